From an optimization exercise on the open Yosys and OpenROAD flow, aimed at small area; shortcuts taken in it are not production practice. Only simulation tests tie the RTL to the original design; equivalence was not proved. The runs stand in the order in which they began. Some may have run side by side, so a run need not build on the results above it, and the first need not be the original design. Some runs may be left out. An edit can pass the tests and still lose a function that they never use. Power and IR drop assume default switching activity.

===== flow/design.v =====
`default_nettype none
package skinny_data_pkg;
   typedef logic [128-1:0] block_t;
   typedef logic [8-1:0] cell_t;
   typedef logic [6-1:0] rc_t;
   typedef struct packed {
      block_t tk1;  
      block_t tk2;  
      block_t tk3;  
   } tweakey_t;
endpackage
`default_nettype wire
`default_nettype none
package skinny_ctrl_pkg;
   typedef enum logic [1:0] {
      st_idle,
      st_run,
      st_done
   } ctrl_state_t;
   typedef logic [6-1:0] round_t;
endpackage
`default_nettype wire
`timescale 1ns/10ps
`default_nettype none
module skinny_round_ctrl (
   input  wire logic clk,
   input  wire logic rst,
   input  wire logic start,
   input  wire logic last_round,
   output logic      busy,
   output logic      done,
   output logic      round_end,
   output logic      s_hold,
   output logic      s_sbox,
   output logic      s_art,
   output logic      s_c0,
   output logic      s_c1,
   output logic      s_c2,
   output logic      s_tap4,
   output logic      s_tap8,
   output logic      s_tap12,
   output logic      k_hold,
   output logic      k_lfsr
);
   localparam int ROUND_CYC = 87;
   logic [6:0] t;
   assign round_end = (t == 7'(ROUND_CYC - 1));
   always_ff @(posedge clk) begin
      if (rst) begin
         busy <= 1'b0;
         done <= 1'b0;
      end else begin
         busy <= busy ? !(round_end && last_round) : (start && !done);
         done <= busy && round_end && last_round;
      end
   end
   always_ff @(posedge clk) begin
      if (!busy || round_end) begin
         t <= '0;
      end else begin
         t <= t + 1'b1;
      end
   end
   always_comb begin
      s_sbox  = (t < 7'd16);
      s_art   = (t < 7'd8);
      s_c0    = (t == 7'd0);
      s_c1    = (t == 7'd4);
      s_c2    = (t == 7'd11);
      s_hold  = (t >= 7'd8  && t <= 7'd10) || (t >= 7'd12 && t <= 7'd14) ||
                (t >= 7'd23 && t <= 7'd34) || (t >= 7'd39 && t <= 7'd41);
      s_tap4  = (t >= 7'd75 && t <= 7'd78) || (t >= 7'd83);
      s_tap8  = (t >= 7'd55 && t <= 7'd62) || (t >= 7'd67 && t <= 7'd70) ||
                (t >= 7'd79 && t <= 7'd82);
      s_tap12 = (t >= 7'd63 && t <= 7'd66) || (t >= 7'd71 && t <= 7'd74);
      k_hold  = (t == 7'd8) || (t >= 7'd11 && t <= 7'd13) || (t >= 7'd27 && t <= 7'd28) ||
                (t == 7'd42) || (t >= 7'd47 && t <= 7'd55);
      k_lfsr  = (t >= 7'd8 && t <= 7'd15);
   end
endmodule
`default_nettype wire
`timescale 1ns/10ps
`default_nettype none
module skinny_round_counter (
   input  wire logic            clk,
   input  wire logic            busy,
   input  wire logic            round_end,
   output skinny_data_pkg::rc_t rc,
   output logic                 last_round
);
   localparam skinny_data_pkg::rc_t RC_LAST = 6'h1A;
   assign last_round = (rc == RC_LAST);
   always_ff @(posedge clk) begin
      if (!busy) begin
         rc <= 6'h01;
      end else if (round_end) begin
         rc <= {rc[4:0], rc[5] ^ rc[4] ^ 1'b1};
      end
   end
endmodule
`default_nettype wire
`timescale 1ns/10ps
`default_nettype none
module skinny_sbox_layer (
   input  wire logic [7:0] state_in,
   output logic [7:0]      state_out
);
   function automatic logic cfn(input logic x, input logic y, input logic z);
      cfn = ~(x | y) ^ z;
   endfunction
   logic [7:0] si;
   logic [7:0] a;
   assign si   = state_in;
   assign a[0] = cfn(si[7], si[6], si[4]);
   assign a[1] = cfn(si[3], si[2], si[0]);
   assign a[2] = cfn(si[2], si[1], si[6]);
   assign a[3] = cfn(a[0], a[1], si[5]);
   assign a[4] = cfn(a[1], si[3], si[1]);
   assign a[5] = cfn(a[2], a[3], si[7]);
   assign a[6] = cfn(a[3], a[0], si[3]);
   assign a[7] = cfn(a[4], a[5], si[2]);
   assign state_out = {a[3], a[0], a[1], a[6], a[4], a[2], a[5], a[7]};
endmodule
`default_nettype wire
`timescale 1ns/10ps
`default_nettype none
module skinny_round_datapath (
   input  wire logic                   clk,
   input  wire logic                   busy,
   input  wire logic                   hold,
   input  wire logic                   sbox_en,
   input  wire logic                   art,
   input  wire logic                   c0,
   input  wire logic                   c1,
   input  wire logic                   c2,
   input  wire logic                   tap4,
   input  wire logic                   tap8,
   input  wire logic                   tap12,
   input  wire skinny_data_pkg::rc_t    rc,
   input  wire logic [7:0]             tk_x,
   input  wire skinny_data_pkg::block_t plaintext,
   output skinny_data_pkg::block_t      ciphertext
);
   logic [7:0] s [16];
   logic [7:0] src;
   logic [7:0] sb;
   logic [7:0] add;
   logic [7:0] nxt;
   assign src = hold ? s[1] : s[0];
   skinny_sbox_layer u_sbox (
      .state_in  (src),
      .state_out (sb)
   );
   assign add = (art ? tk_x : 8'h00) ^
                (c0 ? {4'h0, rc[3:0]} : 8'h00) ^
                (c1 ? {6'h0, rc[5:4]} : 8'h00) ^
                {6'h0, c2, 1'b0} ^
                (tap4 ? s[4] : 8'h00) ^
                (tap8 ? s[8] : 8'h00) ^
                (tap12 ? s[12] : 8'h00);
   assign nxt = (sbox_en ? sb : src) ^ add;
   always_ff @(posedge clk) begin
      if (!busy) begin
         for (int i = 0; i < 16; i++) begin
            s[i] <= plaintext[127-8*i -: 8];
         end
      end else begin
         s[0] <= hold ? s[0] : s[1];
         for (int i = 1; i < 15; i++) begin
            s[i] <= s[i+1];
         end
         s[15] <= nxt;
      end
   end
   for (genvar i = 0; i < 16; i++) begin : g_out
      assign ciphertext[127-8*i -: 8] = s[i];
   end
endmodule
`default_nettype wire
`timescale 1ns/10ps
`default_nettype none
module skinny_tweakey_schedule (
   input  wire logic                     clk,
   input  wire logic                     busy,
   input  wire logic                     hold,
   input  wire logic                     lfsr,
   input  wire skinny_data_pkg::tweakey_t tweakey,
   output logic [7:0]                    head_x
);
   logic [7:0] k1 [16];
   logic [7:0] k2 [16];
   logic [7:0] k3 [16];
   logic [7:0] s1, s2, s3;
   assign s1 = hold ? k1[1] : k1[0];
   assign s2 = hold ? k2[1] : k2[0];
   assign s3 = hold ? k3[1] : k3[0];
   assign head_x = k1[0] ^ k2[0] ^ k3[0];
   always_ff @(posedge clk) begin
      if (!busy) begin
         for (int i = 0; i < 16; i++) begin
            k1[i] <= tweakey.tk1[127-8*i -: 8];
            k2[i] <= tweakey.tk2[127-8*i -: 8];
            k3[i] <= tweakey.tk3[127-8*i -: 8];
         end
      end else begin
         k1[0] <= hold ? k1[0] : k1[1];
         k2[0] <= hold ? k2[0] : k2[1];
         k3[0] <= hold ? k3[0] : k3[1];
         for (int i = 1; i < 15; i++) begin
            k1[i] <= k1[i+1];
            k2[i] <= k2[i+1];
            k3[i] <= k3[i+1];
         end
         k1[15] <= s1;
         k2[15] <= lfsr ? {s2[6:0], s2[7] ^ s2[5]} : s2;
         k3[15] <= lfsr ? {s3[0] ^ s3[6], s3[7:1]} : s3;
      end
   end
endmodule
`default_nettype wire
`timescale 1ns/10ps
`default_nettype none
module skinny_core (
   input  wire logic                     clk,
   input  wire logic                     rst,
   input  wire logic                     start,
   input  wire skinny_data_pkg::block_t   plaintext,
   input  wire skinny_data_pkg::tweakey_t tweakey,
   output logic                          busy,
   output logic                          done,
   output skinny_data_pkg::block_t        ciphertext
);
   logic round_end;
   logic last_round;
   logic s_hold, s_sbox, s_art, s_c0, s_c1, s_c2, s_tap4, s_tap8, s_tap12;
   logic k_hold, k_lfsr;
   logic [7:0] tk_x;
   skinny_data_pkg::rc_t rc;
   skinny_round_ctrl u_ctrl (
      .clk        (clk),
      .rst        (rst),
      .start      (start),
      .last_round (last_round),
      .busy       (busy),
      .done       (done),
      .round_end  (round_end),
      .s_hold     (s_hold),
      .s_sbox     (s_sbox),
      .s_art      (s_art),
      .s_c0       (s_c0),
      .s_c1       (s_c1),
      .s_c2       (s_c2),
      .s_tap4     (s_tap4),
      .s_tap8     (s_tap8),
      .s_tap12    (s_tap12),
      .k_hold     (k_hold),
      .k_lfsr     (k_lfsr)
   );
   skinny_round_counter u_counter (
      .clk        (clk),
      .busy       (busy),
      .round_end  (round_end),
      .rc         (rc),
      .last_round (last_round)
   );
   skinny_tweakey_schedule u_schedule (
      .clk     (clk),
      .busy    (busy),
      .hold    (k_hold),
      .lfsr    (k_lfsr),
      .tweakey (tweakey),
      .head_x  (tk_x)
   );
   skinny_round_datapath u_datapath (
      .clk        (clk),
      .busy       (busy),
      .hold       (s_hold),
      .sbox_en    (s_sbox),
      .art        (s_art),
      .c0         (s_c0),
      .c1         (s_c1),
      .c2         (s_c2),
      .tap4       (s_tap4),
      .tap8       (s_tap8),
      .tap12      (s_tap12),
      .rc         (rc),
      .tk_x       (tk_x),
      .plaintext  (plaintext),
      .ciphertext (ciphertext)
   );
endmodule
`default_nettype wire

===== flow/run.sh =====
#!/bin/bash
# synth_recipe.tcl (not shown) runs the flow's synth.tcl, then flattens the netlist and writes it again
# the make line also repeats each setting of config.mk as NAME=value (left out here)
make -C /OpenROAD-flow-scripts/flow DESIGN_CONFIG=/design/flow/config.mk WORK_HOME=/design/flow/orfs CLKGATE_MAP_FILE= SYNTH_SCRIPT=/design/flow/synth_recipe.tcl finish

===== flow/config.mk =====
export PLATFORM = sky130hd
export DESIGN_NAME = skinny_core
export DESIGN_NICKNAME = skinny_core
export VERILOG_FILES = /design/flow/design.v
export SDC_FILE = /design/flow/constraint.sdc
export NUM_CORES = 4
export LEC_CHECK = 0
export CAP_MARGIN = 20
export CORE_MARGIN = 2
export CORE_UTILIZATION = 40
export SLEW_MARGIN = 20

===== flow/constraint.sdc =====
create_clock -name core_clock -period 4.5 [get_ports {clk}]
set_input_delay 0.9000 -clock core_clock [delete_from_list [all_inputs] [get_ports {clk}]]
set_output_delay 0.9000 -clock core_clock [all_outputs]
set_load 0.01 [all_outputs]

==> key figures, run 1 <==
Status
  – Outcome: finished clean

Placed design
  – Routability cong.: 0.891
  – Post-Place Cells: 2,613
  – DP HPWL: 50,600 um
  – Area of placed instances: 26,300 um^2
  – Dpl ws: 1330 ps
  – Number of I/O port buffers: 644

Synthesis
  – Sequential area share after synthesis: 56.3%
  – Post-synth EDFFs: 32
  – FF+latch count, synth: 527
  – Largest area contributor in the netlist: dfxtp_1
  – Synthesized instance count: 1,422
  – Top cells by area, synth: dfxtp_1, mux2_2, edfxtp_1, mux2i_1, xnor2_1
  – Post-Syn Area per Cell: 13.6 um^2
  – Mapped Nets: 1,942
  – FFs w/ async S/R, synth: 0%
  – Post-Syn Area: 19,300 um^2
  – Ys flop type: dfxtp_1
  – Synthesis warning total: 9
  – Area share of the largest cell type after synthesis: 51.4%
  – Post-synth cell types: 61

Floorplanning
  – Core box area: 47,600 um^2
  – Die Y: 224 um
  – Die area: 50,000 um^2
  – Die Wd: 224 um
  – I/O pin total: 645
  – Rows: 80
  – Initial Util: 40.5%

Layout
  – Fin util: 59.5%
  – Fill cells: 3,950
  – Nets: 2,577
  – Finished Cell Area: 28,400 um^2
  – Commonest non-fill, non-tap cell in the layout: clkdlybuf4s50_1
  – Most frequent cells in the layout: clkdlybuf4s50_1, mux2_2, dfxtp_1
  – Area growth syn-to-layout: 46.9%
  – Non-Filler Instances: 2,733
  – Share of layout cells above drive strength 1: 30.0%

Detailed routing
  – # DRC: 0
  – Post-route ant nets: 0
  – Pre-antenna DRT Iters: 4
  – Via-to-Cell Ratio: 4.82
  – Total detailed-routing wirelength: 64,000 um
  – DR vias: 13,200
  – Initial drt markers: 741
  – DR WL/cell: 23.4 um

Power and ir drop
  – Reported net switching power: 2.85 mW
  – Worst-case vdd ir drop: 0.277 mV
  – Clock Power Share: 39.8%
  – Internal: 9.36 mW
  – Total power: 12.2 mW
  – Pwr dens: 431 nW/um^2
  – Leak Pwr: 11.1 nW
  – Switching part of the total: 23.3%
  – Share of power burned in registers: 45.3%
  – Gate power share: 14.9%

Timing
  – Max-slew headroom: 38.3%
  – Max Transition Viols Final: 0
  – RSZ-0062 raised after global routing: false
  – Least-Margin Pin Slew: 925 ps
  – Period minus WS final: 3230 ps
  – Min Hold Slack: 444 ps
  – Final Cycle Share: 71.7%
  – Setup ws final: 1270 ps
  – Setup_tns: 0 ps
  – Fmax: 310 MHz
  – Final Hold Viols: 0
  – Setup-failing EPs final: 0
  – Setup skew after layout: 24.4 ps

Worst setup path
  – Slowest-stage cell, CP: dfxtp_1
  – CP dominant cell by count: mux2i_1
  – CP max stage delay: 760 ps
  – Crit-path cells: nand3_1 -> nor2_1 -> o221ai_1 -> a311oi_4 -> buf_4 -> mux2i_1 -> mux2i_1 -> mux2_2
  – Buf+Inv Stages, Crit Path: 1
  – Crit Path Class: reg -> reg
  – Crit path arrival time: 3720 ps
  – Levels on crit path: 8
  – Startpoint Class: flip-flop
  – Crit-path leading delay family: flip-flops
  – CP endpoint kind: flip-flop
  – R2R depth: 8
  – CP required: 4990 ps
  – Crit Path Max Fanout: 26

Global route
  – Vias in the first global route: 13,800
  – Gr usage total: 24.8%
  – First-pass GRT wire length: 90,600 um
  – Grt total ovfl: 0
  – Largest net degree at the start of global routing: 106
  – Initial antenna violation count: 26

Clock tree
  – Num CTS Buffers: 57
  – CTS Root Cell: clkbuf_16
  – CTS tree: built
  – Clock Pin Slew Worst Setup and Hold Paths: 60 ps
  – Worst-skew pair later-pin latency: 620 ps
  – CTS sink count: 527
  – Post_cts resized: 0
  – H-tree lvl count: 2
  – CTS max path bufs: 3
  – Setup Fix Bufs, Post-CTS: 0
  – Cts hold-fix bufs: 0

Min path
  – Worst hold path class: reg -> reg
  – Hold path cells: 1

Job
  – Max Cap Viol: 0
-- cell families after synthesis --
family                     after synthesis  share of synthesized area, %
AOI/OAI and AO/OA                       61                          2.31
muxes                                  566                          32.9
buffers and inverters                   89                          1.93
and+or+nand+nor                        115                          3.24
adders and majority gates                5                         0.324
DFF                                    527                          56.3
xor gates and xnor gates                59                          2.93
-- registers in the layout, summed over array words and instances, names as in the netlist --
| name | count |
|---|---|
| u_schedule.k1 | 128 |
| u_datapath.s | 128 |
| u_ctrl.done | 1 |
| u_schedule.k2 | 128 |
| u_ctrl.busy | 1 |
| u_ctrl.t | 7 |
| u_schedule.k3 | 128 |
| u_counter.rc | 6 |
-- metal layers --
| metal | vias up | global-route usage, % | routed length [um] |
|---|---|---|---|
| met5 | - | 0 | 161 |
| met4 | 28 | 7.61 | 1700 |
| met3 | 111 | 9.38 | 5490 |
| met2 | 478 | 46.1 | 33600 |
| met1 | 6215 | 25.7 | 23100 |
| li1 | 6330 | - | - |
-- cell type report --
cell class	count	area (um^2)	area share, %
Multi-Input combinational cell	806	8070	28.5
Antenna cell	13	32.5	0.115
Tap cell	615	769	2.71
Timing Repair Buffer	654	6570	23.2
Sequential cell	527	10900	38.4
Clock inverter	16	233	0.821
Inverter	11	41.3	0.146
Clock buffer	91	1760	6.20
-- power groups by stage --
stage	clock [mW]	combinational, mW	sequential (mW)
after floorplan	0	0.878	5.52
after global placement	0	1.81	5.64
after detailed placement	0	1.82	5.63
after CTS	4.97	1.84	5.54
after global routing	5.17	1.94	5.58
final	4.86	1.82	5.53
-- worst register-to-register path, cell delays in order (launching register included) --
cell	delay [ps]
dfxtp_1	760
nand3_1	410
nor2_1	240
o221ai_1	180
a311oi_4	350
buf_4	440
mux2i_1	340
mux2i_1	110
mux2_2	290
-- Yosys cell counts, types with 4 or more instances --
master	number
mux2_2	503
dfxtp_1	495
clkbuf_1	59
mux2i_1	57
xnor2_1	40
edfxtp_1	32
nor2_1	31
nand2_1	26
a21oi_1	19
xor2_1	15
buf_2	10
inv_1	10
nor2b_1	8
or3_1	7
nand3_1	6
nor3_1	6
a22oi_1	5
ha_1	5
o21ai_0	5
a211oi_1	4
buf_1	4
mux4_2	4
nand3b_1	4
nand4_1	4
o21a_1	4
-- worst paths after layout --
path | start | endpoint | slack [ps]
worst max-delay path | u_ctrl.t[2]$_SDFF_PP0_ | u_schedule.k2[15][1]$_DFF_P_ | 1270
worst min-delay path | u_schedule.k3[5][2]$_DFF_P_ | u_schedule.k3[4][2]$_DFF_P_ | 440
worst max register to register | u_ctrl.t[2]$_SDFF_PP0_ | u_schedule.k2[15][1]$_DFF_P_ | 1270
worst min register to register | u_schedule.k3[5][2]$_DFF_P_ | u_schedule.k3[4][2]$_DFF_P_ | 440
==> inputs of run 2 (changes only) <==
--- a/flow/design.v
+++ b/flow/design.v
@@ -30,2 +30,4 @@
    output logic      busy,
+   output logic      idle,
+   output logic      pol,
    output logic      done,
@@ -46,2 +48,5 @@
    logic [6:0] t;
+   logic       busy_nxt;
+   logic       rpar;
+   assign pol = ~(t[0] ^ rpar);
    assign round_end = (t == 7'(ROUND_CYC - 1));
@@ -50,5 +55,7 @@
          busy <= 1'b0;
+         idle <= 1'b1;
          done <= 1'b0;
       end else begin
-         busy <= busy ? !(round_end && last_round) : (start && !done);
+         busy <= busy_nxt;
+         idle <= !busy_nxt;
          done <= busy && round_end && last_round;
@@ -56,2 +63,10 @@
    end
+   assign busy_nxt = busy ? !(round_end && last_round) : (start && !done);
+   always_ff @(posedge clk) begin
+      if (!busy) begin
+         rpar <= 1'b0;
+      end else if (round_end) begin
+         rpar <= !rpar;
+      end
+   end
    always_ff @(posedge clk) begin
@@ -129,2 +144,4 @@
    input  wire logic                   busy,
+   input  wire logic                   idle,
+   input  wire logic                   pol,
    input  wire logic                   hold,
@@ -153,3 +170,3 @@
    );
-   assign add = (art ? tk_x : 8'h00) ^
+   assign add = (art ? tk_x ^ {8{pol}} : 8'h00) ^
                 (c0 ? {4'h0, rc[3:0]} : 8'h00) ^
@@ -161,14 +178,12 @@
    assign nxt = (sbox_en ? sb : src) ^ add;
+   function automatic logic [7:0] stage(input logic b, input logic nb,
+                                        input logic [7:0] d, input logic [7:0] p);
+      stage = (d & {8{b}}) | (p & {8{nb}});
+   endfunction
    always_ff @(posedge clk) begin
-      if (!busy) begin
-         for (int i = 0; i < 16; i++) begin
-            s[i] <= plaintext[127-8*i -: 8];
-         end
-      end else begin
-         s[0] <= hold ? s[0] : s[1];
-         for (int i = 1; i < 15; i++) begin
-            s[i] <= s[i+1];
-         end
-         s[15] <= nxt;
+      s[0] <= stage(busy, idle, hold ? s[0] : s[1], plaintext[127 -: 8]);
+      for (int i = 1; i < 15; i++) begin
+         s[i] <= stage(busy, idle, s[i+1], plaintext[127-8*i -: 8]);
       end
+      s[15] <= stage(busy, idle, nxt, plaintext[7:0]);
    end
@@ -184,4 +199,6 @@
    input  wire logic                     busy,
+   input  wire logic                     idle,
    input  wire logic                     hold,
    input  wire logic                     lfsr,
+   input  wire logic                     pol,
    input  wire skinny_data_pkg::tweakey_t tweakey,
@@ -193,2 +210,7 @@
    logic [7:0] s1, s2, s3;
+   logic [7:0] x1, x2, x3;
+   function automatic logic [7:0] stage(input logic b, input logic nb,
+                                        input logic [7:0] d, input logic [7:0] p);
+      stage = ~((d | {8{nb}}) & (p | {8{b}}));
+   endfunction
    assign s1 = hold ? k1[1] : k1[0];
@@ -196,23 +218,19 @@
    assign s3 = hold ? k3[1] : k3[0];
+   assign x1 = s1;
+   assign x2 = lfsr ? {s2[6:0], s2[7] ^ s2[5] ^ pol} : s2;
+   assign x3 = lfsr ? {s3[0] ^ s3[6] ^ pol, s3[7:1]} : s3;
    assign head_x = k1[0] ^ k2[0] ^ k3[0];
+   logic [7:0] h1, h2, h3;
+   assign h1 = hold ? k1[0] : k1[1];
+   assign h2 = hold ? k2[0] : k2[1];
+   assign h3 = hold ? k3[0] : k3[1];
    always_ff @(posedge clk) begin
-      if (!busy) begin
-         for (int i = 0; i < 16; i++) begin
-            k1[i] <= tweakey.tk1[127-8*i -: 8];
-            k2[i] <= tweakey.tk2[127-8*i -: 8];
-            k3[i] <= tweakey.tk3[127-8*i -: 8];
-         end
-      end else begin
-         k1[0] <= hold ? k1[0] : k1[1];
-         k2[0] <= hold ? k2[0] : k2[1];
-         k3[0] <= hold ? k3[0] : k3[1];
-         for (int i = 1; i < 15; i++) begin
-            k1[i] <= k1[i+1];
-            k2[i] <= k2[i+1];
-            k3[i] <= k3[i+1];
-         end
-         k1[15] <= s1;
-         k2[15] <= lfsr ? {s2[6:0], s2[7] ^ s2[5]} : s2;
-         k3[15] <= lfsr ? {s3[0] ^ s3[6], s3[7:1]} : s3;
+      for (int i = 0; i < 15; i++) begin
+         k1[i] <= stage(busy, idle, (i == 0) ? h1 : k1[i+1], tweakey.tk1[127-8*i -: 8]);
+         k2[i] <= stage(busy, idle, (i == 0) ? h2 : k2[i+1], tweakey.tk2[127-8*i -: 8]);
+         k3[i] <= stage(busy, idle, (i == 0) ? h3 : k3[i+1], tweakey.tk3[127-8*i -: 8]);
       end
+      k1[15] <= stage(busy, idle, x1, tweakey.tk1[7:0]);
+      k2[15] <= stage(busy, idle, x2, tweakey.tk2[7:0]);
+      k3[15] <= stage(busy, idle, x3, tweakey.tk3[7:0]);
    end
@@ -233,2 +251,4 @@
    logic round_end;
+   logic idle;
+   logic pol;
    logic last_round;
@@ -244,2 +264,4 @@
       .busy       (busy),
+      .idle       (idle),
+      .pol        (pol),
       .done       (done),
@@ -268,3 +290,5 @@
       .busy    (busy),
+      .idle    (idle),
       .hold    (k_hold),
+      .pol     (pol),
       .lfsr    (k_lfsr),
@@ -276,2 +300,4 @@
       .busy       (busy),
+      .idle       (idle),
+      .pol        (pol),
       .hold       (s_hold),
==> flow/flow/run.sh (new file) <==
#!/bin/bash
# The standard layout, with the smallest buffer on each port instead of the
# one buffer_ports picks by default.
set -euo pipefail
export BUFFER_PORTS_ARGS="-buffer_cell sky130_fd_sc_hd__buf_1"
bash standard.sh > standard.log 2>&1
==> flow/standard.sh (new file) <==
#!/bin/bash
# synth_recipe.tcl (not shown) runs the flow's synth.tcl, then flattens the netlist and writes it again
# the make line also repeats each setting of config.mk as NAME=value (left out here)
make -C /OpenROAD-flow-scripts/flow DESIGN_CONFIG=/design/flow/config.mk WORK_HOME=/design/flow/orfs CLKGATE_MAP_FILE= SYNTH_SCRIPT=/design/flow/synth_recipe.tcl "${@:-finish}"
removed: flow/run.sh
==> run 2 against run 1 <==
Net effect: worst setup slack improved by 41 ps; register-to-register slack better by 40 ps; wire length is 2.4% higher; count of clock-buffer cells in the layout is 17 lower; first-iteration DRC count grew 57%; utilization is 8.0 points lower.
==> key figures, run 2 <==
Worst setup path
  – CP max stage delay: 650 ps
  – CP required: 5030 ps
  – Crit-path cells: ha_1 -> a21o_1 -> nor2_1 -> a211oi_1 -> a311o_2 -> buf_12 -> mux2_1 -> o22ai_1
  – CP endpoint kind: flip-flop
  – Slowest-stage cell, CP: dfxtp_1
  – Crit Path Class: reg -> reg
  – Startpoint Class: flip-flop
  – Crit Path Max Fanout: 29
  – Crit path arrival time: 3720 ps

Detailed routing
  – Initial drt markers: 1,167
  – Post-route ant nets: 0
  – Pre-antenna DRT Iters: 5
  – Total detailed-routing wirelength: 65,600 um
  – DR vias: 14,800
  – Via-to-Cell Ratio: 5.35
  – DR WL/cell: 23.7 um
  – # DRC: 0

Global route
  – First-pass GRT wire length: 93,900 um
  – Largest net degree at the start of global routing: 208
  – Vias in the first global route: 14,500
  – Grt total ovfl: 0
  – Met1 usage: 34.9%
  – Global-route met3 utilization: 8.09%
  – M2 GR Usage: 44.1%
  – Gr usage total: 27.4%
  – Initial antenna violation count: 20
  – Gr busiest metal: met2

Synthesis
  – Post-Syn Area per Cell: 11.3 um^2
  – Synthesis warning total: 9
  – Top cells by count, synth: dfxtp_1, o22ai_1, a22o_1
  – Top cells by area, synth: dfxtp_1, o22ai_1, a22o_1, mux2i_1, xnor2_1
  – Mapped Nets: 2,075
  – Ys flop type: dfxtp_1
  – Post-synth EDFFs: 0
  – Area share of the largest cell type after synthesis: 60.0%
  – Count leader, synth: dfxtp_1
  – FFs w/ async S/R, synth: 0%
  – Post-Syn Area: 17,600 um^2
  – Sequential area share after synthesis: 60.0%
  – Largest area contributor in the netlist: dfxtp_1
  – FF+latch count, synth: 529
  – Synthesized instance count: 1,555
  – Post-synth cell types: 60

Timing
  – Final Hold Viols: 0
  – RSZ-0062 raised after global routing: false
  – Final Cycle Share: 70.8%
  – Max-slew headroom: 37.6%
  – Period minus WS final: 3190 ps
  – Setup-failing EPs final: 0
  – Setup skew after layout: 27.0 ps
  – Max Transition Viols Final: 0
  – Least-Margin Pin Slew: 936 ps
  – Setup_tns: 0 ps
  – Fmax: 314 MHz

Min path
  – Worst hold path class: reg -> reg

Power and ir drop
  – Reported net switching power: 3.00 mW
  – Share of power burned in registers: 48.5%
  – Pwr dens: 515 nW/um^2
  – Internal: 8.46 mW
  – Leak Pwr: 8.56 nW
  – Switching part of the total: 26.1%
  – Clock Power Share: 39.7%
  – Gate power share: 11.8%
  – Worst-case vdd ir drop: 0.370 mV

Clock tree
  – CTS sink count: 529
  – Setup Fix Bufs, Post-CTS: 0
  – Post_cts resized: 0
  – H-tree lvl count: 2
  – Cts hold-fix bufs: 0
  – Num CTS Buffers: 53
  – Clock Pin Slew Worst Setup and Hold Paths: 60 ps
  – CTS tree: built
  – Worst-skew pair later-pin latency: 610 ps
  – CTS max path bufs: 3
  – CTS Root Cell: clkbuf_16

Layout
  – Most frequent cells in the layout: buf_1, dfxtp_1, o22ai_1
  – Multi-input gate area: 6430 um^2
  – Seq. cell area: 10,600 um^2
  – Area growth syn-to-layout: 26.2%
  – Non-Filler Instances: 2,767
  – Finished Cell Area: 22,300 um^2
  – Commonest non-fill, non-tap cell in the layout: buf_1
  – Share of layout cells above drive strength 1: 5.53%
  – Nets: 2,647
  – Fill cells: 4,097

Floorplanning
  – Die Wd: 214 um
  – Rows: 76
  – Die Y: 214 um
  – Initial Util: 40.8%
  – Core box area: 43,300 um^2
  – I/O pin total: 645
  – Die area: 45,800 um^2

Status
  – Outcome: finished clean

Placed design
  – DP HPWL: 49,700 um
  – Routability cong.: 0.931
  – Area of placed instances: 20,400 um^2
  – Number of I/O port buffers: 644
  – Post-Place Cells: 2,657

Job
  – Max Cap Viol: 0
-- run 2: final cells by class --
| type | count | share of cell area [%] |
|---|---|---|
| diodes | 12 | 0.135 |
| clock buffers | 74 | 6.76 |
| clock inverters | 24 | 1.37 |
| inverters | 14 | 0.236 |
| multi-input cells | 872 | 28.9 |
| flip-flops and latches | 529 | 47.6 |
| well taps | 585 | 3.29 |
| repair buffers | 657 | 11.7 |
-- run 2: final timing paths --
| check | from | end | slack [ps] | cells past startpoint |
|---|---|---|---|---|
| worst max-delay path | u_ctrl.t[0]$_SDFF_PP0_ | u_schedule.k1[15][3]$_DFF_P_ | 1310 | 8 |
| worst min-delay path | u_schedule.k3[9][6]$_DFF_P_ | u_schedule.k3[8][6]$_DFF_P_ | 410 | 1 |
| worst max register to register | u_ctrl.t[0]$_SDFF_PP0_ | u_schedule.k1[15][3]$_DFF_P_ | 1310 | 8 |
| worst min register to register | u_schedule.k3[9][6]$_DFF_P_ | u_schedule.k3[8][6]$_DFF_P_ | 410 | 1 |
-- run 2: per-layer routing --
layer  routed length (um)  part of all wire, %
met1                27800                   42
met2                30400                   46
met3                 5090                  7.8
met4                 2160                  3.3
met5                   88                 0.13
-- run 2: kinds of logic after synthesis --
kind of cell               after synthesis  synth area share [%]
and+or+nand+nor                        120                  3.61
adders and majority gates                5                 0.355
DFF                                    529                  60.0
AOI/OAI and AO/OA                      569                  22.2
xor gates and xnor gates                73                  3.97
muxes                                  105                  6.27
buffers and inverters                  154                  3.55
-- run 2: through the flow --
stage / hold slack (ps) / total power, mW / util [%] / worst slack [ps]
global route: 419 / 11.9 / 51.5 / 1100
floorplan: 399 / 6.34 / - / 2250
global placement: 401 / 6.98 / 47.2 / 1440
finish: 411 / 11.5 / 51.5 / 1310
detailed placement: 405 / 7.00 / 47.2 / 1410
CTS: 406 / 11.5 / 51.4 / 1350
-- run 2: worst max-delay path, delay by kind of cell, from the launching register on --
family                   cells  cell delay (ps)
buffers and inverters        1              280
AO/OA/AOI/OAI                4             1290
multiplexers                 1              370
flip-flops                   1              650
adder cells (fa/ha/maj)      1              420
AND/OR/NAND/NOR              1               70
-- run 2: power by group through the flow --
stage / clock [mW] / combinational, mW / sequential, mW
2_1_floorplan: 0 / 0.822 / 5.52
3_3_place_gp: 0 / 1.33 / 5.65
3_5_place_dp: 0 / 1.35 / 5.65
4_1_cts: 4.62 / 1.35 / 5.55
5_1_grt: 4.83 / 1.48 / 5.60
6_report: 4.55 / 1.35 / 5.56
==> inputs of run 3 (changes only) <==
--- a/flow/config.mk
+++ b/flow/config.mk
@@ -9,3 +9,4 @@
 export CORE_MARGIN = 2
-export CORE_UTILIZATION = 40
+export CORE_UTILIZATION = 55
+export CTS_BUF_LIST = sky130_fd_sc_hd__clkbuf_4 sky130_fd_sc_hd__clkbuf_2
 export SLEW_MARGIN = 20
==> run 3 against run 2 <==
Net effect: still clean; largest cell class unchanged; first-iteration DRC count shrank 3.9%; critical path type unchanged; count of clock-buffer cells in the layout grew 109; via count grew 5.6%; utilization grew 18 points; worst setup slack lost 120 ps; largest power group unchanged; global-route usage grew 9.6 points; critical path depth grew 1; register-to-register slack lost 120 ps; clock power shrank 13%; wire length shrank 1.4%.
==> key figures, run 3 <==
Status
  – Outcome: finished clean

Power and ir drop
  – Gate power share: 12.5%
  – Reported net switching power: 3.00 mW
  – Leak Pwr: 8.66 nW
  – Switching part of the total: 27.6%
  – Share of power burned in registers: 51.0%
  – Pwr dens: 497 nW/um^2
  – Worst-case vdd ir drop: 0.321 mV
  – Internal: 7.88 mW
  – Total power: 10.9 mW
  – Clock Power Share: 36.6%

Synthesis
  – Post-synth EDFFs: 0
  – Top cells by count, synth: dfxtp_1, o22ai_1, a22o_1
  – Post-Syn Area: 17,600 um^2
  – FFs w/ async S/R, synth: 0%
  – Area share of the largest cell type after synthesis: 60.0%
  – Synthesis warning total: 9
  – Count leader, synth: dfxtp_1
  – Post-Syn Area per Cell: 11.3 um^2
  – Ys flop type: dfxtp_1
  – Post-synth cell types: 60
  – FF+latch count, synth: 529
  – Mapped Nets: 2,075
  – Top cells by area, synth: dfxtp_1, o22ai_1, a22o_1, mux2i_1, xnor2_1
  – Largest area contributor in the netlist: dfxtp_1
  – Sequential area share after synthesis: 60.0%
  – Synthesized instance count: 1,555

Clock tree
  – Num CTS Buffers: 133
  – Setup Fix Bufs, Post-CTS: 0
  – CTS max path bufs: 3
  – Post_cts resized: 0
  – CTS sink count: 529
  – CTS Root Cell: clkbuf_4
  – H-tree lvl count: 4
  – Worst-skew pair later-pin latency: 840 ps
  – Cts hold-fix bufs: 0
  – CTS tree: built
  – Clock Pin Slew Worst Setup and Hold Paths: 70 ps

Timing
  – Min Hold Slack: 225 ps
  – Setup skew after layout: 57.9 ps
  – Fmax: 302 MHz
  – Setup-failing EPs final: 0
  – Setup_tns: 0 ps
  – RSZ-0062 raised after global routing: false
  – Final Cycle Share: 73.6%
  – Least-Margin Pin Slew: 878 ps
  – Period minus WS final: 3310 ps
  – Final Hold Viols: 0
  – Max Transition Viols Final: 0
  – Max-slew headroom: 41.3%

Layout
  – Most frequent cells in the layout: buf_1, dfxtp_1, o22ai_1
  – Multi-input gate area: 6430 um^2
  – Fill cells: 2,590
  – Area growth syn-to-layout: 24.2%
  – Share of layout cells above drive strength 1: 10.3%
  – Nets: 2,728
  – Seq. cell area: 10,600 um^2
  – Commonest non-fill, non-tap cell in the layout: buf_1

Placed design
  – Routability cong.: 0.905
  – DP HPWL: 48,600 um
  – Number of I/O port buffers: 644

Floorplanning
  – I/O pin total: 645
  – Rows: 65
  – Die Y: 183 um
  – Die Wd: 183 um
  – Core box area: 31,600 um^2
  – Initial Util: 55.9%
  – Die area: 33,500 um^2

Worst setup path
  – Crit-path leading delay family: compound AO/OA/AOI/OAI gates
  – Crit path arrival time: 4050 ps
  – Crit Path Max Fanout: 33
  – CP dominant cell by count: mux2i_1
  – Worst r2r src: u_ctrl.t[0]$_SDFF_PP0_
  – Slowest-stage cell, CP: a311o_2
  – R2R Path End: u_schedule.k3[15][1]$_DFF_P_
  – Crit-path cells: ha_1 -> a21o_1 -> nor2_1 -> a211oi_1 -> a311o_2 -> buf_4 -> mux2i_1 -> mux2i_1 -> o22ai_1
  – R2R depth: 9
  – CP required: 5240 ps
  – Startpoint Class: flip-flop
  – CP endpoint kind: flip-flop
  – CP max stage delay: 690 ps
  – Reg2reg setup slack: 1190 ps
  – Buf+Inv Stages, Crit Path: 1
  – Crit Path Class: reg -> reg

Min path
  – Worst hold path class: in -> reg
  – Hold path start: tweakey[211]
  – Hold path cells: 2
  – Hold EP: u_schedule.k2[5][3]$_DFF_P_

Global route
  – First-pass GRT wire length: 91,400 um
  – Largest net degree at the start of global routing: 143
  – Gr usage total: 37.0%
  – Grt total ovfl: 0
  – Vias in the first global route: 15,100
  – Initial antenna violation count: 19

Detailed routing
  – Total detailed-routing wirelength: 64,700 um
  – DR vias: 15,600
  – DR WL/cell: 23.8 um
  – Pre-antenna DRT Iters: 7
  – Post-route ant nets: 0
  – Initial drt markers: 1,122
  – # DRC: 0
  – Via-to-Cell Ratio: 5.77

Job
  – Max Cap Viol: 0
run 3: changes by cell type in the layout (fill, tap and decap cells not counted):
cell / change
buf_16: +1
clkinv_1: +18
inv_16: -1
clkbuf_4: +183
clkinv_2: -6
clkbuf_16: -53
clkinv_16: -1
inv_2: +2
bufinv_16: -2
diode_2: +7
clkbuf_1: -11
clkbuf_8: -10
clkinv_4: +3
run 3: stage by stage:
stage | utilization [%] | std cells | instance area, um^2 | setup slack, ps
floorplan | - | 1555 | 17600 | 2250
global placement | 64.0 | 2474 | 20200 | 1320
detailed placement | 64.0 | 2474 | 20200 | 1220
CTS | 69.2 | 2694 | 21800 | 1200
global route | 69.4 | 2707 | 21900 | 918
finish | 69.4 | 2714 | 21900 | 1190
run 3: area by class of cell:
cell class | instances | area share [%]
multi-input combinational | 872 | 29.3
inverter | 14 | 0.240
tap | 402 | 2.30
antenna | 19 | 0.217
clock inverter | 37 | 1.21
timing repair buffer | 658 | 12.1
clock buffer | 183 | 6.27
sequential | 529 | 48.4
run 3: cells by family after synthesis:
group	synth area share [%]
compound gates	22.2
xor+xnor	3.97
fa+ha+maj	0.355
buf+inv	3.55
flops	60.0
mux	6.27
simple gates	3.61
run 3: layer usage:
metal | up-vias | routed length (um) | track usage, %
met5 | - | 52 | 0
met4 | 8 | 2490 | 18.8
met2 | 727 | 32400 | 62.5
met3 | 140 | 5750 | 12.0
li1 | 7259 | - | -
met1 | 7515 | 24000 | 42.0
run 3: how the worst max path moves through the flow:
stage                                 from                            to  depth (start not counted)
global placement    u_ctrl.t[0]$_SDFF_PP0_  u_schedule.k3[15][1]$_DFF_P_                          9
CTS                 u_ctrl.t[0]$_SDFF_PP0_  u_schedule.k3[15][1]$_DFF_P_                          9
global route        u_ctrl.t[0]$_SDFF_PP0_  u_schedule.k3[15][1]$_DFF_P_                          9
detailed placement  u_ctrl.t[0]$_SDFF_PP0_  u_schedule.k3[15][1]$_DFF_P_                          9
finish              u_ctrl.t[0]$_SDFF_PP0_  u_schedule.k3[15][1]$_DFF_P_                          9
floorplan           u_ctrl.t[0]$_SDFF_PP0_   u_datapath.s[15][1]$_DFF_P_                         10
run 3: power by group through the flow:
stage	combinational (mW)	sequential, mW	clock [mW]
after global placement	1.30	5.64	0
after detailed placement	1.32	5.64	0
after global routing	1.47	5.57	4.30
after CTS	1.33	5.55	4.03
final	1.35	5.54	3.98
after floorplan	0.822	5.52	0
==> inputs of run 4 (changes only) <==
==> flow/flow/run.sh (replaced) <==
#!/bin/bash
# The standard layout, with the smallest buffer on each port instead of the
# one buffer_ports picks by default, and a clock tree built from fewer,
# smaller buffers without dummy loads.
set -euo pipefail
export BUFFER_PORTS_ARGS="-buffer_cell sky130_fd_sc_hd__buf_1"
export CTS_ARGS="-sink_clustering_enable -repair_clock_nets -dont_use_dummy_load -buf_list sky130_fd_sc_hd__clkbuf_8 -sink_clustering_size 16 -sink_clustering_max_diameter 60"
bash standard.sh > standard.log 2>&1
--- a/flow/config.mk
+++ b/flow/config.mk
@@ -10,3 +10,2 @@
 export CORE_UTILIZATION = 55
-export CTS_BUF_LIST = sky130_fd_sc_hd__clkbuf_4 sky130_fd_sc_hd__clkbuf_2
 export SLEW_MARGIN = 20
==> run 4 against run 3 <==
Net effect: first-iteration DRC count fell by 4.7%; worst hold slack improved by 120 ps; largest power group unchanged; largest cell class unchanged; still clean on timing, DRC and antenna; critical path type unchanged; cell area fell by 4.9%; worst setup slack worse by 56 ps; wire length is 2.1% lower.
==> key figures, run 4 <==
Status
  – Outcome: finished clean

Clock tree
  – CTS sink count: 529
  – Post_cts resized: 0
  – Cts hold-fix bufs: 0
  – H-tree lvl count: 2
  – Num CTS Buffers: 41
  – CTS Root Cell: clkbuf_8
  – CTS max path bufs: 3
  – CTS tree: built
  – Setup Fix Bufs, Post-CTS: 0
  – Worst-skew pair later-pin latency: 610 ps
  – Clock Pin Slew Worst Setup and Hold Paths: 100 ps

Min path
  – Hold path cells: 1
  – Hold path start: u_schedule.k2[8][3]$_DFF_P_
  – Worst hold path class: reg -> reg
  – Hold EP: u_schedule.k2[7][3]$_DFF_P_

Worst setup path
  – CP max stage delay: 690 ps
  – CP required: 5010 ps
  – R2R depth: 9
  – Reg2reg setup slack: 1130 ps
  – R2R Path End: u_schedule.k3[15][1]$_DFF_P_
  – CP dominant cell by count: mux2i_1
  – CP endpoint kind: flip-flop
  – Crit-path cells: ha_1 -> a21o_1 -> nor2_1 -> a211oi_1 -> a311o_2 -> buf_4 -> mux2i_1 -> mux2i_1 -> o22ai_1
  – Startpoint Class: flip-flop
  – Crit Path Class: reg -> reg
  – Slowest-stage cell, CP: dfxtp_1
  – Crit path arrival time: 3880 ps
  – Crit Path Max Fanout: 33
  – Worst r2r src: u_ctrl.t[0]$_SDFF_PP0_

Placed design
  – Number of I/O port buffers: 644
  – DP HPWL: 48,600 um
  – Routability cong.: 0.905
  – Post-Place Cells: 2,474

Layout
  – Share of layout cells above drive strength 1: 3.55%
  – Non-Filler Instances: 2,537
  – Commonest non-fill, non-tap cell in the layout: buf_1
  – Nets: 2,636
  – Most frequent cells in the layout: buf_1, dfxtp_1, o22ai_1
  – Area growth syn-to-layout: 18.1%

Timing
  – Max Transition Viols Final: 0
  – Final Hold Viols: 0
  – Max-slew headroom: 40.2%
  – Setup_tns: 0 ps
  – Setup skew after layout: 99.0 ps
  – Fmax: 297 MHz
  – Period minus WS final: 3370 ps
  – RSZ-0062 raised after global routing: false
  – Setup-failing EPs final: 0
  – Min Hold Slack: 348 ps
  – Final Cycle Share: 74.8%
  – Least-Margin Pin Slew: 894 ps

Synthesis
  – Adder-cell area share of the yosys netlist: 0.355%
  – FFs w/ async S/R, synth: 0%
  – Main combinational cell family by area after synthesis: compound AO/OA/AOI/OAI gates
  – Post-Syn Area per Cell: 11.3 um^2
  – Top cells by area, synth: dfxtp_1, o22ai_1, a22o_1, mux2i_1, xnor2_1
  – Top cells by count, synth: dfxtp_1, o22ai_1, a22o_1
  – Post-synthesis simple-gate area fraction: 3.61%
  – Synthesis warning total: 9
  – Post-synth EDFFs: 0
  – FF+latch count, synth: 529
  – Post-synthesis compound-gate area fraction: 22.2%
  – Sequential area share after synthesis: 60.0%
  – Synthesized instance count: 1,555
  – Post-synth cell types: 60
  – Count leader, synth: dfxtp_1
  – Area share of the largest cell type after synthesis: 60.0%
  – Ys flop type: dfxtp_1
  – Xor/xnor share of the synthesized area: 3.97%
  – Mapped Nets: 2,075
  – Largest area contributor in the netlist: dfxtp_1
  – Post-Syn Area: 17,600 um^2
  – Proportion of synthesized area in mux cells: 6.27%

Global route
  – Grt total ovfl: 0
  – Largest net degree at the start of global routing: 143
  – Gr usage total: 35.8%
  – Gr busiest metal: met2
  – Initial antenna violation count: 21
  – Vias in the first global route: 14,200
  – First-pass GRT wire length: 88,800 um
  – Met1 usage: 43.3%
  – Global-route met3 utilization: 7.29%
  – M2 GR Usage: 61.3%

Floorplanning
  – Core box area: 31,600 um^2
  – Die area: 33,500 um^2
  – Die Y: 183 um
  – Initial Util: 55.9%
  – Die Wd: 183 um
  – Rows: 65
  – I/O pin total: 645

Power and ir drop
  – Worst-case vdd ir drop: 0.341 mV
  – Total power: 9.16 mW
  – Pwr dens: 440 nW/um^2
  – Leak Pwr: 7.98 nW

Job
  – Max Cap Viol: 0

Detailed routing
  – Via-to-Cell Ratio: 5.91
  – Total detailed-routing wirelength: 63,300 um
  – # DRC: 0
  – DR vias: 15,000
  – DR WL/cell: 25.0 um
  – Post-route ant nets: 0
  – Initial drt markers: 1,069
  – Pre-antenna DRT Iters: 5
-- run 4: cell counts after synthesis --
No cell type changed its count.
-- run 4: metrics by stage --
step | util, % | area [um^2] | setup WS, ps
2_1_floorplan | - | 17600 | 2250
3_3_place_gp | 64.0 | 20200 | 1320
3_5_place_dp | 64.0 | 20200 | 1220
4_1_cts | 65.8 | 20800 | 1150
5_1_grt | 66.0 | 20800 | 851
6_report | 66.0 | 20800 | 1130
-- run 4: cell families (layout without fill, tap and decap cells) --
group,Yosys count,after routing
AO/OA/AOI/OAI,569,569
flip-flops,529,529
buffers and inverters,154,713
AND/OR/NAND/NOR,120,120
multiplexers,105,105
XOR/XNOR,73,73
adder cells (fa/ha/maj),5,5
other,0,21
-- run 4: report_power, final --
part	switching (mW)	leakage (nW)	internal, mW
Sequential	0.355	4.46	5.19
Combinational	0.717	3.23	0.627
Clock	1.45	0.295	0.820
Total	2.53	7.98	6.63
-- run 4: routing by layer --
metal / vias to the layer above / share of wire [%]
met5: - / 0.041
met4: 4 / 4.3
met3: 135 / 7.6
met2: 640 / 50
met1: 7249 / 38
li1: 6958 / -
-- run 4: final cells by class --
class / instances / area [um^2]
Fill cell: 2682 / 10700
Timing Repair Buffer: 658 / 2640
Inverter: 14 / 52.6
Tap cell: 402 / 503
Sequential cell: 529 / 10600
Antenna cell: 21 / 52.6
Clock buffer: 41 / 564
Multi-Input combinational cell: 872 / 6430
-- run 4: worst max-delay path by stage --
stage | from | end | slack (ps)
6_report | u_ctrl.t[0]$_SDFF_PP0_ | u_schedule.k3[15][1]$_DFF_P_ | 1130
5_1_grt | u_ctrl.t[0]$_SDFF_PP0_ | u_schedule.k3[15][1]$_DFF_P_ | 850
4_1_cts | u_ctrl.t[0]$_SDFF_PP0_ | u_schedule.k3[15][1]$_DFF_P_ | 1150
3_5_place_dp | u_ctrl.t[0]$_SDFF_PP0_ | u_schedule.k3[15][1]$_DFF_P_ | 1220
3_3_place_gp | u_ctrl.t[0]$_SDFF_PP0_ | u_schedule.k3[15][1]$_DFF_P_ | 1320
2_1_floorplan | u_ctrl.t[0]$_SDFF_PP0_ | u_datapath.s[15][1]$_DFF_P_ | 2250
-- run 4: critical path: cells and delay by family, from the launching register on --
family | cells | cell delay (ps)
AO/OA/AOI/OAI | 4 | 1360
adder cells (fa/ha/maj) | 1 | 420
buffers and inverters | 1 | 310
flip-flops | 1 | 690
multiplexers | 2 | 380
AND/OR/NAND/NOR | 1 | 70
==> inputs of run 5 (changes only) <==
==> flow/flow/run.sh (replaced) <==
#!/bin/bash
# The standard layout, with the smallest buffer on each port instead of the
# one buffer_ports picks by default, and a clock tree built from fewer,
# smaller buffers without dummy loads.
set -euo pipefail
export BUFFER_PORTS_ARGS="-buffer_cell sky130_fd_sc_hd__buf_1"
export CTS_ARGS="-sink_clustering_enable -repair_clock_nets -dont_use_dummy_load -buf_list sky130_fd_sc_hd__clkbuf_4 -sink_clustering_size 10 -sink_clustering_max_diameter 50"
bash standard.sh > standard.log 2>&1
--- a/flow/config.mk
+++ b/flow/config.mk
@@ -9,3 +9,3 @@
 export CORE_MARGIN = 2
-export CORE_UTILIZATION = 55
+export CORE_UTILIZATION = 60
 export SLEW_MARGIN = 20
==> run 5 against run 4 <==
Net effect: the run now fails in I/O pin placement (3_2_place_iop); synthesized area unchanged; synthesized cell count unchanged.
==> key figures, run 5 <==
Status
  – Outcome: stopped before the end
  – Stopping stage: I/O pin placement (3_2_place_iop)
  – Stop err: [ERROR PPL-0024] Number of IO pins (645) exceeds maximum number of available positions (628). Increase the die perimeter from 701.98um to 877.20um.

Synthesis
  – Sequential area share after synthesis: 60.0%
  – FFs w/ async S/R, synth: 0%
  – Synthesized instance count: 1,555
  – Post-synth EDFFs: 0
  – Count leader, synth: dfxtp_1
  – FF+latch count, synth: 529
  – Synthesis warning total: 9
  – Area share of the largest cell type after synthesis: 60.0%
  – Mapped Nets: 2,075
  – Top cells by area, synth: dfxtp_1, o22ai_1, a22o_1, mux2i_1, xnor2_1
  – Post-Syn Area per Cell: 11.3 um^2
  – Post-Syn Area: 17,600 um^2
  – Ys flop type: dfxtp_1
  – Post-synth cell types: 60
  – Top cells by count, synth: dfxtp_1, o22ai_1, a22o_1
  – Largest area contributor in the netlist: dfxtp_1

Floorplanning
  – Die Wd: 175 um
  – Die Y: 175 um
  – Initial Util: 61.2%
  – Rows: 62
==> run 5: cell counts after synthesis <==
Identical to the previous run, type by type.
==> run 5: cell families after synthesis <==
group                      count (synthesis)  synth area share [%]
AOI/OAI and AO/OA                        569                  22.2
DFF                                      529                  60.0
buffers and inverters                    154                  3.55
and+or+nand+nor                          120                  3.61
muxes                                    105                  6.27
xor gates and xnor gates                  73                  3.97
adders and majority gates                  5                 0.355
==> inputs of run 6 (changes only) <==
--- a/flow/design.v
+++ b/flow/design.v
@@ -50,3 +50,3 @@
    logic       rpar;
-   assign pol = ~(t[0] ^ rpar);
+   assign pol = t[0] ^ rpar;
    assign round_end = (t == 7'(ROUND_CYC - 1));
@@ -72,3 +72,5 @@
    always_ff @(posedge clk) begin
-      if (!busy || round_end) begin
+      if (!busy) begin
+         t <= '1;
+      end else if (round_end) begin
          t <= '0;
@@ -86,3 +88,3 @@
                 (t >= 7'd23 && t <= 7'd34) || (t >= 7'd39 && t <= 7'd41);
-      s_tap4  = (t >= 7'd75 && t <= 7'd78) || (t >= 7'd83);
+      s_tap4  = (t >= 7'd75 && t <= 7'd78) || (t >= 7'd83 && t <= 7'd86);
       s_tap8  = (t >= 7'd55 && t <= 7'd62) || (t >= 7'd67 && t <= 7'd70) ||
@@ -165,8 +167,12 @@
    logic [7:0] nxt;
-   assign src = hold ? s[1] : s[0];
+   logic [7:0] sb_in;
+   logic       fix;
+   assign src   = hold ? s[1] : s[0];
+   assign sb_in = src ^ {8{pol}};
    skinny_sbox_layer u_sbox (
-      .state_in  (src),
+      .state_in  (sb_in),
       .state_out (sb)
    );
-   assign add = (art ? tk_x ^ {8{pol}} : 8'h00) ^
+   assign fix = pol & ((sbox_en & !art) | tap4 | tap8 | tap12);
+   assign add = (art ? tk_x : 8'h00) ^ {8{fix}} ^
                 (c0 ? {4'h0, rc[3:0]} : 8'h00) ^
@@ -180,10 +186,10 @@
                                         input logic [7:0] d, input logic [7:0] p);
-      stage = (d & {8{b}}) | (p & {8{nb}});
+      stage = ~((d | {8{nb}}) & (p | {8{b}}));
    endfunction
    always_ff @(posedge clk) begin
-      s[0] <= stage(busy, idle, hold ? s[0] : s[1], plaintext[127 -: 8]);
+      s[0] <= stage(busy, idle, hold ? s[0] : s[1], plaintext[7:0]);
       for (int i = 1; i < 15; i++) begin
-         s[i] <= stage(busy, idle, s[i+1], plaintext[127-8*i -: 8]);
+         s[i] <= stage(busy, idle, s[i+1], plaintext[135-8*i -: 8]);
       end
-      s[15] <= stage(busy, idle, nxt, plaintext[7:0]);
+      s[15] <= stage(busy, idle, nxt, plaintext[15:8]);
    end
@@ -227,10 +233,13 @@
    always_ff @(posedge clk) begin
-      for (int i = 0; i < 15; i++) begin
-         k1[i] <= stage(busy, idle, (i == 0) ? h1 : k1[i+1], tweakey.tk1[127-8*i -: 8]);
-         k2[i] <= stage(busy, idle, (i == 0) ? h2 : k2[i+1], tweakey.tk2[127-8*i -: 8]);
-         k3[i] <= stage(busy, idle, (i == 0) ? h3 : k3[i+1], tweakey.tk3[127-8*i -: 8]);
-      end
-      k1[15] <= stage(busy, idle, x1, tweakey.tk1[7:0]);
-      k2[15] <= stage(busy, idle, x2, tweakey.tk2[7:0]);
-      k3[15] <= stage(busy, idle, x3, tweakey.tk3[7:0]);
+      k1[0] <= stage(busy, idle, h1, tweakey.tk1[7:0]);
+      k2[0] <= stage(busy, idle, h2, tweakey.tk2[7:0]);
+      k3[0] <= stage(busy, idle, h3, tweakey.tk3[7:0]);
+      for (int i = 1; i < 15; i++) begin
+         k1[i] <= stage(busy, idle, k1[i+1], tweakey.tk1[135-8*i -: 8]);
+         k2[i] <= stage(busy, idle, k2[i+1], tweakey.tk2[135-8*i -: 8]);
+         k3[i] <= stage(busy, idle, k3[i+1], tweakey.tk3[135-8*i -: 8]);
+      end
+      k1[15] <= stage(busy, idle, x1, tweakey.tk1[15:8]);
+      k2[15] <= stage(busy, idle, x2, tweakey.tk2[15:8]);
+      k3[15] <= stage(busy, idle, x3, tweakey.tk3[15:8]);
    end
==> flow/flow/run.sh (replaced) <==
#!/bin/bash
# The standard layout, with the smallest buffer on each port instead of the
# one buffer_ports picks by default, and a clock tree built from fewer,
# smaller buffers without dummy loads.
set -euo pipefail
export BUFFER_PORTS_ARGS="-buffer_cell sky130_fd_sc_hd__buf_1"
export CTS_ARGS="-sink_clustering_enable -repair_clock_nets -dont_use_dummy_load -buf_list sky130_fd_sc_hd__clkbuf_8 -sink_clustering_size 16 -sink_clustering_max_diameter 60"
bash standard.sh > standard.log 2>&1
--- a/flow/config.mk
+++ b/flow/config.mk
@@ -9,3 +9,3 @@
 export CORE_MARGIN = 2
-export CORE_UTILIZATION = 60
+export CORE_UTILIZATION = 55
 export SLEW_MARGIN = 20
==> run 6 against run 5 <==
Net effect: the run now finishes clean; synthesized cell count grew 0.32%; synthesized area shrank 1.5%.
==> key figures, run 6 <==
Status
  – Outcome: finished clean

Synthesis
  – Post-Syn Area: 17,400 um^2
  – Sequential area share after synthesis: 60.9%
  – FFs w/ async S/R, synth: 0%
  – Largest area contributor in the netlist: dfxtp_1
  – Area share of the largest cell type after synthesis: 60.9%
  – FF+latch count, synth: 529
  – Synthesis warning total: 9
  – Ys flop type: dfxtp_1
  – Post-synth EDFFs: 0
  – Post-Syn Area per Cell: 11.1 um^2
  – Top cells by area, synth: dfxtp_1, o22ai_1, mux2_2, xnor2_1, mux2i_1
  – Synthesized instance count: 1,560
  – Mapped Nets: 2,080
  – Count leader, synth: dfxtp_1
  – Post-synth cell types: 63
  – Top cells by count, synth: dfxtp_1, o22ai_1, clkbuf_1

Clock tree
  – CTS sink count: 529
  – Cts hold-fix bufs: 0
  – CTS max path bufs: 3
  – Num CTS Buffers: 41
  – H-tree lvl count: 2
  – CTS Root Cell: clkbuf_8
  – CTS tree: built
  – Worst-skew pair later-pin latency: 610 ps
  – Post_cts resized: 0
  – Clock Pin Slew Worst Setup and Hold Paths: 100 ps
  – Setup Fix Bufs, Post-CTS: 0

Global route
  – Vias in the first global route: 14,100
  – Largest net degree at the start of global routing: 157
  – Gr busiest metal: met2
  – Global-route met3 utilization: 8.80%
  – Initial antenna violation count: 17
  – Met1 usage: 42.8%
  – First-pass GRT wire length: 86,300 um
  – M2 GR Usage: 60.0%
  – Grt total ovfl: 0
  – Gr usage total: 34.6%

Timing
  – Final Cycle Share: 87.1%
  – Setup-failing EPs final: 0
  – Max-slew headroom: 32.1%
  – RSZ-0062 raised after global routing: false
  – Fmax: 255 MHz
  – Least-Margin Pin Slew: 1020 ps
  – Min Hold Slack: 371 ps
  – Setup_tns: 0 ps
  – Setup skew after layout: 103 ps
  – Final Hold Viols: 0
  – Period minus WS final: 3920 ps
  – Max Transition Viols Final: 0

Detailed routing
  – Post-route ant nets: 0
  – Via-to-Cell Ratio: 5.82
  – Initial drt markers: 1,090
  – DR WL/cell: 23.6 um
  – Total detailed-routing wirelength: 60,100 um
  – Pre-antenna DRT Iters: 5
  – # DRC: 0
  – DR vias: 14,800

Layout
  – Most frequent cells in the layout: buf_1, dfxtp_1, o22ai_1
  – Commonest non-fill, non-tap cell in the layout: buf_1
  – Nets: 2,647
  – Multi-input gate area: 6160 um^2
  – Seq. cell area: 10,600 um^2
  – Area growth syn-to-layout: 18.2%
  – Fill cells: 2,699
  – Share of layout cells above drive strength 1: 6.21%

Worst setup path
  – Worst setup path start: u_ctrl.t[0]$_SDFF_PN1_
  – CP required: 4920 ps
  – Crit Path Max Fanout: 27
  – Crit path arrival time: 4340 ps
  – Startpoint Class: flip-flop
  – Worst r2r src: u_ctrl.t[0]$_SDFF_PN1_
  – Crit Path Class: reg -> reg
  – CP endpoint kind: flip-flop

Job
  – Max Cap Viol: 0

Floorplanning
  – Die Wd: 182 um
  – Core box area: 31,300 um^2
  – I/O pin total: 645
  – Initial Util: 55.5%
  – Rows: 65
  – Die Y: 182 um
  – Die area: 33,000 um^2

Power and ir drop
  – Clock Power Share: 24.2%
  – Pwr dens: 450 nW/um^2
  – Worst-case vdd ir drop: 0.382 mV
  – Switching part of the total: 27.9%
  – Leak Pwr: 7.57 nW
  – Gate power share: 15.6%
  – Share of power burned in registers: 60.2%
  – Reported net switching power: 2.59 mW
  – Internal: 6.67 mW

Placed design
  – DP HPWL: 45,500 um
  – Routability cong.: 0.933
  – Number of I/O port buffers: 644

Min path
  – Worst hold path class: reg -> reg
  – Hold path start: u_schedule.k2[6][6]$_DFF_P_
## run 6: cell count changes after synthesis, moves of 6 or more
cell / before / now
clkbuf_1: 110 / 116
mux2i_1: 61 / 44
nand3_1: 16 / 7
mux2_1: 41 / 1
a21oi_1: 13 / 20
maj3_1: 0 / 6
xnor2_1: 56 / 63
a22o_1: 128 / 0
buf_6: 2 / 8
o22ai_1: 384 / 512
mux2_2: 3 / 49
buf_2: 15 / 5
## run 6: cell type report
class	count	share of cell area, %
tap	402	2.45
timing repair buffer	665	13.0
multi-input combinational	880	29.9
antenna	14	0.170
inverter	10	0.183
sequential	529	51.6
clock buffer	41	2.75
## run 6: worst paths after layout
check | end | slack, ps | depth (start not counted)
hold / removal | u_schedule.k2[5][6]$_DFF_P_ | 370 | 1
hold reg to reg | u_schedule.k2[5][6]$_DFF_P_ | 370 | 1
setup / recovery | u_datapath.s[15][0]$_DFF_P_ | 580 | 12
setup reg to reg | u_datapath.s[15][0]$_DFF_P_ | 580 | 12
## run 6: stage by stage
step	setup slack, ps	area, um^2	utilization (%)	cells	power, mW
finish	583	20600	65.7	2541	9.25
global route	359	20500	65.6	2535	9.62
CTS	603	20500	65.5	2527	9.26
detailed placement	653	20000	63.7	2486	7.09
global placement	677	20000	63.7	2486	7.07
floorplan	1220	17400	-	1560	6.45
## run 6: logic make-up (layout without fill, tap and decap cells)
kind of cell               Yosys count  in the layout  synth area share [%]
other                                0             14                     0
and+or+nand+nor                    118            118                  3.55
adders and majority gates           11             11                 0.705
buffers and inverters              151            716                  3.72
xor gates and xnor gates            79             79                  3.98
muxes                               94             94                  5.77
DFF                                529            529                  60.9
AOI/OAI and AO/OA                  578            578                  21.4
## run 6: critical path: stages (launching register included)
cell	delay, ps
dfxtp_1	480
ha_1	400
a21oi_4	230
o221ai_2	160
a211oi_4	420
buf_4	400
mux2_1	350
a211o_1	240
o211ai_2	90
mux2i_1	230
xor2_1	230
a2111oi_0	140
or3b_1	390
## run 6: layer usage
layer  wire length [um]  share of wire, %  vias up
met2              30000                50      600
met1              23900                40     7082
met4               1450               2.4        6
met3               4620               7.7      101
li1                   -                 -     7009
met5                 40             0.067        -
## run 6: power groups by stage
stage          sequential [mW]  combinational [mW]  clock [mW]
2_1_floorplan             5.54               0.907           0
3_3_place_gp              5.66                1.42           0
3_5_place_dp              5.66                1.43           0
4_1_cts                   5.56                1.44        2.26
5_1_grt                   5.61                1.57        2.44
6_report                  5.57                1.44        2.24
==> inputs of run 7 (changes only) <==
==> flow/flow/run.sh (replaced) <==
#!/bin/bash
# The standard layout, with the smallest buffer on each port instead of the
# one buffer_ports picks by default, and a clock tree built from fewer,
# smaller buffers without dummy loads.
set -euo pipefail
export BUFFER_PORTS_ARGS="-buffer_cell sky130_fd_sc_hd__buf_1"
export CTS_ARGS="-sink_clustering_enable -repair_clock_nets -dont_use_dummy_load -buf_list sky130_fd_sc_hd__clkbuf_8 -sink_clustering_size 18 -sink_clustering_max_diameter 70"
bash standard.sh > standard.log 2>&1
==> run 7 against run 6 <==
Net effect: still clean on timing, DRC and antenna; wire length up 0.12%; maximum frequency up 1.4%; global-route usage about the same; utilization down 0.22 points; final cell count down 0.20%; worst setup slack better by 54 ps; count of clock-buffer cells in the layout down 5; non-clock buffer count unchanged; critical path depth unchanged; synthesized cell count unchanged; clock power down 5%.
==> key figures, run 7 <==
Layout
  – Fill cells: 2,703
  – Share of layout cells above drive strength 1: 5.99%
  – Non-Filler Instances: 2,536
  – Commonest non-fill, non-tap cell in the layout: buf_1
  – Nets: 2,642
  – Fin util: 65.4%
  – Most frequent cells in the layout: buf_1, dfxtp_1, o22ai_1
  – Area growth syn-to-layout: 17.8%

Synthesis
  – Post-Syn Area: 17,400 um^2
  – Area share of the largest cell type after synthesis: 60.9%
  – Top cells by count, synth: dfxtp_1, o22ai_1, clkbuf_1
  – Mapped Nets: 2,080
  – Count leader, synth: dfxtp_1
  – Top cells by area, synth: dfxtp_1, o22ai_1, mux2_2, xnor2_1, mux2i_1
  – Post-synth EDFFs: 0
  – Post-Syn Area per Cell: 11.1 um^2
  – FF+latch count, synth: 529
  – Synthesized instance count: 1,560
  – FFs w/ async S/R, synth: 0%
  – Synthesis warning total: 9
  – Ys flop type: dfxtp_1
  – Largest area contributor in the netlist: dfxtp_1
  – Sequential area share after synthesis: 60.9%
  – Post-synth cell types: 63

Worst setup path
  – Buf+Inv Stages, Crit Path: 1
  – Levels on crit path: 12
  – CP required: 4930 ps
  – Worst r2r src: u_ctrl.t[0]$_SDFF_PN1_
  – CP max stage delay: 470 ps
  – Startpoint Class: flip-flop
  – Crit-path cells: ha_1 -> a21oi_4 -> o221ai_2 -> a211oi_4 -> buf_4 -> mux2_1 -> a211o_1 -> o211ai_2 -> mux2i_1 -> xor2_1 -> a2111oi_0 -> or3b_1
  – Crit Path Class: reg -> reg
  – Crit-path leading delay family: compound AO/OA/AOI/OAI gates
  – R2R depth: 12
  – Worst setup path start: u_ctrl.t[0]$_SDFF_PN1_
  – Crit Path Max Fanout: 27
  – Critical Path End: u_datapath.s[15][0]$_DFF_P_
  – Reg2reg setup slack: 640 ps
  – CP endpoint kind: flip-flop
  – Slowest-stage cell, CP: dfxtp_1
  – Crit path arrival time: 4290 ps
  – R2R Path End: u_datapath.s[15][0]$_DFF_P_

Floorplanning
  – Die area: 33,000 um^2
  – Die Y: 182 um
  – Initial Util: 55.5%
  – Core box area: 31,300 um^2
  – Rows: 65
  – Die Wd: 182 um
  – I/O pin total: 645

Timing
  – Least-Margin Pin Slew: 1010 ps
  – Setup-failing EPs final: 0
  – Max Transition Viols Final: 0
  – Setup skew after layout: 94.9 ps
  – RSZ-0062 raised after global routing: false
  – Min Hold Slack: 409 ps
  – Final Cycle Share: 85.8%
  – Setup_tns: 0 ps
  – Final Hold Viols: 0
  – Max-slew headroom: 32.6%
  – Fmax: 259 MHz
  – Period minus WS final: 3860 ps

Global route
  – Vias in the first global route: 14,000
  – Largest net degree at the start of global routing: 157
  – First-pass GRT wire length: 86,200 um
  – Initial antenna violation count: 16
  – Grt total ovfl: 0
  – Gr usage total: 34.6%

Power and ir drop
  – Pwr dens: 446 nW/um^2
  – Reported net switching power: 2.57 mW
  – Internal: 6.57 mW
  – Clock Power Share: 23.2%
  – Total power: 9.14 mW
  – Worst-case vdd ir drop: 0.382 mV
  – Gate power share: 15.8%
  – Leak Pwr: 7.54 nW
  – Share of power burned in registers: 60.9%
  – Switching part of the total: 28.1%

Clock tree
  – CTS Root Cell: clkbuf_8
  – CTS sink count: 529
  – Cts hold-fix bufs: 0
  – Worst-skew pair later-pin latency: 590 ps
  – H-tree lvl count: 2
  – Setup Fix Bufs, Post-CTS: 0
  – CTS max path bufs: 3
  – Post_cts resized: 0
  – Num CTS Buffers: 36
  – Clock Pin Slew Worst Setup and Hold Paths: 110 ps
  – CTS tree: built

Detailed routing
  – DR WL/cell: 23.7 um
  – Via-to-Cell Ratio: 5.80
  – Post-route ant nets: 0
  – Initial drt markers: 1,095
  – Pre-antenna DRT Iters: 6
  – Total detailed-routing wirelength: 60,100 um
  – DR vias: 14,700
  – # DRC: 0

Status
  – Outcome: finished clean

Placed design
  – DP HPWL: 45,500 um
  – Routability cong.: 0.933
  – Number of I/O port buffers: 644
  – Post-Place Cells: 2,486

Job
  – Max Cap Viol: 0

Min path
  – Worst hold path class: reg -> reg
==> run 7: changes by cell type in the layout (fill, tap and decap cells not counted), sizes merged <==
| cell | previous run | this run |
|---|---|---|
| clkbuf | 41 | 36 |
==> run 7: kinds of logic (layout without fill, tap and decap cells) <==
| logic type | count (synthesis) | after routing | synth area share, % |
|---|---|---|---|
| flops | 529 | 529 | 60.9 |
| buf+inv | 151 | 711 | 3.72 |
| fa+ha+maj | 11 | 11 | 0.705 |
| xor+xnor | 79 | 79 | 3.98 |
| other cells | 0 | 14 | 0 |
| compound gates | 578 | 578 | 21.4 |
| mux | 94 | 94 | 5.77 |
| simple gates | 118 | 118 | 3.55 |
==> run 7: layer usage <==
layer	vias to the layer above	GRT usage (%)	wire (um)	part of all wire (%)
li1	6995	-	-	-
met5	-	0	46	0.077
met4	6	9.50	1240	2.1
met2	596	60.2	30100	50
met3	83	7.70	4390	7.3
met1	7023	43.4	24300	40
==> run 7: worst min-delay path by stage <==
stage / startpoint / endpoint / slack, ps / cells past startpoint
after floorplan: u_schedule.k1[11][0]$_DFF_P_ / u_schedule.k1[10][0]$_DFF_P_ / 400 / 1
final: u_schedule.k3[6][5]$_DFF_P_ / u_schedule.k3[5][5]$_DFF_P_ / 410 / 1
after detailed placement: u_schedule.k3[7][7]$_DFF_P_ / u_schedule.k3[6][7]$_DFF_P_ / 410 / 1
after global routing: u_schedule.k3[11][1]$_DFF_P_ / u_schedule.k3[10][1]$_DFF_P_ / 430 / 1
after global placement: u_schedule.k3[5][7]$_DFF_P_ / u_schedule.k3[4][7]$_DFF_P_ / 400 / 1
after CTS: u_schedule.k3[6][5]$_DFF_P_ / u_schedule.k3[5][5]$_DFF_P_ / 400 / 1
==> run 7: cell type report <==
type | count | area, um^2 | area share, %
flip-flops and latches | 529 | 10600 | 51.7
repair buffers | 665 | 2660 | 13.0
clock buffers | 36 | 495 | 2.42
inverters | 10 | 37.5 | 0.183
multi-input cells | 880 | 6160 | 30.0
diodes | 14 | 35.0 | 0.171
well taps | 402 | 503 | 2.46
==> run 7: through the flow <==
stage,setup WS [ps],cell area (um^2)
after floorplan,1220,17400
after CTS,636,20500
final,637,20500
after global routing,405,20500
after global placement,677,20000
after detailed placement,653,20000
==> run 7: power groups by stage <==
stage,logic [mW],registers (mW),clock network (mW)
3_3_place_gp,1.42,5.66,0
5_1_grt,1.57,5.61,2.32
4_1_cts,1.44,5.56,2.14
6_report,1.45,5.57,2.12
3_5_place_dp,1.43,5.66,0
2_1_floorplan,0.907,5.54,0
==> inputs of run 8 (changes only) <==
--- a/flow/design.v
+++ b/flow/design.v
@@ -188,4 +188,7 @@
    endfunction
+   logic hb, nhb;
+   assign hb  = busy & hold;
+   assign nhb = busy & !hold;
    always_ff @(posedge clk) begin
-      s[0] <= stage(busy, idle, hold ? s[0] : s[1], plaintext[7:0]);
+      s[0] <= ~((s[0] & {8{hb}}) | (s[1] & {8{nhb}}) | (plaintext[7:0] & {8{idle}}));
       for (int i = 1; i < 15; i++) begin
@@ -228,10 +231,13 @@
    assign head_x = k1[0] ^ k2[0] ^ k3[0];
-   logic [7:0] h1, h2, h3;
-   assign h1 = hold ? k1[0] : k1[1];
-   assign h2 = hold ? k2[0] : k2[1];
-   assign h3 = hold ? k3[0] : k3[1];
+   logic hb, nhb;
+   assign hb  = busy & hold;
+   assign nhb = busy & !hold;
+   function automatic logic [7:0] head(input logic [7:0] h0, input logic [7:0] h1,
+                                       input logic [7:0] p);
+      head = ~((h0 & {8{hb}}) | (h1 & {8{nhb}}) | (p & {8{idle}}));
+   endfunction
    always_ff @(posedge clk) begin
-      k1[0] <= stage(busy, idle, h1, tweakey.tk1[7:0]);
-      k2[0] <= stage(busy, idle, h2, tweakey.tk2[7:0]);
-      k3[0] <= stage(busy, idle, h3, tweakey.tk3[7:0]);
+      k1[0] <= head(k1[0], k1[1], tweakey.tk1[7:0]);
+      k2[0] <= head(k2[0], k2[1], tweakey.tk2[7:0]);
+      k3[0] <= head(k3[0], k3[1], tweakey.tk3[7:0]);
       for (int i = 1; i < 15; i++) begin
==> flow/flow/run.sh (replaced) <==
#!/bin/bash
# The standard layout, with the smallest buffer on each port instead of the
# one buffer_ports picks by default, and a clock tree built from fewer,
# smaller buffers without dummy loads.
set -euo pipefail
export BUFFER_PORTS_ARGS="-buffer_cell sky130_fd_sc_hd__buf_1"
export CTS_ARGS="-sink_clustering_enable -repair_clock_nets -dont_use_dummy_load -buf_list sky130_fd_sc_hd__clkbuf_8 -sink_clustering_size 16 -sink_clustering_max_diameter 60"
bash standard.sh > standard.log 2>&1
--- a/flow/config.mk
+++ b/flow/config.mk
@@ -7,2 +7,3 @@
 export LEC_CHECK = 0
+export ABC_AREA = 1
 export CAP_MARGIN = 20
==> run 8 against run 7 <==
Net effect: the run now fails in I/O pin placement (3_2_place_iop); synthesized cell count up 8.5%; synthesized area down 2.1%.
==> key figures, run 8 <==
Status
  – Stop err: [ERROR PPL-0024] Number of IO pins (645) exceeds maximum number of available positions (644). Increase the die perimeter from 719.72um to 877.20um.
  – Stopping stage: I/O pin placement (3_2_place_iop)
  – Outcome: stopped before the end

Synthesis
  – Ys flop type: dfxtp_1
  – Post-Syn Area per Cell: 10.1 um^2
  – Area share of the largest cell type after synthesis: 62.2%
  – Post-Syn Area: 17,000 um^2
  – FF+latch count, synth: 529
  – Post-synth EDFFs: 0
  – Largest area contributor in the netlist: dfxtp_1
  – Synthesis warning total: 9
  – Synthesized instance count: 1,693
  – Mapped Nets: 2,213
  – Post-synth cell types: 46
  – Sequential area share after synthesis: 62.2%
  – FFs w/ async S/R, synth: 0%
  – Top cells by count, synth: dfxtp_1, o22ai_1, nand2_1
  – Count leader, synth: dfxtp_1
  – Top cells by area, synth: dfxtp_1, o22ai_1, nand2_1, clkbuf_1, xor2_1

Floorplanning
  – Die Wd: 180 um
  – Rows: 64
  – Initial Util: 55.8%
  – Die Y: 180 um
==> run 8: cell families after synthesis <==
kind of cell,synth area share (%)
flops,62.2
compound gates,22.3
fa+ha+maj,0.367
simple gates,7.07
buf+inv,4.86
xor+xnor,3.18
==> inputs of run 9 (changes only) <==
--- a/flow/design.v
+++ b/flow/design.v
@@ -218,4 +218,2 @@
    logic [7:0] k3 [16];
-   logic [7:0] s1, s2, s3;
-   logic [7:0] x1, x2, x3;
    function automatic logic [7:0] stage(input logic b, input logic nb,
@@ -224,8 +222,13 @@
    endfunction
-   assign s1 = hold ? k1[1] : k1[0];
-   assign s2 = hold ? k2[1] : k2[0];
-   assign s3 = hold ? k3[1] : k3[0];
-   assign x1 = s1;
-   assign x2 = lfsr ? {s2[6:0], s2[7] ^ s2[5] ^ pol} : s2;
-   assign x3 = lfsr ? {s3[0] ^ s3[6] ^ pol, s3[7:1]} : s3;
+   logic t0, t1, l0, l1;
+   assign t0 = busy & !hold & !lfsr;
+   assign t1 = busy & hold & !lfsr;
+   assign l0 = busy & !hold & lfsr;
+   assign l1 = busy & hold & lfsr;
+   function automatic logic [7:0] lfsr2(input logic [7:0] x);
+      lfsr2 = {x[6:0], x[7] ^ x[5] ^ pol};
+   endfunction
+   function automatic logic [7:0] lfsr3(input logic [7:0] x);
+      lfsr3 = {x[0] ^ x[6] ^ pol, x[7:1]};
+   endfunction
    assign head_x = k1[0] ^ k2[0] ^ k3[0];
@@ -247,5 +250,10 @@
       end
-      k1[15] <= stage(busy, idle, x1, tweakey.tk1[15:8]);
-      k2[15] <= stage(busy, idle, x2, tweakey.tk2[15:8]);
-      k3[15] <= stage(busy, idle, x3, tweakey.tk3[15:8]);
+      k1[15] <= ~((k1[0] & {8{nhb}}) | (k1[1] & {8{hb}}) |
+                  (tweakey.tk1[15:8] & {8{idle}}));
+      k2[15] <= ~((k2[0] & {8{t0}}) | (k2[1] & {8{t1}}) |
+                  (lfsr2(k2[0]) & {8{l0}}) | (lfsr2(k2[1]) & {8{l1}}) |
+                  (tweakey.tk2[15:8] & {8{idle}}));
+      k3[15] <= ~((k3[0] & {8{t0}}) | (k3[1] & {8{t1}}) |
+                  (lfsr3(k3[0]) & {8{l0}}) | (lfsr3(k3[1]) & {8{l1}}) |
+                  (tweakey.tk3[15:8] & {8{idle}}));
    end
--- a/flow/config.mk
+++ b/flow/config.mk
@@ -10,3 +10,3 @@
 export CORE_MARGIN = 2
-export CORE_UTILIZATION = 55
+export CORE_UTILIZATION = 48
 export SLEW_MARGIN = 20
==> run 9 against run 8 <==
Net effect: now clean on timing, DRC and antenna; synthesized cell count down 1.5%; synthesized area shrank 0.14%.
==> key figures, run 9 <==
Status
  – Outcome: finished clean

Synthesis
  – Mapped Nets: 2,188
  – Synthesis warning total: 9
  – Post-Syn Area: 17,000 um^2
  – Count leader, synth: dfxtp_1
  – Post-synth cell types: 41
  – Area share of the largest cell type after synthesis: 62.3%
  – FFs w/ async S/R, synth: 0%
  – Post-Syn Area per Cell: 10.2 um^2
  – Top cells by area, synth: dfxtp_1, o22ai_1, nand2_1, clkbuf_1, a221oi_1
  – Ys flop type: dfxtp_1
  – Synthesized instance count: 1,668
  – Sequential area share after synthesis: 62.3%
  – Largest area contributor in the netlist: dfxtp_1
  – FF+latch count, synth: 529
  – Top cells by count, synth: dfxtp_1, o22ai_1, nand2_1
  – Post-synth EDFFs: 0

Timing
  – Period minus WS final: 3410 ps
  – RSZ-0062 raised after global routing: false
  – Final Hold Viols: 0
  – Max Transition Viols Final: 0
  – Final Cycle Share: 75.8%
  – Setup ws final: 1090 ps
  – Setup_tns: 0 ps
  – Setup skew after layout: 102 ps
  – Fmax: 293 MHz
  – Setup-failing EPs final: 0
  – Max-slew headroom: 33.7%
  – Least-Margin Pin Slew: 995 ps

Global route
  – Vias in the first global route: 14,500
  – Gr usage total: 33.7%
  – Largest net degree at the start of global routing: 207
  – Initial antenna violation count: 24
  – First-pass GRT wire length: 90,900 um
  – Grt total ovfl: 0

Worst setup path
  – R2R Path End: u_datapath.s[15][4]$_DFF_P_
  – R2R depth: 23
  – Worst r2r src: u_ctrl.t[0]$_SDFF_PN1_
  – Reg2reg setup slack: 1090 ps
  – Crit Path Max Fanout: 16
  – CP dominant cell by count: nand2_1
  – CP endpoint kind: flip-flop
  – Crit-path leading delay family: simple AND/OR/NAND/NOR gates
  – CP max stage delay: 520 ps
  – Slowest-stage cell, CP: dfxtp_1
  – Crit Path Class: reg -> reg
  – CP required: 4830 ps
  – Startpoint Class: flip-flop
  – Crit-path cells: ha_1 -> nand2_1 -> nand2_1 -> inv_1 -> a21oi_1 -> nand2_2 -> nand2_4 -> nand2_1 -> nand2_1 -> nand2_1 -> nand3_1 -> nand2_1 -> inv_2 -> nand2_1 -> nand2_1 -> nand2_1 -> nand2_1 -> xor2_1 -> nand2_1 -> o21ai_0 -> nand2_1 -> nand3_1 -> o21ai_0
  – Buf+Inv Stages, Crit Path: 2
  – Crit path arrival time: 3740 ps

Clock tree
  – CTS Root Cell: clkbuf_8
  – Setup Fix Bufs, Post-CTS: 0
  – Num CTS Buffers: 41
  – CTS sink count: 529
  – CTS tree: built
  – H-tree lvl count: 2
  – CTS max path bufs: 3
  – Post_cts resized: 0
  – Cts hold-fix bufs: 0
  – Worst-skew pair later-pin latency: 610 ps
  – Clock Pin Slew Worst Setup and Hold Paths: 100 ps

Power and ir drop
  – Internal: 6.63 mW
  – Switching part of the total: 29.1%
  – Worst-case vdd ir drop: 0.268 mV
  – Reported net switching power: 2.71 mW
  – Gate power share: 16.0%
  – Leak Pwr: 7.61 nW
  – Share of power burned in registers: 59.8%
  – Pwr dens: 460 nW/um^2
  – Total power: 9.34 mW
  – Clock Power Share: 24.2%

Detailed routing
  – DR vias: 15,300
  – Post-route ant nets: 0
  – Via-to-Cell Ratio: 5.64
  – Initial drt markers: 946
  – # DRC: 0
  – Total detailed-routing wirelength: 65,400 um
  – DR WL/cell: 24.1 um
  – Pre-antenna DRT Iters: 6

Layout
  – Fin util: 58.4%
  – Most frequent cells in the layout: buf_1, dfxtp_1, o22ai_1
  – Area growth syn-to-layout: 19.3%
  – Share of layout cells above drive strength 1: 4.06%
  – Non-Filler Instances: 2,719
  – Multi-input gate area: 5590 um^2
  – Commonest non-fill, non-tap cell in the layout: buf_1
  – Fill cells: 3,226
  – Nets: 2,766
  – Seq. cell area: 10,600 um^2

Floorplanning
  – Core box area: 34,700 um^2
  – Rows: 68
  – Die Wd: 192 um
  – I/O pin total: 645
  – Die area: 36,900 um^2
  – Die Y: 192 um
  – Initial Util: 49.0%

Placed design
  – Dpl ws: 1200 ps
  – DP HPWL: 50,700 um
  – Number of I/O port buffers: 644
  – Routability cong.: 0.910
  – Post-Place Cells: 2,658

Min path
  – Hold path start: u_schedule.k1[3][0]$_DFF_P_
  – Hold path cells: 1
  – Hold EP: u_schedule.k1[2][0]$_DFF_P_
  – Worst hold path class: reg -> reg

Job
  – Max Cap Viol: 0
-- run 9: cell count changes after synthesis, moves of 4 or more --
| cell | before | now |
|---|---|---|
| xor2_1 | 40 | 36 |
| a21oi_1 | 16 | 23 |
| o22ai_1 | 471 | 460 |
| clkbuf_1 | 107 | 118 |
| o211ai_1 | 2 | 18 |
| a221oi_1 | 29 | 50 |
| o21ai_0 | 56 | 27 |
| o21ai_1 | 6 | 2 |
| xnor2_1 | 18 | 25 |
| nand2_1 | 160 | 138 |
| buf_1 | 11 | 0 |
| nor2_1 | 61 | 71 |
| nand3_1 | 35 | 25 |
-- run 9: how the worst max path moves through the flow --
| stage | startpoint | end | slack, ps | cells past startpoint |
|---|---|---|---|---|
| after global routing | u_ctrl.t[0]$_SDFF_PN1_ | u_datapath.s[15][4]$_DFF_P_ | 720 | 22 |
| final | u_ctrl.t[0]$_SDFF_PN1_ | u_datapath.s[15][4]$_DFF_P_ | 1090 | 23 |
| after floorplan | u_ctrl.t[1]$_SDFF_PN1_ | u_datapath.s[15][1]$_DFF_P_ | 1820 | 24 |
| after global placement | u_ctrl.t[0]$_SDFF_PN1_ | u_datapath.s[15][1]$_DFF_P_ | 1260 | 23 |
| after CTS | u_ctrl.t[0]$_SDFF_PN1_ | u_datapath.s[15][4]$_DFF_P_ | 1110 | 23 |
| after detailed placement | u_ctrl.t[0]$_SDFF_PN1_ | u_datapath.s[15][1]$_DFF_P_ | 1200 | 23 |
-- run 9: worst reg2reg max path, cell delays in order (launching register included) --
cell and delay, ps:
dfxtp_1 520, ha_1 290, nand2_1 190, nand2_1 140, inv_1 60, a21oi_1 220, nand2_2 160, nand2_4 200
nand2_1 90, nand2_1 120, nand2_1 90, nand3_1 90, nand2_1 70, inv_2 70, nand2_1 50, nand2_1 70
nand2_1 80, nand2_1 80, xor2_1 150, nand2_1 90, o21ai_0 110, nand2_1 80, nand3_1 60, o21ai_0 100
-- run 9: final cells by class --
type / count / area share, %
repair buffers: 660 / 12.8
clock buffers: 41 / 2.78
well taps: 455 / 2.81
multi-input cells: 928 / 27.6
diodes: 20 / 0.247
flip-flops and latches: 529 / 52.2
inverters: 86 / 1.60
-- run 9: power by group through the flow --
stage / Sequential (mW) / Combinational, mW / Clock, mW
5_1_grt: 5.63 / 1.65 / 2.46
2_1_floorplan: 5.55 / 0.919 / 0
4_1_cts: 5.58 / 1.48 / 2.29
3_3_place_gp: 5.69 / 1.46 / 0
3_5_place_dp: 5.68 / 1.48 / 0
6_report: 5.59 / 1.49 / 2.26
-- run 9: kinds of logic after synthesis --
| family | synth area share [%] |
|---|---|
| buf+inv | 4.80 |
| fa+ha+maj | 0.368 |
| simple gates | 6.37 |
| flops | 62.3 |
| compound gates | 22.9 |
| xor+xnor | 3.24 |
-- run 9: per-layer routing --
layer | track usage (%) | wire length, um
met1 | 38.4 | 25000
met2 | 59.2 | 33100
met3 | 9.41 | 4990
met4 | 13.7 | 2170
met5 | 0 | 100
-- run 9: stage by stage --
step           cell area [um^2]  hold slack (ps)
6_report                  20300              407
5_1_grt                   20300              412
4_1_cts                   20200              410
3_5_place_dp              19700              405
3_3_place_gp              19700              401
2_1_floorplan             17000              399
==> inputs of run 10 (changes only) <==
--- a/flow/design.v
+++ b/flow/design.v
@@ -176,9 +176,11 @@
    assign fix = pol & ((sbox_en & !art) | tap4 | tap8 | tap12);
-   assign add = (art ? tk_x : 8'h00) ^ {8{fix}} ^
+   logic [7:0] aux;
+   logic [7:0] cst;
+   assign aux = (tk_x & {8{art}}) | (s[4] & {8{tap4}}) | (s[8] & {8{tap8}}) |
+                (s[12] & {8{tap12}});
+   assign cst = {8{fix}} ^
                 (c0 ? {4'h0, rc[3:0]} : 8'h00) ^
                 (c1 ? {6'h0, rc[5:4]} : 8'h00) ^
-                {6'h0, c2, 1'b0} ^
-                (tap4 ? s[4] : 8'h00) ^
-                (tap8 ? s[8] : 8'h00) ^
-                (tap12 ? s[12] : 8'h00);
+                {6'h0, c2, 1'b0};
+   assign add = aux ^ cst;
    assign nxt = (sbox_en ? sb : src) ^ add;
==> flow/flow/run.sh (replaced) <==
#!/bin/bash
# The standard layout, with the smallest buffer on each port instead of the
# one buffer_ports picks by default, and a clock tree built from fewer,
# smaller buffers without dummy loads.
set -euo pipefail
export BUFFER_PORTS_ARGS="-buffer_cell sky130_fd_sc_hd__buf_1"
export CTS_ARGS="-sink_clustering_enable -repair_clock_nets -dont_use_dummy_load -buf_list sky130_fd_sc_hd__clkbuf_4 -sink_clustering_size 10 -sink_clustering_max_diameter 50"
bash standard.sh > standard.log 2>&1
==> run 10 against run 9 <==
Net effect: first-iteration DRC count is 34% higher; maximum frequency is 6.8% lower; critical endpoint is now u_schedule.k3[15][3]$_DFF_P_; non-clock buffer count stayed put; flip-flop and latch count stayed put; synthesized cell count hardly changed; highest routed layer unchanged; clock power is 8% lower; sequential power hardly changed; total power is 2.1% lower; final cell count is 0.29% higher; combinational power hardly changed; global-route usage is 1.3 points lower.
==> key figures, run 10 <==
Status
  – Outcome: finished clean

Global route
  – Initial antenna violation count: 17
  – Grt total ovfl: 0
  – Gr usage total: 32.4%
  – First-pass GRT wire length: 88,000 um
  – Vias in the first global route: 14,200
  – Largest net degree at the start of global routing: 229

Synthesis
  – FFs w/ async S/R, synth: 0%
  – FF+latch count, synth: 529
  – Post-synth cell types: 45
  – Sequential area share after synthesis: 62.6%
  – Synthesis warning total: 9
  – Area share of the largest cell type after synthesis: 62.6%
  – Synthesized instance count: 1,669
  – Post-synth EDFFs: 0
  – Top cells by area, synth: dfxtp_1, o22ai_1, nand2_1, clkbuf_1, a221oi_1
  – Mapped Nets: 2,189
  – Ys flop type: dfxtp_1
  – Post-Syn Area: 16,900 um^2
  – Count leader, synth: dfxtp_1
  – Post-Syn Area per Cell: 10.1 um^2
  – Largest area contributor in the netlist: dfxtp_1
  – Top cells by count, synth: dfxtp_1, o22ai_1, nand2_1

Floorplanning
  – I/O pin total: 645
  – Die Y: 192 um
  – Core box area: 34,600 um^2
  – Die area: 36,800 um^2
  – Rows: 68
  – Initial Util: 48.9%
  – Die Wd: 192 um

Power and ir drop
  – Total power: 9.14 mW
  – Leak Pwr: 7.65 nW
  – Worst-case vdd ir drop: 0.285 mV
  – Pwr dens: 455 nW/um^2

Layout
  – Commonest non-fill, non-tap cell in the layout: buf_1
  – Area growth syn-to-layout: 18.7%
  – Fin util: 58.0%
  – Most frequent cells in the layout: buf_1, dfxtp_1, o22ai_1
  – Nets: 2,785
  – Share of layout cells above drive strength 1: 4.73%

Worst setup path
  – Critical Path End: u_schedule.k3[15][3]$_DFF_P_
  – Crit Path Class: reg -> reg
  – Worst r2r src: u_ctrl.t[0]$_SDFF_PN1_
  – Startpoint Class: flip-flop
  – CP required: 5170 ps
  – Reg2reg setup slack: 840 ps
  – R2R Path End: u_schedule.k3[15][3]$_DFF_P_
  – CP endpoint kind: flip-flop
  – Crit path arrival time: 4330 ps
  – R2R depth: 16
  – Worst setup path start: u_ctrl.t[0]$_SDFF_PN1_
  – Crit Path Max Fanout: 15

Detailed routing
  – DR WL/cell: 23.0 um
  – Post-route ant nets: 0
  – Via-to-Cell Ratio: 5.61
  – # DRC: 0
  – Total detailed-routing wirelength: 62,800 um
  – Pre-antenna DRT Iters: 6
  – DR vias: 15,300
  – Initial drt markers: 1,272

Timing
  – Min Hold Slack: 215 ps
  – RSZ-0062 raised after global routing: false
  – Final Cycle Share: 81.3%
  – Final Hold Viols: 0
  – Fmax: 273 MHz
  – Setup skew after layout: 108 ps
  – Max Transition Viols Final: 0
  – Setup_tns: 0 ps
  – Least-Margin Pin Slew: 1100 ps
  – Max-slew headroom: 26.5%
  – Setup-failing EPs final: 0
  – Period minus WS final: 3660 ps

Placed design
  – Number of I/O port buffers: 644
  – DP HPWL: 48,000 um
  – Routability cong.: 0.946

Min path
  – Hold path cells: 2
  – Worst hold path class: in -> reg

Job
  – Max Cap Viol: 0

Clock tree
  – CTS tree: built
  – Setup Fix Bufs, Post-CTS: 0
  – H-tree lvl count: 2
  – CTS sink count: 529
  – Clock Pin Slew Worst Setup and Hold Paths: 110 ps
  – Worst-skew pair later-pin latency: 850 ps
  – CTS Root Cell: clkbuf_4
  – CTS max path bufs: 3
  – Post_cts resized: 0
  – Num CTS Buffers: 60
  – Cts hold-fix bufs: 0
==> run 10: how the worst min path moves through the flow <==
stage                                  from                            to  slack [ps]
2_1_floorplan  u_schedule.k1[11][0]$_DFF_P_  u_schedule.k1[10][0]$_DFF_P_         390
3_5_place_dp   u_schedule.k3[13][6]$_DFF_P_  u_schedule.k3[12][6]$_DFF_P_         390
4_1_cts                        tweakey[285]  u_schedule.k1[13][5]$_DFF_P_         130
6_report                        tweakey[28]  u_schedule.k3[13][4]$_DFF_P_         210
5_1_grt                        tweakey[145]  u_schedule.k2[14][1]$_DFF_P_         170
3_3_place_gp    u_schedule.k2[4][5]$_DFF_P_   u_schedule.k2[3][5]$_DFF_P_         390
==> run 10: area by class of cell <==
type                    instances  area, um^2
inverters                      91         342
diodes                          9        22.5
fillers                      3266       14600
multi-input cells             923        5490
well taps                     455         569
repair buffers                660        2600
flip-flops and latches        529       10600
clock buffers                  60         450
==> run 10: cell families after synthesis <==
group	count (synthesis)	synth area share [%]
compound gates	596	22.7
flops	529	62.6
simple gates	277	7.02
buf+inv	217	4.96
xor+xnor	45	2.37
fa+ha+maj	5	0.370
==> run 10: critical path: stages, from the launching register on <==
cell,delay [ps]
dfxtp_1,560
ha_1,240
inv_1,80
nor2_1,140
inv_1,80
a2111oi_0,410
a311oi_1,90
nand2_1,130
inv_1,60
nor2_2,100
inv_1,240
nor2_1,840
inv_1,150
o22ai_1,160
a21oi_1,70
nand2_1,130
a21oi_1,50
==> run 10: per-layer routing <==
metal | share of wire, % | track usage [%]
met4 | 1.7 | 7.78
met2 | 44 | 47.4
met1 | 44 | 46.2
met5 | 0.16 | 0
met3 | 9.7 | 10.4
==> run 10: where the power goes <==
part           internal, mW  switching (mW)
combinational         0.614           0.896
sequential             5.21           0.359
clock                 0.608            1.46
==> run 10: metrics by stage <==
step / cells / worst slack, ps / cell area [um^2]
2_1_floorplan: 1669 / 1900 / 16900
3_3_place_gp: 2658 / 1120 / 19600
3_5_place_dp: 2658 / 1000 / 19600
4_1_cts: 2718 / 945 / 20100
5_1_grt: 2724 / 502 / 20100
6_report: 2727 / 842 / 20100
==> inputs of run 11 (changes only) <==
==> flow/flow/run.sh (replaced) <==
#!/bin/bash
# The standard layout (standard.sh), with three changes:
#  - synthesis maps the logic with an area-oriented ABC script (flow/area.abc,
#    through flow/synth.tcl); registers are as in the standard synthesis;
#  - the smallest buffer on each port instead of the one buffer_ports picks;
#  - a clock tree of small buffers without dummy loads.
set -euo pipefail
here=$(pwd)
export FLOW_ABC_SCRIPT="$here/flow/area.abc"
export BUFFER_PORTS_ARGS="-buffer_cell sky130_fd_sc_hd__buf_1"
export CTS_ARGS="-sink_clustering_enable -repair_clock_nets -dont_use_dummy_load -buf_list sky130_fd_sc_hd__clkbuf_4 -sink_clustering_size 10 -sink_clustering_max_diameter 50"
bash standard.sh SYNTH_SCRIPT="$here/flow/synth.tcl" finish > standard.log 2>&1
==> flow/flow/area.abc (new file) <==
strash
dch -f
&get -n
&dch -f
&nf -R 1000 -p
&put
strash
&get -n
&dch -f
&nf -R 1000 -p
&put
topo
==> flow/flow/synth.tcl (new file) <==
# The standard flow's synthesis script (synth_recipe.tcl), with ORFS's ABC step run on
# an area-oriented ABC script of our own (flow/area.abc). Everything else,
# the registers included, is as in the standard synthesis.
proc synth {args} { yosys synth -nofsm -noshare {*}$args }
proc abc {args} {
  set i [lsearch -exact $args -script]
  if {$i >= 0} { lset args [expr {$i + 1}] $::env(FLOW_ABC_SCRIPT) }
  yosys abc {*}$args
}
source $::env(SCRIPTS_DIR)/synth.tcl
# left out here: clear keep_hierarchy, flatten, clean up, hide names made inside functions, write 1_2_yosys.v
--- a/flow/config.mk
+++ b/flow/config.mk
@@ -10,3 +10,3 @@
 export CORE_MARGIN = 2
-export CORE_UTILIZATION = 48
+export CORE_UTILIZATION = 45
 export SLEW_MARGIN = 20
==> run 11 against run 10 <==
Net effect: combinational power down 19%; worst hold slack better by 33 ps; cell area down 2.8%; clock power down 2%; utilization down 1.5 points; final cell count down 7.5%; via count down 7.0%; non-clock buffer count down 2; flip-flop and latch count unchanged; maximum frequency down 10%; synthesized cell count down 20%; total power down 3.8%.
==> key figures, run 11 <==
Global route
  – Initial antenna violation count: 16
  – First-pass GRT wire length: 79,000 um
  – Grt total ovfl: 0
  – Gr usage total: 28.9%
  – Largest net degree at the start of global routing: 228
  – Vias in the first global route: 13,500

Synthesis
  – Mapped Nets: 1,850
  – Area share of the largest cell type after synthesis: 67.1%
  – Sequential area share after synthesis: 67.1%
  – Top cells by area, synth: dfxtp_1, o22ai_1, a222oi_1, xnor2_1, a21oi_1
  – Post-Syn Area: 15,800 um^2
  – Post-synth EDFFs: 0
  – Top cells by count, synth: dfxtp_1, o22ai_1, a222oi_1
  – Post-synth cell types: 35
  – FF+latch count, synth: 529
  – Post-Syn Area per Cell: 11.9 um^2
  – FFs w/ async S/R, synth: 0%
  – Largest area contributor in the netlist: dfxtp_1
  – Ys flop type: dfxtp_1
  – Synthesis warning total: 9
  – Count leader, synth: dfxtp_1
  – Synthesized instance count: 1,330

Worst setup path
  – Crit path arrival time: 4690 ps
  – Worst r2r src: u_ctrl.t[1]$_SDFF_PN1_
  – Startpoint Class: flip-flop
  – CP required: 5100 ps
  – CP endpoint kind: flip-flop
  – Crit Path Max Fanout: 7
  – Crit Path Class: reg -> reg
  – Reg2reg setup slack: 420 ps
  – R2R depth: 19
  – R2R Path End: u_datapath.s[15][0]$_DFF_P_

Floorplanning
  – I/O pin total: 645
  – Initial Util: 45.7%
  – Die Y: 191 um
  – Die Wd: 191 um
  – Die area: 36,600 um^2
  – Core box area: 34,500 um^2
  – Rows: 68

Detailed routing
  – Total detailed-routing wirelength: 56,100 um
  – DR vias: 14,200
  – Via-to-Cell Ratio: 5.64
  – DR WL/cell: 22.3 um
  – Pre-antenna DRT Iters: 11
  – Initial drt markers: 1,002
  – # DRC: 0
  – Post-route ant nets: 0

Power and ir drop
  – Switching part of the total: 27.8%
  – Clock Power Share: 23.0%
  – Pwr dens: 451 nW/um^2
  – Gate power share: 13.9%
  – Reported net switching power: 2.44 mW
  – Worst-case vdd ir drop: 0.258 mV
  – Leak Pwr: 7.04 nW
  – Share of power burned in registers: 63.1%
  – Internal: 6.35 mW

Timing
  – Setup-failing EPs final: 0
  – Least-Margin Pin Slew: 1190 ps
  – Period minus WS final: 4080 ps
  – Fmax: 245 MHz
  – Max-slew headroom: 20.4%
  – RSZ-0062 raised after global routing: false
  – Setup ws final: 419 ps
  – Max Transition Viols Final: 0
  – Final Cycle Share: 90.7%
  – Setup skew after layout: 72.2 ps
  – Final Hold Viols: 0
  – Setup_tns: 0 ps

Layout
  – Fill cells: 3,247
  – Share of layout cells above drive strength 1: 4.40%
  – Finished Cell Area: 19,500 um^2
  – Area growth syn-to-layout: 23.7%
  – Nets: 2,569
  – Most frequent cells in the layout: buf_1, dfxtp_1, o22ai_1
  – Seq. cell area: 10,600 um^2
  – Multi-input gate area: 5220 um^2
  – Commonest non-fill, non-tap cell in the layout: buf_1

Min path
  – Hold path cells: 2
  – Hold path start: tweakey[124]
  – Worst hold path class: in -> reg
  – Hold EP: u_schedule.k3[1][4]$_DFF_P_

Clock tree
  – Num CTS Buffers: 59
  – H-tree lvl count: 2
  – CTS tree: built
  – CTS sink count: 529
  – CTS Root Cell: clkbuf_4
  – Setup Fix Bufs, Post-CTS: 0
  – CTS max path bufs: 3
  – Worst-skew pair later-pin latency: 820 ps
  – Cts hold-fix bufs: 0
  – Clock Pin Slew Worst Setup and Hold Paths: 110 ps

Placed design
  – Number of I/O port buffers: 644
  – Area of placed instances: 19,000 um^2
  – DP HPWL: 42,000 um
  – Routability cong.: 0.941
  – Dpl ws: 248 ps

Status
  – Outcome: finished clean

Job
  – Max Cap Viol: 0
run 11: cell count changes after synthesis, sizes merged, moves of 16 or more:
cell | before | now
a221oi | 42 | 4
buf | 22 | 0
nand2 | 158 | 49
a222oi | 0 | 51
nor2 | 65 | 29
clkbuf | 104 | 0
nand3 | 37 | 4
and3 | 0 | 16
inv | 89 | 0
run 11: stage by stage:
stage	power, mW	hold slack, ps	cells	util [%]
after floorplan	6.28	399	1330	-
after global placement	6.83	400	2443	55.0
after detailed placement	6.86	405	2443	55.0
after CTS	8.86	155	2502	56.3
after global routing	9.22	167	2516	56.5
final	8.79	248	2523	56.5
run 11: worst max path at each step:
stage	startpoint	to	slack (ps)	depth (start not counted)
floorplan	u_ctrl.busy$_SDFF_PP0_	u_schedule.k3[15][0]$_DFF_P_	30	4
global placement	u_ctrl.t[2]$_SDFF_PN1_	u_datapath.s[15][0]$_DFF_P_	370	18
detailed placement	u_ctrl.t[2]$_SDFF_PN1_	u_datapath.s[15][0]$_DFF_P_	250	18
CTS	u_ctrl.t[2]$_SDFF_PN1_	u_datapath.s[15][0]$_DFF_P_	220	18
global route	u_ctrl.t[1]$_SDFF_PN1_	u_datapath.s[15][0]$_DFF_P_	100	19
finish	u_ctrl.t[1]$_SDFF_PN1_	u_datapath.s[15][0]$_DFF_P_	420	19
run 11: cell families (layout without fill, tap and decap cells):
| kind of cell | after synthesis | count (layout) | share of synthesized area, % |
|---|---|---|---|
| and+or+nand+nor | 124 | 124 | 3.65 |
| DFF | 529 | 529 | 67.1 |
| xor gates and xnor gates | 50 | 50 | 2.78 |
| muxes | 11 | 11 | 0.698 |
| adders and majority gates | 8 | 8 | 0.587 |
| buffers and inverters | 10 | 727 | 0.238 |
| AOI/OAI and AO/OA | 598 | 598 | 24.9 |
| other | 0 | 21 | 0 |
run 11: what timing repair did:
item	4_1_cts	5_1_grt
resized for setup	0	3
hold endpoints to repair	0	0
endpoints found under the setup margin	0	2
run 11: power by group through the flow:
stage          registers (mW)  clock network, mW  logic (mW)
2_1_floorplan            5.68                  0       0.601
3_3_place_gp             5.64                  0        1.19
3_5_place_dp             5.65                  0        1.22
4_1_cts                  5.54               2.10        1.22
5_1_grt                  5.59               2.28        1.35
6_report                 5.55               2.02        1.22
run 11: critical path, stage by stage, from the launching register on:
cell	delay (ps)
dfxtp_1	410
clkinv_1	180
nor2_2	240
nor3_1	120
nor2_1	100
a21oi_1	70
a211oi_1	280
nand3_2	270
mux2i_1	270
maj3_1	410
xnor2_1	300
nor2_1	90
xnor2_1	260
nor2b_1	90
xnor2_1	230
nor2_1	80
xnor2_1	130
a21oi_1	170
xnor2_1	130
o22ai_1	90
run 11: metal layers:
| metal | vias up | GRT usage, % | part of all wire [%] |
|---|---|---|---|
| li1 | 6787 | - | - |
| met1 | 6745 | 33.6 | 38 |
| met2 | 611 | 48.5 | 50 |
| met3 | 96 | 9.60 | 8.8 |
| met4 | 2 | 12.5 | 3.2 |
| met5 | - | 0 | 0.025 |
run 11: area by class of cell:
type	count	share of cell area (%)
sequential	529	54.3
antenna	21	0.269
timing repair buffer	658	13.3
multi-input combinational	791	26.7
tap	455	2.92
clock buffer	59	2.27
inverter	10	0.192
==> inputs of run 12 (changes only) <==
--- a/flow/design.v
+++ b/flow/design.v
@@ -50,4 +50,4 @@
    logic       rpar;
-   assign pol = t[0] ^ rpar;
-   assign round_end = (t == 7'(ROUND_CYC - 1));
+   assign pol = t[0] ^ rpar ^ 1'b1;
+   assign round_end = (t == 7'd87);
    always_ff @(posedge clk) begin
@@ -73,5 +73,5 @@
       if (!busy) begin
-         t <= '1;
+         t <= 7'd0;
       end else if (round_end) begin
-         t <= '0;
+         t <= 7'd1;
       end else begin
@@ -81,16 +81,24 @@
    always_comb begin
-      s_sbox  = (t < 7'd16);
-      s_art   = (t < 7'd8);
-      s_c0    = (t == 7'd0);
-      s_c1    = (t == 7'd4);
-      s_c2    = (t == 7'd11);
-      s_hold  = (t >= 7'd8  && t <= 7'd10) || (t >= 7'd12 && t <= 7'd14) ||
-                (t >= 7'd23 && t <= 7'd34) || (t >= 7'd39 && t <= 7'd41);
-      s_tap4  = (t >= 7'd75 && t <= 7'd78) || (t >= 7'd83 && t <= 7'd86);
-      s_tap8  = (t >= 7'd55 && t <= 7'd62) || (t >= 7'd67 && t <= 7'd70) ||
-                (t >= 7'd79 && t <= 7'd82);
-      s_tap12 = (t >= 7'd63 && t <= 7'd66) || (t >= 7'd71 && t <= 7'd74);
-      k_hold  = (t == 7'd8) || (t >= 7'd11 && t <= 7'd13) || (t >= 7'd27 && t <= 7'd28) ||
-                (t == 7'd42) || (t >= 7'd47 && t <= 7'd55);
-      k_lfsr  = (t >= 7'd8 && t <= 7'd15);
+      s_sbox  = (t >= 7'd1 && t <= 7'd16);
+      s_art   = (t >= 7'd1 && t <= 7'd8);
+      s_c0    = (t == 7'd1);
+      s_c1    = (t == 7'd5);
+      s_c2    = (t == 7'd12);
+      s_hold  = (t >= 7'd9 && t <= 7'd11) ||
+                (t >= 7'd13 && t <= 7'd15) ||
+                (t >= 7'd24 && t <= 7'd35) ||
+                (t >= 7'd40 && t <= 7'd42);
+      s_tap4  = (t >= 7'd76 && t <= 7'd79) ||
+                (t >= 7'd84 && t <= 7'd87);
+      s_tap8  = (t >= 7'd56 && t <= 7'd63) ||
+                (t >= 7'd68 && t <= 7'd71) ||
+                (t >= 7'd80 && t <= 7'd83);
+      s_tap12 = (t >= 7'd64 && t <= 7'd67) ||
+                (t >= 7'd72 && t <= 7'd75);
+      k_hold  = (t == 7'd9) ||
+                (t >= 7'd12 && t <= 7'd14) ||
+                (t >= 7'd28 && t <= 7'd29) ||
+                (t == 7'd43) ||
+                (t >= 7'd48 && t <= 7'd56);
+      k_lfsr  = (t >= 7'd1 && t <= 7'd8);
    end
@@ -224,7 +232,2 @@
    endfunction
-   logic t0, t1, l0, l1;
-   assign t0 = busy & !hold & !lfsr;
-   assign t1 = busy & hold & !lfsr;
-   assign l0 = busy & !hold & lfsr;
-   assign l1 = busy & hold & lfsr;
    function automatic logic [7:0] lfsr2(input logic [7:0] x);
@@ -249,12 +252,14 @@
          k1[i] <= stage(busy, idle, k1[i+1], tweakey.tk1[135-8*i -: 8]);
-         k2[i] <= stage(busy, idle, k2[i+1], tweakey.tk2[135-8*i -: 8]);
-         k3[i] <= stage(busy, idle, k3[i+1], tweakey.tk3[135-8*i -: 8]);
+         if (i != 7) begin
+            k2[i] <= stage(busy, idle, k2[i+1], tweakey.tk2[135-8*i -: 8]);
+            k3[i] <= stage(busy, idle, k3[i+1], tweakey.tk3[135-8*i -: 8]);
+         end
       end
+      k2[7] <= stage(busy, idle, lfsr ? lfsr2(k2[8]) : k2[8], tweakey.tk2[79:72]);
+      k3[7] <= stage(busy, idle, lfsr ? lfsr3(k3[8]) : k3[8], tweakey.tk3[79:72]);
       k1[15] <= ~((k1[0] & {8{nhb}}) | (k1[1] & {8{hb}}) |
                   (tweakey.tk1[15:8] & {8{idle}}));
-      k2[15] <= ~((k2[0] & {8{t0}}) | (k2[1] & {8{t1}}) |
-                  (lfsr2(k2[0]) & {8{l0}}) | (lfsr2(k2[1]) & {8{l1}}) |
+      k2[15] <= ~((k2[0] & {8{nhb}}) | (k2[1] & {8{hb}}) |
                   (tweakey.tk2[15:8] & {8{idle}}));
-      k3[15] <= ~((k3[0] & {8{t0}}) | (k3[1] & {8{t1}}) |
-                  (lfsr3(k3[0]) & {8{l0}}) | (lfsr3(k3[1]) & {8{l1}}) |
+      k3[15] <= ~((k3[0] & {8{nhb}}) | (k3[1] & {8{hb}}) |
                   (tweakey.tk3[15:8] & {8{idle}}));
==> run 12 against run 11 <==
Net effect: combinational power is essentially flat; register-to-register slack better by 90 ps; synthesized area shrank 1.4%; via count down 3.9%; sequential share of layout area grew 0.71 points; flip-flop and latch count did not move; worst setup slack gained 87 ps; wire length fell by 3.4%; utilization down 0.32 points; non-clock buffer count rose by 6; clock skew increased by 51 ps; sequential power shrank 1%; critical endpoint unchanged; highest routed layer unchanged.
==> key figures, run 12 <==
Layout
  – Share of layout cells above drive strength 1: 4.38%
  – Fill cells: 3,233
  – Most frequent cells in the layout: buf_1, dfxtp_1, o22ai_1
  – Commonest non-fill, non-tap cell in the layout: buf_1
  – Nets: 2,509
  – Area growth syn-to-layout: 23.9%

Clock tree
  – CTS sink count: 529
  – CTS Root Cell: clkbuf_4
  – Num CTS Buffers: 59
  – Cts hold-fix bufs: 0
  – Setup Fix Bufs, Post-CTS: 0
  – Worst-skew pair later-pin latency: 830 ps
  – CTS tree: built
  – CTS max path bufs: 3
  – Post_cts resized: 0
  – Clock Pin Slew Worst Setup and Hold Paths: 110 ps
  – H-tree lvl count: 2

Placed design
  – Number of I/O port buffers: 644
  – DP HPWL: 40,200 um
  – Routability cong.: 0.851

Power and ir drop
  – Internal: 6.33 mW
  – Reported net switching power: 2.39 mW
  – Leak Pwr: 6.91 nW
  – Pwr dens: 453 nW/um^2
  – Worst-case vdd ir drop: 0.272 mV
  – Clock Power Share: 23.5%
  – Share of power burned in registers: 62.9%
  – Gate power share: 13.7%
  – Total power: 8.72 mW
  – Switching part of the total: 27.4%

Detailed routing
  – # DRC: 0
  – Post-route ant nets: 0
  – Via-to-Cell Ratio: 5.58
  – DR vias: 13,700
  – Initial drt markers: 1,081
  – Total detailed-routing wirelength: 54,200 um
  – Pre-antenna DRT Iters: 9
  – DR WL/cell: 22.1 um

Floorplanning
  – Core box area: 34,300 um^2
  – Rows: 68
  – Die Y: 190 um
  – Initial Util: 45.4%
  – Die area: 36,100 um^2
  – I/O pin total: 645
  – Die Wd: 190 um

Synthesis
  – Post-synth EDFFs: 0
  – Sequential area share after synthesis: 68.1%
  – Post-Syn Area: 15,600 um^2
  – Mapped Nets: 1,784
  – Synthesized instance count: 1,265
  – Post-synth cell types: 33
  – Ys flop type: dfxtp_1
  – Synthesis warning total: 9
  – Area share of the largest cell type after synthesis: 68.1%
  – Top cells by count, synth: dfxtp_1, o22ai_1, a222oi_1
  – FF+latch count, synth: 529
  – Largest area contributor in the netlist: dfxtp_1
  – FFs w/ async S/R, synth: 0%
  – Top cells by area, synth: dfxtp_1, o22ai_1, a222oi_1, xnor2_1, xor2_1
  – Count leader, synth: dfxtp_1
  – Post-Syn Area per Cell: 12.3 um^2

Job
  – Max Cap Viol: 0

Timing
  – Max Transition Viols Final: 0
  – Fmax: 250 MHz
  – Setup skew after layout: 123 ps
  – RSZ-0062 raised after global routing: false
  – Setup-failing EPs final: 0
  – Final Hold Viols: 0
  – Least-Margin Pin Slew: 1140 ps
  – Period minus WS final: 3990 ps
  – Max-slew headroom: 23.1%
  – Final Cycle Share: 88.8%
  – Setup_tns: 0 ps

Worst setup path
  – R2R Path End: u_datapath.s[15][0]$_DFF_P_
  – Crit path arrival time: 4610 ps
  – CP endpoint kind: flip-flop
  – Reg2reg setup slack: 510 ps
  – Crit Path Class: reg -> reg
  – CP max stage delay: 550 ps
  – Crit Path Max Fanout: 10
  – Crit-path cells: ha_1 -> nor2_1 -> a21oi_1 -> nor2_1 -> nor4b_2 -> buf_4 -> mux2i_1 -> maj3_1 -> xnor2_1 -> nor2_1 -> xnor2_1 -> nor2_1 -> xnor2_1 -> nor2_1 -> xnor2_1 -> o21ai_0 -> xnor2_1 -> o22ai_1
  – Worst r2r src: u_ctrl.t[0]$_SDFF_PN0_
  – Startpoint Class: flip-flop
  – Slowest-stage cell, CP: dfxtp_1
  – R2R depth: 18
  – CP required: 5110 ps

Min path
  – Hold path cells: 2
  – Worst hold path class: in -> reg
  – Hold path start: tweakey[295]
  – Hold EP: u_schedule.k1[12][7]$_DFF_P_

Status
  – Outcome: finished clean

Global route
  – Grt total ovfl: 0
  – Initial antenna violation count: 11
  – Vias in the first global route: 13,200
  – Largest net degree at the start of global routing: 130
  – First-pass GRT wire length: 78,200 um
  – Gr usage total: 28.7%
==> run 12: final cells by class <==
type	count	area (um^2)	share of cell area (%)
diodes	10	25.0	0.130
clock buffers	59	443	2.30
inverters	7	26.3	0.136
multi-input cells	729	4970	25.8
flip-flops and latches	529	10600	55.0
well taps	455	569	2.96
repair buffers	664	2630	13.7
==> run 12: cell families after synthesis <==
group	after synthesis	share of synthesized area (%)
compound gates	567	24.2
flops	529	68.1
simple gates	76	2.23
xor+xnor	56	3.15
mux	23	1.59
buf+inv	7	0.169
fa+ha+maj	7	0.515
==> run 12: worst max path at each step <==
stage | endpoint | slack [ps] | start | depth (start not counted)
global route | u_datapath.s[15][0]$_DFF_P_ | 9 | u_ctrl.t[0]$_SDFF_PN0_ | 18
floorplan | u_schedule.k1[0][0]$_DFF_P_ | 110 | u_ctrl.busy$_SDFF_PP0_ | 2
CTS | u_datapath.s[15][0]$_DFF_P_ | 490 | u_ctrl.t[0]$_SDFF_PN0_ | 18
finish | u_datapath.s[15][0]$_DFF_P_ | 510 | u_ctrl.t[0]$_SDFF_PN0_ | 18
global placement | u_datapath.s[15][0]$_DFF_P_ | 600 | u_ctrl.t[0]$_SDFF_PN0_ | 18
detailed placement | u_datapath.s[15][0]$_DFF_P_ | 610 | u_ctrl.t[0]$_SDFF_PN0_ | 18
==> run 12: critical path, delay by kind of cell (launching register included) <==
family	cells	cell delay [ps]
adder cells (fa/ha/maj)	2	780
multiplexers	1	180
flip-flops	1	550
AO/OA/AOI/OAI	3	400
XOR/XNOR	5	1030
AND/OR/NAND/NOR	6	600
buffers and inverters	1	250
==> run 12: power groups by stage <==
stage,Sequential [mW],Combinational (mW),Clock [mW]
3_5_place_dp,5.58,1.19,0
2_1_floorplan,5.64,0.558,0
3_3_place_gp,5.58,1.17,0
5_1_grt,5.53,1.32,2.29
4_1_cts,5.48,1.20,2.11
6_report,5.48,1.19,2.04
==> run 12: metrics by stage <==
stage	instance area, um^2	utilization, %	cells	hold WS (ps)	worst slack [ps]
2_1_floorplan	15600	-	1265	399	107
3_3_place_gp	18800	54.8	2383	401	595
3_5_place_dp	18800	54.8	2383	405	607
4_1_cts	19200	56.0	2442	146	493
5_1_grt	19300	56.1	2449	154	9.21
6_report	19300	56.2	2453	228	506
==> run 12: layer usage <==
metal	share of wire (%)	vias up	global-route usage [%]
met5	0.081	-	0
met4	1.9	6	8.02
met3	8.3	83	8.80
met2	50	529	49.3
met1	40	6481	34.8
li1	-	6583	-
==> inputs of run 13 (changes only) <==
--- a/flow/design.v
+++ b/flow/design.v
@@ -239,5 +239,7 @@
    assign head_x = k1[0] ^ k2[0] ^ k3[0];
-   logic hb, nhb;
+   logic hb, nhb, lb, nlb;
    assign hb  = busy & hold;
    assign nhb = busy & !hold;
+   assign lb  = busy & lfsr;
+   assign nlb = busy & !lfsr;
    function automatic logic [7:0] head(input logic [7:0] h0, input logic [7:0] h1,
@@ -257,4 +259,4 @@
       end
-      k2[7] <= stage(busy, idle, lfsr ? lfsr2(k2[8]) : k2[8], tweakey.tk2[79:72]);
-      k3[7] <= stage(busy, idle, lfsr ? lfsr3(k3[8]) : k3[8], tweakey.tk3[79:72]);
+      k2[7] <= ~((k2[8] & {8{nlb}}) | (lfsr2(k2[8]) & {8{lb}}) | (tweakey.tk2[79:72] & {8{idle}}));
+      k3[7] <= ~((k3[8] & {8{nlb}}) | (lfsr3(k3[8]) & {8{lb}}) | (tweakey.tk3[79:72] & {8{idle}}));
       k1[15] <= ~((k1[0] & {8{nhb}}) | (k1[1] & {8{hb}}) |
==> run 13 against run 12 <==
Net effect: combinational power about the same; count of clock-buffer cells in the layout unchanged; final cell count decreased by 0.77%; global-route usage increased by 1.6 points; clock power about the same; clock skew decreased by 40 ps; via count increased by 1.7%; maximum frequency decreased by 4.1%; critical path depth decreased by 1.
==> key figures, run 13 <==
Synthesis
  – Post-synth cell types: 33
  – Count leader, synth: dfxtp_1
  – Synthesis warning total: 9
  – Post-Syn Area: 15,500 um^2
  – Synthesized instance count: 1,251
  – FFs w/ async S/R, synth: 0%
  – Post-synth EDFFs: 0
  – Post-Syn Area per Cell: 12.4 um^2
  – Sequential area share after synthesis: 68.5%
  – Top cells by count, synth: dfxtp_1, o22ai_1, a222oi_1
  – FF+latch count, synth: 529
  – Area share of the largest cell type after synthesis: 68.5%
  – Largest area contributor in the netlist: dfxtp_1
  – Ys flop type: dfxtp_1
  – Top cells by area, synth: dfxtp_1, o22ai_1, a222oi_1, xnor2_1, nand2_1
  – Mapped Nets: 1,770

Detailed routing
  – Initial drt markers: 1,219
  – # DRC: 0
  – Post-route ant nets: 0
  – Total detailed-routing wirelength: 57,200 um
  – Pre-antenna DRT Iters: 9
  – DR vias: 13,900
  – DR WL/cell: 23.5 um
  – Via-to-Cell Ratio: 5.72

Worst setup path
  – Slowest-stage cell, CP: dfxtp_1
  – Crit-path cells: ha_2 -> nor3_1 -> a2111oi_0 -> nand3_1 -> buf_4 -> mux2i_1 -> maj3_1 -> xnor2_1 -> nor2_1 -> xnor2_1 -> nand2b_1 -> xnor2_1 -> nor2_1 -> xnor2_1 -> o21ai_0 -> xnor2_1 -> o22ai_1
  – Reg2reg setup slack: 330 ps
  – CP required: 5100 ps
  – CP endpoint kind: flip-flop
  – CP dominant cell by count: xnor2_1
  – CP max stage delay: 490 ps
  – Crit path arrival time: 4770 ps
  – Buf+Inv Stages, Crit Path: 1
  – Crit Path Class: reg -> reg
  – Crit Path Max Fanout: 10
  – Startpoint Class: flip-flop
  – Crit-path leading delay family: XOR/XNOR gates

Clock tree
  – H-tree lvl count: 2
  – Setup Fix Bufs, Post-CTS: 0
  – CTS max path bufs: 3
  – Worst-skew pair later-pin latency: 830 ps
  – CTS Root Cell: clkbuf_4
  – CTS tree: built
  – Num CTS Buffers: 59
  – CTS sink count: 529
  – Clock Pin Slew Worst Setup and Hold Paths: 110 ps

Power and ir drop
  – Leak Pwr: 6.89 nW
  – Pwr dens: 456 nW/um^2
  – Worst-case vdd ir drop: 0.267 mV

Placed design
  – Number of I/O port buffers: 644
  – Post-Place Cells: 2,356
  – DP HPWL: 42,700 um
  – Routability cong.: 0.898
  – Dpl ws: 278 ps
  – Area of placed instances: 18,700 um^2

Floorplanning
  – Die area: 35,900 um^2
  – Die Y: 189 um
  – I/O pin total: 645
  – Initial Util: 45.9%
  – Core box area: 33,700 um^2
  – Rows: 67
  – Die Wd: 189 um

Global route
  – Initial antenna violation count: 15
  – Vias in the first global route: 13,500
  – First-pass GRT wire length: 81,600 um
  – Grt total ovfl: 0
  – Gr usage total: 30.3%
  – Largest net degree at the start of global routing: 204

Layout
  – Most frequent cells in the layout: buf_1, dfxtp_1, o22ai_1
  – Finished Cell Area: 19,200 um^2
  – Share of layout cells above drive strength 1: 4.27%
  – Non-Filler Instances: 2,434
  – Commonest non-fill, non-tap cell in the layout: buf_1
  – Nets: 2,489
  – Area growth syn-to-layout: 24.0%

Timing
  – Fmax: 240 MHz
  – Period minus WS final: 4170 ps
  – Setup ws final: 334 ps
  – RSZ-0062 raised after global routing: false
  – Max Transition Viols Final: 0
  – Min Hold Slack: 232 ps
  – Max-slew headroom: 29.0%
  – Setup skew after layout: 83.6 ps
  – Setup_tns: 0 ps
  – Final Hold Viols: 0
  – Least-Margin Pin Slew: 1060 ps
  – Final Cycle Share: 92.6%
  – Setup-failing EPs final: 0

Job
  – Max Cap Viol: 0

Min path
  – Worst hold path class: in -> reg

Status
  – Outcome: finished clean
## run 13: cell types whose count changed in the layout (fill, tap and decap cells not counted), moves of 12 or more
cell / previous run / this run
o21ai_0: 25 / 13
xnor2_1: 32 / 46
mux2_1: 14 / 0
a222oi_1: 64 / 79
o22ai_1: 454 / 440
xor2_1: 23 / 8
## run 13: final timing paths
path / from / to / cells after the start
max: u_ctrl.t[1]$_SDFF_PP0_ / u_datapath.s[15][0]$_DFF_P_ / 17
min: tweakey[288] / u_schedule.k1[12][0]$_DFF_P_ / 2
max reg2reg: u_ctrl.t[1]$_SDFF_PP0_ / u_datapath.s[15][0]$_DFF_P_ / 17
min reg2reg: u_schedule.k3[10][2]$_DFF_P_ / u_schedule.k3[9][2]$_DFF_P_ / 1
## run 13: logic make-up (layout without fill, tap and decap cells)
kind of cell | count (synthesis) | after routing | share of synthesized area, %
AO/OA/AOI/OAI | 558 | 558 | 24.5
XOR/XNOR | 55 | 55 | 3.11
adder cells (fa/ha/maj) | 7 | 7 | 0.518
buffers and inverters | 7 | 724 | 0.170
flip-flops | 529 | 529 | 68.5
multiplexers | 10 | 10 | 0.647
other | 0 | 18 | 0
AND/OR/NAND/NOR | 85 | 85 | 2.56
## run 13: repair_timing
item                                    4_1_cts  5_1_grt
resized for setup                             0        2
hold buffers                                  0        0
endpoints found under the setup margin        0        1
hold endpoints to repair                      0        0
## run 13: cell type report
cell class | count | area (um^2)
Antenna cell | 18 | 45.0
Clock buffer | 59 | 443
Fill cell | 3130 | 14500
Inverter | 7 | 26.3
Multi-Input combinational cell | 715 | 4890
Sequential cell | 529 | 10600
Tap cell | 448 | 561
Timing Repair Buffer | 658 | 2610
## run 13: report_power, final
group | total, mW | switching (mW) | internal [mW]
clock network | 2.04 | 1.44 | 0.600
logic | 1.19 | 0.649 | 0.536
registers | 5.51 | 0.318 | 5.19
## run 13: per-layer routing
layer  routed length, um  share of wire [%]  track usage [%]  vias up
li1                    -                  -                -     6548
met1               22700                 40             36.2     6659
met2               28700                 50             53.0      618
met3                4240                7.4             7.60       87
met4                1470                2.6             10.3        4
met5                  21              0.037                0        -
## run 13: per-stage QoR
stage	power [mW]	util, %
floorplan	6.20	-
global placement	6.75	55.4
detailed placement	6.78	55.4
CTS	8.78	56.7
global route	9.13	56.8
finish	8.74	56.9
==> inputs of run 14 (changes only) <==
--- a/flow/config.mk
+++ b/flow/config.mk
@@ -11,2 +11,3 @@
 export CORE_UTILIZATION = 45
+export PLACE_DENSITY = 0.75
 export SLEW_MARGIN = 20
==> run 14 against run 13 <==
Net effect: total power fell by 0.12%; worst setup slack improved by 60 ps; combinational power is essentially flat; first-iteration DRC count is 6.8% higher; flip-flop and latch count unchanged; sequential power about the same; global-route usage fell by 1.4 points; via count increased by 1.4%; wire length is 4.2% lower; non-clock buffer count is 1 higher; largest power group unchanged; sequential share of layout area is 0.054 points lower; register-to-register slack better by 60 ps.
==> key figures, run 14 <==
Synthesis
  – Adder-cell area share of the yosys netlist: 0.518%
  – Top cells by area, synth: dfxtp_1, o22ai_1, a222oi_1, xnor2_1, nand2_1
  – Xor/xnor share of the synthesized area: 3.11%
  – Largest area contributor in the netlist: dfxtp_1
  – Proportion of synthesized area in mux cells: 0.647%
  – Post-synth EDFFs: 0
  – Synthesized instance count: 1,251
  – Post-Syn Area per Cell: 12.4 um^2
  – Synthesis warning total: 9
  – FFs w/ async S/R, synth: 0%
  – Sequential area share after synthesis: 68.5%
  – Post-synthesis simple-gate area fraction: 2.56%
  – Area share of the largest cell type after synthesis: 68.5%
  – Post-Syn Area: 15,500 um^2
  – Top cells by count, synth: dfxtp_1, o22ai_1, a222oi_1
  – Count leader, synth: dfxtp_1
  – FF+latch count, synth: 529
  – Main combinational cell family by area after synthesis: compound AO/OA/AOI/OAI gates
  – Post-synthesis compound-gate area fraction: 24.5%
  – Ys flop type: dfxtp_1
  – Post-synth cell types: 33
  – Mapped Nets: 1,770

Detailed routing
  – Pre-antenna DRT Iters: 13
  – Total detailed-routing wirelength: 54,800 um
  – Via-to-Cell Ratio: 5.79
  – # DRC: 0
  – Post-route ant nets: 0
  – DR WL/cell: 22.5 um
  – DR vias: 14,100
  – Initial drt markers: 1,302

Worst setup path
  – Crit Path Class: reg -> reg
  – CP required: 5110 ps
  – Startpoint Class: flip-flop
  – Crit path arrival time: 4720 ps
  – R2R depth: 17
  – CP endpoint kind: flip-flop
  – Crit Path Max Fanout: 10

Clock tree
  – H-tree lvl count: 2
  – CTS Root Cell: clkbuf_4
  – CTS tree: built
  – Worst-skew pair later-pin latency: 850 ps
  – Clock Pin Slew Worst Setup and Hold Paths: 110 ps
  – Num CTS Buffers: 59
  – CTS sink count: 529
  – CTS max path bufs: 3
  – Cts hold-fix bufs: 0

Timing
  – RSZ-0062 raised after global routing: false
  – Final Cycle Share: 91.2%
  – Period minus WS final: 4110 ps
  – Final Hold Viols: 0
  – Least-Margin Pin Slew: 1010 ps
  – Max Transition Viols Final: 0
  – Setup_tns: 0 ps
  – Min Hold Slack: 214 ps
  – Setup-failing EPs final: 0
  – Max-slew headroom: 31.4%
  – Fmax: 244 MHz
  – Setup skew after layout: 94.9 ps

Power and ir drop
  – Gate power share: 13.7%
  – Pwr dens: 455 nW/um^2
  – Internal: 6.33 mW
  – Reported net switching power: 2.40 mW
  – Leak Pwr: 6.90 nW
  – Worst-case vdd ir drop: 0.306 mV
  – Switching part of the total: 27.5%
  – Share of power burned in registers: 63.0%
  – Total power: 8.73 mW
  – Clock Power Share: 23.3%

Layout
  – Share of layout cells above drive strength 1: 4.32%
  – Most frequent cells in the layout: buf_1, dfxtp_1, o22ai_1
  – Nets: 2,490
  – Area growth syn-to-layout: 24.1%
  – Commonest non-fill, non-tap cell in the layout: buf_1
  – Fin util: 57.0%

Placed design
  – Number of I/O port buffers: 644
  – DP HPWL: 41,400 um
  – Routability cong.: 0.954

Global route
  – Largest net degree at the start of global routing: 196
  – Vias in the first global route: 13,500
  – Gr usage total: 28.9%
  – First-pass GRT wire length: 78,300 um
  – Initial antenna violation count: 18
  – Grt total ovfl: 0

Job
  – Max Cap Viol: 0

Min path
  – Hold path cells: 2
  – Worst hold path class: in -> reg

Floorplanning
  – Initial Util: 45.9%
  – Rows: 67
  – Core box area: 33,700 um^2
  – Die area: 35,900 um^2
  – I/O pin total: 645
  – Die Wd: 189 um
  – Die Y: 189 um

Status
  – Outcome: finished clean
## run 14: layout make-up
| class | instances | area, um^2 |
|---|---|---|
| Multi-Input combinational cell | 715 | 4890 |
| Fill cell | 2979 | 14500 |
| Tap cell | 448 | 561 |
| Timing Repair Buffer | 659 | 2630 |
| Clock buffer | 59 | 443 |
| Antenna cell | 19 | 47.5 |
| Inverter | 7 | 26.3 |
| Sequential cell | 529 | 10600 |
## run 14: metrics by stage
stage | cell area [um^2] | cells | worst slack (ps)
after floorplan | 15500 | 1251 | 178
after global placement | 18700 | 2357 | 430
after detailed placement | 18700 | 2358 | 299
after CTS | 19100 | 2417 | 253
after global routing | 19200 | 2429 | 28.7
final | 19200 | 2436 | 394
## run 14: cells by family after synthesis
kind of cell / Yosys count
compound gates: 558
buf+inv: 7
simple gates: 85
xor+xnor: 55
mux: 10
fa+ha+maj: 7
flops: 529
## run 14: final timing paths
kind,start,to,slack [ps]
max,u_ctrl.t[1]$_SDFF_PP0_,u_datapath.s[15][0]$_DFF_P_,390
max reg2reg,u_ctrl.t[1]$_SDFF_PP0_,u_datapath.s[15][0]$_DFF_P_,390
min,tweakey[45],u_schedule.k3[11][5]$_DFF_P_,210
min reg2reg,u_schedule.k1[3][4]$_DFF_P_,u_schedule.k1[2][4]$_DFF_P_,380
## run 14: critical path, cell delays in order, from the launching register on
cell	delay, ps
dfxtp_1	480
ha_2	340
nor3_1	80
a2111oi_1	420
nand3_1	150
buf_4	210
mux2i_1	210
maj3_1	400
xnor2_1	310
nor2_1	110
xnor2_1	290
nand2b_1	110
xnor2_1	210
nor2_1	80
xnor2_1	130
o21ai_0	190
xnor2_1	140
o22ai_1	90
## run 14: power by group through the flow
stage | logic (mW) | registers, mW | clock network [mW]
floorplan | 0.558 | 5.64 | 0
global placement | 1.16 | 5.59 | 0
detailed placement | 1.19 | 5.60 | 0
CTS | 1.20 | 5.50 | 2.07
global route | 1.31 | 5.54 | 2.23
finish | 1.20 | 5.50 | 2.03
## run 14: per-layer routing
layer	routed length [um]	up-vias	part of all wire (%)	track usage [%]
met5	39	-	0.071	0
met4	2480	6	4.5	14.4
met3	4930	136	9.0	8.71
met2	26900	707	49	48.9
met1	20500	6692	37	33.2
li1	-	6566	-	-
## run 14: what timing repair did
action / CTS / global route
gates resized for setup: 0 / 3
setup endpoints to repair: 0 / 2
setup buffers: 0 / 0
==> inputs of run 15 (changes only) <==
--- a/flow/config.mk
+++ b/flow/config.mk
@@ -8,6 +8,5 @@
 export ABC_AREA = 1
-export CAP_MARGIN = 20
+export CAP_MARGIN = 5
 export CORE_MARGIN = 2
 export CORE_UTILIZATION = 45
-export PLACE_DENSITY = 0.75
-export SLEW_MARGIN = 20
+export SLEW_MARGIN = 5
==> run 15 against run 14 <==
Net effect: cell area down 0.25%; combinational power hardly changed; critical endpoint unchanged; worst setup slack lost 65 ps; clock skew down 15 ps; wire length increased by 4.6%; highest routed layer unchanged; utilization is 0.14 points lower; synthesized area did not move; largest power group unchanged.
==> key figures, run 15 <==
Timing
  – RSZ-0062 raised after global routing: false
  – Setup ws final: 329 ps
  – Least-Margin Pin Slew: 1290 ps
  – Setup skew after layout: 79.8 ps
  – Setup_tns: 0 ps
  – Setup-failing EPs final: 0
  – Final Cycle Share: 92.7%
  – Final Hold Viols: 0
  – Period minus WS final: 4170 ps
  – Max-slew headroom: 14.0%
  – Max Transition Viols Final: 0
  – Fmax: 240 MHz

Clock tree
  – H-tree lvl count: 2
  – Clock Pin Slew Worst Setup and Hold Paths: 110 ps
  – Cts hold-fix bufs: 0
  – Worst-skew pair later-pin latency: 840 ps
  – CTS max path bufs: 3
  – CTS tree: built
  – CTS sink count: 529
  – Post_cts resized: 0
  – Num CTS Buffers: 59
  – CTS Root Cell: clkbuf_4
  – Setup Fix Bufs, Post-CTS: 0

Status
  – Outcome: finished clean

Synthesis
  – Top cells by count, synth: dfxtp_1, o22ai_1, a222oi_1
  – Post-Syn Area per Cell: 12.4 um^2
  – Sequential area share after synthesis: 68.5%
  – Count leader, synth: dfxtp_1
  – Area share of the largest cell type after synthesis: 68.5%
  – Proportion of synthesized area in mux cells: 0.647%
  – Main combinational cell family by area after synthesis: compound AO/OA/AOI/OAI gates
  – Adder-cell area share of the yosys netlist: 0.518%
  – Synthesis warning total: 9
  – Xor/xnor share of the synthesized area: 3.11%
  – Post-synth EDFFs: 0
  – Largest area contributor in the netlist: dfxtp_1
  – Post-synthesis compound-gate area fraction: 24.5%
  – FFs w/ async S/R, synth: 0%
  – Ys flop type: dfxtp_1
  – Synthesized instance count: 1,251
  – Top cells by area, synth: dfxtp_1, o22ai_1, a222oi_1, xnor2_1, nand2_1
  – Post-synthesis simple-gate area fraction: 2.56%
  – Post-synth cell types: 33
  – Post-Syn Area: 15,500 um^2
  – FF+latch count, synth: 529
  – Mapped Nets: 1,770

Worst setup path
  – CP endpoint kind: flip-flop
  – Reg2reg setup slack: 330 ps
  – Crit path arrival time: 4780 ps
  – Crit Path Class: reg -> reg
  – Crit Path Max Fanout: 10
  – CP required: 5110 ps
  – Startpoint Class: flip-flop

Placed design
  – Post-Place Cells: 2,356
  – Number of I/O port buffers: 644
  – DP HPWL: 42,700 um
  – Area of placed instances: 18,700 um^2
  – Routability cong.: 0.898
  – Dpl ws: 278 ps

Job
  – Max Cap Viol: 0

Global route
  – First-pass GRT wire length: 81,600 um
  – Vias in the first global route: 13,500
  – Largest net degree at the start of global routing: 204
  – Grt total ovfl: 0
  – Gr usage total: 30.3%
  – Initial antenna violation count: 15

Floorplanning
  – I/O pin total: 645
  – Rows: 67
  – Initial Util: 45.9%
  – Core box area: 33,700 um^2
  – Die Wd: 189 um
  – Die area: 35,900 um^2
  – Die Y: 189 um

Detailed routing
  – Via-to-Cell Ratio: 5.72
  – Total detailed-routing wirelength: 57,300 um
  – Initial drt markers: 1,275
  – DR WL/cell: 23.6 um
  – DR vias: 13,900
  – # DRC: 0
  – Pre-antenna DRT Iters: 7
  – Post-route ant nets: 0

Power and ir drop
  – Worst-case vdd ir drop: 0.268 mV
  – Pwr dens: 457 nW/um^2
  – Leak Pwr: 6.88 nW

Layout
  – Non-Filler Instances: 2,432
  – Nets: 2,488
  – Area growth syn-to-layout: 23.8%
  – Commonest non-fill, non-tap cell in the layout: buf_1
  – Share of layout cells above drive strength 1: 4.17%
  – Finished Cell Area: 19,100 um^2
  – Most frequent cells in the layout: buf_1, dfxtp_1, o22ai_1

Min path
  – Worst hold path class: in -> reg
==> run 15: cell counts after synthesis <==
Identical to the previous run, type by type.
==> run 15: layout make-up <==
type / instances / area (um^2)
fillers: 3131 / 14600
flip-flops and latches: 529 / 10600
multi-input cells: 715 / 4890
repair buffers: 657 / 2590
well taps: 448 / 561
clock buffers: 59 / 443
diodes: 17 / 42.5
inverters: 7 / 26.3
==> run 15: worst paths after layout <==
kind	start	endpoint	cells after the start
setup / recovery	u_ctrl.t[1]$_SDFF_PP0_	u_datapath.s[15][0]$_DFF_P_	17
hold / removal	tweakey[288]	u_schedule.k1[12][0]$_DFF_P_	2
hold reg to reg	u_schedule.k3[10][2]$_DFF_P_	u_schedule.k3[9][2]$_DFF_P_	1
setup reg to reg	u_ctrl.t[1]$_SDFF_PP0_	u_datapath.s[15][0]$_DFF_P_	17
==> run 15: layer usage <==
metal | vias to the layer above | GRT usage (%) | routed length [um]
li1 | 6546 | - | -
met1 | 6676 | 36.2 | 22700
met2 | 590 | 53.0 | 28800
met3 | 89 | 7.60 | 4360
met4 | 4 | 10.3 | 1390
met5 | - | 0 | 20
==> run 15: critical path, cell delays in order (launching register included) <==
cell and delay (ps):
dfxtp_1 490, ha_2 350, nor3_1 80, a2111oi_0 410, nand3_1 160, buf_4 220
mux2i_1 200, maj3_1 390, xnor2_1 300, nor2_1 110, xnor2_1 280, nand2b_1 130
xnor2_1 200, nor2_1 80, xnor2_1 130, o21ai_0 230, xnor2_1 150, o22ai_1 90
==> run 15: cells by family (layout without fill, tap and decap cells) <==
kind of cell | count (synthesis) | in the layout
simple gates | 85 | 85
buf+inv | 7 | 723
fa+ha+maj | 7 | 7
compound gates | 558 | 558
flops | 529 | 529
other cells | 0 | 17
mux | 10 | 10
xor+xnor | 55 | 55
==> run 15: where the power goes <==
part | internal (mW) | switching [mW] | leakage [nW]
Combinational | 0.534 | 0.648 | 2.15
Sequential | 5.19 | 0.318 | 4.46
Clock | 0.600 | 1.45 | 0.272
Total | 6.33 | 2.42 | 6.88
==> run 15: stage by stage <==
| stage | util, % | hold WS [ps] | total power, mW |
|---|---|---|---|
| global route | 56.8 | 188 | 9.13 |
| floorplan | - | 399 | 6.20 |
| finish | 56.8 | 228 | 8.74 |
| CTS | 56.7 | 163 | 8.78 |
| detailed placement | 55.4 | 405 | 6.78 |
| global placement | 55.4 | 400 | 6.75 |
==> inputs of run 16 (changes only) <==
--- a/flow/config.mk
+++ b/flow/config.mk
@@ -11,2 +11,3 @@
 export CORE_UTILIZATION = 45
+export GPL_TIMING_DRIVEN = 0
 export SLEW_MARGIN = 5
==> run 16 against run 15 <==
Net effect: register-to-register slack got worse by 30 ps; combinational power about the same; sequential share of layout area shrank 0.74 points; global-route usage fell by 0.28 points; via count is 0.74% higher; flip-flop and latch count unchanged; sequential power about the same; final cell count increased by 0.41%; utilization is 0.76 points higher; still clean on timing, DRC and antenna; largest power group unchanged; total power is 0.14% lower; worst setup slack got worse by 28 ps.
==> key figures, run 16 <==
Timing
  – Setup ws final: 301 ps
  – Setup-failing EPs final: 0
  – Max Transition Viols Final: 0
  – Setup skew after layout: 76.1 ps
  – Setup_tns: 0 ps
  – Fmax: 238 MHz
  – Final Cycle Share: 93.3%
  – Final Hold Viols: 0
  – RSZ-0062 raised after global routing: false
  – Period minus WS final: 4200 ps
  – Max-slew headroom: 16.4%
  – Least-Margin Pin Slew: 1250 ps

Clock tree
  – CTS Root Cell: clkbuf_4
  – CTS tree: built
  – H-tree lvl count: 2
  – Clock Pin Slew Worst Setup and Hold Paths: 110 ps
  – Num CTS Buffers: 60
  – CTS sink count: 529
  – CTS max path bufs: 3
  – Worst-skew pair later-pin latency: 800 ps

Detailed routing
  – Initial drt markers: 1,120
  – Post-route ant nets: 0
  – Pre-antenna DRT Iters: 7
  – DR WL/cell: 23.1 um
  – Total detailed-routing wirelength: 56,300 um
  – # DRC: 0
  – DR vias: 14,000
  – Via-to-Cell Ratio: 5.74

Worst setup path
  – Crit-path cells: ha_2 -> nor3_1 -> a2111oi_0 -> nand3_2 -> buf_4 -> mux2i_1 -> maj3_1 -> xnor2_1 -> nor2_1 -> xnor2_1 -> nand2b_1 -> xnor2_1 -> nor2_1 -> xnor2_1 -> o21ai_0 -> xnor2_1 -> o22ai_1
  – Crit path arrival time: 4800 ps
  – CP endpoint kind: flip-flop
  – Startpoint Class: flip-flop
  – CP max stage delay: 510 ps
  – CP required: 5100 ps
  – Buf+Inv Stages, Crit Path: 1
  – Crit Path Class: reg -> reg
  – CP dominant cell by count: xnor2_1
  – Slowest-stage cell, CP: dfxtp_1
  – Crit Path Max Fanout: 10
  – Crit-path leading delay family: XOR/XNOR gates

Floorplanning
  – Die Y: 189 um
  – Core box area: 33,700 um^2
  – Rows: 67
  – Die Wd: 189 um
  – Initial Util: 45.9%
  – Die area: 35,900 um^2
  – I/O pin total: 645

Layout
  – Area growth syn-to-layout: 25.5%
  – Fill cells: 3,192
  – Commonest non-fill, non-tap cell in the layout: buf_1
  – Most frequent cells in the layout: buf_1, dfxtp_1, o22ai_1
  – Nets: 2,497
  – Share of layout cells above drive strength 1: 4.61%

Synthesis
  – FFs w/ async S/R, synth: 0%
  – FF+latch count, synth: 529
  – Count leader, synth: dfxtp_1
  – Post-synth EDFFs: 0
  – Mapped Nets: 1,770
  – Largest area contributor in the netlist: dfxtp_1
  – Post-synth cell types: 33
  – Top cells by area, synth: dfxtp_1, o22ai_1, a222oi_1, xnor2_1, nand2_1
  – Area share of the largest cell type after synthesis: 68.5%
  – Top cells by count, synth: dfxtp_1, o22ai_1, a222oi_1
  – Sequential area share after synthesis: 68.5%
  – Post-Syn Area: 15,500 um^2
  – Post-Syn Area per Cell: 12.4 um^2
  – Ys flop type: dfxtp_1
  – Synthesized instance count: 1,251
  – Synthesis warning total: 9

Power and ir drop
  – Worst-case vdd ir drop: 0.280 mV
  – Switching part of the total: 27.2%
  – Pwr dens: 450 nW/um^2
  – Internal: 6.36 mW
  – Share of power burned in registers: 62.8%
  – Reported net switching power: 2.37 mW
  – Gate power share: 13.8%
  – Clock Power Share: 23.3%
  – Leak Pwr: 7.00 nW

Global route
  – First-pass GRT wire length: 80,900 um
  – Grt total ovfl: 0
  – Vias in the first global route: 13,500
  – Initial antenna violation count: 17
  – Gr usage total: 30.0%
  – Largest net degree at the start of global routing: 90

Placed design
  – DP HPWL: 43,000 um
  – Dpl ws: -81.4 ps
  – Routability cong.: 0.906
  – Number of I/O port buffers: 644

Min path
  – Worst hold path class: in -> reg

Status
  – Outcome: finished clean

Job
  – Max Cap Viol: 0
[run 16: power by group through the flow]
stage	clock, mW	combinational [mW]	sequential (mW)
final	2.04	1.21	5.49
after detailed placement	0	1.21	5.58
after CTS	2.11	1.21	5.48
after global placement	0	1.03	5.72
after floorplan	0	0.558	5.64
after global routing	2.28	1.33	5.53
[run 16: final timing paths]
kind	startpoint	to	slack, ps	depth (start not counted)
max	u_ctrl.t[1]$_SDFF_PP0_	u_datapath.s[15][0]$_DFF_P_	300	17
min	tweakey[219]	u_schedule.k2[5][3]$_DFF_P_	260	2
max reg2reg	u_ctrl.t[1]$_SDFF_PP0_	u_datapath.s[15][0]$_DFF_P_	300	17
min reg2reg	u_schedule.k2[3][2]$_DFF_P_	u_schedule.k2[2][2]$_DFF_P_	370	1
[run 16: timing repair]
item                                    4_1_cts  5_1_grt
pin swaps                                     0        1
hold buffers                                  0        0
hold endpoints to repair                      0        0
setup buffers                                 0        4
gates resized for setup                       2        1
endpoints found under the setup margin        1        1
[run 16: cells by family after synthesis]
group,Yosys count,synth area share [%]
compound gates,558,24.5
xor+xnor,55,3.11
fa+ha+maj,7,0.518
buf+inv,7,0.170
flops,529,68.5
mux,10,0.647
simple gates,85,2.56
[run 16: worst register-to-register path, delay by kind of cell, from the launching register on]
kind	cells	cell delay [ps]
muxes	1	210
buffers and inverters	1	200
adders and majority gates	2	760
and+or+nand+nor	5	480
AOI/OAI and AO/OA	3	810
xor gates and xnor gates	5	1120
DFF	1	510
[run 16: through the flow]
stage	utilization, %	std cells	area, um^2	power [mW]	hold slack [ps]
6_report	57.6	2442	19400	8.73	258
5_1_grt	57.5	2432	19400	9.14	211
4_1_cts	57.3	2419	19300	8.80	189
3_5_place_dp	56.0	2359	18900	6.79	406
3_3_place_gp	54.8	2343	18500	6.75	400
2_1_floorplan	-	1251	15500	6.20	399
[run 16: area by class of cell]
type,instances,area [um^2],share of cell area (%)
multi-input combinational,715,4890,25.2
clock buffer,60,450,2.32
inverter,7,26.3,0.135
antenna,18,45.0,0.232
timing repair buffer,665,2840,14.6
sequential,529,10600,54.6
tap,448,561,2.89
[run 16: per-layer routing]
layer / vias to the layer above / global-route usage (%) / routed length, um
met5: - / 0 / 57
met4: 8 / 9.54 / 1280
met3: 85 / 7.95 / 4610
met2: 595 / 52.6 / 28500
met1: 6735 / 35.9 / 21800
li1: 6585 / - / -
==> inputs of run 17 (changes only) <==
--- a/flow/config.mk
+++ b/flow/config.mk
@@ -11,3 +11,3 @@
 export CORE_UTILIZATION = 45
-export GPL_TIMING_DRIVEN = 0
+export PLACE_DENSITY = 0.65
 export SLEW_MARGIN = 5
==> run 17 against run 16 <==
Net effect: still clean; worst hold slack improved by 19 ps; combinational power barely moved; register-to-register slack improved by 130 ps; non-clock buffer count fell by 7; flip-flop and latch count did not move; synthesized area did not move; maximum frequency rose by 3.2%; sequential share of layout area rose by 0.67 points; wire length fell by 1.6%; count of clock-buffer cells in the layout did not move; highest routed layer is now met4.
==> key figures, run 17 <==
Status
  – Outcome: finished clean

Detailed routing
  – DR WL/cell: 22.7 um
  – Initial drt markers: 1,192
  – DR vias: 13,800
  – Via-to-Cell Ratio: 5.67
  – Pre-antenna DRT Iters: 9
  – Total detailed-routing wirelength: 55,400 um
  – # DRC: 0
  – Post-route ant nets: 0

Layout
  – Commonest non-fill, non-tap cell in the layout: buf_1
  – Share of layout cells above drive strength 1: 4.22%
  – Non-Filler Instances: 2,436
  – Multi-input gate area: 4890 um^2
  – Most frequent cells in the layout: buf_1, dfxtp_1, o22ai_1
  – Seq. cell area: 10,600 um^2
  – Fill cells: 3,069
  – Nets: 2,490
  – Area growth syn-to-layout: 23.9%

Synthesis
  – Sequential area share after synthesis: 68.5%
  – Area share of the largest cell type after synthesis: 68.5%
  – Largest area contributor in the netlist: dfxtp_1
  – Top cells by count, synth: dfxtp_1, o22ai_1, a222oi_1
  – FFs w/ async S/R, synth: 0%
  – Synthesized instance count: 1,251
  – Post-synth EDFFs: 0
  – Synthesis warning total: 9
  – FF+latch count, synth: 529
  – Ys flop type: dfxtp_1
  – Top cells by area, synth: dfxtp_1, o22ai_1, a222oi_1, xnor2_1, nand2_1
  – Post-synth cell types: 33
  – Count leader, synth: dfxtp_1
  – Post-Syn Area per Cell: 12.4 um^2
  – Post-Syn Area: 15,500 um^2
  – Mapped Nets: 1,770

Global route
  – Gr busiest metal: met2
  – M2 GR Usage: 48.4%
  – Grt total ovfl: 0
  – First-pass GRT wire length: 78,300 um
  – Met1 usage: 34.0%
  – Initial antenna violation count: 14
  – Largest net degree at the start of global routing: 225
  – Global-route met3 utilization: 8.86%
  – Gr usage total: 29.0%
  – Vias in the first global route: 13,200

Timing
  – Setup_tns: 0 ps
  – Setup skew after layout: 95.8 ps
  – Max Transition Viols Final: 0
  – RSZ-0062 raised after global routing: false
  – Least-Margin Pin Slew: 1250 ps
  – Fmax: 246 MHz
  – Final Hold Viols: 0
  – Setup ws final: 431 ps
  – Setup-failing EPs final: 0
  – Final Cycle Share: 90.4%
  – Period minus WS final: 4070 ps
  – Max-slew headroom: 16.8%

Worst setup path
  – Buf+Inv Stages, Crit Path: 2
  – Crit path arrival time: 4630 ps
  – Worst r2r src: u_ctrl.t[1]$_SDFF_PP0_
  – Crit Path Max Fanout: 10
  – Startpoint Class: flip-flop
  – R2R depth: 18
  – Crit-path leading delay family: XOR/XNOR gates
  – CP endpoint kind: flip-flop
  – R2R Path End: u_datapath.s[15][0]$_DFF_P_
  – CP dominant cell by count: xnor2_1
  – CP required: 5070 ps
  – Slowest-stage cell, CP: dfxtp_1
  – Crit-path cells: ha_1 -> buf_4 -> nor3_1 -> a2111oi_1 -> nand3_1 -> buf_4 -> mux2i_1 -> maj3_1 -> xnor2_2 -> nor2_1 -> xnor2_1 -> nand2b_1 -> xnor2_1 -> nor2_1 -> xnor2_1 -> o21ai_0 -> xnor2_1 -> o22ai_1
  – Crit Path Class: reg -> reg
  – CP max stage delay: 470 ps
  – Reg2reg setup slack: 430 ps

Min path
  – Hold EP: u_schedule.k2[4][0]$_DFF_P_
  – Hold path start: tweakey[224]
  – Worst hold path class: in -> reg
  – Hold path cells: 2

Floorplanning
  – Die area: 35,900 um^2
  – Core box area: 33,700 um^2
  – Die Wd: 189 um
  – Die Y: 189 um
  – Rows: 67
  – I/O pin total: 645
  – Initial Util: 45.9%

Clock tree
  – CTS Root Cell: clkbuf_4
  – CTS sink count: 529
  – Clock Pin Slew Worst Setup and Hold Paths: 110 ps
  – CTS tree: built
  – Num CTS Buffers: 60
  – CTS max path bufs: 3
  – Worst-skew pair later-pin latency: 780 ps
  – H-tree lvl count: 2

Placed design
  – Routability cong.: 0.892
  – Post-Place Cells: 2,357
  – Dpl ws: 305 ps
  – Number of I/O port buffers: 644
  – DP HPWL: 41,100 um

Power and ir drop
  – Worst-case vdd ir drop: 0.304 mV
  – Leak Pwr: 6.90 nW
  – Pwr dens: 455 nW/um^2

Job
  – Max Cap Viol: 0
[run 17: worst max path at each step]
stage / from / to / slack, ps / cells past startpoint
3_3_place_gp: u_ctrl.t[0]$_SDFF_PN0_ / u_datapath.s[15][0]$_DFF_P_ / 470 / 17
4_1_cts: u_ctrl.t[0]$_SDFF_PN0_ / u_datapath.s[15][0]$_DFF_P_ / 270 / 17
2_1_floorplan: u_ctrl.busy$_SDFF_PP0_ / u_schedule.k1[0][0]$_DFF_P_ / 180 / 2
6_report: u_ctrl.t[1]$_SDFF_PP0_ / u_datapath.s[15][0]$_DFF_P_ / 430 / 18
3_5_place_dp: u_ctrl.t[0]$_SDFF_PN0_ / u_datapath.s[15][0]$_DFF_P_ / 310 / 17
5_1_grt: u_ctrl.t[1]$_SDFF_PP0_ / u_datapath.s[15][0]$_DFF_P_ / 30 / 18
[run 17: cell type report]
type / instances / area share, %
well taps: 448 / 2.92
clock buffers: 60 / 2.35
multi-input cells: 715 / 25.5
repair buffers: 658 / 13.5
diodes: 19 / 0.248
inverters: 7 / 0.137
flip-flops and latches: 529 / 55.3
[run 17: cell families (layout without fill, tap and decap cells)]
| kind of cell | after synthesis | in the layout | share of synthesized area [%] |
|---|---|---|---|
| AO/OA/AOI/OAI | 558 | 558 | 24.5 |
| flip-flops | 529 | 529 | 68.5 |
| AND/OR/NAND/NOR | 85 | 85 | 2.56 |
| XOR/XNOR | 55 | 55 | 3.11 |
| multiplexers | 10 | 10 | 0.647 |
| adder cells (fa/ha/maj) | 7 | 7 | 0.518 |
| buffers and inverters | 7 | 725 | 0.170 |
| other | 0 | 19 | 0 |
[run 17: power by group]
| part | switching [mW] | internal [mW] | leakage (nW) |
|---|---|---|---|
| Clock | 1.43 | 0.610 | 0.276 |
| Sequential | 0.301 | 5.19 | 4.46 |
| Combinational | 0.653 | 0.536 | 2.17 |
| Total | 2.39 | 6.34 | 6.90 |
[run 17: through the flow]
| step | hold slack [ps] | power (mW) | utilization [%] | instance area, um^2 |
|---|---|---|---|---|
| global placement | 400 | 6.74 | 55.4 | 18700 |
| floorplan | 399 | 6.20 | - | 15500 |
| detailed placement | 405 | 6.77 | 55.4 | 18700 |
| CTS | 212 | 8.77 | 56.7 | 19100 |
| finish | 277 | 8.73 | 56.9 | 19200 |
| global route | 229 | 9.10 | 56.9 | 19200 |
[run 17: metal layers]
layer  wire (um)  part of all wire (%)
met1       21500                    39
met2       26900                    49
met3        4750                   8.6
met4        2260                   4.1
met5           0                     0
[run 17: repair_timing]
item / CTS / global route
setup buffers: 0 / 0
endpoints found under the setup margin: 0 / 1
resized for setup: 0 / 3
hold buffers: 0 / 0

## re-timing with driven ports
Ports are ideal in the flow. The routed layouts listed here were re-timed in OpenROAD.
Step 1, drivers: a clkbuf_16 drives clk and a buf_2 each remaining input, both assumed.
Step 2 times the ports against the registers' clock, not the clock port: input delays grow and output delays shrink by t, the midpoint of the rising clock arrivals with the driver on.
Three values: ideal ports, drivers, drivers and shift; two values: the first two.
| run | t (ns) | setup WS [ns] | slew at the worst register clock pin (ns) | worst data-port slew with drivers (ns) | pins driven straight from the clock port |
|---|---|---|---|---|---|
| run 1 | 0.673 | 1.273 / 1.273 / 1.273 | 0.06 / 0.06 | 0.14 | 1 |
| run 2 | 0.654 | 1.313 / 1.313 / 1.313 | 0.07 / 0.07 | 0.15 | 1 |
| run 3 | 0.869 | 1.189 / 1.189 / 1.189 | 0.08 / 0.08 | 0.19 | 1 |
| run 4 | 0.622 | 1.133 / 1.133 / 1.133 | 0.10 / 0.10 | 0.18 | 1 |
| run 6 | 0.610 | 0.583 / 0.583 / 0.583 | 0.11 / 0.11 | 0.16 | 1 |
| run 7 | 0.599 | 0.637 / 0.637 / 0.637 | 0.11 / 0.11 | 0.15 | 1 |
| run 9 | 0.608 | 1.091 / 1.091 / 1.091 | 0.11 / 0.11 | 0.14 | 1 |
| run 10 | 0.848 | 0.842 / 0.842 / 0.842 | 0.11 / 0.11 | 0.15 | 1 |
| run 11 | 0.830 | 0.419 / 0.419 / 0.419 | 0.11 / 0.11 | 0.24 | 1 |
| run 12 | 0.818 | 0.506 / 0.506 / 0.506 | 0.11 / 0.11 | 0.12 | 1 |
| run 13 | 0.831 | 0.334 / 0.334 / 0.334 | 0.12 / 0.12 | 0.16 | 1 |
| run 14 | 0.839 | 0.394 / 0.394 / 0.394 | 0.11 / 0.11 | 0.18 | 1 |
| run 15 | 0.837 | 0.329 / 0.329 / 0.329 | 0.12 / 0.12 | 0.16 | 1 |
| run 16 | 0.800 | 0.301 / 0.301 / 0.301 | 0.11 / 0.11 | 0.17 | 1 |
| run 17 | 0.781 | 0.431 / 0.431 / 0.431 | 0.11 / 0.11 | 0.26 | 1 |
After both steps setup and hold are still met in every run listed.
